This is an optimization exercise on Yosys and OpenROAD, whose aim is small area, a short achievable clock period and few clock cycles, not a production implementation. RTL that was checked went through simulation tests only; none was proved equivalent to the original. Runs are listed by start time; runs that overlapped did not see each other's results, and the first one shown may already differ from the original design. Some runs may be left out. An edit can pass the tests and still lose a function that they never use. Function not checked in run 2: the RTL went through the layout flow alone. Power is estimated from default activity; no workload was simulated.

$ cat design/flow/constraint.sdc
create_clock -name core_clock -period 8.0 [get_ports {clk}]
set_input_delay 1.6000 -clock core_clock [delete_from_list [all_inputs] [get_ports {clk}]]
set_output_delay 1.6000 -clock core_clock [all_outputs]
set_load 0.01 [all_outputs]
$ cat design/flow/run.sh
#!/bin/bash
# synth_recipe.tcl (not shown) runs the flow's synth.tcl, then flattens the netlist and writes it again
# the make line also repeats each setting of config.mk as NAME=value (left out here)
make -C /OpenROAD-flow-scripts/flow DESIGN_CONFIG=/design/flow/config.mk WORK_HOME=/design/flow/orfs CLKGATE_MAP_FILE= SYNTH_SCRIPT=/design/flow/synth_recipe.tcl finish
$ cat design/flow/design.v
`timescale 1ns / 1ps
package mme_pkg;
    localparam int ELEM_W  = 16;    
    localparam int PROD_W  = 32;    
    localparam int ACC_W   = 35;    
    localparam int IDX_W   = 3;     
    localparam int DIM_W   = 4;     
    localparam int PADDR_W = 4;
    localparam int PDATA_W = 32;
    localparam logic [DIM_W-1:0] DIM_RESET = 4'd8;
    typedef enum logic [1:0] {
        ACT_LOAD_A  = 2'd0,
        ACT_LOAD_B  = 2'd1,
        ACT_COMPUTE = 2'd2,
        ACT_NONE    = 2'd3
    } action_t;
    typedef enum logic [1:0] {
        REG_ROWS_M  = 2'd0,
        REG_INNER_K = 2'd1,
        REG_COLS_N  = 2'd2,
        REG_UNUSED  = 2'd3
    } reg_idx_t;
    typedef enum logic [2:0] {
        ST_IDLE  = 3'b001,
        ST_ISSUE = 3'b010,
        ST_DRAIN = 3'b100
    } state_t;
    typedef struct packed {
        logic             valid;
        logic             first;       
        logic             last_k;      
        logic             last_elem;   
        logic [IDX_W-1:0] row;
        logic [IDX_W-1:0] col;
    } mac_tag_t;
endpackage
`timescale 1ns / 1ps
module mme_mac
(
    input  logic                                 clk,
    input  logic                                 rst_n,
    input  mme_pkg::mac_tag_t                    tag_in,
    input  logic signed [mme_pkg::ELEM_W-1:0]    a_data,
    input  logic signed [mme_pkg::ELEM_W-1:0]    b_data,
    output logic                                 out_valid,
    output logic                                 last,
    output logic [mme_pkg::IDX_W-1:0]            out_row,
    output logic [mme_pkg::IDX_W-1:0]            out_col,
    output logic signed [mme_pkg::ACC_W-1:0]     product_value
);
    mme_pkg::mac_tag_t                   prod_tag_reg;
    mme_pkg::mac_tag_t                   acc_tag_reg;
    logic signed [mme_pkg::PROD_W-1:0]   prod_reg;
    logic signed [mme_pkg::PROD_W-1:0]   prod_next;
    logic signed [mme_pkg::ACC_W-1:0]    acc_reg;
    logic signed [mme_pkg::ACC_W-1:0]    acc_next;
    assign prod_next = a_data * b_data;
    always_comb
    begin
        if (prod_tag_reg.first)
        begin
            acc_next = mme_pkg::ACC_W'(prod_reg);
        end
        else
        begin
            acc_next = acc_reg + mme_pkg::ACC_W'(prod_reg);
        end
    end
    always_ff @(posedge clk or negedge rst_n)
    begin
        if (!rst_n)
        begin
            prod_tag_reg <= '0;
            acc_tag_reg  <= '0;
        end
        else
        begin
            prod_tag_reg <= tag_in;
            acc_tag_reg  <= prod_tag_reg;
        end
    end
    always_ff @(posedge clk)
    begin
        prod_reg <= prod_next;
        if (prod_tag_reg.valid)
        begin
            acc_reg <= acc_next;
        end
    end
    assign out_valid     = acc_tag_reg.valid & acc_tag_reg.last_k;
    assign last          = acc_tag_reg.last_elem;
    assign out_row       = acc_tag_reg.row;
    assign out_col       = acc_tag_reg.col;
    assign product_value = acc_reg;
endmodule
`timescale 1ns / 1ps
module matrix_multiply_engine_core
#(
    parameter int MAX_DIM = 8
)
(
    input  logic                                  clk,
    input  logic                                  rst_n,
    input  logic                                  psel,
    input  logic                                  penable,
    input  logic                                  pwrite,
    input  logic [mme_pkg::PADDR_W-1:0]           paddr,
    input  logic [mme_pkg::PDATA_W-1:0]           pwdata,
    output logic [mme_pkg::PDATA_W-1:0]           prdata,
    output logic                                  pready,
    input  logic                                  start,
    output logic                                  busy,
    input  logic [1:0]                            action,
    input  logic [mme_pkg::IDX_W-1:0]             row_index,
    input  logic [mme_pkg::IDX_W-1:0]             col_index,
    input  logic signed [mme_pkg::ELEM_W-1:0]     element_value,
    output logic                                  out_valid,
    output logic [mme_pkg::IDX_W-1:0]             out_row,
    output logic [mme_pkg::IDX_W-1:0]             out_col,
    output logic signed [mme_pkg::ACC_W-1:0]      product_value,
    output logic                                  last
);
    localparam int DEPTH = MAX_DIM * MAX_DIM;
    localparam int AW    = $clog2(DEPTH);
    localparam int IW    = $clog2(MAX_DIM);
    logic [mme_pkg::DIM_W-1:0] rows_m_reg;
    logic [mme_pkg::DIM_W-1:0] inner_k_reg;
    logic [mme_pkg::DIM_W-1:0] cols_n_reg;
    logic                      cfg_wr;
    mme_pkg::reg_idx_t         cfg_idx;
    mme_pkg::state_t state_reg;
    mme_pkg::state_t state_next;
    logic [IW-1:0]   i_reg, i_next;
    logic [IW-1:0]   j_reg, j_next;
    logic [IW-1:0]   t_reg, t_next;
    logic [IW-1:0]   mm1_reg, mm1_next;
    logic [IW-1:0]   km1_reg, km1_next;
    logic [IW-1:0]   nm1_reg, nm1_next;
    logic [IW-1:0]   mm1_eff, km1_eff, nm1_eff;
    logic            accept;
    logic            t_end, j_end, i_end;
    logic [mme_pkg::ELEM_W-1:0] a_mem [DEPTH];
    logic [mme_pkg::ELEM_W-1:0] b_mem [DEPTH];
    logic [mme_pkg::ELEM_W-1:0] a_rd_reg;
    logic [mme_pkg::ELEM_W-1:0] b_rd_reg;
    logic [AW-1:0]              wr_addr;
    logic [AW-1:0]              a_rd_addr;
    logic [AW-1:0]              b_rd_addr;
    logic                       wr_in_range;
    logic                       a_we, b_we;
    mme_pkg::mac_tag_t          issue_tag;
    mme_pkg::mac_tag_t          rd_tag_reg;
    assign pready  = 1'b1;
    assign cfg_idx = mme_pkg::reg_idx_t'(paddr[3:2]);
    assign cfg_wr  = psel & penable & pwrite & pready;
    always_ff @(posedge clk or negedge rst_n)
    begin
        if (!rst_n)
        begin
            rows_m_reg  <= mme_pkg::DIM_RESET;
            inner_k_reg <= mme_pkg::DIM_RESET;
            cols_n_reg  <= mme_pkg::DIM_RESET;
        end
        else if (cfg_wr)
        begin
            unique case (cfg_idx)
                mme_pkg::REG_ROWS_M:  rows_m_reg  <= pwdata[mme_pkg::DIM_W-1:0];
                mme_pkg::REG_INNER_K: inner_k_reg <= pwdata[mme_pkg::DIM_W-1:0];
                mme_pkg::REG_COLS_N:  cols_n_reg  <= pwdata[mme_pkg::DIM_W-1:0];
                default:              ;
            endcase
        end
    end
    always_comb
    begin
        unique case (cfg_idx)
            mme_pkg::REG_ROWS_M:  prdata = mme_pkg::PDATA_W'(rows_m_reg);
            mme_pkg::REG_INNER_K: prdata = mme_pkg::PDATA_W'(inner_k_reg);
            mme_pkg::REG_COLS_N:  prdata = mme_pkg::PDATA_W'(cols_n_reg);
            default:              prdata = '0;
        endcase
    end
    function automatic logic [IW-1:0] dim_m1(input logic [mme_pkg::DIM_W-1:0] dim);
        logic [IW-1:0] r;
        if (dim == '0)
        begin
            r = '0;
        end
        else if (32'(dim) > MAX_DIM)
        begin
            r = IW'(MAX_DIM - 1);
        end
        else
        begin
            r = IW'(dim - mme_pkg::DIM_W'(1));
        end
        dim_m1 = r;
    endfunction
    assign mm1_eff = dim_m1(rows_m_reg);
    assign km1_eff = dim_m1(inner_k_reg);
    assign nm1_eff = dim_m1(cols_n_reg);
    assign busy   = (state_reg != mme_pkg::ST_IDLE);
    assign accept = start & ~busy;
    assign t_end  = (t_reg == km1_reg);
    assign j_end  = (j_reg == nm1_reg);
    assign i_end  = (i_reg == mm1_reg);
    always_comb
    begin
        state_next = state_reg;
        i_next     = i_reg;
        j_next     = j_reg;
        t_next     = t_reg;
        mm1_next   = mm1_reg;
        km1_next   = km1_reg;
        nm1_next   = nm1_reg;
        unique case (state_reg)
            mme_pkg::ST_IDLE:
            begin
                if (accept && action == mme_pkg::ACT_COMPUTE)
                begin
                    state_next = mme_pkg::ST_ISSUE;
                    i_next     = '0;
                    j_next     = '0;
                    t_next     = '0;
                    mm1_next   = mm1_eff;
                    km1_next   = km1_eff;
                    nm1_next   = nm1_eff;
                end
            end
            mme_pkg::ST_ISSUE:
            begin
                if (!t_end)
                begin
                    t_next = t_reg + IW'(1);
                end
                else
                begin
                    t_next = '0;
                    if (!j_end)
                    begin
                        j_next = j_reg + IW'(1);
                    end
                    else
                    begin
                        j_next = '0;
                        if (i_end)
                        begin
                            state_next = mme_pkg::ST_DRAIN;
                        end
                        else
                        begin
                            i_next = i_reg + IW'(1);
                        end
                    end
                end
            end
            mme_pkg::ST_DRAIN:
            begin
                if (out_valid && last)
                begin
                    state_next = mme_pkg::ST_IDLE;
                end
            end
            default:
            begin
                state_next = mme_pkg::ST_IDLE;
            end
        endcase
    end
    always_ff @(posedge clk or negedge rst_n)
    begin
        if (!rst_n)
        begin
            state_reg <= mme_pkg::ST_IDLE;
            i_reg     <= '0;
            j_reg     <= '0;
            t_reg     <= '0;
            mm1_reg   <= '0;
            km1_reg   <= '0;
            nm1_reg   <= '0;
        end
        else
        begin
            state_reg <= state_next;
            i_reg     <= i_next;
            j_reg     <= j_next;
            t_reg     <= t_next;
            mm1_reg   <= mm1_next;
            km1_reg   <= km1_next;
            nm1_reg   <= nm1_next;
        end
    end
    assign wr_in_range = (32'(row_index) < MAX_DIM) && (32'(col_index) < MAX_DIM);
    assign wr_addr     = AW'(32'(row_index) * MAX_DIM + 32'(col_index));
    assign a_we        = accept && action == mme_pkg::ACT_LOAD_A && wr_in_range;
    assign b_we        = accept && action == mme_pkg::ACT_LOAD_B && wr_in_range;
    assign a_rd_addr   = AW'(32'(i_reg) * MAX_DIM + 32'(t_reg));
    assign b_rd_addr   = AW'(32'(t_reg) * MAX_DIM + 32'(j_reg));
    always_ff @(posedge clk)
    begin
        if (a_we)
        begin
            a_mem[wr_addr] <= element_value;
        end
        a_rd_reg <= a_mem[a_rd_addr];
    end
    always_ff @(posedge clk)
    begin
        if (b_we)
        begin
            b_mem[wr_addr] <= element_value;
        end
        b_rd_reg <= b_mem[b_rd_addr];
    end
    always_comb
    begin
        issue_tag.valid     = (state_reg == mme_pkg::ST_ISSUE);
        issue_tag.first     = (t_reg == '0);
        issue_tag.last_k    = t_end;
        issue_tag.last_elem = t_end & j_end & i_end;
        issue_tag.row       = mme_pkg::IDX_W'(i_reg);
        issue_tag.col       = mme_pkg::IDX_W'(j_reg);
    end
    always_ff @(posedge clk or negedge rst_n)
    begin
        if (!rst_n)
        begin
            rd_tag_reg <= '0;
        end
        else
        begin
            rd_tag_reg <= issue_tag;
        end
    end
    mme_mac u_mac
    (
        .clk           (clk),
        .rst_n         (rst_n),
        .tag_in        (rd_tag_reg),
        .a_data        (a_rd_reg),
        .b_data        (b_rd_reg),
        .out_valid     (out_valid),
        .last          (last),
        .out_row       (out_row),
        .out_col       (out_col),
        .product_value (product_value)
    );
endmodule
$ cat design/flow/config.mk
export PLATFORM = sky130hd
export DESIGN_NAME = matrix_multiply_engine_core
export DESIGN_NICKNAME = matrix_multiply_engine_core
export VERILOG_FILES = /design/flow/design.v
export SDC_FILE = /design/flow/constraint.sdc
export NUM_CORES = 4
export LEC_CHECK = 0
export CAP_MARGIN = 20
export CORE_MARGIN = 2
export CORE_UTILIZATION = 45
export PLACE_DENSITY = 0.6
export SLEW_MARGIN = 20
==> results.py, run 1 <==
metrics = {
    "detailed_routing": {
        "vias": 45450,
        "drt_pass1_iterations": 5,
        "postRouteAntennaNets": 0,
        "drc_errors": 0,
        "viasPerCell": 5.634,
        "wirelength_um": 223500,
        "drt_iter0_markers": 4573,
        "wl_per_cell_um": 27.71,
    },
    "cts": {
        "cts_resized": 0,
        "clock_latency_ps": 870,
        "cts_buffers": 215,
        "post_cts_buffers": 0,
        "clockBufferDepth": 3,
        "cts_tree": "done",
        "clockRootBuffer": "clkbuf_16",
        "clk_pin_slew_worst_paths_ps": 60,
        "htree_levels": 4,
        "cts_sinks": 2209,
        "cts_hold_buf": 0,
    },
    "setup_path": {
        "cp_slowest_cell": "fa_1",
        "r2r_slack_ps": 1040,
        "crit_top_cell": "fa_1",
        "crit_chain": "nand2_1 -> inv_1 -> fa_1 -> fa_1 -> inv_1 -> fa_1 -> fa_1 -> fa_1 -> fa_1 -> inv_1 -> ha_1 -> a21o_1 -> a21o_1 -> a21oi_1 -> nor2b_1 -> or3_1 -> o32a_1 -> a221o_1 -> a21oi_1 -> xnor2_1",
        "worstPathBufferInverterCount": 3,
        "cp.arrival_ps": 7760,
        "crit_type": "reg -> reg",
        "cp-end-kind": "register",
        "slowest_delay_ps": 850,
        "required_ps": 8800,
        "cp_top_family": "adder cells",
        "crit_path_max_fanout": 16,
        "crit_path_start_kind": "register",
    },
    "timing": {
        "worst_slack_ps": 1044,
        "skew_ps": 40.26,
        "slew_violations": 0,
        "hold_violations": 0,
        "rsz0062_at_grt": "false",
        "period_minus_slack_ps": 6956,
        "setup_viol": 0,
        "finalCritPeriodShare_pct": 86.95,
        "slew-limit-headroom_pct": 22.36,
        "tightest_slew_ps": 1165,
        "max_freq_ghz": 0.1438,
        "tns_ps": 0,
    },
    "synthesis": {
        "synth_top_area_share_pct": 65.96,
        "yosys.area_share.simple_pct": 3.010,
        "synth_edf_count": 2083,
        "ys.flop_type": "edfxtp_1",
        "ys_ff_latch": 2209,
        "synth_area_leaders": "edfxtp_1 (66%), mux4_2 (16%), fa_1 (5.6%)",
        "synth_comb_area_leader": "multiplexers",
        "synth-compound-area-share_pct": 1.545,
        "avgSynthCellArea_um2": 19.77,
        "ys_seq_area_share_pct": 68.96,
        "synth_cell_types": 59,
        "synthArstFlopShare_pct": 2.807,
        "netlist_area_mm2": 0.09482,
        "yosys.area.top_type": "edfxtp_1",
        "netlist_instances": 4796,
        "synthAdderAreaFrac_pct": 7.175,
        "synth.mux.area_fraction_pct": 16.21,
        "synth-xor-area-share_pct": 0.6650,
        "ys.warnings.count": 2,
    },
    "floorplan": {
        "die_w_um": 463.0,
        "rows": 168,
        "initial_core_util_pct": 45.25,
        "num_io_pins": 143,
        "core_area_mm2": 0.2096,
        "fp.dieH_um": 463.0,
        "die_area_mm2": 0.2144,
    },
    "placed_design": {
        "place.gp.congestion": 0.8068,
        "dp.final_hpwl_um": 134200,
        "io_buffers": 83,
        "place_worst_setup_slack_ps": 956.5,
    },
    "global_routing": {
        "grt_antenna_before_repair": 37,
        "grt_pass1_vias": 46950,
        "met2_usage_pct": 33.04,
        "grtUsageMet3_pct": 4.796,
        "grt_overflow": 0,
        "globalRouteMet1Util_pct": 29.29,
        "grt.total_usage_pct": 20.94,
        "grt_max_degree": 134,
        "grt_pass1_wl_um": 324900,
        "top_usage_layer": "met2",
    },
    "finish": {
        "post-route-util_pct": 50.85,
        "drive_gt1_share_pct": 23.21,
        "synthToLayoutAreaGrowth_pct": 12.38,
        "nets": 5516,
    },
    "run": {
        "drv_cap": 0,
    },
    "power": {
        "leakage_nw": 36.29,
        "power_mw": 22.75,
        "power_density_mw_per_mm2": 213.5,
        "irDropWorstVdd_v": 0.0001793,
    },
    "outcome": {
        "status": "complete, no violations",
    },
    "hold_path": {
        "hold_path.class": "reg -> reg",
    },
}
==> kinds of logic after synthesis <==
| group | count (synthesis) |
|---|---|
| DFF | 2209 |
| muxes | 694 |
| and+or+nand+nor | 620 |
| buffers and inverters | 577 |
| adders and majority gates | 386 |
| AOI/OAI and AO/OA | 236 |
| xor gates and xnor gates | 72 |
| other | 2 |
==> path summary, 6_finish.rpt <==
kind                            depth (start not counted)          start               endpoint
worst max-delay path                                   20    b_rd_reg[1]     u_mac.prod_reg[31]
worst min-delay path                                    0  rd_tag_reg[0]  u_mac.prod_tag_reg[0]
worst max register to register                         20    b_rd_reg[1]     u_mac.prod_reg[31]
worst min register to register                          0  rd_tag_reg[0]  u_mac.prod_tag_reg[0]
max in group asynchronous                               1          rst_n               t_reg[0]
min in group asynchronous                               1          rst_n   u_mac.acc_tag_reg[4]
==> layout make-up <==
class | count | area (um^2)
fillers | 16670 | 103000
multi-input cells | 2037 | 27300
diodes | 9 | 22.52
clock inverters | 120 | 1025
repair buffers | 265 | 2262
flip-flops and latches | 2209 | 65420
clock buffers | 285 | 5767
well taps | 2805 | 3510
inverters | 336 | 1261
==> Yosys cell counts, drive strengths merged, types with 10 or more instances <==
master and number:
o31ai 10, xnor2 43, nor3 12, dfxtp 64
nand3 19, a21oi 63, inv 336, nor2 180
and2 122, nand2b 21, o21ai 78, ha 123
dfrtp 58, a21o 30, buf 98, fa 263
mux4 672, edfxtp 2083, mux2 15, xor2 29
nand2 226, clkbuf 143
==> layout by cell type, fill, tap and decap left out, drive strengths merged, types with 7 or more instances in the layout <==
cell type	n
o21bai	8
bufinv	13
and2	122
nand2b	21
edfxtp	2083
a21oi	63
nand3	19
clkinv	99
fa	263
mux2	15
conb	29
nor3	12
buf	199
dfrtp	58
nor2	180
o21ai	78
xnor2	43
diode	9
mux4	672
mux2i	7
o31ai	10
inv	342
clkbuf	285
clkdlybuf4s50	66
ha	123
dfxtp	64
a21o	30
xor2	29
a211oi	8
nand2	226
==> through the flow <==
step                      std cells  area, um^2  hold WS (ps)
after floorplan                4823       94920         331.2
after global placement         7651       99720         332.7
after detailed placement       7651       99720         334.7
after CTS                      8056      106500         344.3
after global routing           8063      106600         353.9
final                          8066      106600         349.5
==> report_power, final <==
part / internal [mW] / switching (mW) / total (mW)
clock: 5.49 / 4.30 / 9.78
sequential: 12.7 / 0.0137 / 12.7
combinational: 0.0526 / 0.247 / 0.300
==> per-layer routing <==
metal  routed length, um  up-vias  part of all wire (%)
met5                  41        -                 0.018
met4                5354        6                   2.4
met3               17750      306                   7.9
met2              107000     1479                    48
met1               93320    24380                    42
li1                    -    19270                     -
Testbench counts, summed over its fixed seeds: cycles 22,592.
--- run 2: outline of the changes from run 1 ---
design/flow/design.v: 348 -> 6846 lines; modules unchanged: 0
  mme_mac: edited, 58 -> 6591 lines, shown in part
  matrix_multiply_engine_core: edited, 252 -> 236 lines
  code outside the modules changed too, not shown
==> module mme_mac, changes in run 2, first 47 of 6640 lines <==
@@ -2,57 +2,6590 @@
 (
-    input  logic                                 clk,
-    input  logic                                 rst_n,
-    input  mme_pkg::mac_tag_t                    tag_in,
-    input  logic signed [mme_pkg::ELEM_W-1:0]    a_data,
-    input  logic signed [mme_pkg::ELEM_W-1:0]    b_data,
-    output logic                                 out_valid,
-    output logic                                 last,
-    output logic [mme_pkg::IDX_W-1:0]            out_row,
-    output logic [mme_pkg::IDX_W-1:0]            out_col,
-    output logic signed [mme_pkg::ACC_W-1:0]     product_value
+    input  logic                                       clk,
+    input  logic [mme_pkg::NDIM*8-1:0]                 a_one,
+    input  logic [mme_pkg::NDIM*8-1:0]                 a_two,
+    input  logic [mme_pkg::NDIM*8-1:0]                 a_neg,
+    input  logic [mme_pkg::NDIM*mme_pkg::ELEM_W-1:0]   b_vec,
+    output logic signed [mme_pkg::ACC_W-1:0]           sum
 );
-    mme_pkg::mac_tag_t                   prod_tag_reg;
-    mme_pkg::mac_tag_t                   acc_tag_reg;
-    logic signed [mme_pkg::PROD_W-1:0]   prod_reg;
-    logic signed [mme_pkg::PROD_W-1:0]   prod_next;
-    logic signed [mme_pkg::ACC_W-1:0]    acc_reg;
-    logic signed [mme_pkg::ACC_W-1:0]    acc_next;
-    assign prod_next = a_data * b_data;
-    always_comb
-    begin
-        if (prod_tag_reg.first)
-        begin
-            acc_next = mme_pkg::ACC_W'(prod_reg);
-        end
-        else
-        begin
-            acc_next = acc_reg + mme_pkg::ACC_W'(prod_reg);
-        end
-    end
-    always_ff @(posedge clk or negedge rst_n)
+    logic pp1;
+    logic pp2;
+    logic pp3;
+    logic pp4;
+    logic pp5;
+    logic pp6;
+    logic pp7;
+    logic pp8;
+    logic pp9;
==> module matrix_multiply_engine_core as of run 2 <==
module matrix_multiply_engine_core
#(
    parameter int MAX_DIM = 8
)
(
    input  logic                                  clk,
    input  logic                                  rst_n,
    input  logic                                  psel,
    input  logic                                  penable,
    input  logic                                  pwrite,
    input  logic [mme_pkg::PADDR_W-1:0]           paddr,
    input  logic [mme_pkg::PDATA_W-1:0]           pwdata,
    output logic [mme_pkg::PDATA_W-1:0]           prdata,
    output logic                                  pready,
    input  logic                                  start,
    output logic                                  busy,
    input  logic [1:0]                            action,
    input  logic [mme_pkg::IDX_W-1:0]             row_index,
    input  logic [mme_pkg::IDX_W-1:0]             col_index,
    input  logic signed [mme_pkg::ELEM_W-1:0]     element_value,
    output logic                                  out_valid,
    output logic [mme_pkg::IDX_W-1:0]             out_row,
    output logic [mme_pkg::IDX_W-1:0]             out_col,
    output logic signed [mme_pkg::ACC_W-1:0]      product_value,
    output logic                                  last
);
    localparam int N  = mme_pkg::NDIM;
    localparam int EW = mme_pkg::ELEM_W;
    localparam int IW = mme_pkg::IDX_W;
    localparam int DW = mme_pkg::DIM_W;
    logic [DW-1:0] rows_m_reg, inner_k_reg, cols_n_reg;
    logic [DW-1:0] rows_m_nxt, inner_k_nxt, cols_n_nxt;
    logic [DW-1:0] rdata_nxt;
    logic [DW-1:0] rdata_reg;
    logic          cfg_wr;
    assign pready = 1'b1;
    assign cfg_wr = psel & penable & pwrite;
    always_comb
    begin
        rows_m_nxt  = rows_m_reg;
        inner_k_nxt = inner_k_reg;
        cols_n_nxt  = cols_n_reg;
        if (cfg_wr)
        begin
            case (paddr[3:2])
                2'd0:    rows_m_nxt  = pwdata[DW-1:0];
                2'd1:    inner_k_nxt = pwdata[DW-1:0];
                2'd2:    cols_n_nxt  = pwdata[DW-1:0];
                default: ;
            endcase
        end
        case (paddr[3:2])
            2'd0:    rdata_nxt = rows_m_nxt;
            2'd1:    rdata_nxt = inner_k_nxt;
            2'd2:    rdata_nxt = cols_n_nxt;
            default: rdata_nxt = '0;
        endcase
    end
    always_ff @(posedge clk or negedge rst_n)
    begin
        if (!rst_n)
        begin
            rows_m_reg  <= mme_pkg::DIM_RESET;
            inner_k_reg <= mme_pkg::DIM_RESET;
            cols_n_reg  <= mme_pkg::DIM_RESET;
            rdata_reg   <= '0;
        end
        else
        begin
            rows_m_reg  <= rows_m_nxt;
            inner_k_reg <= inner_k_nxt;
            cols_n_reg  <= cols_n_nxt;
            rdata_reg   <= rdata_nxt;
        end
    end
    assign prdata = {{(mme_pkg::PDATA_W-DW){1'b0}}, rdata_reg};
    function automatic logic [IW-1:0] dim_m1(input logic [DW-1:0] dim);
        logic [IW-1:0] r;
        if (dim == '0)
            r = '0;
        else if (dim[3])
            r = IW'(N - 1);
        else
            r = IW'(dim - DW'(1));
        dim_m1 = r;
    endfunction
    logic          busy_reg;
    logic          issue_reg;
    logic [IW-1:0] i_reg, j_reg;
    logic [IW-1:0] mm1_reg, km1_reg, nm1_reg;
    logic          accept;
    logic          take_compute;
    logic          j_end, i_end;
    assign accept       = start & ~busy_reg;
    assign take_compute = accept & (action == mme_pkg::ACT_COMPUTE);
    assign j_end        = (j_reg == nm1_reg);
    assign i_end        = (i_reg == mm1_reg);
    assign busy         = busy_reg;
    localparam int D = mme_pkg::MAC_LAT + 1;
    logic [D-1:0]  v_reg, l_reg;
    logic [IW-1:0] r_reg [D];
    logic [IW-1:0] c_reg [D];
    always_ff @(posedge clk or negedge rst_n)
    begin
        if (!rst_n)
        begin
            busy_reg  <= 1'b0;
            issue_reg <= 1'b0;
            i_reg     <= '0;
            j_reg     <= '0;
            mm1_reg   <= '0;
            km1_reg   <= '0;
            nm1_reg   <= '0;
            v_reg     <= '0;
            l_reg     <= '0;
        end
        else
        begin
            if (take_compute)
            begin
                busy_reg  <= 1'b1;
                issue_reg <= 1'b1;
                i_reg     <= '0;
                j_reg     <= '0;
                mm1_reg   <= dim_m1(rows_m_reg);
                km1_reg   <= dim_m1(inner_k_reg);
                nm1_reg   <= dim_m1(cols_n_reg);
            end
            else
            begin
                if (issue_reg)
                begin
                    if (j_end)
                    begin
                        j_reg <= '0;
                        if (i_end)
                            issue_reg <= 1'b0;
                        else
                            i_reg <= i_reg + IW'(1);
                    end
                    else
                    begin
                        j_reg <= j_reg + IW'(1);
                    end
                end
                if (v_reg[D-1] & l_reg[D-1])
                    busy_reg <= 1'b0;
            end
            v_reg <= {v_reg[D-2:0], issue_reg};
            l_reg <= {l_reg[D-2:0], issue_reg & i_end & j_end};
        end
    end
    always_ff @(posedge clk)
    begin
        r_reg[0] <= i_reg;
        c_reg[0] <= j_reg;
        for (int s = 1; s < D; s++)
        begin
            r_reg[s] <= r_reg[s-1];
            c_reg[s] <= c_reg[s-1];
        end
    end
    logic          ld_v_reg;
    logic          ld_b_reg;
    logic [IW-1:0] ld_row_reg, ld_col_reg;
    logic [EW-1:0] ld_val_reg;
    logic [EW-1:0] a_mem [N][N];
    logic [EW-1:0] b_mem [N][N];
    always_ff @(posedge clk or negedge rst_n)
    begin
        if (!rst_n)
            ld_v_reg <= 1'b0;
        else
            ld_v_reg <= accept & ~action[1];
    end
    always_ff @(posedge clk)
    begin
        ld_b_reg   <= action[0];
        ld_row_reg <= row_index;
        ld_col_reg <= col_index;
        ld_val_reg <= element_value;
    end
    always_ff @(posedge clk)
    begin
        for (int r = 0; r < N; r++)
        begin
            for (int c = 0; c < N; c++)
            begin
                if (ld_v_reg && !ld_b_reg && ld_row_reg == IW'(r) && ld_col_reg == IW'(c))
                    a_mem[r][c] <= ld_val_reg;
                if (ld_v_reg && ld_b_reg && ld_row_reg == IW'(r) && ld_col_reg == IW'(c))
                    b_mem[r][c] <= ld_val_reg;
            end
        end
    end
    logic [N*EW-1:0]  b_vec_reg;
    logic [N*EW/2-1:0] a_one_reg, a_two_reg, a_neg_reg;
    always_ff @(posedge clk)
    begin
        for (int t = 0; t < N; t++)
        begin
            logic [EW:0] ax;
            ax = {a_mem[i_reg][t], 1'b0};
            for (int k = 0; k < EW/2; k++)
            begin
                if (IW'(t) <= km1_reg)
                begin
                    a_one_reg[t*EW/2+k] <= ax[2*k+1] ^ ax[2*k];
                    a_two_reg[t*EW/2+k] <= (ax[2*k+2] & ~ax[2*k+1] & ~ax[2*k])
                                         | (~ax[2*k+2] & ax[2*k+1] & ax[2*k]);
                    a_neg_reg[t*EW/2+k] <= ax[2*k+2];
                end
                else
                begin
                    a_one_reg[t*EW/2+k] <= 1'b0;
                    a_two_reg[t*EW/2+k] <= 1'b0;
                    a_neg_reg[t*EW/2+k] <= 1'b0;
                end
            end
            b_vec_reg[t*EW +: EW] <= b_mem[t][j_reg];
        end
    end
    mme_mac u_mac
    (
        .clk   (clk),
        .a_one (a_one_reg),
        .a_two (a_two_reg),
        .a_neg (a_neg_reg),
        .b_vec (b_vec_reg),
        .sum   (product_value)
    );
    assign out_valid = v_reg[D-1];
    assign last      = l_reg[D-1];
    assign out_row   = r_reg[D-1];
    assign out_col   = c_reg[D-1];
endmodule
--- a/design/flow/config.mk
+++ b/design/flow/config.mk
@@ -11,2 +11,3 @@
 export PLACE_DENSITY = 0.6
+export SETUP_SLACK_MARGIN = 4.7
 export SLEW_MARGIN = 20
==> run 2 against run 1 <==
  * Critical endpoint is now u_mac.r3_2884
  * Critical path depth shrank 14
  * Hold slack got worse by 28 ps
  * Highest routed layer unchanged
  * Area after synthesis up 55%
==> results.py, run 2 <==
metrics = {
    "finish": {
        "final_cell_mix": "edfxtp_1 (2,048), a22oi_1 (1,099), inv_1 (1,053)",
        "n_fill_cell": 27470,
        "final_common_cell": "edfxtp_1",
        "fin_cells": 15160,
        "synthToLayoutAreaGrowth_pct": 11.43,
        "nets": 11730,
        "drive_gt1_share_pct": 14.27,
    },
    "synthesis": {
        "netlist_instances": 10730,
        "synth_edf_count": 2048,
        "ys.flop_type": "edfxtp_1",
        "ys_ff_latch": 3022,
        "synth_area_leaders": "edfxtp_1 (42%), fa_1 (14%), dfxtp_1 (13%)",
        "ys.warnings.count": 6,
        "synth_top_area_share_pct": 41.90,
        "netlist_area_mm2": 0.1468,
        "ys_seq_area_share_pct": 55.33,
        "synth_cell_types": 69,
        "synth_top_cells_by_count": "edfxtp_1 (2,048), a22oi_1 (1,099), inv_1 (1,059)",
        "avgSynthCellArea_um2": 13.68,
        "yosysMostFrequentCell": "edfxtp_1",
        "yosys.area.top_type": "edfxtp_1",
        "synthArstFlopShare_pct": 1.456,
    },
    "floorplan": {
        "die_area_mm2": 0.3308,
        "rows": 209,
        "num_io_pins": 143,
        "die_w_um": 575.1,
        "fp.dieH_um": 575.1,
        "core_area_mm2": 0.3243,
        "initial_core_util_pct": 45.27,
    },
    "timing": {
        "finalCritPeriodShare_pct": 41.25,
        "period_minus_slack_ps": 3300,
        "rsz0062_at_grt": "true",
        "tightest_slew_ps": 1168,
        "tns_ps": 0,
        "slew_violations": 0,
        "hold_violations": 0,
        "slew-limit-headroom_pct": 22.14,
        "setup_viol": 0,
        "max_freq_ghz": 0.3030,
        "skew_ps": 51.43,
    },
    "global_routing": {
        "grt_antenna_before_repair": 31,
        "grt_overflow": 0,
        "grt_pass1_vias": 90580,
        "grt.total_usage_pct": 27.80,
        "grt_max_degree": 113,
        "grt_pass1_wl_um": 664100,
    },
    "setup_path": {
        "crit_type": "reg -> reg",
        "cp.arrival_ps": 4100,
        "cp_slowest_cell": "dfxtp_1",
        "worstPathBufferInverterCount": 1,
        "cp_top_family": "adder cells",
        "crit_chain": "a22oi_1 -> xor2_1 -> fa_1 -> fa_1 -> inv_1 -> fa_1",
        "r2r.worst_path.cells": 6,
        "cp.depth": 6,
        "required_ps": 8800,
        "cp-end-kind": "register",
        "crit_path_start_kind": "register",
        "slowest_delay_ps": 1040,
        "crit_path_max_fanout": 16,
        "crit_top_cell": "fa_1",
    },
    "cts": {
        "cts_tree": "done",
        "cts_hold_buf": 0,
        "clk_pin_slew_worst_paths_ps": 60,
        "clock_latency_ps": 940,
        "htree_levels": 5,
        "clockRootBuffer": "clkbuf_16",
        "clockBufferDepth": 4,
        "cts_buffers": 328,
        "cts_sinks": 3022,
    },
    "placed_design": {
        "io_buffers": 83,
        "dp.final_hpwl_um": 324500,
        "place.gp.congestion": 1.006,
        "numPlacedInstances": 14530,
    },
    "detailed_routing": {
        "wl_per_cell_um": 30.77,
        "drt_iter0_markers": 11440,
        "vias": 89390,
        "drc_errors": 0,
        "viasPerCell": 5.896,
        "wirelength_um": 466500,
        "drt_pass1_iterations": 9,
        "postRouteAntennaNets": 0,
    },
    "outcome": {
        "status": "complete, no violations",
    },
    "hold_path": {
        "hold_path.class": "reg -> reg",
        "whs_path_depth": 0,
    },
    "run": {
        "drv_cap": 0,
    },
}
## run 2: cell count changes after synthesis, sizes merged, moves of 518 or more
cell	before	now
mux4	672	0
xnor2	43	631
xor2	29	547
dfxtp	64	930
clkbuf	143	768
a22oi	0	1099
inv	336	1061
fa	263	1044
## run 2: worst register-to-register path, stage by stage (launching register included)
cell and delay, ps:
dfxtp_1 1040, a22oi_1 290, xor2_1 230, fa_1 550, fa_1 560, inv_1 70
fa_1 480
## run 2: timing repair
item	4_1_cts	5_1_grt
cloned	2	0
gates resized for setup	136	115
setup buffers	14	0
endpoints found under the setup margin	573	168
## run 2: cells by family (layout without fill, tap and decap cells)
family                   after synthesis  count (layout)  share of synthesized area, %
flip-flops                          3022            3022                         55.33
buffers and inverters               1963            2039                         5.189
AO/OA/AOI/OAI                       1791            1791                         9.298
XOR/XNOR                            1178            1178                         7.029
adder cells (fa/ha/maj)             1111            1111                         14.81
AND/OR/NAND/NOR                      901             901                         2.669
multiplexers                         760             760                         5.668
other                                  2              34                      0.005116
## run 2: worst paths after layout
check	start	to	slack [ps]
setup / recovery	b_vec_reg[87]	u_mac.r3_2884	4700
hold / removal	r_reg[0][2]	r_reg[1][2]	320
setup reg to reg	b_vec_reg[87]	u_mac.r3_2884	4700
hold reg to reg	r_reg[0][2]	r_reg[1][2]	320
max in group asynchronous	rst_n	i_reg[2]	6460
min in group asynchronous	rst_n	l_reg[2]	800
## run 2: area by class of cell
| class | count | area, um^2 | area share, % |
|---|---|---|---|
| Inverter | 1063 | 4008 | 2.450 |
| Multi-Input combinational cell | 5770 | 58440 | 35.73 |
| Clock buffer | 451 | 9333 | 5.706 |
| Timing Repair Buffer | 366 | 3264 | 1.996 |
| Clock inverter | 159 | 1620 | 0.9906 |
| Antenna cell | 5 | 12.51 | 0.007649 |
| Sequential cell | 3022 | 81480 | 49.81 |
| Tap cell | 4325 | 5411 | 3.308 |
## run 2: layer usage
layer  routed length (um)  GRT usage [%]  vias to the layer above  share of wire [%]
li1                     -              -                    37360                  -
met1               190100          38.19                    46240                 41
met2               211100          43.16                     4850                 45
met3                49270          7.215                      923                 11
met4                15940          8.872                       16                3.4
met5                  109              0                        -              0.023
## run 2: through the flow
| stage | hold WS [ps] | setup WS, ps | cell area (um^2) | utilization, % |
|---|---|---|---|---|
| detailed placement | 312.1 | 3813 | 151900 | 46.86 |
| CTS | 312.0 | 4494 | 163300 | 50.36 |
| global placement | 314.5 | 3873 | 151900 | 46.84 |
| global route | 316.6 | 4689 | 163600 | 50.44 |
| floorplan | 309.6 | 4965 | 146900 | - |
| finish | 321.9 | 4700 | 163600 | 50.44 |
Power of run 2 is left out: the tool's default activity adds up to more than one toggle a clock period on the data nets, which glitch-free logic cannot reach.
## Run 3: large edit since run 2, in outline
design/flow/design.v: 6846 -> 5806 lines; modules unchanged: 0
  mme_mac: edited, 6591 -> 5491 lines, shown in part
  mme_fa: new, 11 lines
  matrix_multiply_engine_core: edited, 236 -> 285 lines
==> module mme_mac as of run 3, first 97 of 5491 lines <==
module mme_mac
(
    input  logic                                       clk,
    input  logic [mme_pkg::NDIM*8-1:0]                 a_one,
    input  logic [mme_pkg::NDIM*8-1:0]                 a_two,
    input  logic [mme_pkg::NDIM*8-1:0]                 a_neg,
    input  logic [mme_pkg::NDIM*mme_pkg::ELEM_W-1:0]   b_vec,
    output logic signed [mme_pkg::ACC_W-1:0]           sum
);
    logic pp1;
    logic pp2;
    logic pp3;
    logic pp4;
    logic pp5;
    logic pp6;
    logic pp7;
    logic pp8;
    logic pp9;
    logic pp10;
    logic pp11;
    logic pp12;
    logic pp13;
    logic pp14;
    logic pp15;
    logic pp16;
    logic pp17;
    logic pp18;
    logic pp19;
    logic pp20;
    logic pp21;
    logic pp22;
    logic pp23;
    logic pp24;
    logic pp25;
    logic pp26;
    logic pp27;
    logic pp28;
    logic pp29;
    logic pp30;
    logic pp31;
    logic pp32;
    logic pp33;
    logic pp34;
    logic pp35;
    logic pp36;
    logic pp37;
    logic pp38;
    logic pp39;
    logic pp40;
    logic pp41;
    logic pp42;
    logic pp43;
    logic pp44;
    logic pp45;
    logic pp46;
    logic pp47;
    logic pp48;
    logic pp49;
    logic pp50;
    logic pp51;
    logic pp52;
    logic pp53;
    logic pp54;
    logic pp55;
    logic pp56;
    logic pp57;
    logic pp58;
    logic pp59;
    logic pp60;
    logic pp61;
    logic pp62;
    logic pp63;
    logic pp64;
    logic pp65;
    logic pp66;
    logic pp67;
    logic pp68;
    logic pp69;
    logic pp70;
    logic pp71;
    logic pp72;
    logic pp73;
    logic pp74;
    logic pp75;
    logic pp76;
    logic pp77;
    logic pp78;
    logic pp79;
    logic pp80;
    logic pp81;
    logic pp82;
    logic pp83;
    logic pp84;
    logic pp85;
    logic pp86;
    logic pp87;
    logic pp88;
==> module mme_fa as of run 3 <==
module mme_fa
(
    input  logic a,
    input  logic b,
    input  logic c,
    output logic s,
    output logic co
);
    assign s  = a ^ b ^ c;
    assign co = (a & b) | (a & c) | (b & c);
endmodule
==> module matrix_multiply_engine_core as of run 3 <==
module matrix_multiply_engine_core
#(
    parameter int MAX_DIM = 8
)
(
    input  logic                                  clk,
    input  logic                                  rst_n,
    input  logic                                  psel,
    input  logic                                  penable,
    input  logic                                  pwrite,
    input  logic [mme_pkg::PADDR_W-1:0]           paddr,
    input  logic [mme_pkg::PDATA_W-1:0]           pwdata,
    output logic [mme_pkg::PDATA_W-1:0]           prdata,
    output logic                                  pready,
    input  logic                                  start,
    output logic                                  busy,
    input  logic [1:0]                            action,
    input  logic [mme_pkg::IDX_W-1:0]             row_index,
    input  logic [mme_pkg::IDX_W-1:0]             col_index,
    input  logic signed [mme_pkg::ELEM_W-1:0]     element_value,
    output logic                                  out_valid,
    output logic [mme_pkg::IDX_W-1:0]             out_row,
    output logic [mme_pkg::IDX_W-1:0]             out_col,
    output logic signed [mme_pkg::ACC_W-1:0]      product_value,
    output logic                                  last
);
    localparam int N  = mme_pkg::NDIM;
    localparam int EW = mme_pkg::ELEM_W;
    localparam int IW = mme_pkg::IDX_W;
    localparam int DW = mme_pkg::DIM_W;
    logic [DW-1:0] rows_m_reg, inner_k_reg, cols_n_reg;
    logic [DW-1:0] rows_m_nxt, inner_k_nxt, cols_n_nxt;
    logic [DW-1:0] rdata_nxt;
    logic [DW-1:0] rdata_reg;
    logic          cfg_wr;
    assign pready = 1'b1;
    assign cfg_wr = psel & penable & pwrite;
    always_comb
    begin
        rows_m_nxt  = rows_m_reg;
        inner_k_nxt = inner_k_reg;
        cols_n_nxt  = cols_n_reg;
        if (cfg_wr)
        begin
            case (paddr[3:2])
                2'd0:    rows_m_nxt  = pwdata[DW-1:0];
                2'd1:    inner_k_nxt = pwdata[DW-1:0];
                2'd2:    cols_n_nxt  = pwdata[DW-1:0];
                default: ;
            endcase
        end
        case (paddr[3:2])
            2'd0:    rdata_nxt = rows_m_nxt;
            2'd1:    rdata_nxt = inner_k_nxt;
            2'd2:    rdata_nxt = cols_n_nxt;
            default: rdata_nxt = '0;
        endcase
    end
    always_ff @(posedge clk or negedge rst_n)
    begin
        if (!rst_n)
        begin
            rows_m_reg  <= mme_pkg::DIM_RESET;
            inner_k_reg <= mme_pkg::DIM_RESET;
            cols_n_reg  <= mme_pkg::DIM_RESET;
            rdata_reg   <= '0;
        end
        else
        begin
            rows_m_reg  <= rows_m_nxt;
            inner_k_reg <= inner_k_nxt;
            cols_n_reg  <= cols_n_nxt;
            rdata_reg   <= rdata_nxt;
        end
    end
    assign prdata = {{(mme_pkg::PDATA_W-DW){1'b0}}, rdata_reg};
    function automatic logic [IW-1:0] dim_m1(input logic [DW-1:0] dim);
        logic [IW-1:0] r;
        if (dim == '0)
            r = '0;
        else if (dim[3])
            r = IW'(N - 1);
        else
            r = IW'(dim - DW'(1));
        dim_m1 = r;
    endfunction
    logic          busy_reg, busy_nxt;
    logic          issue_reg, issue_nxt;
    logic [IW-1:0] i_reg, i_nxt;
    logic [IW-1:0] j_reg, j_nxt;
    logic [N-1:0]  i_oh_reg, j_oh_reg;    
    logic [N-1:0]  kmask_reg;             
    logic [IW-1:0] mm1_reg, nm1_reg;
    logic [IW-1:0] mm1_eff, nm1_eff;
    logic          accept;
    logic          take_compute;
    logic          j_end, i_end;
    logic          spec_ok;
    assign accept       = start & ~busy_reg;
    assign mm1_eff      = dim_m1(rows_m_reg);
    assign nm1_eff      = dim_m1(cols_n_reg);
    assign take_compute = accept & (action == mme_pkg::ACT_COMPUTE);
    assign j_end        = (j_reg == nm1_reg);
    assign i_end        = (i_reg == mm1_reg);
    assign busy         = busy_reg;
    localparam int D = mme_pkg::MAC_LAT + 1;
    logic [D-1:0]  v_reg, l_reg;
    logic [IW-1:0] orow_reg, ocol_reg;    
    always_comb
    begin
        busy_nxt  = busy_reg;
        issue_nxt = issue_reg;
        i_nxt     = i_reg;
        j_nxt     = j_reg;
        if (take_compute)
        begin
            busy_nxt = 1'b1;
            if (!spec_ok)
            begin
                issue_nxt = 1'b1;
            end
            else if (nm1_eff != '0)
            begin
                issue_nxt = 1'b1;
                j_nxt     = IW'(1);
            end
            else if (mm1_eff != '0)
            begin
                issue_nxt = 1'b1;
                i_nxt     = IW'(1);
            end
        end
        else
        begin
            if (issue_reg)
            begin
                if (j_end)
                begin
                    j_nxt = '0;
                    if (i_end)
                    begin
                        issue_nxt = 1'b0;
                        i_nxt     = '0;
                    end
                    else
                    begin
                        i_nxt = i_reg + IW'(1);
                    end
                end
                else
                begin
                    j_nxt = j_reg + IW'(1);
                end
            end
            if (v_reg[D-1] & l_reg[D-1])
                busy_nxt = 1'b0;
        end
    end
    always_ff @(posedge clk or negedge rst_n)
    begin
        if (!rst_n)
        begin
            busy_reg  <= 1'b0;
            issue_reg <= 1'b0;
            i_reg     <= '0;
            j_reg     <= '0;
            i_oh_reg  <= N'(1);
            j_oh_reg  <= N'(1);
            kmask_reg <= '1;
            mm1_reg   <= '0;
            nm1_reg   <= '0;
            v_reg     <= '0;
            l_reg     <= '0;
        end
        else
        begin
            busy_reg  <= busy_nxt;
            issue_reg <= issue_nxt;
            i_reg     <= i_nxt;
            j_reg     <= j_nxt;
            i_oh_reg  <= N'(1) << i_nxt;
            j_oh_reg  <= N'(1) << j_nxt;
            if (!busy_nxt)
            begin
                for (int t = 0; t < N; t++)
                    kmask_reg[t] <= (IW'(t) <= dim_m1(inner_k_nxt));
            end
            if (take_compute)
            begin
                mm1_reg <= mm1_eff;
                nm1_reg <= nm1_eff;
            end
            v_reg <= {v_reg[D-2:0], (take_compute & spec_ok) | issue_reg};
            l_reg <= {l_reg[D-2:0], take_compute ? (spec_ok && mm1_eff == '0 && nm1_eff == '0)
                                                 : (issue_reg & i_end & j_end)};
        end
    end
    always_ff @(posedge clk)
    begin
        if (take_compute)
        begin
            orow_reg <= '0;
            ocol_reg <= '0;
        end
        else if (v_reg[D-1])
        begin
            if (ocol_reg == nm1_reg)
            begin
                ocol_reg <= '0;
                orow_reg <= orow_reg + IW'(1);
            end
            else
            begin
                ocol_reg <= ocol_reg + IW'(1);
            end
        end
    end
    logic          ld_v_reg;
    logic          ld_b_reg;
    logic [IW-1:0] ld_row_reg, ld_col_reg;
    logic [EW-1:0] ld_val_reg;
    logic [EW-1:0] a_mem [N][N];
    logic [EW-1:0] b_mem [N][N];
    always_ff @(posedge clk)
    begin
        ld_v_reg   <= accept & ~action[1];
        ld_b_reg   <= action[0];
        ld_row_reg <= row_index;
        ld_col_reg <= col_index;
        ld_val_reg <= element_value;
    end
    always_ff @(posedge clk)
    begin
        for (int r = 0; r < N; r++)
        begin
            for (int c = 0; c < N; c++)
            begin
                if (ld_v_reg && !ld_b_reg && ld_row_reg == IW'(r) && ld_col_reg == IW'(c))
                    a_mem[r][c] <= ld_val_reg;
                if (ld_v_reg && ld_b_reg && ld_row_reg == IW'(r) && ld_col_reg == IW'(c))
                    b_mem[r][c] <= ld_val_reg;
            end
        end
    end
    assign spec_ok = ~(ld_v_reg & (ld_b_reg ? (ld_col_reg == '0) : (ld_row_reg == '0)));
    logic [N*EW-1:0]  b_vec_reg;
    logic [N*EW/2-1:0] a_one_reg, a_two_reg, a_neg_reg;
    always_ff @(posedge clk)
    begin
        for (int t = 0; t < N; t++)
        begin
            logic [EW-1:0] av, bv;
            logic [EW:0]   ax;
            av = '0;
            bv = '0;
            for (int r = 0; r < N; r++)
            begin
                av = av | (a_mem[r][t] & {EW{i_oh_reg[r]}});
                bv = bv | (b_mem[t][r] & {EW{j_oh_reg[r]}});
            end
            ax = {av, 1'b0};
            for (int k = 0; k < EW/2; k++)
            begin
                a_one_reg[t*EW/2+k] <= kmask_reg[t] & (ax[2*k+1] ^ ax[2*k]);
                a_two_reg[t*EW/2+k] <= kmask_reg[t] & ((ax[2*k+2] & ~ax[2*k+1] & ~ax[2*k])
                                                     | (~ax[2*k+2] & ax[2*k+1] & ax[2*k]));
                a_neg_reg[t*EW/2+k] <= kmask_reg[t] & ax[2*k+2];
            end
            b_vec_reg[t*EW +: EW] <= bv;
        end
    end
    mme_mac u_mac
    (
        .clk   (clk),
        .a_one (a_one_reg),
        .a_two (a_two_reg),
        .a_neg (a_neg_reg),
        .b_vec (b_vec_reg),
        .sum   (product_value)
    );
    assign out_valid = v_reg[D-1];
    assign last      = l_reg[D-1];
    assign out_row   = orow_reg;
    assign out_col   = ocol_reg;
endmodule
--- a/design/flow/config.mk
+++ b/design/flow/config.mk
@@ -7,7 +7,14 @@
 export LEC_CHECK = 0
+export ABC_CLOCK_PERIOD_IN_PS = 2500
 export CAP_MARGIN = 20
+export CELL_PAD_IN_SITES_DETAIL_PLACEMENT = 1
+export CELL_PAD_IN_SITES_GLOBAL_PLACEMENT = 1
 export CORE_MARGIN = 2
 export CORE_UTILIZATION = 45
-export PLACE_DENSITY = 0.6
-export SETUP_SLACK_MARGIN = 4.7
+export CTS_CLUSTER_DIAMETER = 150
+export CTS_CLUSTER_SIZE = 20
+export PLACE_DENSITY = 0.55
+export SETUP_SLACK_MARGIN = 4.9
 export SLEW_MARGIN = 20
+export SYNTH_HIERARCHICAL = 1
+export SYNTH_MINIMUM_KEEP_SIZE = 0
==> run 3 against run 2 <==
  * Clock skew rose by 22 ps
  * Cell count shrank 11%
  * First-iteration DRC count down 16%
  * Global-route usage up 3.4 points
  * Largest cell class unchanged
  * Highest routed layer unchanged
  * Via count is 5.7% lower
  * Non-clock buffer count is 25 higher
  * Setup slack better by 150 ps
  * Cell area is 7.9% lower
==> results.py, run 3 <==
metrics = {
    "synthesis": {
        "yosys.area.top_type": "edfxtp_1",
        "ys_seq_area_share_pct": 58.02,
        "ys.warnings.count": 10,
        "synthArstFlopShare_pct": 2.120,
        "netlist_area_mm2": 0.1401,
        "synth_comb_area_leader": "adder cells",
        "synth_cell_types": 93,
        "synth_edf_count": 2048,
        "ys_ff_latch": 3019,
        "avgSynthCellArea_um2": 14.74,
        "yosys.area_share.simple_pct": 3.776,
        "synth_top_cells_by_count": "edfxtp_1 (2,048), a22oi_1 (1,986), fa_1 (1,100)",
        "synth_area_leaders": "edfxtp_1 (44%), fa_1 (16%), dfxtp_1 (13%)",
        "yosysMostFrequentCell": "edfxtp_1",
        "synth-compound-area-share_pct": 11.90,
        "netlist_instances": 9504,
        "ys.flop_type": "edfxtp_1",
        "synth_top_area_share_pct": 43.90,
        "synth.mux.area_fraction_pct": 0.1518,
        "synth-xor-area-share_pct": 7.409,
        "synthAdderAreaFrac_pct": 16.17,
    },
    "setup_path": {
        "cp-end-kind": "output pin",
        "crit_type": "reg -> out",
        "crit_path_max_fanout": 2,
        "cp_slowest_cell": "dfrtp_2",
        "crit_chain": "clkdlybuf4s15_1",
        "cp_top_family": "flip-flops",
        "crit_path_start_kind": "register",
        "required_ps": 6400,
        "worstPathBufferInverterCount": 1,
        "cp.arrival_ps": 1550,
        "slowest_delay_ps": 440,
    },
    "outcome": {
        "status": "complete, no violations",
    },
    "cts": {
        "clockBufferDepth": 4,
        "htree_levels": 4,
        "cts_sinks": 3019,
        "cts_tree": "done",
        "cts_hold_buf": 0,
        "clockRootBuffer": "clkbuf_16",
        "clock_latency_ps": 950,
        "cts_buffers": 173,
        "clk_pin_slew_worst_paths_ps": 80,
    },
    "floorplan": {
        "fp.dieH_um": 561.9,
        "rows": 204,
        "die_w_um": 561.9,
        "num_io_pins": 143,
        "core_area_mm2": 0.3094,
        "initial_core_util_pct": 45.28,
        "die_area_mm2": 0.3158,
    },
    "timing": {
        "worst_slack_ps": 4848,
        "skew_ps": 73.35,
        "slew_violations": 0,
        "setup_viol": 0,
        "period_minus_slack_ps": 3152,
        "max_freq_ghz": 0.3173,
        "tns_ps": 0,
        "hold_violations": 0,
        "finalCritPeriodShare_pct": 39.40,
        "slew-limit-headroom_pct": 23.80,
        "tightest_slew_ps": 1140,
        "rsz0062_at_grt": "true",
    },
    "detailed_routing": {
        "drt_pass1_iterations": 6,
        "viasPerCell": 6.246,
        "drt_iter0_markers": 9653,
        "vias": 84270,
        "wl_per_cell_um": 36.92,
        "drc_errors": 0,
        "postRouteAntennaNets": 0,
        "wirelength_um": 498100,
    },
    "placed_design": {
        "io_buffers": 83,
        "place.gp.congestion": 0.9311,
        "place_worst_setup_slack_ps": 4117,
        "dp.final_hpwl_um": 354100,
    },
    "run": {
        "drv_cap": 0,
    },
    "global_routing": {
        "grt_antenna_before_repair": 54,
        "grt.total_usage_pct": 31.20,
        "grt_pass1_wl_um": 696800,
        "grt_max_degree": 104,
        "grt_overflow": 0,
        "grt_pass1_vias": 86240,
    },
    "hold_path": {
        "hold_path.class": "reg -> reg",
    },
    "finish": {
        "final_cell_mix": "edfxtp_1 (2,048), a22oi_1 (1,986), fa_1 (1,091)",
        "nets": 10450,
        "drive_gt1_share_pct": 9.637,
        "final_common_cell": "edfxtp_1",
        "synthToLayoutAreaGrowth_pct": 7.600,
    },
}
==> run 3: final timing paths <==
check / depth (start not counted) / start / end / slack (ps)
setup / recovery: 1 / v_reg[4] / out_valid / 4850
hold / removal: 0 / u_mac.r7_3661 / u_mac.r10_3836 / 330
setup reg to reg: 5 / a_two_reg[20] / u_mac.r3_2879 / 4860
hold reg to reg: 0 / u_mac.r7_3661 / u_mac.r10_3836 / 330
max in group asynchronous: 1 / rst_n / j_oh_reg[2] / 6520
min in group asynchronous: 1 / rst_n / inner_k_reg[2] / 790
==> run 3: cells by family after synthesis <==
family,after synthesis
other,3
AND/OR/NAND/NOR,990
adder cells (fa/ha/maj),1150
buffers and inverters,891
flip-flops,3019
XOR/XNOR,1185
AO/OA/AOI/OAI,2246
multiplexers,20
==> run 3: per-module statistics from Yosys (local to each module, per instance) <==
module / times used / cells / area (um^2)
mme_fa: 1100 / 1 / 20.02
matrix_multiply_engine_core: 1 / 4813 / 85340
mme_mac: 1 / 3591 / 32720
==> run 3: through the flow <==
| step | utilization (%) | hold WS (ps) | std cells | cell area (um^2) |
|---|---|---|---|---|
| after floorplan | - | 309.6 | 9538 | 140200 |
| after global placement | 46.94 | 315.1 | 13160 | 145200 |
| after detailed placement | 46.94 | 317.2 | 13160 | 145200 |
| after CTS | 48.65 | 325.6 | 13470 | 150500 |
| after global routing | 48.71 | 341.9 | 13470 | 150700 |
| final | 48.72 | 328.5 | 13490 | 150700 |
==> run 3: timing repair <==
item	4_1_cts	5_1_grt
setup buffers	10	3
endpoints found under the setup margin	576	75
pin swaps	2	1
hold endpoints to repair	0	0
gates resized for setup	394	49
==> run 3: final cells by class <==
type | instances | area [um^2]
flip-flops and latches | 3019 | 81710
fillers | 29640 | 158600
well taps | 4120 | 5155
clock buffers | 276 | 4737
inverters | 20 | 75.07
multi-input cells | 5628 | 55490
clock inverters | 15 | 317.8
repair buffers | 391 | 3181
diodes | 23 | 57.56
==> run 3: metal layers <==
metal | global-route usage (%) | vias to the layer above | part of all wire [%] | wire, um
li1 | - | 34430 | - | -
met1 | 46.31 | 45910 | 45 | 223600
met2 | 47.64 | 3378 | 45 | 222800
met3 | 6.358 | 551 | 8.2 | 40930
met4 | 6.192 | 8 | 2.1 | 10710
met5 | 0 | - | 0.011 | 53
Testbench counts for the RTL of run 3, summed over its fixed seeds: cycles 7,366.
Power of run 3 is left out for the same reason.
==> run 4, diff against run 3 <==
--- a/design/flow/design.v
+++ b/design/flow/design.v
@@ -10,3 +10,3 @@
     localparam int NDIM    = 8;     
-    localparam int MAC_LAT = 4;     
+    localparam int MAC_LAT = 3;     
     localparam logic [DIM_W-1:0] DIM_RESET = 4'd8;
@@ -2539,217 +2539,136 @@
     logic s3572, c3573;
-    logic r7_3574;
-    logic r7_3575;
-    logic r7_3576;
-    logic r7_3577;
-    logic r7_3578;
-    logic r7_3579;
-    logic r7_3580;
-    logic r7_3581;
-    logic r7_3582;
-    logic r7_3583;
-    logic r7_3584;
-    logic r7_3585;
-    logic r7_3586;
-    logic r7_3587;
-    logic r7_3588;
-    logic r7_3589;
-    logic r7_3590;
-    logic r7_3591;
-    logic r7_3592;
-    logic r7_3593;
-    logic r7_3594;
-    logic r7_3595;
-    logic r7_3596;
-    logic r7_3597;
-    logic r7_3598;
-    logic r7_3599;
-    logic r7_3600;
-    logic r7_3601;
-    logic r7_3602;
-    logic r7_3603;
-    logic r7_3604;
-    logic r7_3605;
-    logic r7_3606;
-    logic r7_3607;
-    logic r7_3608;
-    logic r7_3609;
-    logic r7_3610;
-    logic r7_3611;
-    logic r7_3612;
-    logic r7_3613;
-    logic r7_3614;
-    logic r7_3615;
-    logic r7_3616;
-    logic r7_3617;
-    logic r7_3618;
-    logic r7_3619;
-    logic r7_3620;
-    logic r7_3621;
-    logic r7_3622;
-    logic r7_3623;
-    logic r7_3624;
-    logic r7_3625;
-    logic r7_3626;
-    logic r7_3627;
-    logic r7_3628;
-    logic r7_3629;
-    logic r7_3630;
-    logic r7_3631;
-    logic r7_3632;
-    logic r7_3633;
-    logic r7_3634;
-    logic r7_3635;
-    logic r7_3636;
-    logic r7_3637;
-    logic r7_3638;
-    logic r7_3639;
-    logic r7_3640;
-    logic r7_3641;
-    logic r7_3642;
-    logic r7_3643;
-    logic r7_3644;
-    logic r7_3645;
-    logic r7_3646;
-    logic r7_3647;
-    logic r7_3648;
-    logic r7_3649;
-    logic r7_3650;
-    logic r7_3651;
-    logic r7_3652;
-    logic r7_3653;
-    logic r7_3654;
-    logic r7_3655;
-    logic r7_3656;
-    logic r7_3657;
-    logic r7_3658;
-    logic r7_3659;
-    logic r7_3660;
-    logic r7_3661;
-    logic r7_3662;
-    logic r7_3663;
-    logic r7_3664;
-    logic r7_3665;
-    logic r7_3666;
-    logic r7_3667;
-    logic r7_3668;
-    logic r7_3669;
-    logic r7_3670;
-    logic r7_3671;
-    logic r7_3672;
-    logic s3673, c3674;
-    logic s3675, c3676;
-    logic s3677, c3678;
-    logic s3679, c3680;
-    logic s3681, c3682;
-    logic s3683, c3684;
-    logic s3685, c3686;
-    logic s3687, c3688;
-    logic s3689, c3690;
-    logic s3691, c3692;
-    logic s3693, c3694;
-    logic s3695, c3696;
-    logic s3697, c3698;
-    logic s3699, c3700;
-    logic s3701, c3702;
-    logic s3703, c3704;
-    logic s3705, c3706;
-    logic s3707, c3708;
-    logic s3709, c3710;
-    logic s3711, c3712;
-    logic s3713, c3714;
-    logic s3715, c3716;
-    logic s3717, c3718;
-    logic s3719, c3720;
-    logic s3721, c3722;
-    logic s3723, c3724;
-    logic s3725, c3726;
-    logic s3727, c3728;
-    logic s3729, c3730;
-    logic s3731, c3732;
-    logic s3733, c3734;
-    logic s3735, c3736;
-    logic s3737, c3738;
-    logic s3739, c3740;
-    logic s3741, c3742;
-    logic s3743, c3744;
-    logic s3745, c3746;
-    logic s3747, c3748;
-    logic s3749, c3750;
-    logic s3751, c3752;
-    logic s3753, c3754;
-    logic s3755, c3756;
-    logic s3757, c3758;
-    logic s3759, c3760;
-    logic s3761, c3762;
-    logic s3763, c3764;
-    logic s3765, c3766;
-    logic s3767, c3768;
-    logic s3769, c3770;
-    logic s3771, c3772;
-    logic s3773, c3774;
-    logic s3775, c3776;
-    logic s3777, c3778;
-    logic s3779, c3780;
-    logic s3781, c3782;
-    logic s3783, c3784;
-    logic r10_3785;
-    logic r10_3786;
-    logic r10_3787;
-    logic r10_3788;
-    logic r10_3789;
-    logic r10_3790;
-    logic r10_3791;
-    logic r10_3792;
-    logic r10_3793;
-    logic r10_3794;
-    logic r10_3795;
-    logic r10_3796;
-    logic r10_3797;
-    logic r10_3798;
-    logic r10_3799;
-    logic r10_3800;
-    logic r10_3801;
-    logic r10_3802;
-    logic r10_3803;
-    logic r10_3804;
-    logic r10_3805;
-    logic r10_3806;
-    logic r10_3807;
-    logic r10_3808;
-    logic r10_3809;
-    logic r10_3810;
-    logic r10_3811;
-    logic r10_3812;
-    logic r10_3813;
-    logic r10_3814;
-    logic r10_3815;
-    logic r10_3816;
-    logic r10_3817;
-    logic r10_3818;
-    logic r10_3819;
-    logic r10_3820;
-    logic r10_3821;
-    logic r10_3822;
-    logic r10_3823;
-    logic r10_3824;
-    logic r10_3825;
-    logic r10_3826;
-    logic r10_3827;
-    logic r10_3828;
-    logic r10_3829;
-    logic r10_3830;
-    logic r10_3831;
-    logic r10_3832;
-    logic r10_3833;
-    logic r10_3834;
-    logic r10_3835;
-    logic r10_3836;
-    logic r10_3837;
-    logic r10_3838;
-    logic r10_3839;
-    logic r10_3840;
-    logic r10_3841;
-    logic r10_3842;
-    logic r10_3843;
-    logic r10_3844;
+    logic s3574, c3575;
+    logic s3576, c3577;
+    logic s3578, c3579;
+    logic s3580, c3581;
+    logic s3582, c3583;
+    logic s3584, c3585;
+    logic s3586, c3587;
+    logic s3588, c3589;
+    logic s3590, c3591;
+    logic s3592, c3593;
+    logic s3594, c3595;
+    logic s3596, c3597;
+    logic s3598, c3599;
+    logic s3600, c3601;
+    logic s3602, c3603;
+    logic s3604, c3605;
+    logic s3606, c3607;
+    logic s3608, c3609;
+    logic s3610, c3611;
+    logic s3612, c3613;
+    logic s3614, c3615;
+    logic r8_3616;
+    logic r8_3617;
+    logic r8_3618;
+    logic r8_3619;
+    logic r8_3620;
+    logic r8_3621;
+    logic r8_3622;
+    logic r8_3623;
+    logic r8_3624;
+    logic r8_3625;
+    logic r8_3626;
+    logic r8_3627;
+    logic r8_3628;
+    logic r8_3629;
+    logic r8_3630;
+    logic r8_3631;
+    logic r8_3632;
+    logic r8_3633;
+    logic r8_3634;
+    logic r8_3635;
+    logic r8_3636;
+    logic r8_3637;
+    logic r8_3638;
+    logic r8_3639;
+    logic r8_3640;
+    logic r8_3641;
+    logic r8_3642;
+    logic r8_3643;
+    logic r8_3644;
+    logic r8_3645;
+    logic r8_3646;
+    logic r8_3647;
+    logic r8_3648;
+    logic r8_3649;
+    logic r8_3650;
+    logic r8_3651;
+    logic r8_3652;
+    logic r8_3653;
+    logic r8_3654;
+    logic r8_3655;
+    logic r8_3656;
+    logic r8_3657;
+    logic r8_3658;
+    logic r8_3659;
+    logic r8_3660;
+    logic r8_3661;
+    logic r8_3662;
+    logic r8_3663;
+    logic r8_3664;
+    logic r8_3665;
+    logic r8_3666;
+    logic r8_3667;
+    logic r8_3668;
+    logic r8_3669;
+    logic r8_3670;
+    logic r8_3671;
+    logic r8_3672;
+    logic r8_3673;
+    logic r8_3674;
+    logic r8_3675;
+    logic r8_3676;
+    logic r8_3677;
+    logic r8_3678;
+    logic r8_3679;
+    logic r8_3680;
+    logic r8_3681;
+    logic r8_3682;
+    logic r8_3683;
+    logic r8_3684;
+    logic r8_3685;
+    logic r8_3686;
+    logic r8_3687;
+    logic r8_3688;
+    logic r8_3689;
+    logic r8_3690;
+    logic r8_3691;
+    logic r8_3692;
+    logic r8_3693;
+    logic s3694, c3695;
+    logic s3696, c3697;
+    logic s3698, c3699;
+    logic s3700, c3701;
+    logic s3702, c3703;
+    logic s3704, c3705;
+    logic s3706, c3707;
+    logic s3708, c3709;
+    logic s3710, c3711;
+    logic s3712, c3713;
+    logic s3714, c3715;
+    logic s3716, c3717;
+    logic s3718, c3719;
+    logic s3720, c3721;
+    logic s3722, c3723;
+    logic s3724, c3725;
+    logic s3726, c3727;
+    logic s3728, c3729;
+    logic s3730, c3731;
+    logic s3732, c3733;
+    logic s3734, c3735;
+    logic s3736, c3737;
+    logic s3738, c3739;
+    logic s3740, c3741;
+    logic s3742, c3743;
+    logic s3744, c3745;
+    logic s3746, c3747;
+    logic s3748, c3749;
+    logic s3750, c3751;
+    logic s3752, c3753;
+    logic s3754, c3755;
+    logic s3756, c3757;
+    logic s3758, c3759;
+    logic s3760, c3761;
+    logic s3762, c3763;
     assign pp1 = ((a_one[0] & b_vec[0]) ^ a_neg[0]);
@@ -4903,75 +4822,75 @@
     mme_fa u_s3572 (.a(c3507), .b(c3405), .c(s3406), .s(s3572), .co(c3573));
-    mme_fa u_s3673 (.a(r7_3580), .b(r7_3581), .c(r7_3582), .s(s3673), .co(c3674));
-    mme_fa u_s3675 (.a(r7_3589), .b(r7_3590), .c(r7_3591), .s(s3675), .co(c3676));
-    mme_fa u_s3677 (.a(r7_3593), .b(r7_3594), .c(r7_3595), .s(s3677), .co(c3678));
-    mme_fa u_s3679 (.a(r7_3596), .b(r7_3597), .c(r7_3598), .s(s3679), .co(c3680));
-    mme_fa u_s3681 (.a(r7_3599), .b(r7_3600), .c(r7_3601), .s(s3681), .co(c3682));
-    mme_fa u_s3683 (.a(r7_3602), .b(r7_3603), .c(r7_3604), .s(s3683), .co(c3684));
-    mme_fa u_s3685 (.a(r7_3607), .b(r7_3608), .c(r7_3609), .s(s3685), .co(c3686));
-    mme_fa u_s3687 (.a(r7_3611), .b(r7_3612), .c(r7_3613), .s(s3687), .co(c3688));
-    mme_fa u_s3689 (.a(r7_3615), .b(r7_3616), .c(r7_3617), .s(s3689), .co(c3690));
-    mme_fa u_s3691 (.a(r7_3619), .b(r7_3620), .c(r7_3621), .s(s3691), .co(c3692));
-    mme_fa u_s3693 (.a(r7_3623), .b(r7_3624), .c(r7_3625), .s(s3693), .co(c3694));
-    mme_fa u_s3695 (.a(r7_3627), .b(r7_3628), .c(r7_3629), .s(s3695), .co(c3696));
-    mme_fa u_s3697 (.a(r7_3632), .b(r7_3633), .c(r7_3634), .s(s3697), .co(c3698));
-    mme_fa u_s3699 (.a(r7_3636), .b(r7_3637), .c(r7_3638), .s(s3699), .co(c3700));
-    mme_fa u_s3701 (.a(r7_3641), .b(r7_3642), .c(r7_3643), .s(s3701), .co(c3702));
-    mme_fa u_s3703 (.a(r7_3645), .b(r7_3646), .c(r7_3647), .s(s3703), .co(c3704));
-    mme_fa u_s3705 (.a(r7_3648), .b(r7_3649), .c(r7_3650), .s(s3705), .co(c3706));
-    mme_fa u_s3707 (.a(r7_3651), .b(r7_3652), .c(r7_3653), .s(s3707), .co(c3708));
-    mme_fa u_s3709 (.a(r7_3655), .b(r7_3656), .c(r7_3657), .s(s3709), .co(c3710));
-    mme_fa u_s3711 (.a(r7_3662), .b(r7_3663), .c(r7_3664), .s(s3711), .co(c3712));
-    mme_fa u_s3713 (.a(r7_3667), .b(r7_3668), .c(r7_3669), .s(s3713), .co(c3714));
-    mme_fa u_s3715 (.a(c3674), .b(r7_3583), .c(r7_3584), .s(s3715), .co(c3716));
-    mme_fa u_s3717 (.a(c3682), .b(s3683), .c(r7_3605), .s(s3717), .co(c3718));
-    mme_fa u_s3719 (.a(c3684), .b(s3685), .c(r7_3610), .s(s3719), .co(c3720));
-    mme_fa u_s3721 (.a(c3686), .b(s3687), .c(r7_3614), .s(s3721), .co(c3722));
-    mme_fa u_s3723 (.a(c3688), .b(s3689), .c(r7_3618), .s(s3723), .co(c3724));
-    mme_fa u_s3725 (.a(c3690), .b(s3691), .c(r7_3622), .s(s3725), .co(c3726));
-    mme_fa u_s3727 (.a(c3692), .b(s3693), .c(r7_3626), .s(s3727), .co(c3728));
-    mme_fa u_s3729 (.a(c3694), .b(s3695), .c(r7_3630), .s(s3729), .co(c3730));
-    mme_fa u_s3731 (.a(c3696), .b(s3697), .c(r7_3635), .s(s3731), .co(c3732));
-    mme_fa u_s3733 (.a(c3698), .b(s3699), .c(r7_3639), .s(s3733), .co(c3734));
-    mme_fa u_s3735 (.a(c3700), .b(s3701), .c(r7_3644), .s(s3735), .co(c3736));
-    mme_fa u_s3737 (.a(c3706), .b(s3707), .c(r7_3654), .s(s3737), .co(c3738));
-    mme_fa u_s3739 (.a(c3710), .b(r7_3658), .c(r7_3659), .s(s3739), .co(c3740));
-    mme_fa u_s3741 (.a(c3712), .b(r7_3665), .c(r7_3666), .s(s3741), .co(c3742));
-    mme_fa u_s3743 (.a(c3714), .b(r7_3670), .c(r7_3671), .s(s3743), .co(c3744));
-    assign s3745 = c3716 ^ r7_3585;
-    assign c3746 = c3716 & r7_3585;
-    assign s3747 = r7_3587 ^ r7_3588;
-    assign c3748 = r7_3587 & r7_3588;
-    assign s3749 = s3675 ^ r7_3592;
-    assign c3750 = s3675 & r7_3592;
-    assign s3751 = c3676 ^ s3677;
-    assign c3752 = c3676 & s3677;
-    assign s3753 = c3678 ^ s3679;
-    assign c3754 = c3678 & s3679;
-    assign s3755 = c3680 ^ s3681;
-    assign c3756 = c3680 & s3681;
-    assign s3757 = s3717 ^ r7_3606;
-    assign c3758 = s3717 & r7_3606;
-    assign s3759 = c3718 ^ s3719;
-    assign c3760 = c3718 & s3719;
-    assign s3761 = c3720 ^ s3721;
-    assign c3762 = c3720 & s3721;
-    assign s3763 = c3722 ^ s3723;
-    assign c3764 = c3722 & s3723;
-    assign s3765 = c3724 ^ s3725;
-    assign c3766 = c3724 & s3725;
-    assign s3767 = c3726 ^ s3727;
-    assign c3768 = c3726 & s3727;
-    mme_fa u_s3769 (.a(c3728), .b(s3729), .c(r7_3631), .s(s3769), .co(c3770));
-    assign s3771 = c3730 ^ s3731;
-    assign c3772 = c3730 & s3731;
-    mme_fa u_s3773 (.a(c3732), .b(s3733), .c(r7_3640), .s(s3773), .co(c3774));
-    assign s3775 = c3734 ^ s3735;
-    assign c3776 = c3734 & s3735;
-    mme_fa u_s3777 (.a(c3736), .b(c3702), .c(s3703), .s(s3777), .co(c3778));
-    assign s3779 = c3704 ^ s3705;
-    assign c3780 = c3704 & s3705;
-    assign s3781 = c3738 ^ c3708;
-    assign c3782 = c3738 & c3708;
-    assign s3783 = c3740 ^ r7_3660;
-    assign c3784 = c3740 & r7_3660;
+    mme_fa u_s3574 (.a(c3509), .b(c3415), .c(s3416), .s(s3574), .co(c3575));
+    mme_fa u_s3576 (.a(c3515), .b(s3516), .c(s3282), .s(s3576), .co(c3577));
+    mme_fa u_s3578 (.a(c3517), .b(s3518), .c(s3288), .s(s3578), .co(c3579));
+    mme_fa u_s3580 (.a(c3519), .b(s3520), .c(r3_2775), .s(s3580), .co(c3581));
+    mme_fa u_s3582 (.a(c3521), .b(s3522), .c(s3524), .s(s3582), .co(c3583));
+    mme_fa u_s3584 (.a(c3523), .b(c3525), .c(s3526), .s(s3584), .co(c3585));
+    mme_fa u_s3586 (.a(c3527), .b(s3528), .c(s3444), .s(s3586), .co(c3587));
+    mme_fa u_s3588 (.a(c3529), .b(s3530), .c(s3532), .s(s3588), .co(c3589));
+    mme_fa u_s3590 (.a(c3531), .b(c3533), .c(s3534), .s(s3590), .co(c3591));
+    mme_fa u_s3592 (.a(c3535), .b(c3537), .c(s3538), .s(s3592), .co(c3593));
+    mme_fa u_s3594 (.a(c3539), .b(c3541), .c(s3542), .s(s3594), .co(c3595));
+    mme_fa u_s3596 (.a(c3543), .b(c3545), .c(s3546), .s(s3596), .co(c3597));
+    mme_fa u_s3598 (.a(c3547), .b(c3549), .c(s3550), .s(s3598), .co(c3599));
+    mme_fa u_s3600 (.a(c3551), .b(c3553), .c(s3554), .s(s3600), .co(c3601));
+    mme_fa u_s3602 (.a(c3555), .b(s3556), .c(s3484), .s(s3602), .co(c3603));
+    mme_fa u_s3604 (.a(c3557), .b(s3558), .c(s3490), .s(s3604), .co(c3605));
+    mme_fa u_s3606 (.a(c3559), .b(s3560), .c(s3494), .s(s3606), .co(c3607));
+    mme_fa u_s3608 (.a(c3561), .b(s3562), .c(s3498), .s(s3608), .co(c3609));
+    mme_fa u_s3610 (.a(c3563), .b(s3564), .c(s3394), .s(s3610), .co(c3611));
+    mme_fa u_s3612 (.a(c3569), .b(s3570), .c(r3_3028), .s(s3612), .co(c3613));
+    mme_fa u_s3614 (.a(c3573), .b(c3407), .c(s3408), .s(s3614), .co(c3615));
+    mme_fa u_s3694 (.a(r8_3623), .b(r8_3624), .c(r8_3625), .s(s3694), .co(c3695));
+    mme_fa u_s3696 (.a(r8_3638), .b(r8_3639), .c(r8_3640), .s(s3696), .co(c3697));
+    mme_fa u_s3698 (.a(r8_3642), .b(r8_3643), .c(r8_3644), .s(s3698), .co(c3699));
+    mme_fa u_s3700 (.a(r8_3645), .b(r8_3646), .c(r8_3647), .s(s3700), .co(c3701));
+    mme_fa u_s3702 (.a(r8_3648), .b(r8_3649), .c(r8_3650), .s(s3702), .co(c3703));
+    mme_fa u_s3704 (.a(r8_3651), .b(r8_3652), .c(r8_3653), .s(s3704), .co(c3705));
+    mme_fa u_s3706 (.a(r8_3654), .b(r8_3655), .c(r8_3656), .s(s3706), .co(c3707));
+    mme_fa u_s3708 (.a(r8_3657), .b(r8_3658), .c(r8_3659), .s(s3708), .co(c3709));
+    mme_fa u_s3710 (.a(r8_3661), .b(r8_3662), .c(r8_3663), .s(s3710), .co(c3711));
+    mme_fa u_s3712 (.a(r8_3664), .b(r8_3665), .c(r8_3666), .s(s3712), .co(c3713));
+    mme_fa u_s3714 (.a(r8_3668), .b(r8_3669), .c(r8_3670), .s(s3714), .co(c3715));
+    mme_fa u_s3716 (.a(r8_3675), .b(r8_3676), .c(r8_3677), .s(s3716), .co(c3717));
+    mme_fa u_s3718 (.a(r8_3680), .b(r8_3681), .c(r8_3682), .s(s3718), .co(c3719));
+    mme_fa u_s3720 (.a(r8_3686), .b(r8_3687), .c(r8_3688), .s(s3720), .co(c3721));
+    mme_fa u_s3722 (.a(r8_3690), .b(r8_3691), .c(r8_3692), .s(s3722), .co(c3723));
+    assign s3724 = c3695 ^ r8_3626;
+    assign c3725 = c3695 & r8_3626;
+    assign s3726 = r8_3628 ^ r8_3629;
+    assign c3727 = r8_3628 & r8_3629;
+    assign s3728 = r8_3630 ^ r8_3631;
+    assign c3729 = r8_3630 & r8_3631;
+    assign s3730 = r8_3632 ^ r8_3633;
+    assign c3731 = r8_3632 & r8_3633;
+    assign s3732 = r8_3634 ^ r8_3635;
+    assign c3733 = r8_3634 & r8_3635;
+    assign s3734 = r8_3636 ^ r8_3637;
+    assign c3735 = r8_3636 & r8_3637;
+    assign s3736 = s3696 ^ r8_3641;
+    assign c3737 = s3696 & r8_3641;
+    assign s3738 = c3697 ^ s3698;
+    assign c3739 = c3697 & s3698;
+    assign s3740 = c3699 ^ s3700;
+    assign c3741 = c3699 & s3700;
+    assign s3742 = c3701 ^ s3702;
+    assign c3743 = c3701 & s3702;
+    assign s3744 = c3703 ^ s3704;
+    assign c3745 = c3703 & s3704;
+    assign s3746 = c3705 ^ s3706;
+    assign c3747 = c3705 & s3706;
+    mme_fa u_s3748 (.a(c3707), .b(s3708), .c(r8_3660), .s(s3748), .co(c3749));
+    assign s3750 = c3709 ^ s3710;
+    assign c3751 = c3709 & s3710;
+    mme_fa u_s3752 (.a(c3711), .b(s3712), .c(r8_3667), .s(s3752), .co(c3753));
+    assign s3754 = c3713 ^ s3714;
+    assign c3755 = c3713 & s3714;
+    mme_fa u_s3756 (.a(c3715), .b(r8_3671), .c(r8_3672), .s(s3756), .co(c3757));
+    assign s3758 = r8_3673 ^ r8_3674;
+    assign c3759 = r8_3673 & r8_3674;
+    assign s3760 = c3717 ^ r8_3678;
+    assign c3761 = c3717 & r8_3678;
+    assign s3762 = c3719 ^ r8_3683;
+    assign c3763 = c3719 & r8_3683;
     always_ff @(posedge clk)
@@ -5341,165 +5260,84 @@
         r3_3037 <= c2340;
-        r7_3574 <= r3_2675;
-        r7_3575 <= r3_2676;
-        r7_3576 <= s3038;
-        r7_3577 <= s3260;
-        r7_3578 <= s3412;
-        r7_3579 <= s3508;
-        r7_3580 <= c3509;
-        r7_3581 <= c3415;
-        r7_3582 <= s3416;
-        r7_3583 <= s3510;
-        r7_3584 <= s3056;
-        r7_3585 <= c3511;
-        r7_3586 <= s3512;
-        r7_3587 <= c3513;
-        r7_3588 <= s3514;
-        r7_3589 <= c3515;
-        r7_3590 <= s3516;
-        r7_3591 <= s3282;
-        r7_3592 <= s3076;
-        r7_3593 <= c3517;
-        r7_3594 <= s3518;
-        r7_3595 <= s3288;
-        r7_3596 <= c3519;
-        r7_3597 <= s3520;
-        r7_3598 <= r3_2775;
-        r7_3599 <= c3521;
-        r7_3600 <= s3522;
-        r7_3601 <= s3524;
-        r7_3602 <= c3523;
-        r7_3603 <= c3525;
-        r7_3604 <= s3526;
-        r7_3605 <= s3440;
-        r7_3606 <= s3308;
-        r7_3607 <= c3527;
-        r7_3608 <= s3528;
-        r7_3609 <= s3444;
-        r7_3610 <= s3446;
-        r7_3611 <= c3529;
-        r7_3612 <= s3530;
-        r7_3613 <= s3532;
-        r7_3614 <= r3_2845;
-        r7_3615 <= c3531;
-        r7_3616 <= c3533;
-        r7_3617 <= s3534;
-        r7_3618 <= s3536;
-        r7_3619 <= c3535;
-        r7_3620 <= c3537;
-        r7_3621 <= s3538;
-        r7_3622 <= s3540;
-        r7_3623 <= c3539;
-        r7_3624 <= c3541;
-        r7_3625 <= s3542;
-        r7_3626 <= s3544;
-        r7_3627 <= c3543;
-        r7_3628 <= c3545;
-        r7_3629 <= s3546;
-        r7_3630 <= s3548;
-        r7_3631 <= s3354;
-        r7_3632 <= c3547;
-        r7_3633 <= c3549;
-        r7_3634 <= s3550;
-        r7_3635 <= s3552;
-        r7_3636 <= c3551;
-        r7_3637 <= c3553;
-        r7_3638 <= s3554;
-        r7_3639 <= s3480;
-        r7_3640 <= s3482;
-        r7_3641 <= c3555;
-        r7_3642 <= s3556;
-        r7_3643 <= s3484;
-        r7_3644 <= s3486;
-        r7_3645 <= c3557;
-        r7_3646 <= s3558;
-        r7_3647 <= s3490;
-        r7_3648 <= c3559;
-        r7_3649 <= s3560;
-        r7_3650 <= s3494;
-        r7_3651 <= c3561;
-        r7_3652 <= s3562;
-        r7_3653 <= s3498;
-        r7_3654 <= r3_2999;
-        r7_3655 <= c3563;
-        r7_3656 <= s3564;
-        r7_3657 <= s3394;
-        r7_3658 <= c3565;
-        r7_3659 <= s3566;
-        r7_3660 <= c3567;
-        r7_3661 <= s3568;
-        r7_3662 <= c3569;
-        r7_3663 <= s3570;
-        r7_3664 <= r3_3028;
-        r7_3665 <= c3571;
-        r7_3666 <= s3572;
-        r7_3667 <= c3573;
-        r7_3668 <= c3407;
-        r7_3669 <= s3408;
-        r7_3670 <= c3409;
-        r7_3671 <= s3410;
-        r7_3672 <= c3411;
-        r10_3785 <= r7_3574;
-        r10_3786 <= r7_3575;
-        r10_3787 <= r7_3576;
-        r10_3788 <= r7_3577;
-        r10_3789 <= r7_3578;
-        r10_3790 <= r7_3579;
-        r10_3791 <= s3673;
-        r10_3792 <= s3715;
-        r10_3793 <= s3745;
-        r10_3794 <= r7_3586;
-        r10_3795 <= s3747;
-        r10_3796 <= c3746;
-        r10_3797 <= s3749;
-        r10_3798 <= c3748;
-        r10_3799 <= s3751;
-        r10_3800 <= c3750;
-        r10_3801 <= s3753;
-        r10_3802 <= c3752;
-        r10_3803 <= s3755;
-        r10_3804 <= c3754;
-        r10_3805 <= s3757;
-        r10_3806 <= c3756;
-        r10_3807 <= s3759;
-        r10_3808 <= c3758;
-        r10_3809 <= s3761;
-        r10_3810 <= c3760;
-        r10_3811 <= s3763;
-        r10_3812 <= c3762;
-        r10_3813 <= s3765;
-        r10_3814 <= c3764;
-        r10_3815 <= s3767;
-        r10_3816 <= c3766;
-        r10_3817 <= s3769;
-        r10_3818 <= c3768;
-        r10_3819 <= s3771;
-        r10_3820 <= c3770;
-        r10_3821 <= s3773;
-        r10_3822 <= c3772;
-        r10_3823 <= s3775;
-        r10_3824 <= c3774;
-        r10_3825 <= s3777;
-        r10_3826 <= c3776;
-        r10_3827 <= s3779;
-        r10_3828 <= c3778;
-        r10_3829 <= s3737;
-        r10_3830 <= c3780;
-        r10_3831 <= s3781;
-        r10_3832 <= s3709;
-        r10_3833 <= s3739;
-        r10_3834 <= c3782;
-        r10_3835 <= s3783;
-        r10_3836 <= r7_3661;
-        r10_3837 <= s3711;
-        r10_3838 <= c3784;
-        r10_3839 <= s3741;
-        r10_3840 <= c3742;
-        r10_3841 <= s3713;
-        r10_3842 <= s3743;
-        r10_3843 <= c3744;
-        r10_3844 <= r7_3672;
+        r8_3616 <= r3_2675;
+        r8_3617 <= r3_2676;
+        r8_3618 <= s3038;
+        r8_3619 <= s3260;
+        r8_3620 <= s3412;
+        r8_3621 <= s3508;
+        r8_3622 <= s3574;
+        r8_3623 <= c3575;
+        r8_3624 <= s3510;
+        r8_3625 <= s3056;
+        r8_3626 <= c3511;
+        r8_3627 <= s3512;
+        r8_3628 <= c3513;
+        r8_3629 <= s3514;
+        r8_3630 <= s3576;
+        r8_3631 <= s3076;
+        r8_3632 <= c3577;
+        r8_3633 <= s3578;
+        r8_3634 <= c3579;
+        r8_3635 <= s3580;
+        r8_3636 <= c3581;
+        r8_3637 <= s3582;
+        r8_3638 <= c3583;
+        r8_3639 <= s3584;
+        r8_3640 <= s3440;
+        r8_3641 <= s3308;
+        r8_3642 <= c3585;
+        r8_3643 <= s3586;
+        r8_3644 <= s3446;
+        r8_3645 <= c3587;
+        r8_3646 <= s3588;
+        r8_3647 <= r3_2845;
+        r8_3648 <= c3589;
+        r8_3649 <= s3590;
+        r8_3650 <= s3536;
+        r8_3651 <= c3591;
+        r8_3652 <= s3592;
+        r8_3653 <= s3540;
+        r8_3654 <= c3593;
+        r8_3655 <= s3594;
+        r8_3656 <= s3544;
+        r8_3657 <= c3595;
+        r8_3658 <= s3596;
+        r8_3659 <= s3548;
+        r8_3660 <= s3354;
+        r8_3661 <= c3597;
+        r8_3662 <= s3598;
+        r8_3663 <= s3552;
+        r8_3664 <= c3599;
+        r8_3665 <= s3600;
+        r8_3666 <= s3480;
+        r8_3667 <= s3482;
+        r8_3668 <= c3601;
+        r8_3669 <= s3602;
+        r8_3670 <= s3486;
+        r8_3671 <= c3603;
+        r8_3672 <= s3604;
+        r8_3673 <= c3605;
+        r8_3674 <= s3606;
+        r8_3675 <= c3607;
+        r8_3676 <= s3608;
+        r8_3677 <= r3_2999;
+        r8_3678 <= c3609;
+        r8_3679 <= s3610;
+        r8_3680 <= c3611;
+        r8_3681 <= c3565;
+        r8_3682 <= s3566;
+        r8_3683 <= c3567;
+        r8_3684 <= s3568;
+        r8_3685 <= s3612;
+        r8_3686 <= c3613;
+        r8_3687 <= c3571;
+        r8_3688 <= s3572;
+        r8_3689 <= s3614;
+        r8_3690 <= c3615;
+        r8_3691 <= c3409;
+        r8_3692 <= s3410;
+        r8_3693 <= c3411;
     end
     logic [34:0] row_a, row_b;
-    assign row_a = {1'b1, r10_3843, r10_3842, r10_3840, r10_3839, r10_3837, r10_3835, r10_3833, r10_3831, r10_3829, r10_3827, r10_3825, r10_3823, r10_3821, r10_3819, r10_3817, r10_3815, r10_3813, r10_3811, r10_3809, r10_3807, r10_3805, r10_3803, r10_3801, r10_3799, r10_3797, r10_3795, r10_3793, r10_3792, r10_3791, r10_3790, r10_3789, r10_3788, r10_3787, r10_3785};
-    assign row_b = {1'b0, r10_3844, 1'b0, r10_3841, 1'b0, r10_3838, r10_3836, r10_3834, r10_3832, r10_3830, r10_3828, r10_3826, r10_3824, r10_3822, r10_3820, r10_3818, r10_3816, r10_3814, r10_3812, r10_3810, r10_3808, r10_3806, r10_3804, r10_3802, r10_3800, r10_3798, r10_3796, r10_3794, 1'b0, 1'b0, 1'b0, 1'b0, 1'b0, 1'b0, r10_3786};
+    assign row_a = {1'b1, c3723, s3722, c3721, s3720, r8_3685, s3762, s3718, s3760, s3716, s3758, s3756, s3754, s3752, s3750, s3748, s3746, s3744, s3742, s3740, s3738, s3736, s3734, s3732, s3730, s3728, s3726, s3724, s3694, r8_3622, r8_3621, r8_3620, r8_3619, r8_3618, r8_3616};
+    assign row_b = {1'b0, r8_3693, 1'b0, r8_3689, 1'b0, c3763, r8_3684, c3761, r8_3679, c3759, c3757, c3755, c3753, c3751, c3749, c3747, c3745, c3743, c3741, c3739, c3737, c3735, c3733, c3731, c3729, c3727, c3725, r8_3627, 1'b0, 1'b0, 1'b0, 1'b0, 1'b0, 1'b0, r8_3617};
     always_ff @(posedge clk)
==> run 4 against run 3 <==
  * Still clean on timing, DRC and antenna
  * Wire length up 7.7%
  * Critical path depth grew 4
  * Non-clock buffer count grew 5
  * Setup slack got worse by 100 ps
  * First-iteration DRC count is 8.0% higher
  * Flip-flop and latch count is 83 lower
  * Synthesized cell count is 0.82% lower
  * Hold slack improved by 9.9 ps
  * Die area down 1.2%
  * Count of clock-buffer cells in the layout fell by 18
  * Critical path type is now reg -> reg
  * Highest routed layer unchanged
==> results.py, run 4 <==
metrics = {
    "finish": {
        "regArea_mm2": 0.08024,
        "final_cell_mix": "edfxtp_1 (2,048), a22oi_1 (1,986), xnor2_1 (1,052)",
        "n_fill_cell": 29300,
        "nets": 10370,
        "drive_gt1_share_pct": 10.75,
        "final_common_cell": "edfxtp_1",
        "multiInputGateArea_mm2": 0.05599,
        "synthToLayoutAreaGrowth_pct": 8.158,
    },
    "detailed_routing": {
        "drt_pass1_iterations": 6,
        "drc_errors": 0,
        "wirelength_um": 536700,
        "vias": 85310,
        "postRouteAntennaNets": 0,
        "drt_iter0_markers": 10420,
        "wl_per_cell_um": 40.10,
        "viasPerCell": 6.374,
    },
    "cts": {
        "clockRootBuffer": "clkbuf_16",
        "cts_tree": "done",
        "cts_buffers": 171,
        "clockBufferDepth": 4,
        "clk_pin_slew_worst_paths_ps": 90,
        "cts_sinks": 2936,
        "clock_latency_ps": 900,
        "htree_levels": 4,
    },
    "floorplan": {
        "die_area_mm2": 0.3121,
        "num_io_pins": 143,
        "initial_core_util_pct": 45.23,
        "fp.dieH_um": 558.6,
        "core_area_mm2": 0.3061,
        "die_w_um": 558.6,
        "rows": 203,
    },
    "global_routing": {
        "grt_pass1_wl_um": 732200,
        "grt_max_degree": 110,
        "grt.total_usage_pct": 34.11,
        "grt_pass1_vias": 86510,
        "grt_overflow": 0,
        "grt_antenna_before_repair": 31,
    },
    "setup_path": {
        "crit_chain": "fa_2 -> fa_2 -> fa_2 -> fa_2 -> fa_2",
        "r2r.worst_path.cells": 5,
        "crit_type": "reg -> reg",
        "slowest_delay_ps": 700,
        "cp_slowest_cell": "fa_2",
        "required_ps": 8740,
        "r2r_start": "u_mac.r3_2753",
        "cp.arrival_ps": 4000,
        "r2r_slack_ps": 4750,
        "crit_top_cell": "fa_2",
        "crit-reg2reg-capture": "u_mac.r8_3635",
        "crit_path_max_fanout": 1,
        "cp-end-kind": "register",
        "crit_path_start_kind": "register",
    },
    "synthesis": {
        "synthArstFlopShare_pct": 2.112,
        "yosys.area.top_type": "edfxtp_1",
        "synth_top_cells_by_count": "edfxtp_1 (2,048), a22oi_1 (1,986), fa_1 (1,100)",
        "avgSynthCellArea_um2": 14.68,
        "netlist_instances": 9426,
        "ys.warnings.count": 10,
        "netlist_area_mm2": 0.1384,
        "ys_ff_latch": 2936,
        "ys.flop_type": "edfxtp_1",
        "yosysMostFrequentCell": "edfxtp_1",
        "synth_edf_count": 2048,
        "synth_area_leaders": "edfxtp_1 (44%), fa_1 (16%), dfxtp_1 (12%)",
        "synth_cell_types": 86,
        "ys_seq_area_share_pct": 57.51,
        "synth_top_area_share_pct": 44.43,
    },
    "outcome": {
        "status": "complete, no violations",
    },
    "timing": {
        "skew_ps": 44.66,
        "setup_viol": 0,
        "max_freq_ghz": 0.3075,
        "slew_violations": 0,
        "rsz0062_at_grt": "true",
        "slew-limit-headroom_pct": 17.37,
        "tightest_slew_ps": 1235,
        "finalCritPeriodShare_pct": 40.65,
        "period_minus_slack_ps": 3252,
        "tns_ps": 0,
        "hold_violations": 0,
    },
    "hold_path": {
        "whs_path_depth": 0,
        "holdPathEnd": "u_mac.r8_3647",
        "holdCritStartpoint": "u_mac.r3_2845",
        "hold_path.class": "reg -> reg",
    },
    "placed_design": {
        "place.gp.congestion": 1.004,
        "dp.final_hpwl_um": 370200,
        "io_buffers": 83,
    },
    "run": {
        "drv_cap": 0,
    },
}
## run 4: how the worst max path moves through the flow
stage,cells past startpoint,start,endpoint
after global routing,5,u_mac.r3_2773,u_mac.r8_3635
after global placement,5,paddr[2],rdata_reg[2]
after detailed placement,6,action[0],kmask_reg[4]
after floorplan,5,paddr[3],rdata_reg[2]
after CTS,3,ld_row_reg[1],a_mem[18][15]
final,5,u_mac.r3_2753,u_mac.r8_3635
## run 4: timing repair
| action | in CTS | in global routing |
|---|---|---|
| resized for setup | 454 | 108 |
| setup buffers | 16 | 18 |
| pin swaps | 22 | 31 |
| endpoints found under the setup margin | 514 | 176 |
| cloned | 0 | 0 |
| hold buffers | 0 | 0 |
## run 4: routing by layer
metal	global-route usage [%]	wire, um	up-vias
li1	-	-	34170
met1	48.03	226200	46310
met2	51.74	238600	4051
met3	5.811	41630	771
met4	15.66	30160	12
met5	0	77	-
## run 4: final cells by class
| type | count | area share (%) |
|---|---|---|
| multi-input cells | 5626 | 37.40 |
| diodes | 30 | 0.05014 |
| well taps | 4100 | 3.427 |
| clock inverters | 16 | 0.1772 |
| clock buffers | 258 | 3.091 |
| repair buffers | 396 | 2.208 |
| flip-flops and latches | 2936 | 53.60 |
| inverters | 22 | 0.05516 |
## run 4: per-module statistics from Yosys (local to each module, per instance)
module                       cell area (um^2)  flops+latches
mme_mac                                 31110            476
matrix_multiply_engine_core             85290           2460
mme_fa                                  20.02              0
## run 4: worst max-delay path, delay by kind of cell, from the launching register on
kind	cells	cell delay, ps
flops	1	380
fa+ha+maj	5	2720
## run 4: metrics by stage
step	instances	cell area (um^2)	setup slack (ps)	hold WS (ps)	util (%)
3_5_place_dp	13050	143500	4176	319.8	46.90
6_report	13380	149700	4748	338.4	48.92
3_3_place_gp	13040	143400	4229	317.6	46.86
2_1_floorplan	9460	138500	4924	309.6	-
4_1_cts	13340	149100	4783	340.1	48.73
5_1_grt	13370	149700	4789	351.0	48.90
## run 4: cell families after synthesis
| logic type | share of synthesized area (%) |
|---|---|
| compound gates | 12.00 |
| xor+xnor | 7.517 |
| fa+ha+maj | 16.36 |
| buf+inv | 2.638 |
| flops | 57.51 |
| mux | 0.1537 |
| other cells | 0.008135 |
| simple gates | 3.815 |
Testbench counts for the RTL of run 4, summed over its fixed seeds: cycles 7,318.
Power of run 4 is left out for the same reason.
==> run 5, diff against run 4 <==
--- a/design/flow/design.v
+++ b/design/flow/design.v
@@ -10,3 +10,3 @@
     localparam int NDIM    = 8;     
-    localparam int MAC_LAT = 3;     
+    localparam int MAC_LAT = 4;     
     localparam logic [DIM_W-1:0] DIM_RESET = 4'd8;
@@ -2539,136 +2539,217 @@
     logic s3572, c3573;
-    logic s3574, c3575;
-    logic s3576, c3577;
-    logic s3578, c3579;
-    logic s3580, c3581;
-    logic s3582, c3583;
-    logic s3584, c3585;
-    logic s3586, c3587;
-    logic s3588, c3589;
-    logic s3590, c3591;
-    logic s3592, c3593;
-    logic s3594, c3595;
-    logic s3596, c3597;
-    logic s3598, c3599;
-    logic s3600, c3601;
-    logic s3602, c3603;
-    logic s3604, c3605;
-    logic s3606, c3607;
-    logic s3608, c3609;
-    logic s3610, c3611;
-    logic s3612, c3613;
-    logic s3614, c3615;
-    logic r8_3616;
-    logic r8_3617;
-    logic r8_3618;
-    logic r8_3619;
-    logic r8_3620;
-    logic r8_3621;
-    logic r8_3622;
-    logic r8_3623;
-    logic r8_3624;
-    logic r8_3625;
-    logic r8_3626;
-    logic r8_3627;
-    logic r8_3628;
-    logic r8_3629;
-    logic r8_3630;
-    logic r8_3631;
-    logic r8_3632;
-    logic r8_3633;
-    logic r8_3634;
-    logic r8_3635;
-    logic r8_3636;
-    logic r8_3637;
-    logic r8_3638;
-    logic r8_3639;
-    logic r8_3640;
-    logic r8_3641;
-    logic r8_3642;
-    logic r8_3643;
-    logic r8_3644;
-    logic r8_3645;
-    logic r8_3646;
-    logic r8_3647;
-    logic r8_3648;
-    logic r8_3649;
-    logic r8_3650;
-    logic r8_3651;
-    logic r8_3652;
-    logic r8_3653;
-    logic r8_3654;
-    logic r8_3655;
-    logic r8_3656;
-    logic r8_3657;
-    logic r8_3658;
-    logic r8_3659;
-    logic r8_3660;
-    logic r8_3661;
-    logic r8_3662;
-    logic r8_3663;
-    logic r8_3664;
-    logic r8_3665;
-    logic r8_3666;
-    logic r8_3667;
-    logic r8_3668;
-    logic r8_3669;
-    logic r8_3670;
-    logic r8_3671;
-    logic r8_3672;
-    logic r8_3673;
-    logic r8_3674;
-    logic r8_3675;
-    logic r8_3676;
-    logic r8_3677;
-    logic r8_3678;
-    logic r8_3679;
-    logic r8_3680;
-    logic r8_3681;
-    logic r8_3682;
-    logic r8_3683;
-    logic r8_3684;
-    logic r8_3685;
-    logic r8_3686;
-    logic r8_3687;
-    logic r8_3688;
-    logic r8_3689;
-    logic r8_3690;
-    logic r8_3691;
-    logic r8_3692;
-    logic r8_3693;
-    logic s3694, c3695;
-    logic s3696, c3697;
-    logic s3698, c3699;
-    logic s3700, c3701;
-    logic s3702, c3703;
-    logic s3704, c3705;
-    logic s3706, c3707;
-    logic s3708, c3709;
-    logic s3710, c3711;
-    logic s3712, c3713;
-    logic s3714, c3715;
-    logic s3716, c3717;
-    logic s3718, c3719;
-    logic s3720, c3721;
-    logic s3722, c3723;
-    logic s3724, c3725;
-    logic s3726, c3727;
-    logic s3728, c3729;
-    logic s3730, c3731;
-    logic s3732, c3733;
-    logic s3734, c3735;
-    logic s3736, c3737;
-    logic s3738, c3739;
-    logic s3740, c3741;
-    logic s3742, c3743;
-    logic s3744, c3745;
-    logic s3746, c3747;
-    logic s3748, c3749;
-    logic s3750, c3751;
-    logic s3752, c3753;
-    logic s3754, c3755;
-    logic s3756, c3757;
-    logic s3758, c3759;
-    logic s3760, c3761;
-    logic s3762, c3763;
+    logic r7_3574;
+    logic r7_3575;
+    logic r7_3576;
+    logic r7_3577;
+    logic r7_3578;
+    logic r7_3579;
+    logic r7_3580;
+    logic r7_3581;
+    logic r7_3582;
+    logic r7_3583;
+    logic r7_3584;
+    logic r7_3585;
+    logic r7_3586;
+    logic r7_3587;
+    logic r7_3588;
+    logic r7_3589;
+    logic r7_3590;
+    logic r7_3591;
+    logic r7_3592;
+    logic r7_3593;
+    logic r7_3594;
+    logic r7_3595;
+    logic r7_3596;
+    logic r7_3597;
+    logic r7_3598;
+    logic r7_3599;
+    logic r7_3600;
+    logic r7_3601;
+    logic r7_3602;
+    logic r7_3603;
+    logic r7_3604;
+    logic r7_3605;
+    logic r7_3606;
+    logic r7_3607;
+    logic r7_3608;
+    logic r7_3609;
+    logic r7_3610;
+    logic r7_3611;
+    logic r7_3612;
+    logic r7_3613;
+    logic r7_3614;
+    logic r7_3615;
+    logic r7_3616;
+    logic r7_3617;
+    logic r7_3618;
+    logic r7_3619;
+    logic r7_3620;
+    logic r7_3621;
+    logic r7_3622;
+    logic r7_3623;
+    logic r7_3624;
+    logic r7_3625;
+    logic r7_3626;
+    logic r7_3627;
+    logic r7_3628;
+    logic r7_3629;
+    logic r7_3630;
+    logic r7_3631;
+    logic r7_3632;
+    logic r7_3633;
+    logic r7_3634;
+    logic r7_3635;
+    logic r7_3636;
+    logic r7_3637;
+    logic r7_3638;
+    logic r7_3639;
+    logic r7_3640;
+    logic r7_3641;
+    logic r7_3642;
+    logic r7_3643;
+    logic r7_3644;
+    logic r7_3645;
+    logic r7_3646;
+    logic r7_3647;
+    logic r7_3648;
+    logic r7_3649;
+    logic r7_3650;
+    logic r7_3651;
+    logic r7_3652;
+    logic r7_3653;
+    logic r7_3654;
+    logic r7_3655;
+    logic r7_3656;
+    logic r7_3657;
+    logic r7_3658;
+    logic r7_3659;
+    logic r7_3660;
+    logic r7_3661;
+    logic r7_3662;
+    logic r7_3663;
+    logic r7_3664;
+    logic r7_3665;
+    logic r7_3666;
+    logic r7_3667;
+    logic r7_3668;
+    logic r7_3669;
+    logic r7_3670;
+    logic r7_3671;
+    logic r7_3672;
+    logic s3673, c3674;
+    logic s3675, c3676;
+    logic s3677, c3678;
+    logic s3679, c3680;
+    logic s3681, c3682;
+    logic s3683, c3684;
+    logic s3685, c3686;
+    logic s3687, c3688;
+    logic s3689, c3690;
+    logic s3691, c3692;
+    logic s3693, c3694;
+    logic s3695, c3696;
+    logic s3697, c3698;
+    logic s3699, c3700;
+    logic s3701, c3702;
+    logic s3703, c3704;
+    logic s3705, c3706;
+    logic s3707, c3708;
+    logic s3709, c3710;
+    logic s3711, c3712;
+    logic s3713, c3714;
+    logic s3715, c3716;
+    logic s3717, c3718;
+    logic s3719, c3720;
+    logic s3721, c3722;
+    logic s3723, c3724;
+    logic s3725, c3726;
+    logic s3727, c3728;
+    logic s3729, c3730;
+    logic s3731, c3732;
+    logic s3733, c3734;
+    logic s3735, c3736;
+    logic s3737, c3738;
+    logic s3739, c3740;
+    logic s3741, c3742;
+    logic s3743, c3744;
+    logic s3745, c3746;
+    logic s3747, c3748;
+    logic s3749, c3750;
+    logic s3751, c3752;
+    logic s3753, c3754;
+    logic s3755, c3756;
+    logic s3757, c3758;
+    logic s3759, c3760;
+    logic s3761, c3762;
+    logic s3763, c3764;
+    logic s3765, c3766;
+    logic s3767, c3768;
+    logic s3769, c3770;
+    logic s3771, c3772;
+    logic s3773, c3774;
+    logic s3775, c3776;
+    logic s3777, c3778;
+    logic s3779, c3780;
+    logic s3781, c3782;
+    logic s3783, c3784;
+    logic r10_3785;
+    logic r10_3786;
+    logic r10_3787;
+    logic r10_3788;
+    logic r10_3789;
+    logic r10_3790;
+    logic r10_3791;
+    logic r10_3792;
+    logic r10_3793;
+    logic r10_3794;
+    logic r10_3795;
+    logic r10_3796;
+    logic r10_3797;
+    logic r10_3798;
+    logic r10_3799;
+    logic r10_3800;
+    logic r10_3801;
+    logic r10_3802;
+    logic r10_3803;
+    logic r10_3804;
+    logic r10_3805;
+    logic r10_3806;
+    logic r10_3807;
+    logic r10_3808;
+    logic r10_3809;
+    logic r10_3810;
+    logic r10_3811;
+    logic r10_3812;
+    logic r10_3813;
+    logic r10_3814;
+    logic r10_3815;
+    logic r10_3816;
+    logic r10_3817;
+    logic r10_3818;
+    logic r10_3819;
+    logic r10_3820;
+    logic r10_3821;
+    logic r10_3822;
+    logic r10_3823;
+    logic r10_3824;
+    logic r10_3825;
+    logic r10_3826;
+    logic r10_3827;
+    logic r10_3828;
+    logic r10_3829;
+    logic r10_3830;
+    logic r10_3831;
+    logic r10_3832;
+    logic r10_3833;
+    logic r10_3834;
+    logic r10_3835;
+    logic r10_3836;
+    logic r10_3837;
+    logic r10_3838;
+    logic r10_3839;
+    logic r10_3840;
+    logic r10_3841;
+    logic r10_3842;
+    logic r10_3843;
+    logic r10_3844;
     assign pp1 = ((a_one[0] & b_vec[0]) ^ a_neg[0]);
@@ -4822,75 +4903,75 @@
     mme_fa u_s3572 (.a(c3507), .b(c3405), .c(s3406), .s(s3572), .co(c3573));
-    mme_fa u_s3574 (.a(c3509), .b(c3415), .c(s3416), .s(s3574), .co(c3575));
-    mme_fa u_s3576 (.a(c3515), .b(s3516), .c(s3282), .s(s3576), .co(c3577));
-    mme_fa u_s3578 (.a(c3517), .b(s3518), .c(s3288), .s(s3578), .co(c3579));
-    mme_fa u_s3580 (.a(c3519), .b(s3520), .c(r3_2775), .s(s3580), .co(c3581));
-    mme_fa u_s3582 (.a(c3521), .b(s3522), .c(s3524), .s(s3582), .co(c3583));
-    mme_fa u_s3584 (.a(c3523), .b(c3525), .c(s3526), .s(s3584), .co(c3585));
-    mme_fa u_s3586 (.a(c3527), .b(s3528), .c(s3444), .s(s3586), .co(c3587));
-    mme_fa u_s3588 (.a(c3529), .b(s3530), .c(s3532), .s(s3588), .co(c3589));
-    mme_fa u_s3590 (.a(c3531), .b(c3533), .c(s3534), .s(s3590), .co(c3591));
-    mme_fa u_s3592 (.a(c3535), .b(c3537), .c(s3538), .s(s3592), .co(c3593));
-    mme_fa u_s3594 (.a(c3539), .b(c3541), .c(s3542), .s(s3594), .co(c3595));
-    mme_fa u_s3596 (.a(c3543), .b(c3545), .c(s3546), .s(s3596), .co(c3597));
-    mme_fa u_s3598 (.a(c3547), .b(c3549), .c(s3550), .s(s3598), .co(c3599));
-    mme_fa u_s3600 (.a(c3551), .b(c3553), .c(s3554), .s(s3600), .co(c3601));
-    mme_fa u_s3602 (.a(c3555), .b(s3556), .c(s3484), .s(s3602), .co(c3603));
-    mme_fa u_s3604 (.a(c3557), .b(s3558), .c(s3490), .s(s3604), .co(c3605));
-    mme_fa u_s3606 (.a(c3559), .b(s3560), .c(s3494), .s(s3606), .co(c3607));
-    mme_fa u_s3608 (.a(c3561), .b(s3562), .c(s3498), .s(s3608), .co(c3609));
-    mme_fa u_s3610 (.a(c3563), .b(s3564), .c(s3394), .s(s3610), .co(c3611));
-    mme_fa u_s3612 (.a(c3569), .b(s3570), .c(r3_3028), .s(s3612), .co(c3613));
-    mme_fa u_s3614 (.a(c3573), .b(c3407), .c(s3408), .s(s3614), .co(c3615));
-    mme_fa u_s3694 (.a(r8_3623), .b(r8_3624), .c(r8_3625), .s(s3694), .co(c3695));
-    mme_fa u_s3696 (.a(r8_3638), .b(r8_3639), .c(r8_3640), .s(s3696), .co(c3697));
-    mme_fa u_s3698 (.a(r8_3642), .b(r8_3643), .c(r8_3644), .s(s3698), .co(c3699));
-    mme_fa u_s3700 (.a(r8_3645), .b(r8_3646), .c(r8_3647), .s(s3700), .co(c3701));
-    mme_fa u_s3702 (.a(r8_3648), .b(r8_3649), .c(r8_3650), .s(s3702), .co(c3703));
-    mme_fa u_s3704 (.a(r8_3651), .b(r8_3652), .c(r8_3653), .s(s3704), .co(c3705));
-    mme_fa u_s3706 (.a(r8_3654), .b(r8_3655), .c(r8_3656), .s(s3706), .co(c3707));
-    mme_fa u_s3708 (.a(r8_3657), .b(r8_3658), .c(r8_3659), .s(s3708), .co(c3709));
-    mme_fa u_s3710 (.a(r8_3661), .b(r8_3662), .c(r8_3663), .s(s3710), .co(c3711));
-    mme_fa u_s3712 (.a(r8_3664), .b(r8_3665), .c(r8_3666), .s(s3712), .co(c3713));
-    mme_fa u_s3714 (.a(r8_3668), .b(r8_3669), .c(r8_3670), .s(s3714), .co(c3715));
-    mme_fa u_s3716 (.a(r8_3675), .b(r8_3676), .c(r8_3677), .s(s3716), .co(c3717));
-    mme_fa u_s3718 (.a(r8_3680), .b(r8_3681), .c(r8_3682), .s(s3718), .co(c3719));
-    mme_fa u_s3720 (.a(r8_3686), .b(r8_3687), .c(r8_3688), .s(s3720), .co(c3721));
-    mme_fa u_s3722 (.a(r8_3690), .b(r8_3691), .c(r8_3692), .s(s3722), .co(c3723));
-    assign s3724 = c3695 ^ r8_3626;
-    assign c3725 = c3695 & r8_3626;
-    assign s3726 = r8_3628 ^ r8_3629;
-    assign c3727 = r8_3628 & r8_3629;
-    assign s3728 = r8_3630 ^ r8_3631;
-    assign c3729 = r8_3630 & r8_3631;
-    assign s3730 = r8_3632 ^ r8_3633;
-    assign c3731 = r8_3632 & r8_3633;
-    assign s3732 = r8_3634 ^ r8_3635;
-    assign c3733 = r8_3634 & r8_3635;
-    assign s3734 = r8_3636 ^ r8_3637;
-    assign c3735 = r8_3636 & r8_3637;
-    assign s3736 = s3696 ^ r8_3641;
-    assign c3737 = s3696 & r8_3641;
-    assign s3738 = c3697 ^ s3698;
-    assign c3739 = c3697 & s3698;
-    assign s3740 = c3699 ^ s3700;
-    assign c3741 = c3699 & s3700;
-    assign s3742 = c3701 ^ s3702;
-    assign c3743 = c3701 & s3702;
-    assign s3744 = c3703 ^ s3704;
-    assign c3745 = c3703 & s3704;
-    assign s3746 = c3705 ^ s3706;
-    assign c3747 = c3705 & s3706;
-    mme_fa u_s3748 (.a(c3707), .b(s3708), .c(r8_3660), .s(s3748), .co(c3749));
-    assign s3750 = c3709 ^ s3710;
-    assign c3751 = c3709 & s3710;
-    mme_fa u_s3752 (.a(c3711), .b(s3712), .c(r8_3667), .s(s3752), .co(c3753));
-    assign s3754 = c3713 ^ s3714;
-    assign c3755 = c3713 & s3714;
-    mme_fa u_s3756 (.a(c3715), .b(r8_3671), .c(r8_3672), .s(s3756), .co(c3757));
-    assign s3758 = r8_3673 ^ r8_3674;
-    assign c3759 = r8_3673 & r8_3674;
-    assign s3760 = c3717 ^ r8_3678;
-    assign c3761 = c3717 & r8_3678;
-    assign s3762 = c3719 ^ r8_3683;
-    assign c3763 = c3719 & r8_3683;
+    mme_fa u_s3673 (.a(r7_3580), .b(r7_3581), .c(r7_3582), .s(s3673), .co(c3674));
+    mme_fa u_s3675 (.a(r7_3589), .b(r7_3590), .c(r7_3591), .s(s3675), .co(c3676));
+    mme_fa u_s3677 (.a(r7_3593), .b(r7_3594), .c(r7_3595), .s(s3677), .co(c3678));
+    mme_fa u_s3679 (.a(r7_3596), .b(r7_3597), .c(r7_3598), .s(s3679), .co(c3680));
+    mme_fa u_s3681 (.a(r7_3599), .b(r7_3600), .c(r7_3601), .s(s3681), .co(c3682));
+    mme_fa u_s3683 (.a(r7_3602), .b(r7_3603), .c(r7_3604), .s(s3683), .co(c3684));
+    mme_fa u_s3685 (.a(r7_3607), .b(r7_3608), .c(r7_3609), .s(s3685), .co(c3686));
+    mme_fa u_s3687 (.a(r7_3611), .b(r7_3612), .c(r7_3613), .s(s3687), .co(c3688));
+    mme_fa u_s3689 (.a(r7_3615), .b(r7_3616), .c(r7_3617), .s(s3689), .co(c3690));
+    mme_fa u_s3691 (.a(r7_3619), .b(r7_3620), .c(r7_3621), .s(s3691), .co(c3692));
+    mme_fa u_s3693 (.a(r7_3623), .b(r7_3624), .c(r7_3625), .s(s3693), .co(c3694));
+    mme_fa u_s3695 (.a(r7_3627), .b(r7_3628), .c(r7_3629), .s(s3695), .co(c3696));
+    mme_fa u_s3697 (.a(r7_3632), .b(r7_3633), .c(r7_3634), .s(s3697), .co(c3698));
+    mme_fa u_s3699 (.a(r7_3636), .b(r7_3637), .c(r7_3638), .s(s3699), .co(c3700));
+    mme_fa u_s3701 (.a(r7_3641), .b(r7_3642), .c(r7_3643), .s(s3701), .co(c3702));
+    mme_fa u_s3703 (.a(r7_3645), .b(r7_3646), .c(r7_3647), .s(s3703), .co(c3704));
+    mme_fa u_s3705 (.a(r7_3648), .b(r7_3649), .c(r7_3650), .s(s3705), .co(c3706));
+    mme_fa u_s3707 (.a(r7_3651), .b(r7_3652), .c(r7_3653), .s(s3707), .co(c3708));
+    mme_fa u_s3709 (.a(r7_3655), .b(r7_3656), .c(r7_3657), .s(s3709), .co(c3710));
+    mme_fa u_s3711 (.a(r7_3662), .b(r7_3663), .c(r7_3664), .s(s3711), .co(c3712));
+    mme_fa u_s3713 (.a(r7_3667), .b(r7_3668), .c(r7_3669), .s(s3713), .co(c3714));
+    mme_fa u_s3715 (.a(c3674), .b(r7_3583), .c(r7_3584), .s(s3715), .co(c3716));
+    mme_fa u_s3717 (.a(c3682), .b(s3683), .c(r7_3605), .s(s3717), .co(c3718));
+    mme_fa u_s3719 (.a(c3684), .b(s3685), .c(r7_3610), .s(s3719), .co(c3720));
+    mme_fa u_s3721 (.a(c3686), .b(s3687), .c(r7_3614), .s(s3721), .co(c3722));
+    mme_fa u_s3723 (.a(c3688), .b(s3689), .c(r7_3618), .s(s3723), .co(c3724));
+    mme_fa u_s3725 (.a(c3690), .b(s3691), .c(r7_3622), .s(s3725), .co(c3726));
+    mme_fa u_s3727 (.a(c3692), .b(s3693), .c(r7_3626), .s(s3727), .co(c3728));
+    mme_fa u_s3729 (.a(c3694), .b(s3695), .c(r7_3630), .s(s3729), .co(c3730));
+    mme_fa u_s3731 (.a(c3696), .b(s3697), .c(r7_3635), .s(s3731), .co(c3732));
+    mme_fa u_s3733 (.a(c3698), .b(s3699), .c(r7_3639), .s(s3733), .co(c3734));
+    mme_fa u_s3735 (.a(c3700), .b(s3701), .c(r7_3644), .s(s3735), .co(c3736));
+    mme_fa u_s3737 (.a(c3706), .b(s3707), .c(r7_3654), .s(s3737), .co(c3738));
+    mme_fa u_s3739 (.a(c3710), .b(r7_3658), .c(r7_3659), .s(s3739), .co(c3740));
+    mme_fa u_s3741 (.a(c3712), .b(r7_3665), .c(r7_3666), .s(s3741), .co(c3742));
+    mme_fa u_s3743 (.a(c3714), .b(r7_3670), .c(r7_3671), .s(s3743), .co(c3744));
+    assign s3745 = c3716 ^ r7_3585;
+    assign c3746 = c3716 & r7_3585;
+    assign s3747 = r7_3587 ^ r7_3588;
+    assign c3748 = r7_3587 & r7_3588;
+    assign s3749 = s3675 ^ r7_3592;
+    assign c3750 = s3675 & r7_3592;
+    assign s3751 = c3676 ^ s3677;
+    assign c3752 = c3676 & s3677;
+    assign s3753 = c3678 ^ s3679;
+    assign c3754 = c3678 & s3679;
+    assign s3755 = c3680 ^ s3681;
+    assign c3756 = c3680 & s3681;
+    assign s3757 = s3717 ^ r7_3606;
+    assign c3758 = s3717 & r7_3606;
+    assign s3759 = c3718 ^ s3719;
+    assign c3760 = c3718 & s3719;
+    assign s3761 = c3720 ^ s3721;
+    assign c3762 = c3720 & s3721;
+    assign s3763 = c3722 ^ s3723;
+    assign c3764 = c3722 & s3723;
+    assign s3765 = c3724 ^ s3725;
+    assign c3766 = c3724 & s3725;
+    assign s3767 = c3726 ^ s3727;
+    assign c3768 = c3726 & s3727;
+    mme_fa u_s3769 (.a(c3728), .b(s3729), .c(r7_3631), .s(s3769), .co(c3770));
+    assign s3771 = c3730 ^ s3731;
+    assign c3772 = c3730 & s3731;
+    mme_fa u_s3773 (.a(c3732), .b(s3733), .c(r7_3640), .s(s3773), .co(c3774));
+    assign s3775 = c3734 ^ s3735;
+    assign c3776 = c3734 & s3735;
+    mme_fa u_s3777 (.a(c3736), .b(c3702), .c(s3703), .s(s3777), .co(c3778));
+    assign s3779 = c3704 ^ s3705;
+    assign c3780 = c3704 & s3705;
+    assign s3781 = c3738 ^ c3708;
+    assign c3782 = c3738 & c3708;
+    assign s3783 = c3740 ^ r7_3660;
+    assign c3784 = c3740 & r7_3660;
     always_ff @(posedge clk)
@@ -5260,84 +5341,165 @@
         r3_3037 <= c2340;
-        r8_3616 <= r3_2675;
-        r8_3617 <= r3_2676;
-        r8_3618 <= s3038;
-        r8_3619 <= s3260;
-        r8_3620 <= s3412;
-        r8_3621 <= s3508;
-        r8_3622 <= s3574;
-        r8_3623 <= c3575;
-        r8_3624 <= s3510;
-        r8_3625 <= s3056;
-        r8_3626 <= c3511;
-        r8_3627 <= s3512;
-        r8_3628 <= c3513;
-        r8_3629 <= s3514;
-        r8_3630 <= s3576;
-        r8_3631 <= s3076;
-        r8_3632 <= c3577;
-        r8_3633 <= s3578;
-        r8_3634 <= c3579;
-        r8_3635 <= s3580;
-        r8_3636 <= c3581;
-        r8_3637 <= s3582;
-        r8_3638 <= c3583;
-        r8_3639 <= s3584;
-        r8_3640 <= s3440;
-        r8_3641 <= s3308;
-        r8_3642 <= c3585;
-        r8_3643 <= s3586;
-        r8_3644 <= s3446;
-        r8_3645 <= c3587;
-        r8_3646 <= s3588;
-        r8_3647 <= r3_2845;
-        r8_3648 <= c3589;
-        r8_3649 <= s3590;
-        r8_3650 <= s3536;
-        r8_3651 <= c3591;
-        r8_3652 <= s3592;
-        r8_3653 <= s3540;
-        r8_3654 <= c3593;
-        r8_3655 <= s3594;
-        r8_3656 <= s3544;
-        r8_3657 <= c3595;
-        r8_3658 <= s3596;
-        r8_3659 <= s3548;
-        r8_3660 <= s3354;
-        r8_3661 <= c3597;
-        r8_3662 <= s3598;
-        r8_3663 <= s3552;
-        r8_3664 <= c3599;
-        r8_3665 <= s3600;
-        r8_3666 <= s3480;
-        r8_3667 <= s3482;
-        r8_3668 <= c3601;
-        r8_3669 <= s3602;
-        r8_3670 <= s3486;
-        r8_3671 <= c3603;
-        r8_3672 <= s3604;
-        r8_3673 <= c3605;
-        r8_3674 <= s3606;
-        r8_3675 <= c3607;
-        r8_3676 <= s3608;
-        r8_3677 <= r3_2999;
-        r8_3678 <= c3609;
-        r8_3679 <= s3610;
-        r8_3680 <= c3611;
-        r8_3681 <= c3565;
-        r8_3682 <= s3566;
-        r8_3683 <= c3567;
-        r8_3684 <= s3568;
-        r8_3685 <= s3612;
-        r8_3686 <= c3613;
-        r8_3687 <= c3571;
-        r8_3688 <= s3572;
-        r8_3689 <= s3614;
-        r8_3690 <= c3615;
-        r8_3691 <= c3409;
-        r8_3692 <= s3410;
-        r8_3693 <= c3411;
+        r7_3574 <= r3_2675;
+        r7_3575 <= r3_2676;
+        r7_3576 <= s3038;
+        r7_3577 <= s3260;
+        r7_3578 <= s3412;
+        r7_3579 <= s3508;
+        r7_3580 <= c3509;
+        r7_3581 <= c3415;
+        r7_3582 <= s3416;
+        r7_3583 <= s3510;
+        r7_3584 <= s3056;
+        r7_3585 <= c3511;
+        r7_3586 <= s3512;
+        r7_3587 <= c3513;
+        r7_3588 <= s3514;
+        r7_3589 <= c3515;
+        r7_3590 <= s3516;
+        r7_3591 <= s3282;
+        r7_3592 <= s3076;
+        r7_3593 <= c3517;
+        r7_3594 <= s3518;
+        r7_3595 <= s3288;
+        r7_3596 <= c3519;
+        r7_3597 <= s3520;
+        r7_3598 <= r3_2775;
+        r7_3599 <= c3521;
+        r7_3600 <= s3522;
+        r7_3601 <= s3524;
+        r7_3602 <= c3523;
+        r7_3603 <= c3525;
+        r7_3604 <= s3526;
+        r7_3605 <= s3440;
+        r7_3606 <= s3308;
+        r7_3607 <= c3527;
+        r7_3608 <= s3528;
+        r7_3609 <= s3444;
+        r7_3610 <= s3446;
+        r7_3611 <= c3529;
+        r7_3612 <= s3530;
+        r7_3613 <= s3532;
+        r7_3614 <= r3_2845;
+        r7_3615 <= c3531;
+        r7_3616 <= c3533;
+        r7_3617 <= s3534;
+        r7_3618 <= s3536;
+        r7_3619 <= c3535;
+        r7_3620 <= c3537;
+        r7_3621 <= s3538;
+        r7_3622 <= s3540;
+        r7_3623 <= c3539;
+        r7_3624 <= c3541;
+        r7_3625 <= s3542;
+        r7_3626 <= s3544;
+        r7_3627 <= c3543;
+        r7_3628 <= c3545;
+        r7_3629 <= s3546;
+        r7_3630 <= s3548;
+        r7_3631 <= s3354;
+        r7_3632 <= c3547;
+        r7_3633 <= c3549;
+        r7_3634 <= s3550;
+        r7_3635 <= s3552;
+        r7_3636 <= c3551;
+        r7_3637 <= c3553;
+        r7_3638 <= s3554;
+        r7_3639 <= s3480;
+        r7_3640 <= s3482;
+        r7_3641 <= c3555;
+        r7_3642 <= s3556;
+        r7_3643 <= s3484;
+        r7_3644 <= s3486;
+        r7_3645 <= c3557;
+        r7_3646 <= s3558;
+        r7_3647 <= s3490;
+        r7_3648 <= c3559;
+        r7_3649 <= s3560;
+        r7_3650 <= s3494;
+        r7_3651 <= c3561;
+        r7_3652 <= s3562;
+        r7_3653 <= s3498;
+        r7_3654 <= r3_2999;
+        r7_3655 <= c3563;
+        r7_3656 <= s3564;
+        r7_3657 <= s3394;
+        r7_3658 <= c3565;
+        r7_3659 <= s3566;
+        r7_3660 <= c3567;
+        r7_3661 <= s3568;
+        r7_3662 <= c3569;
+        r7_3663 <= s3570;
+        r7_3664 <= r3_3028;
+        r7_3665 <= c3571;
+        r7_3666 <= s3572;
+        r7_3667 <= c3573;
+        r7_3668 <= c3407;
+        r7_3669 <= s3408;
+        r7_3670 <= c3409;
+        r7_3671 <= s3410;
+        r7_3672 <= c3411;
+        r10_3785 <= r7_3574;
+        r10_3786 <= r7_3575;
+        r10_3787 <= r7_3576;
+        r10_3788 <= r7_3577;
+        r10_3789 <= r7_3578;
+        r10_3790 <= r7_3579;
+        r10_3791 <= s3673;
+        r10_3792 <= s3715;
+        r10_3793 <= s3745;
+        r10_3794 <= r7_3586;
+        r10_3795 <= s3747;
+        r10_3796 <= c3746;
+        r10_3797 <= s3749;
+        r10_3798 <= c3748;
+        r10_3799 <= s3751;
+        r10_3800 <= c3750;
+        r10_3801 <= s3753;
+        r10_3802 <= c3752;
+        r10_3803 <= s3755;
+        r10_3804 <= c3754;
+        r10_3805 <= s3757;
+        r10_3806 <= c3756;
+        r10_3807 <= s3759;
+        r10_3808 <= c3758;
+        r10_3809 <= s3761;
+        r10_3810 <= c3760;
+        r10_3811 <= s3763;
+        r10_3812 <= c3762;
+        r10_3813 <= s3765;
+        r10_3814 <= c3764;
+        r10_3815 <= s3767;
+        r10_3816 <= c3766;
+        r10_3817 <= s3769;
+        r10_3818 <= c3768;
+        r10_3819 <= s3771;
+        r10_3820 <= c3770;
+        r10_3821 <= s3773;
+        r10_3822 <= c3772;
+        r10_3823 <= s3775;
+        r10_3824 <= c3774;
+        r10_3825 <= s3777;
+        r10_3826 <= c3776;
+        r10_3827 <= s3779;
+        r10_3828 <= c3778;
+        r10_3829 <= s3737;
+        r10_3830 <= c3780;
+        r10_3831 <= s3781;
+        r10_3832 <= s3709;
+        r10_3833 <= s3739;
+        r10_3834 <= c3782;
+        r10_3835 <= s3783;
+        r10_3836 <= r7_3661;
+        r10_3837 <= s3711;
+        r10_3838 <= c3784;
+        r10_3839 <= s3741;
+        r10_3840 <= c3742;
+        r10_3841 <= s3713;
+        r10_3842 <= s3743;
+        r10_3843 <= c3744;
+        r10_3844 <= r7_3672;
     end
     logic [34:0] row_a, row_b;
-    assign row_a = {1'b1, c3723, s3722, c3721, s3720, r8_3685, s3762, s3718, s3760, s3716, s3758, s3756, s3754, s3752, s3750, s3748, s3746, s3744, s3742, s3740, s3738, s3736, s3734, s3732, s3730, s3728, s3726, s3724, s3694, r8_3622, r8_3621, r8_3620, r8_3619, r8_3618, r8_3616};
-    assign row_b = {1'b0, r8_3693, 1'b0, r8_3689, 1'b0, c3763, r8_3684, c3761, r8_3679, c3759, c3757, c3755, c3753, c3751, c3749, c3747, c3745, c3743, c3741, c3739, c3737, c3735, c3733, c3731, c3729, c3727, c3725, r8_3627, 1'b0, 1'b0, 1'b0, 1'b0, 1'b0, 1'b0, r8_3617};
+    assign row_a = {1'b1, r10_3843, r10_3842, r10_3840, r10_3839, r10_3837, r10_3835, r10_3833, r10_3831, r10_3829, r10_3827, r10_3825, r10_3823, r10_3821, r10_3819, r10_3817, r10_3815, r10_3813, r10_3811, r10_3809, r10_3807, r10_3805, r10_3803, r10_3801, r10_3799, r10_3797, r10_3795, r10_3793, r10_3792, r10_3791, r10_3790, r10_3789, r10_3788, r10_3787, r10_3785};
+    assign row_b = {1'b0, r10_3844, 1'b0, r10_3841, 1'b0, r10_3838, r10_3836, r10_3834, r10_3832, r10_3830, r10_3828, r10_3826, r10_3824, r10_3822, r10_3820, r10_3818, r10_3816, r10_3814, r10_3812, r10_3810, r10_3808, r10_3806, r10_3804, r10_3802, r10_3800, r10_3798, r10_3796, r10_3794, 1'b0, 1'b0, 1'b0, 1'b0, 1'b0, 1'b0, r10_3786};
     always_ff @(posedge clk)
@@ -5531,3 +5693,2 @@
             v_reg     <= '0;
-            l_reg     <= '0;
         end
@@ -5552,6 +5713,9 @@
             v_reg <= {v_reg[D-2:0], (take_compute & spec_ok) | issue_reg};
-            l_reg <= {l_reg[D-2:0], take_compute ? (spec_ok && mm1_eff == '0 && nm1_eff == '0)
-                                                 : (issue_reg & i_end & j_end)};
         end
     end
+    always_ff @(posedge clk)
+    begin
+        l_reg <= {l_reg[D-2:0], take_compute ? (spec_ok && mm1_eff == '0 && nm1_eff == '0)
+                                             : (issue_reg & i_end & j_end)};
+    end
     always_ff @(posedge clk)
--- a/design/flow/config.mk
+++ b/design/flow/config.mk
@@ -9,10 +9,8 @@
 export CAP_MARGIN = 20
-export CELL_PAD_IN_SITES_DETAIL_PLACEMENT = 1
-export CELL_PAD_IN_SITES_GLOBAL_PLACEMENT = 1
 export CORE_MARGIN = 2
-export CORE_UTILIZATION = 45
+export CORE_UTILIZATION = 55
 export CTS_CLUSTER_DIAMETER = 150
 export CTS_CLUSTER_SIZE = 20
-export PLACE_DENSITY = 0.55
-export SETUP_SLACK_MARGIN = 4.9
+export PLACE_DENSITY = 0.65
+export SETUP_SLACK_MARGIN = 4.95
 export SLEW_MARGIN = 20
==> run 5 against run 4 <==
  * Die area shrank 17%
  * Global-route usage grew 0.27 points
  * Flip-flop and latch count grew 83
  * Largest cell class unchanged
  * First-iteration DRC count grew 20%
  * Via count shrank 0.18%
  * Fmax grew 4.7%
  * Cell area shrank 0.18%
  * Non-clock buffer count shrank 28
  * Clock skew grew 15 ps
  * Utilization grew 10 points
  * Setup slack gained 140 ps
  * Cell count shrank 5.1%
==> results.py, run 5 <==
metrics = {
    "setup_path": {
        "crit_path_start_kind": "register",
        "crit_type": "reg -> reg",
        "cp.arrival_ps": 3840,
        "required_ps": 8730,
        "r2r_slack_ps": 4890,
        "cp-end-kind": "register",
        "crit_path_max_fanout": 16,
    },
    "detailed_routing": {
        "viasPerCell": 6.708,
        "dr.max_layer_used": "met5",
        "route.met2.wl_um": 199700,
        "drt_pass1_iterations": 6,
        "drt_iter0_markers": 12460,
        "postRouteAntennaNets": 0,
        "wl_met3_um": 59380,
        "drc_errors": 0,
        "vias": 85150,
        "wirelength_um": 449200,
        "wl_per_cell_um": 35.38,
        "met1Wirelength_um": 170800,
    },
    "synthesis": {
        "ys_seq_area_share_pct": 58.01,
        "avgSynthCellArea_um2": 14.74,
        "synth_top_area_share_pct": 43.91,
        "synthArstFlopShare_pct": 1.954,
        "synth_top_cells_by_count": "edfxtp_1 (2,048), a22oi_1 (1,986), fa_1 (1,100)",
        "synth_edf_count": 2048,
        "yosys.area.top_type": "edfxtp_1",
        "ys_ff_latch": 3019,
        "netlist_instances": 9504,
        "ys.flop_type": "edfxtp_1",
        "synth_cell_types": 93,
        "netlist_area_mm2": 0.1401,
        "yosysMostFrequentCell": "edfxtp_1",
        "ys.warnings.count": 10,
        "synth_area_leaders": "edfxtp_1 (44%), fa_1 (16%), dfxtp_1 (13%)",
    },
    "cts": {
        "cts_sinks": 3019,
        "clockBufferDepth": 3,
        "htree_levels": 4,
        "cts_tree": "done",
        "clk_pin_slew_worst_paths_ps": 90,
        "clock_latency_ps": 910,
        "cts_buffers": 168,
        "clockRootBuffer": "clkbuf_16",
    },
    "placed_design": {
        "dp.final_hpwl_um": 305700,
        "io_buffers": 83,
        "place.gp.congestion": 1.019,
    },
    "finish": {
        "regArea_mm2": 0.08184,
        "nets": 10420,
        "n_fill_cell": 19370,
        "drive_gt1_share_pct": 9.261,
        "multiInputGateArea_mm2": 0.05548,
        "final_cell_mix": "edfxtp_1 (2,048), a22oi_1 (1,986), fa_1 (1,087)",
        "synthToLayoutAreaGrowth_pct": 6.700,
        "final_common_cell": "edfxtp_1",
    },
    "outcome": {
        "status": "complete, no violations",
    },
    "timing": {
        "slew_violations": 0,
        "tns_ps": 0,
        "setup_viol": 0,
        "slew-limit-headroom_pct": 25.26,
        "hold_violations": 0,
        "finalCritPeriodShare_pct": 38.85,
        "tightest_slew_ps": 1120,
        "max_freq_ghz": 0.3218,
        "skew_ps": 59.23,
        "period_minus_slack_ps": 3108,
        "rsz0062_at_grt": "true",
    },
    "hold_path": {
        "hold_path.class": "reg -> reg",
    },
    "floorplan": {
        "initial_core_util_pct": 55.21,
        "core_area_mm2": 0.2537,
        "rows": 185,
        "num_io_pins": 143,
        "die_w_um": 508.6,
        "fp.dieH_um": 508.6,
        "die_area_mm2": 0.2587,
    },
    "global_routing": {
        "grt_pass1_vias": 84130,
        "grt_max_degree": 129,
        "grt.total_usage_pct": 34.38,
        "grt_overflow": 0,
        "grt_pass1_wl_um": 628600,
        "grt_antenna_before_repair": 25,
    },
    "run": {
        "drv_cap": 0,
    },
}
## run 5: cell count changes in the layout (fill, tap and decap cells not counted), moves of 22 or more
| cell | before | now |
|---|---|---|
| dfxtp_1 | 596 | 672 |
| dfxtp_4 | 115 | 93 |
| buf_2 | 17 | 46 |
| fa_2 | 51 | 13 |
| fa_1 | 1049 | 1087 |
| dfxtp_2 | 115 | 147 |
| nor2_2 | 47 | 7 |
| nor2_1 | 168 | 226 |
## run 5: repair_timing
action | CTS | global route
hold endpoints to repair | 0 | 0
setup buffers | 7 | 8
setup endpoints to repair | 475 | 188
pin swaps | 0 | 3
hold buffers | 0 | 0
resized for setup | 427 | 90
## run 5: path summary, 6_finish.rpt
check                               from              to  cells past startpoint
hold / removal             u_mac.r7_3574  u_mac.r10_3785                      0
setup reg to reg           a_two_reg[19]   u_mac.r3_2864                      5
hold reg to reg            u_mac.r7_3574  u_mac.r10_3785                      0
max in group asynchronous          rst_n     i_oh_reg[3]                      1
setup / recovery           a_two_reg[19]   u_mac.r3_2864                      5
min in group asynchronous          rst_n        busy_reg                      1
## run 5: critical path, cell delays in order, from the launching register on
cell	delay (ps)
dfxtp_4	600
a22oi_1	180
xnor2_1	250
fa_1	500
fa_1	620
fa_1	790
## run 5: logic make-up after synthesis
group / after synthesis / share of synthesized area [%]
flip-flops: 3019 / 58.01
multiplexers: 20 / 0.1519
buffers and inverters: 891 / 2.573
adder cells (fa/ha/maj): 1150 / 16.17
XOR/XNOR: 1185 / 7.410
AO/OA/AOI/OAI: 2246 / 11.90
other: 3 / 0.008040
AND/OR/NAND/NOR: 990 / 3.776
## run 5: Yosys stat by module (local to each module, per instance)
module,flip-flops and latches,cells inside
matrix_multiply_engine_core,2462,4813
mme_mac,557,3591
mme_fa,0,1
## run 5: area by class of cell
class                   instances  share of cell area [%]
well taps                    3366                   2.818
repair buffers                368                   1.963
flip-flops and latches       3019                   54.77
clock buffers                 276                   3.127
multi-input cells            5628                   37.13
inverters                      20                 0.05024
clock inverters                 8                  0.1314
diodes                         10                 0.01675
## run 5: per-layer routing
| metal | global-route usage, % | vias up |
|---|---|---|
| li1 | - | 34350 |
| met1 | 46.36 | 44000 |
| met2 | 51.42 | 5703 |
| met3 | 12.17 | 1085 |
| met4 | 12.90 | 16 |
| met5 | 0.2037 | - |
## run 5: stage by stage
step,hold slack [ps],cell area [um^2],cells,setup slack [ps],utilization [%]
2_1_floorplan,309.6,140200,9538,5042,-
3_3_place_gp,310.8,144000,12390,4218,56.75
3_5_place_dp,312.1,144000,12390,4172,56.75
4_1_cts,330.9,149000,12680,4870,58.75
5_1_grt,334.8,149400,12690,4839,58.90
6_report,330.3,149400,12700,4892,58.91
Testbench counts for the RTL of run 5, summed over its fixed seeds: cycles 7,366.
Power of run 5 is left out for the same reason.
==> run 6, diff against run 5 <==
--- a/design/flow/config.mk
+++ b/design/flow/config.mk
@@ -9,8 +9,10 @@
 export CAP_MARGIN = 20
+export CELL_PAD_IN_SITES_DETAIL_PLACEMENT = 1
+export CELL_PAD_IN_SITES_GLOBAL_PLACEMENT = 1
 export CORE_MARGIN = 2
-export CORE_UTILIZATION = 55
+export CORE_UTILIZATION = 45
 export CTS_CLUSTER_DIAMETER = 150
 export CTS_CLUSTER_SIZE = 20
-export PLACE_DENSITY = 0.65
-export SETUP_SLACK_MARGIN = 4.95
+export PLACE_DENSITY = 0.6
+export SETUP_SLACK_MARGIN = 5.0
 export SLEW_MARGIN = 20
==> run 6 against run 5 <==
  * Count of clock-buffer cells in the layout up 3
  * Die area increased by 22%
  * Fmax is 1.5% higher
  * Register-to-register slack improved by 90 ps
  * Critical path depth down 4
  * Utilization fell by 10 points
  * Hold slack worse by 2.2 ps
  * Global-route usage down 3.9 points
  * Critical path type is now reg -> out
  * Largest cell class unchanged
==> results.py, run 6 <==
metrics = {
    "outcome": {
        "status": "complete, no violations",
    },
    "setup_path": {
        "crit_path_max_fanout": 2,
        "cp.depth": 1,
        "crit_type": "reg -> out",
        "r2r.worst_path.cells": 6,
        "crit-reg2reg-capture": "u_mac.r3_2824",
        "crit_path_start_kind": "register",
        "r2r_start": "b_vec_reg[19]",
        "slowest_delay_ps": 440,
        "crit_end": "busy",
        "cp-end-kind": "output pin",
        "cp_top_family": "flip-flops",
        "crit_chain": "buf_6",
        "crit_path_start": "busy_reg",
        "required_ps": 6400,
        "cp_slowest_cell": "dfrtp_2",
        "r2r_slack_ps": 4980,
        "worstPathBufferInverterCount": 1,
        "cp.arrival_ps": 1460,
    },
    "global_routing": {
        "grt_pass1_wl_um": 684100,
        "grt_pass1_vias": 87920,
        "grt_overflow": 0,
        "grt.total_usage_pct": 30.47,
        "grt_max_degree": 104,
        "grt_antenna_before_repair": 48,
    },
    "placed_design": {
        "dp.final_hpwl_um": 341200,
        "place.gp.congestion": 0.9688,
        "io_buffers": 83,
    },
    "floorplan": {
        "num_io_pins": 143,
        "fp.dieH_um": 561.9,
        "die_area_mm2": 0.3157,
        "die_w_um": 561.9,
        "rows": 204,
        "initial_core_util_pct": 45.27,
        "core_area_mm2": 0.3094,
    },
    "synthesis": {
        "ys_ff_latch": 3019,
        "netlist_area_mm2": 0.1401,
        "ys.flop_type": "edfxtp_1",
        "avgSynthCellArea_um2": 14.74,
        "yosysMostFrequentCell": "edfxtp_1",
        "synthArstFlopShare_pct": 1.954,
        "synth_area_leaders": "edfxtp_1 (44%), fa_1 (16%), dfxtp_1 (13%)",
        "ys_seq_area_share_pct": 58.01,
        "synth_top_cells_by_count": "edfxtp_1 (2,048), a22oi_1 (1,986), fa_1 (1,100)",
        "netlist_instances": 9504,
        "synth_cell_types": 93,
        "synth_top_area_share_pct": 43.91,
        "ys.warnings.count": 10,
        "yosys.area.top_type": "edfxtp_1",
        "synth_edf_count": 2048,
    },
    "finish": {
        "n_fill_cell": 29730,
        "regArea_mm2": 0.08192,
        "multiInputGateArea_mm2": 0.05557,
        "nets": 10430,
        "synthToLayoutAreaGrowth_pct": 7.770,
        "drive_gt1_share_pct": 9.920,
        "final_cell_mix": "edfxtp_1 (2,048), a22oi_1 (1,986), fa_1 (1,084)",
        "final_common_cell": "edfxtp_1",
    },
    "timing": {
        "hold_violations": 0,
        "rsz0062_at_grt": "true",
        "period_minus_slack_ps": 3062,
        "slew-limit-headroom_pct": 26.93,
        "tns_ps": 0,
        "skew_ps": 61.86,
        "holdWs_ps": 328.1,
        "max_freq_ghz": 0.3266,
        "slew_violations": 0,
        "finalCritPeriodShare_pct": 38.27,
        "setup_viol": 0,
        "tightest_slew_ps": 1096,
    },
    "detailed_routing": {
        "wirelength_um": 486200,
        "wl_per_cell_um": 36.12,
        "drt_pass1_iterations": 6,
        "postRouteAntennaNets": 0,
        "viasPerCell": 6.305,
        "drt_iter0_markers": 9642,
        "vias": 84880,
        "drc_errors": 0,
    },
    "cts": {
        "cts_tree": "done",
        "htree_levels": 4,
        "cts_sinks": 3019,
        "clockBufferDepth": 4,
        "clockRootBuffer": "clkbuf_16",
        "clk_pin_slew_worst_paths_ps": 100,
        "clock_latency_ps": 920,
        "cts_hold_buf": 0,
        "cts_buffers": 173,
    },
    "run": {
        "drv_cap": 0,
    },
    "hold_path": {
        "hold_path.class": "reg -> reg",
    },
}
## run 6: cell types whose count changed in the layout (fill, tap and decap cells not counted), moves of 8 or more
| cell | previous run | this run |
|---|---|---|
| buf_2 | 46 | 15 |
| buf_4 | 269 | 261 |
| buf_6 | 4 | 38 |
| dfxtp_1 | 672 | 640 |
| dfxtp_2 | 147 | 165 |
| dfxtp_4 | 93 | 107 |
| nor2_1 | 226 | 217 |
| nor2_2 | 7 | 15 |
## run 6: layout make-up
type | instances | share of cell area (%)
diodes | 16 | 0.02653
clock buffers | 279 | 3.174
clock inverters | 12 | 0.1376
inverters | 20 | 0.04974
multi-input cells | 5628 | 36.82
flip-flops and latches | 3019 | 54.27
well taps | 4120 | 3.415
repair buffers | 367 | 2.106
## run 6: per-module statistics from Yosys (local to each module, per instance)
module | flip-flops and latches | area [um^2] | copies in the design
mme_fa | 0 | 20.02 | 1100
matrix_multiply_engine_core | 2462 | 85310 | 1
mme_mac | 557 | 32720 | 1
## run 6: cells by family after synthesis
| logic type | after synthesis | share of synthesized area, % |
|---|---|---|
| AOI/OAI and AO/OA | 2246 | 11.90 |
| xor gates and xnor gates | 1185 | 7.410 |
| adders and majority gates | 1150 | 16.17 |
| buffers and inverters | 891 | 2.573 |
| DFF | 3019 | 58.01 |
| muxes | 20 | 0.1519 |
| other | 3 | 0.008040 |
| and+or+nand+nor | 990 | 3.776 |
## run 6: how the worst min path moves through the flow
stage                       start  slack, ps              to  depth (start not counted)
CTS                 u_mac.r7_3672        330  u_mac.r10_3844                          0
floorplan                l_reg[0]        310        l_reg[1]                          0
global placement    u_mac.r7_3574        310  u_mac.r10_3785                          0
detailed placement  u_mac.r7_3575        310  u_mac.r10_3786                          0
global route        u_mac.r7_3579        340  u_mac.r10_3790                          0
finish              u_mac.r7_3672        330  u_mac.r10_3844                          0
## run 6: timing repair
item | in CTS | in global routing
endpoints found under the setup margin | 943 | 168
pin swaps | 1 | 6
setup buffers | 12 | 10
gates cloned | 0 | 0
resized for setup | 539 | 89
## run 6: metal layers
layer  GRT usage, %  vias to the layer above  wire (um)
met3          7.435                      725      46090
met1          43.04                    45890     205300
li1               -                    34360          -
met4          7.670                       28      13170
met2          47.35                     3876     221500
met5              0                        -        184
## run 6: through the flow
| step | instances | setup slack [ps] | instance area (um^2) | utilization, % |
|---|---|---|---|---|
| finish | 13460 | 4938 | 150900 | 48.79 |
| CTS | 13440 | 4870 | 150500 | 48.66 |
| floorplan | 9538 | 5042 | 140200 | - |
| detailed placement | 13130 | 4083 | 145000 | 46.87 |
| global placement | 13130 | 4158 | 145000 | 46.86 |
| global route | 13450 | 4873 | 150900 | 48.78 |
Power of run 6 is left out for the same reason.
==> run 7, diff against run 6 <==
--- a/design/flow/design.v
+++ b/design/flow/design.v
@@ -10,3 +10,3 @@
     localparam int NDIM    = 8;     
-    localparam int MAC_LAT = 4;     
+    localparam int MAC_LAT = 3;     
     localparam logic [DIM_W-1:0] DIM_RESET = 4'd8;
@@ -2539,217 +2539,136 @@
     logic s3572, c3573;
-    logic r7_3574;
-    logic r7_3575;
-    logic r7_3576;
-    logic r7_3577;
-    logic r7_3578;
-    logic r7_3579;
-    logic r7_3580;
-    logic r7_3581;
-    logic r7_3582;
-    logic r7_3583;
-    logic r7_3584;
-    logic r7_3585;
-    logic r7_3586;
-    logic r7_3587;
-    logic r7_3588;
-    logic r7_3589;
-    logic r7_3590;
-    logic r7_3591;
-    logic r7_3592;
-    logic r7_3593;
-    logic r7_3594;
-    logic r7_3595;
-    logic r7_3596;
-    logic r7_3597;
-    logic r7_3598;
-    logic r7_3599;
-    logic r7_3600;
-    logic r7_3601;
-    logic r7_3602;
-    logic r7_3603;
-    logic r7_3604;
-    logic r7_3605;
-    logic r7_3606;
-    logic r7_3607;
-    logic r7_3608;
-    logic r7_3609;
-    logic r7_3610;
-    logic r7_3611;
-    logic r7_3612;
-    logic r7_3613;
-    logic r7_3614;
-    logic r7_3615;
-    logic r7_3616;
-    logic r7_3617;
-    logic r7_3618;
-    logic r7_3619;
-    logic r7_3620;
-    logic r7_3621;
-    logic r7_3622;
-    logic r7_3623;
-    logic r7_3624;
-    logic r7_3625;
-    logic r7_3626;
-    logic r7_3627;
-    logic r7_3628;
-    logic r7_3629;
-    logic r7_3630;
-    logic r7_3631;
-    logic r7_3632;
-    logic r7_3633;
-    logic r7_3634;
-    logic r7_3635;
-    logic r7_3636;
-    logic r7_3637;
-    logic r7_3638;
-    logic r7_3639;
-    logic r7_3640;
-    logic r7_3641;
-    logic r7_3642;
-    logic r7_3643;
-    logic r7_3644;
-    logic r7_3645;
-    logic r7_3646;
-    logic r7_3647;
-    logic r7_3648;
-    logic r7_3649;
-    logic r7_3650;
-    logic r7_3651;
-    logic r7_3652;
-    logic r7_3653;
-    logic r7_3654;
-    logic r7_3655;
-    logic r7_3656;
-    logic r7_3657;
-    logic r7_3658;
-    logic r7_3659;
-    logic r7_3660;
-    logic r7_3661;
-    logic r7_3662;
-    logic r7_3663;
-    logic r7_3664;
-    logic r7_3665;
-    logic r7_3666;
-    logic r7_3667;
-    logic r7_3668;
-    logic r7_3669;
-    logic r7_3670;
-    logic r7_3671;
-    logic r7_3672;
-    logic s3673, c3674;
-    logic s3675, c3676;
-    logic s3677, c3678;
-    logic s3679, c3680;
-    logic s3681, c3682;
-    logic s3683, c3684;
-    logic s3685, c3686;
-    logic s3687, c3688;
-    logic s3689, c3690;
-    logic s3691, c3692;
-    logic s3693, c3694;
-    logic s3695, c3696;
-    logic s3697, c3698;
-    logic s3699, c3700;
-    logic s3701, c3702;
-    logic s3703, c3704;
-    logic s3705, c3706;
-    logic s3707, c3708;
-    logic s3709, c3710;
-    logic s3711, c3712;
-    logic s3713, c3714;
-    logic s3715, c3716;
-    logic s3717, c3718;
-    logic s3719, c3720;
-    logic s3721, c3722;
-    logic s3723, c3724;
-    logic s3725, c3726;
-    logic s3727, c3728;
-    logic s3729, c3730;
-    logic s3731, c3732;
-    logic s3733, c3734;
-    logic s3735, c3736;
-    logic s3737, c3738;
-    logic s3739, c3740;
-    logic s3741, c3742;
-    logic s3743, c3744;
-    logic s3745, c3746;
-    logic s3747, c3748;
-    logic s3749, c3750;
-    logic s3751, c3752;
-    logic s3753, c3754;
-    logic s3755, c3756;
-    logic s3757, c3758;
-    logic s3759, c3760;
-    logic s3761, c3762;
-    logic s3763, c3764;
-    logic s3765, c3766;
-    logic s3767, c3768;
-    logic s3769, c3770;
-    logic s3771, c3772;
-    logic s3773, c3774;
-    logic s3775, c3776;
-    logic s3777, c3778;
-    logic s3779, c3780;
-    logic s3781, c3782;
-    logic s3783, c3784;
-    logic r10_3785;
-    logic r10_3786;
-    logic r10_3787;
-    logic r10_3788;
-    logic r10_3789;
-    logic r10_3790;
-    logic r10_3791;
-    logic r10_3792;
-    logic r10_3793;
-    logic r10_3794;
-    logic r10_3795;
-    logic r10_3796;
-    logic r10_3797;
-    logic r10_3798;
-    logic r10_3799;
-    logic r10_3800;
-    logic r10_3801;
-    logic r10_3802;
-    logic r10_3803;
-    logic r10_3804;
-    logic r10_3805;
-    logic r10_3806;
-    logic r10_3807;
-    logic r10_3808;
-    logic r10_3809;
-    logic r10_3810;
-    logic r10_3811;
-    logic r10_3812;
-    logic r10_3813;
-    logic r10_3814;
-    logic r10_3815;
-    logic r10_3816;
-    logic r10_3817;
-    logic r10_3818;
-    logic r10_3819;
-    logic r10_3820;
-    logic r10_3821;
-    logic r10_3822;
-    logic r10_3823;
-    logic r10_3824;
-    logic r10_3825;
-    logic r10_3826;
-    logic r10_3827;
-    logic r10_3828;
-    logic r10_3829;
-    logic r10_3830;
-    logic r10_3831;
-    logic r10_3832;
-    logic r10_3833;
-    logic r10_3834;
-    logic r10_3835;
-    logic r10_3836;
-    logic r10_3837;
-    logic r10_3838;
-    logic r10_3839;
-    logic r10_3840;
-    logic r10_3841;
-    logic r10_3842;
-    logic r10_3843;
-    logic r10_3844;
+    logic s3574, c3575;
+    logic s3576, c3577;
+    logic s3578, c3579;
+    logic s3580, c3581;
+    logic s3582, c3583;
+    logic s3584, c3585;
+    logic s3586, c3587;
+    logic s3588, c3589;
+    logic s3590, c3591;
+    logic s3592, c3593;
+    logic s3594, c3595;
+    logic s3596, c3597;
+    logic s3598, c3599;
+    logic s3600, c3601;
+    logic s3602, c3603;
+    logic s3604, c3605;
+    logic s3606, c3607;
+    logic s3608, c3609;
+    logic s3610, c3611;
+    logic s3612, c3613;
+    logic s3614, c3615;
+    logic r8_3616;
+    logic r8_3617;
+    logic r8_3618;
+    logic r8_3619;
+    logic r8_3620;
+    logic r8_3621;
+    logic r8_3622;
+    logic r8_3623;
+    logic r8_3624;
+    logic r8_3625;
+    logic r8_3626;
+    logic r8_3627;
+    logic r8_3628;
+    logic r8_3629;
+    logic r8_3630;
+    logic r8_3631;
+    logic r8_3632;
+    logic r8_3633;
+    logic r8_3634;
+    logic r8_3635;
+    logic r8_3636;
+    logic r8_3637;
+    logic r8_3638;
+    logic r8_3639;
+    logic r8_3640;
+    logic r8_3641;
+    logic r8_3642;
+    logic r8_3643;
+    logic r8_3644;
+    logic r8_3645;
+    logic r8_3646;
+    logic r8_3647;
+    logic r8_3648;
+    logic r8_3649;
+    logic r8_3650;
+    logic r8_3651;
+    logic r8_3652;
+    logic r8_3653;
+    logic r8_3654;
+    logic r8_3655;
+    logic r8_3656;
+    logic r8_3657;
+    logic r8_3658;
+    logic r8_3659;
+    logic r8_3660;
+    logic r8_3661;
+    logic r8_3662;
+    logic r8_3663;
+    logic r8_3664;
+    logic r8_3665;
+    logic r8_3666;
+    logic r8_3667;
+    logic r8_3668;
+    logic r8_3669;
+    logic r8_3670;
+    logic r8_3671;
+    logic r8_3672;
+    logic r8_3673;
+    logic r8_3674;
+    logic r8_3675;
+    logic r8_3676;
+    logic r8_3677;
+    logic r8_3678;
+    logic r8_3679;
+    logic r8_3680;
+    logic r8_3681;
+    logic r8_3682;
+    logic r8_3683;
+    logic r8_3684;
+    logic r8_3685;
+    logic r8_3686;
+    logic r8_3687;
+    logic r8_3688;
+    logic r8_3689;
+    logic r8_3690;
+    logic r8_3691;
+    logic r8_3692;
+    logic r8_3693;
+    logic s3694, c3695;
+    logic s3696, c3697;
+    logic s3698, c3699;
+    logic s3700, c3701;
+    logic s3702, c3703;
+    logic s3704, c3705;
+    logic s3706, c3707;
+    logic s3708, c3709;
+    logic s3710, c3711;
+    logic s3712, c3713;
+    logic s3714, c3715;
+    logic s3716, c3717;
+    logic s3718, c3719;
+    logic s3720, c3721;
+    logic s3722, c3723;
+    logic s3724, c3725;
+    logic s3726, c3727;
+    logic s3728, c3729;
+    logic s3730, c3731;
+    logic s3732, c3733;
+    logic s3734, c3735;
+    logic s3736, c3737;
+    logic s3738, c3739;
+    logic s3740, c3741;
+    logic s3742, c3743;
+    logic s3744, c3745;
+    logic s3746, c3747;
+    logic s3748, c3749;
+    logic s3750, c3751;
+    logic s3752, c3753;
+    logic s3754, c3755;
+    logic s3756, c3757;
+    logic s3758, c3759;
+    logic s3760, c3761;
+    logic s3762, c3763;
     assign pp1 = ((a_one[0] & b_vec[0]) ^ a_neg[0]);
@@ -4903,75 +4822,75 @@
     mme_fa u_s3572 (.a(c3507), .b(c3405), .c(s3406), .s(s3572), .co(c3573));
-    mme_fa u_s3673 (.a(r7_3580), .b(r7_3581), .c(r7_3582), .s(s3673), .co(c3674));
-    mme_fa u_s3675 (.a(r7_3589), .b(r7_3590), .c(r7_3591), .s(s3675), .co(c3676));
-    mme_fa u_s3677 (.a(r7_3593), .b(r7_3594), .c(r7_3595), .s(s3677), .co(c3678));
-    mme_fa u_s3679 (.a(r7_3596), .b(r7_3597), .c(r7_3598), .s(s3679), .co(c3680));
-    mme_fa u_s3681 (.a(r7_3599), .b(r7_3600), .c(r7_3601), .s(s3681), .co(c3682));
-    mme_fa u_s3683 (.a(r7_3602), .b(r7_3603), .c(r7_3604), .s(s3683), .co(c3684));
-    mme_fa u_s3685 (.a(r7_3607), .b(r7_3608), .c(r7_3609), .s(s3685), .co(c3686));
-    mme_fa u_s3687 (.a(r7_3611), .b(r7_3612), .c(r7_3613), .s(s3687), .co(c3688));
-    mme_fa u_s3689 (.a(r7_3615), .b(r7_3616), .c(r7_3617), .s(s3689), .co(c3690));
-    mme_fa u_s3691 (.a(r7_3619), .b(r7_3620), .c(r7_3621), .s(s3691), .co(c3692));
-    mme_fa u_s3693 (.a(r7_3623), .b(r7_3624), .c(r7_3625), .s(s3693), .co(c3694));
-    mme_fa u_s3695 (.a(r7_3627), .b(r7_3628), .c(r7_3629), .s(s3695), .co(c3696));
-    mme_fa u_s3697 (.a(r7_3632), .b(r7_3633), .c(r7_3634), .s(s3697), .co(c3698));
-    mme_fa u_s3699 (.a(r7_3636), .b(r7_3637), .c(r7_3638), .s(s3699), .co(c3700));
-    mme_fa u_s3701 (.a(r7_3641), .b(r7_3642), .c(r7_3643), .s(s3701), .co(c3702));
-    mme_fa u_s3703 (.a(r7_3645), .b(r7_3646), .c(r7_3647), .s(s3703), .co(c3704));
-    mme_fa u_s3705 (.a(r7_3648), .b(r7_3649), .c(r7_3650), .s(s3705), .co(c3706));
-    mme_fa u_s3707 (.a(r7_3651), .b(r7_3652), .c(r7_3653), .s(s3707), .co(c3708));
-    mme_fa u_s3709 (.a(r7_3655), .b(r7_3656), .c(r7_3657), .s(s3709), .co(c3710));
-    mme_fa u_s3711 (.a(r7_3662), .b(r7_3663), .c(r7_3664), .s(s3711), .co(c3712));
-    mme_fa u_s3713 (.a(r7_3667), .b(r7_3668), .c(r7_3669), .s(s3713), .co(c3714));
-    mme_fa u_s3715 (.a(c3674), .b(r7_3583), .c(r7_3584), .s(s3715), .co(c3716));
-    mme_fa u_s3717 (.a(c3682), .b(s3683), .c(r7_3605), .s(s3717), .co(c3718));
-    mme_fa u_s3719 (.a(c3684), .b(s3685), .c(r7_3610), .s(s3719), .co(c3720));
-    mme_fa u_s3721 (.a(c3686), .b(s3687), .c(r7_3614), .s(s3721), .co(c3722));
-    mme_fa u_s3723 (.a(c3688), .b(s3689), .c(r7_3618), .s(s3723), .co(c3724));
-    mme_fa u_s3725 (.a(c3690), .b(s3691), .c(r7_3622), .s(s3725), .co(c3726));
-    mme_fa u_s3727 (.a(c3692), .b(s3693), .c(r7_3626), .s(s3727), .co(c3728));
-    mme_fa u_s3729 (.a(c3694), .b(s3695), .c(r7_3630), .s(s3729), .co(c3730));
-    mme_fa u_s3731 (.a(c3696), .b(s3697), .c(r7_3635), .s(s3731), .co(c3732));
-    mme_fa u_s3733 (.a(c3698), .b(s3699), .c(r7_3639), .s(s3733), .co(c3734));
-    mme_fa u_s3735 (.a(c3700), .b(s3701), .c(r7_3644), .s(s3735), .co(c3736));
-    mme_fa u_s3737 (.a(c3706), .b(s3707), .c(r7_3654), .s(s3737), .co(c3738));
-    mme_fa u_s3739 (.a(c3710), .b(r7_3658), .c(r7_3659), .s(s3739), .co(c3740));
-    mme_fa u_s3741 (.a(c3712), .b(r7_3665), .c(r7_3666), .s(s3741), .co(c3742));
-    mme_fa u_s3743 (.a(c3714), .b(r7_3670), .c(r7_3671), .s(s3743), .co(c3744));
-    assign s3745 = c3716 ^ r7_3585;
-    assign c3746 = c3716 & r7_3585;
-    assign s3747 = r7_3587 ^ r7_3588;
-    assign c3748 = r7_3587 & r7_3588;
-    assign s3749 = s3675 ^ r7_3592;
-    assign c3750 = s3675 & r7_3592;
-    assign s3751 = c3676 ^ s3677;
-    assign c3752 = c3676 & s3677;
-    assign s3753 = c3678 ^ s3679;
-    assign c3754 = c3678 & s3679;
-    assign s3755 = c3680 ^ s3681;
-    assign c3756 = c3680 & s3681;
-    assign s3757 = s3717 ^ r7_3606;
-    assign c3758 = s3717 & r7_3606;
-    assign s3759 = c3718 ^ s3719;
-    assign c3760 = c3718 & s3719;
-    assign s3761 = c3720 ^ s3721;
-    assign c3762 = c3720 & s3721;
-    assign s3763 = c3722 ^ s3723;
-    assign c3764 = c3722 & s3723;
-    assign s3765 = c3724 ^ s3725;
-    assign c3766 = c3724 & s3725;
-    assign s3767 = c3726 ^ s3727;
-    assign c3768 = c3726 & s3727;
-    mme_fa u_s3769 (.a(c3728), .b(s3729), .c(r7_3631), .s(s3769), .co(c3770));
-    assign s3771 = c3730 ^ s3731;
-    assign c3772 = c3730 & s3731;
-    mme_fa u_s3773 (.a(c3732), .b(s3733), .c(r7_3640), .s(s3773), .co(c3774));
-    assign s3775 = c3734 ^ s3735;
-    assign c3776 = c3734 & s3735;
-    mme_fa u_s3777 (.a(c3736), .b(c3702), .c(s3703), .s(s3777), .co(c3778));
-    assign s3779 = c3704 ^ s3705;
-    assign c3780 = c3704 & s3705;
-    assign s3781 = c3738 ^ c3708;
-    assign c3782 = c3738 & c3708;
-    assign s3783 = c3740 ^ r7_3660;
-    assign c3784 = c3740 & r7_3660;
+    mme_fa u_s3574 (.a(c3509), .b(c3415), .c(s3416), .s(s3574), .co(c3575));
+    mme_fa u_s3576 (.a(c3515), .b(s3516), .c(s3282), .s(s3576), .co(c3577));
+    mme_fa u_s3578 (.a(c3517), .b(s3518), .c(s3288), .s(s3578), .co(c3579));
+    mme_fa u_s3580 (.a(c3519), .b(s3520), .c(r3_2775), .s(s3580), .co(c3581));
+    mme_fa u_s3582 (.a(c3521), .b(s3522), .c(s3524), .s(s3582), .co(c3583));
+    mme_fa u_s3584 (.a(c3523), .b(c3525), .c(s3526), .s(s3584), .co(c3585));
+    mme_fa u_s3586 (.a(c3527), .b(s3528), .c(s3444), .s(s3586), .co(c3587));
+    mme_fa u_s3588 (.a(c3529), .b(s3530), .c(s3532), .s(s3588), .co(c3589));
+    mme_fa u_s3590 (.a(c3531), .b(c3533), .c(s3534), .s(s3590), .co(c3591));
+    mme_fa u_s3592 (.a(c3535), .b(c3537), .c(s3538), .s(s3592), .co(c3593));
+    mme_fa u_s3594 (.a(c3539), .b(c3541), .c(s3542), .s(s3594), .co(c3595));
+    mme_fa u_s3596 (.a(c3543), .b(c3545), .c(s3546), .s(s3596), .co(c3597));
+    mme_fa u_s3598 (.a(c3547), .b(c3549), .c(s3550), .s(s3598), .co(c3599));
+    mme_fa u_s3600 (.a(c3551), .b(c3553), .c(s3554), .s(s3600), .co(c3601));
+    mme_fa u_s3602 (.a(c3555), .b(s3556), .c(s3484), .s(s3602), .co(c3603));
+    mme_fa u_s3604 (.a(c3557), .b(s3558), .c(s3490), .s(s3604), .co(c3605));
+    mme_fa u_s3606 (.a(c3559), .b(s3560), .c(s3494), .s(s3606), .co(c3607));
+    mme_fa u_s3608 (.a(c3561), .b(s3562), .c(s3498), .s(s3608), .co(c3609));
+    mme_fa u_s3610 (.a(c3563), .b(s3564), .c(s3394), .s(s3610), .co(c3611));
+    mme_fa u_s3612 (.a(c3569), .b(s3570), .c(r3_3028), .s(s3612), .co(c3613));
+    mme_fa u_s3614 (.a(c3573), .b(c3407), .c(s3408), .s(s3614), .co(c3615));
+    mme_fa u_s3694 (.a(r8_3623), .b(r8_3624), .c(r8_3625), .s(s3694), .co(c3695));
+    mme_fa u_s3696 (.a(r8_3638), .b(r8_3639), .c(r8_3640), .s(s3696), .co(c3697));
+    mme_fa u_s3698 (.a(r8_3642), .b(r8_3643), .c(r8_3644), .s(s3698), .co(c3699));
+    mme_fa u_s3700 (.a(r8_3645), .b(r8_3646), .c(r8_3647), .s(s3700), .co(c3701));
+    mme_fa u_s3702 (.a(r8_3648), .b(r8_3649), .c(r8_3650), .s(s3702), .co(c3703));
+    mme_fa u_s3704 (.a(r8_3651), .b(r8_3652), .c(r8_3653), .s(s3704), .co(c3705));
+    mme_fa u_s3706 (.a(r8_3654), .b(r8_3655), .c(r8_3656), .s(s3706), .co(c3707));
+    mme_fa u_s3708 (.a(r8_3657), .b(r8_3658), .c(r8_3659), .s(s3708), .co(c3709));
+    mme_fa u_s3710 (.a(r8_3661), .b(r8_3662), .c(r8_3663), .s(s3710), .co(c3711));
+    mme_fa u_s3712 (.a(r8_3664), .b(r8_3665), .c(r8_3666), .s(s3712), .co(c3713));
+    mme_fa u_s3714 (.a(r8_3668), .b(r8_3669), .c(r8_3670), .s(s3714), .co(c3715));
+    mme_fa u_s3716 (.a(r8_3675), .b(r8_3676), .c(r8_3677), .s(s3716), .co(c3717));
+    mme_fa u_s3718 (.a(r8_3680), .b(r8_3681), .c(r8_3682), .s(s3718), .co(c3719));
+    mme_fa u_s3720 (.a(r8_3686), .b(r8_3687), .c(r8_3688), .s(s3720), .co(c3721));
+    mme_fa u_s3722 (.a(r8_3690), .b(r8_3691), .c(r8_3692), .s(s3722), .co(c3723));
+    assign s3724 = c3695 ^ r8_3626;
+    assign c3725 = c3695 & r8_3626;
+    assign s3726 = r8_3628 ^ r8_3629;
+    assign c3727 = r8_3628 & r8_3629;
+    assign s3728 = r8_3630 ^ r8_3631;
+    assign c3729 = r8_3630 & r8_3631;
+    assign s3730 = r8_3632 ^ r8_3633;
+    assign c3731 = r8_3632 & r8_3633;
+    assign s3732 = r8_3634 ^ r8_3635;
+    assign c3733 = r8_3634 & r8_3635;
+    assign s3734 = r8_3636 ^ r8_3637;
+    assign c3735 = r8_3636 & r8_3637;
+    assign s3736 = s3696 ^ r8_3641;
+    assign c3737 = s3696 & r8_3641;
+    assign s3738 = c3697 ^ s3698;
+    assign c3739 = c3697 & s3698;
+    assign s3740 = c3699 ^ s3700;
+    assign c3741 = c3699 & s3700;
+    assign s3742 = c3701 ^ s3702;
+    assign c3743 = c3701 & s3702;
+    assign s3744 = c3703 ^ s3704;
+    assign c3745 = c3703 & s3704;
+    assign s3746 = c3705 ^ s3706;
+    assign c3747 = c3705 & s3706;
+    mme_fa u_s3748 (.a(c3707), .b(s3708), .c(r8_3660), .s(s3748), .co(c3749));
+    assign s3750 = c3709 ^ s3710;
+    assign c3751 = c3709 & s3710;
+    mme_fa u_s3752 (.a(c3711), .b(s3712), .c(r8_3667), .s(s3752), .co(c3753));
+    assign s3754 = c3713 ^ s3714;
+    assign c3755 = c3713 & s3714;
+    mme_fa u_s3756 (.a(c3715), .b(r8_3671), .c(r8_3672), .s(s3756), .co(c3757));
+    assign s3758 = r8_3673 ^ r8_3674;
+    assign c3759 = r8_3673 & r8_3674;
+    assign s3760 = c3717 ^ r8_3678;
+    assign c3761 = c3717 & r8_3678;
+    assign s3762 = c3719 ^ r8_3683;
+    assign c3763 = c3719 & r8_3683;
     always_ff @(posedge clk)
@@ -5341,165 +5260,84 @@
         r3_3037 <= c2340;
-        r7_3574 <= r3_2675;
-        r7_3575 <= r3_2676;
-        r7_3576 <= s3038;
-        r7_3577 <= s3260;
-        r7_3578 <= s3412;
-        r7_3579 <= s3508;
-        r7_3580 <= c3509;
-        r7_3581 <= c3415;
-        r7_3582 <= s3416;
-        r7_3583 <= s3510;
-        r7_3584 <= s3056;
-        r7_3585 <= c3511;
-        r7_3586 <= s3512;
-        r7_3587 <= c3513;
-        r7_3588 <= s3514;
-        r7_3589 <= c3515;
-        r7_3590 <= s3516;
-        r7_3591 <= s3282;
-        r7_3592 <= s3076;
-        r7_3593 <= c3517;
-        r7_3594 <= s3518;
-        r7_3595 <= s3288;
-        r7_3596 <= c3519;
-        r7_3597 <= s3520;
-        r7_3598 <= r3_2775;
-        r7_3599 <= c3521;
-        r7_3600 <= s3522;
-        r7_3601 <= s3524;
-        r7_3602 <= c3523;
-        r7_3603 <= c3525;
-        r7_3604 <= s3526;
-        r7_3605 <= s3440;
-        r7_3606 <= s3308;
-        r7_3607 <= c3527;
-        r7_3608 <= s3528;
-        r7_3609 <= s3444;
-        r7_3610 <= s3446;
-        r7_3611 <= c3529;
-        r7_3612 <= s3530;
-        r7_3613 <= s3532;
-        r7_3614 <= r3_2845;
-        r7_3615 <= c3531;
-        r7_3616 <= c3533;
-        r7_3617 <= s3534;
-        r7_3618 <= s3536;
-        r7_3619 <= c3535;
-        r7_3620 <= c3537;
-        r7_3621 <= s3538;
-        r7_3622 <= s3540;
-        r7_3623 <= c3539;
-        r7_3624 <= c3541;
-        r7_3625 <= s3542;
-        r7_3626 <= s3544;
-        r7_3627 <= c3543;
-        r7_3628 <= c3545;
-        r7_3629 <= s3546;
-        r7_3630 <= s3548;
-        r7_3631 <= s3354;
-        r7_3632 <= c3547;
-        r7_3633 <= c3549;
-        r7_3634 <= s3550;
-        r7_3635 <= s3552;
-        r7_3636 <= c3551;
-        r7_3637 <= c3553;
-        r7_3638 <= s3554;
-        r7_3639 <= s3480;
-        r7_3640 <= s3482;
-        r7_3641 <= c3555;
-        r7_3642 <= s3556;
-        r7_3643 <= s3484;
-        r7_3644 <= s3486;
-        r7_3645 <= c3557;
-        r7_3646 <= s3558;
-        r7_3647 <= s3490;
-        r7_3648 <= c3559;
-        r7_3649 <= s3560;
-        r7_3650 <= s3494;
-        r7_3651 <= c3561;
-        r7_3652 <= s3562;
-        r7_3653 <= s3498;
-        r7_3654 <= r3_2999;
-        r7_3655 <= c3563;
-        r7_3656 <= s3564;
-        r7_3657 <= s3394;
-        r7_3658 <= c3565;
-        r7_3659 <= s3566;
-        r7_3660 <= c3567;
-        r7_3661 <= s3568;
-        r7_3662 <= c3569;
-        r7_3663 <= s3570;
-        r7_3664 <= r3_3028;
-        r7_3665 <= c3571;
-        r7_3666 <= s3572;
-        r7_3667 <= c3573;
-        r7_3668 <= c3407;
-        r7_3669 <= s3408;
-        r7_3670 <= c3409;
-        r7_3671 <= s3410;
-        r7_3672 <= c3411;
-        r10_3785 <= r7_3574;
-        r10_3786 <= r7_3575;
-        r10_3787 <= r7_3576;
-        r10_3788 <= r7_3577;
-        r10_3789 <= r7_3578;
-        r10_3790 <= r7_3579;
-        r10_3791 <= s3673;
-        r10_3792 <= s3715;
-        r10_3793 <= s3745;
-        r10_3794 <= r7_3586;
-        r10_3795 <= s3747;
-        r10_3796 <= c3746;
-        r10_3797 <= s3749;
-        r10_3798 <= c3748;
-        r10_3799 <= s3751;
-        r10_3800 <= c3750;
-        r10_3801 <= s3753;
-        r10_3802 <= c3752;
-        r10_3803 <= s3755;
-        r10_3804 <= c3754;
-        r10_3805 <= s3757;
-        r10_3806 <= c3756;
-        r10_3807 <= s3759;
-        r10_3808 <= c3758;
-        r10_3809 <= s3761;
-        r10_3810 <= c3760;
-        r10_3811 <= s3763;
-        r10_3812 <= c3762;
-        r10_3813 <= s3765;
-        r10_3814 <= c3764;
-        r10_3815 <= s3767;
-        r10_3816 <= c3766;
-        r10_3817 <= s3769;
-        r10_3818 <= c3768;
-        r10_3819 <= s3771;
-        r10_3820 <= c3770;
-        r10_3821 <= s3773;
-        r10_3822 <= c3772;
-        r10_3823 <= s3775;
-        r10_3824 <= c3774;
-        r10_3825 <= s3777;
-        r10_3826 <= c3776;
-        r10_3827 <= s3779;
-        r10_3828 <= c3778;
-        r10_3829 <= s3737;
-        r10_3830 <= c3780;
-        r10_3831 <= s3781;
-        r10_3832 <= s3709;
-        r10_3833 <= s3739;
-        r10_3834 <= c3782;
-        r10_3835 <= s3783;
-        r10_3836 <= r7_3661;
-        r10_3837 <= s3711;
-        r10_3838 <= c3784;
-        r10_3839 <= s3741;
-        r10_3840 <= c3742;
-        r10_3841 <= s3713;
-        r10_3842 <= s3743;
-        r10_3843 <= c3744;
-        r10_3844 <= r7_3672;
+        r8_3616 <= r3_2675;
+        r8_3617 <= r3_2676;
+        r8_3618 <= s3038;
+        r8_3619 <= s3260;
+        r8_3620 <= s3412;
+        r8_3621 <= s3508;
+        r8_3622 <= s3574;
+        r8_3623 <= c3575;
+        r8_3624 <= s3510;
+        r8_3625 <= s3056;
+        r8_3626 <= c3511;
+        r8_3627 <= s3512;
+        r8_3628 <= c3513;
+        r8_3629 <= s3514;
+        r8_3630 <= s3576;
+        r8_3631 <= s3076;
+        r8_3632 <= c3577;
+        r8_3633 <= s3578;
+        r8_3634 <= c3579;
+        r8_3635 <= s3580;
+        r8_3636 <= c3581;
+        r8_3637 <= s3582;
+        r8_3638 <= c3583;
+        r8_3639 <= s3584;
+        r8_3640 <= s3440;
+        r8_3641 <= s3308;
+        r8_3642 <= c3585;
+        r8_3643 <= s3586;
+        r8_3644 <= s3446;
+        r8_3645 <= c3587;
+        r8_3646 <= s3588;
+        r8_3647 <= r3_2845;
+        r8_3648 <= c3589;
+        r8_3649 <= s3590;
+        r8_3650 <= s3536;
+        r8_3651 <= c3591;
+        r8_3652 <= s3592;
+        r8_3653 <= s3540;
+        r8_3654 <= c3593;
+        r8_3655 <= s3594;
+        r8_3656 <= s3544;
+        r8_3657 <= c3595;
+        r8_3658 <= s3596;
+        r8_3659 <= s3548;
+        r8_3660 <= s3354;
+        r8_3661 <= c3597;
+        r8_3662 <= s3598;
+        r8_3663 <= s3552;
+        r8_3664 <= c3599;
+        r8_3665 <= s3600;
+        r8_3666 <= s3480;
+        r8_3667 <= s3482;
+        r8_3668 <= c3601;
+        r8_3669 <= s3602;
+        r8_3670 <= s3486;
+        r8_3671 <= c3603;
+        r8_3672 <= s3604;
+        r8_3673 <= c3605;
+        r8_3674 <= s3606;
+        r8_3675 <= c3607;
+        r8_3676 <= s3608;
+        r8_3677 <= r3_2999;
+        r8_3678 <= c3609;
+        r8_3679 <= s3610;
+        r8_3680 <= c3611;
+        r8_3681 <= c3565;
+        r8_3682 <= s3566;
+        r8_3683 <= c3567;
+        r8_3684 <= s3568;
+        r8_3685 <= s3612;
+        r8_3686 <= c3613;
+        r8_3687 <= c3571;
+        r8_3688 <= s3572;
+        r8_3689 <= s3614;
+        r8_3690 <= c3615;
+        r8_3691 <= c3409;
+        r8_3692 <= s3410;
+        r8_3693 <= c3411;
     end
     logic [34:0] row_a, row_b;
-    assign row_a = {1'b1, r10_3843, r10_3842, r10_3840, r10_3839, r10_3837, r10_3835, r10_3833, r10_3831, r10_3829, r10_3827, r10_3825, r10_3823, r10_3821, r10_3819, r10_3817, r10_3815, r10_3813, r10_3811, r10_3809, r10_3807, r10_3805, r10_3803, r10_3801, r10_3799, r10_3797, r10_3795, r10_3793, r10_3792, r10_3791, r10_3790, r10_3789, r10_3788, r10_3787, r10_3785};
-    assign row_b = {1'b0, r10_3844, 1'b0, r10_3841, 1'b0, r10_3838, r10_3836, r10_3834, r10_3832, r10_3830, r10_3828, r10_3826, r10_3824, r10_3822, r10_3820, r10_3818, r10_3816, r10_3814, r10_3812, r10_3810, r10_3808, r10_3806, r10_3804, r10_3802, r10_3800, r10_3798, r10_3796, r10_3794, 1'b0, 1'b0, 1'b0, 1'b0, 1'b0, 1'b0, r10_3786};
+    assign row_a = {1'b1, c3723, s3722, c3721, s3720, r8_3685, s3762, s3718, s3760, s3716, s3758, s3756, s3754, s3752, s3750, s3748, s3746, s3744, s3742, s3740, s3738, s3736, s3734, s3732, s3730, s3728, s3726, s3724, s3694, r8_3622, r8_3621, r8_3620, r8_3619, r8_3618, r8_3616};
+    assign row_b = {1'b0, r8_3693, 1'b0, r8_3689, 1'b0, c3763, r8_3684, c3761, r8_3679, c3759, c3757, c3755, c3753, c3751, c3749, c3747, c3745, c3743, c3741, c3739, c3737, c3735, c3733, c3731, c3729, c3727, c3725, r8_3627, 1'b0, 1'b0, 1'b0, 1'b0, 1'b0, 1'b0, r8_3617};
     always_ff @(posedge clk)
==> run 7 against run 6 <==
  * Die area down 1.2%
  * Utilization is 0.19 points higher
  * Wire length up 0.71%
  * Count of clock-buffer cells in the layout up 1
  * Cell count shrank 0.80%
  * Flip-flop and latch count is 83 lower
  * Register-to-register slack lost 110 ps
  * Critical endpoint is now u_mac.r8_3646
==> results.py, run 7 <==
metrics = {
    "detailed_routing": {
        "postRouteAntennaNets": 0,
        "viasPerCell": 6.349,
        "drt_pass1_iterations": 6,
        "vias": 84780,
        "wl_per_cell_um": 36.67,
        "drt_iter0_markers": 9646,
        "wirelength_um": 489700,
        "drc_errors": 0,
    },
    "synthesis": {
        "avgSynthCellArea_um2": 14.68,
        "synth_cell_types": 86,
        "netlist_area_mm2": 0.1384,
        "synth_top_area_share_pct": 44.44,
        "synth_area_leaders": "edfxtp_1 (44%), fa_1 (16%), dfxtp_1 (12%)",
        "yosys.area.top_type": "edfxtp_1",
        "ys_seq_area_share_pct": 57.50,
        "synth_edf_count": 2048,
        "yosysMostFrequentCell": "edfxtp_1",
        "netlist_instances": 9426,
        "ys.flop_type": "edfxtp_1",
        "synthArstFlopShare_pct": 1.975,
        "ys_ff_latch": 2936,
        "synth_top_cells_by_count": "edfxtp_1 (2,048), a22oi_1 (1,986), fa_1 (1,100)",
        "ys.warnings.count": 10,
    },
    "cts": {
        "clockRootBuffer": "clkbuf_16",
        "clk_pin_slew_worst_paths_ps": 90,
        "clock_latency_ps": 910,
        "clockBufferDepth": 4,
        "cts_tree": "done",
        "cts_buffers": 170,
        "cts_sinks": 2936,
        "htree_levels": 4,
    },
    "finish": {
        "final_cell_mix": "edfxtp_1 (2,048), a22oi_1 (1,986), xnor2_1 (1,053)",
        "n_fill_cell": 29360,
        "drive_gt1_share_pct": 12.53,
        "finalInstanceArea_mm2": 0.1498,
        "nets": 10340,
        "final_common_cell": "edfxtp_1",
        "synthToLayoutAreaGrowth_pct": 8.238,
    },
    "placed_design": {
        "io_buffers": 83,
        "place_area_mm2": 0.1432,
        "place_worst_setup_slack_ps": 4109,
        "dp.final_hpwl_um": 337700,
        "place.gp.congestion": 0.9827,
    },
    "global_routing": {
        "grt_pass1_vias": 86960,
        "grt_antenna_before_repair": 36,
        "grt_max_degree": 108,
        "grt.total_usage_pct": 31.10,
        "grt_pass1_wl_um": 686800,
        "grt_overflow": 0,
    },
    "timing": {
        "tightest_slew_ps": 1184,
        "worst_slack_ps": 4872,
        "skew_ps": 52.53,
        "rsz0062_at_grt": "true",
        "hold_violations": 0,
        "max_freq_ghz": 0.3197,
        "tns_ps": 0,
        "period_minus_slack_ps": 3128,
        "setup_viol": 0,
        "slew-limit-headroom_pct": 21.04,
        "slew_violations": 0,
        "finalCritPeriodShare_pct": 39.10,
    },
    "setup_path": {
        "required_ps": 8810,
        "crit_path_max_fanout": 1,
        "cp.arrival_ps": 3940,
        "cp-end-kind": "register",
        "crit_type": "reg -> reg",
        "crit_path_start_kind": "register",
    },
    "floorplan": {
        "num_io_pins": 143,
        "fp.dieH_um": 558.6,
        "core_area_mm2": 0.3058,
        "rows": 203,
        "die_w_um": 558.6,
        "die_area_mm2": 0.3120,
        "initial_core_util_pct": 45.26,
    },
    "outcome": {
        "status": "complete, no violations",
    },
    "hold_path": {
        "hold_path.class": "reg -> reg",
    },
    "run": {
        "drv_cap": 0,
    },
}
-- run 7: changes by cell type after synthesis, sizes merged, moves of 3 or more --
cell and change:
nor2 -3, and3 -3, dfxtp -82, xnor2 +3, nand2 +4, and4 +4
a211oi -3, a21oi +9, o21a -4, buf +9, nand2b -3, clkbuf -4
-- run 7: routing by layer --
layer | global-route usage, % | vias to the layer above | wire [um]
met5 | 0 | - | 13
met4 | 7.111 | 2 | 12710
met3 | 7.013 | 637 | 46320
met2 | 48.42 | 4005 | 223800
met1 | 44.46 | 46060 | 206800
li1 | - | 34080 | -
-- run 7: modules after synthesis (local to each module, per instance) --
module | cells inside | times used | area, um^2 | flops+latches
mme_fa | 1 | 1100 | 20.02 | 0
mme_mac | 3515 | 1 | 31110 | 476
matrix_multiply_engine_core | 4811 | 1 | 85270 | 2460
-- run 7: cell type report --
class / instances / area (um^2) / share of cell area [%]
clock buffers: 280 / 4710 / 3.144
repair buffers: 365 / 3194 / 2.132
clock inverters: 14 / 205.2 / 0.1370
diodes: 10 / 25.02 / 0.01670
multi-input cells: 5626 / 56110 / 37.45
inverters: 22 / 82.58 / 0.05513
flip-flops and latches: 2936 / 80350 / 53.64
well taps: 4100 / 5130 / 3.424
-- run 7: worst paths after layout --
path | startpoint | to | slack (ps) | depth (start not counted)
max | u_mac.r3_2827 | u_mac.r8_3646 | 4870 | 5
min | l_reg[2] | l_reg[3] | 330 | 0
max reg2reg | u_mac.r3_2827 | u_mac.r8_3646 | 4870 | 5
min reg2reg | l_reg[2] | l_reg[3] | 330 | 0
max in group asynchronous | rst_n | j_oh_reg[6] | 6580 | 2
min in group asynchronous | rst_n | rows_m_reg[0] | 830 | 2
-- run 7: logic make-up after synthesis --
| logic type | count (synthesis) | share of synthesized area (%) |
|---|---|---|
| AO/OA/AOI/OAI | 2247 | 12.00 |
| buffers and inverters | 898 | 2.638 |
| other | 3 | 0.008136 |
| multiplexers | 20 | 0.1537 |
| flip-flops | 2936 | 57.50 |
| adder cells (fa/ha/maj) | 1150 | 16.36 |
| AND/OR/NAND/NOR | 984 | 3.816 |
| XOR/XNOR | 1188 | 7.518 |
-- run 7: worst max-delay path, stage by stage, from the launching register on --
cell and delay [ps]:
dfxtp_2 360, fa_2 590, fa_2 450, fa_2 550
fa_2 450, fa_2 630
-- run 7: stage by stage --
stage | util (%) | std cells | hold slack [ps]
2_1_floorplan | - | 9460 | 309.6
3_3_place_gp | 46.83 | 13020 | 314.9
3_5_place_dp | 46.84 | 13020 | 315.0
4_1_cts | 48.80 | 13340 | 335.3
5_1_grt | 48.98 | 13340 | 340.1
6_report | 48.99 | 13350 | 332.0
-- run 7: timing repair --
item | CTS | global route
gates cloned | 0 | 0
pin swaps | 93 | 89
setup endpoints to repair | 547 | 225
resized for setup | 725 | 150
hold buffers | 0 | 0
setup buffers | 22 | 7
Testbench counts for the RTL of run 7, summed over its fixed seeds: cycles 7,318.
Power of run 7 is left out for the same reason.
==> run 8, diff against run 7 <==
--- a/design/flow/design.v
+++ b/design/flow/design.v
@@ -5424,3 +5424,2 @@
             cols_n_reg  <= mme_pkg::DIM_RESET;
-            rdata_reg   <= '0;
         end
@@ -5431,5 +5430,8 @@
             cols_n_reg  <= cols_n_nxt;
-            rdata_reg   <= rdata_nxt;
         end
     end
+    always_ff @(posedge clk)
+    begin
+        rdata_reg <= rdata_nxt;
+    end
     assign prdata = {{(mme_pkg::PDATA_W-DW){1'b0}}, rdata_reg};
@@ -5528,4 +5530,2 @@
             kmask_reg <= '1;
-            mm1_reg   <= '0;
-            nm1_reg   <= '0;
             v_reg     <= '0;
@@ -5545,7 +5545,2 @@
             end
-            if (take_compute)
-            begin
-                mm1_reg <= mm1_eff;
-                nm1_reg <= nm1_eff;
-            end
             v_reg <= {v_reg[D-2:0], (take_compute & spec_ok) | issue_reg};
@@ -5555,2 +5550,7 @@
     begin
+        if (take_compute)
+        begin
+            mm1_reg <= mm1_eff;
+            nm1_reg <= nm1_eff;
+        end
         l_reg <= {l_reg[D-2:0], take_compute ? (spec_ok && mm1_eff == '0 && nm1_eff == '0)
==> run 8 against run 7 <==
  * Still clean on timing, DRC and antenna
  * Cell area is 0.14% higher
  * Synthesized cell count is 0.22% lower
  * First-iteration DRC count is 2.9% higher
  * Setup slack worse by 3.9 ps
  * Utilization is 0.069 points higher
  * Count of clock-buffer cells in the layout is 5 lower
  * Sequential share of layout area hardly changed
  * Critical endpoint is now u_mac.r8_3635
  * Highest routed layer unchanged
==> results.py, run 8 <==
metrics = {
    "floorplan": {
        "rows": 203,
        "initial_core_util_pct": 45.20,
        "die_w_um": 558.3,
        "core_area_mm2": 0.3058,
        "num_io_pins": 143,
        "die_area_mm2": 0.3116,
        "fp.dieH_um": 558.3,
    },
    "placed_design": {
        "dp.final_hpwl_um": 347300,
        "place_area_mm2": 0.1433,
        "io_buffers": 83,
        "place_worst_setup_slack_ps": 3799,
        "place.gp.congestion": 0.9506,
    },
    "finish": {
        "finalInstanceArea_mm2": 0.1500,
        "final_cell_mix": "edfxtp_1 (2,054), a22oi_1 (1,983), xnor2_1 (1,040)",
        "synthToLayoutAreaGrowth_pct": 8.517,
        "drive_gt1_share_pct": 11.92,
        "final_common_cell": "edfxtp_1",
        "nets": 10360,
    },
    "detailed_routing": {
        "viasPerCell": 6.317,
        "vias": 84470,
        "drt_pass1_iterations": 7,
        "wirelength_um": 497800,
        "drc_errors": 0,
        "drt_iter0_markers": 9921,
        "wl_per_cell_um": 37.23,
        "postRouteAntennaNets": 0,
    },
    "synthesis": {
        "ys_seq_area_share_pct": 57.58,
        "synth_edf_count": 2054,
        "synthArstFlopShare_pct": 1.635,
        "netlist_area_mm2": 0.1382,
        "synth_area_leaders": "edfxtp_1 (45%), fa_1 (16%), dfxtp_1 (12%)",
        "yosys.area.top_type": "edfxtp_1",
        "ys.flop_type": "edfxtp_1",
        "ys.warnings.count": 10,
        "netlist_instances": 9405,
        "avgSynthCellArea_um2": 14.70,
        "synth_cell_types": 84,
        "yosysMostFrequentCell": "edfxtp_1",
        "synth_top_area_share_pct": 44.62,
        "synth_top_cells_by_count": "edfxtp_1 (2,054), a22oi_1 (1,984), fa_1 (1,100)",
        "ys_ff_latch": 2936,
    },
    "timing": {
        "hold_violations": 0,
        "setup_viol": 0,
        "slew_violations": 0,
        "rsz0062_at_grt": "true",
        "finalCritPeriodShare_pct": 39.15,
        "tightest_slew_ps": 1169,
        "period_minus_slack_ps": 3132,
        "skew_ps": 83.60,
        "slew-limit-headroom_pct": 22.06,
        "worst_slack_ps": 4868,
        "tns_ps": 0,
        "max_freq_ghz": 0.3193,
    },
    "global_routing": {
        "grt_overflow": 0,
        "grt_max_degree": 102,
        "grt.total_usage_pct": 31.61,
        "grt_pass1_wl_um": 691700,
        "grt_pass1_vias": 86730,
        "grt_antenna_before_repair": 36,
    },
    "cts": {
        "htree_levels": 4,
        "clockRootBuffer": "clkbuf_16",
        "clk_pin_slew_worst_paths_ps": 90,
        "cts_tree": "done",
        "clock_latency_ps": 930,
        "clockBufferDepth": 4,
        "cts_buffers": 169,
        "cts_sinks": 2936,
    },
    "hold_path": {
        "hold_path.class": "reg -> reg",
    },
    "setup_path": {
        "r2r_slack_ps": 4870,
        "cp.arrival_ps": 3920,
        "required_ps": 8790,
        "crit_path_max_fanout": 1,
        "crit_type": "reg -> reg",
        "crit_path_start_kind": "register",
        "cp-end-kind": "register",
    },
    "run": {
        "drv_cap": 0,
    },
    "outcome": {
        "status": "complete, no violations",
    },
}
[run 8: cell types whose count changed in the layout (fill, tap and decap cells not counted), moves of 32 or more]
cell,delta
buf_4,+32
dfxtp_1,+84
dfxtp_2,-133
dfxtp_4,+53
fa_1,+44
fa_2,-44
[run 8: logic make-up (layout without fill, tap and decap cells)]
group	after synthesis	count (layout)	share of synthesized area, %
adders and majority gates	1150	1150	16.38
AOI/OAI and AO/OA	2244	2244	11.99
buffers and inverters	897	718	2.599
xor gates and xnor gates	1185	1185	7.524
muxes	21	21	0.1638
DFF	2936	2936	57.58
and+or+nand+nor	969	969	3.757
other	3	48	0.008145
[run 8: worst paths after layout]
path,start,endpoint,depth (start not counted)
worst min-delay path,u_mac.r3_2999,u_mac.r8_3677,0
min in group asynchronous,rst_n,rows_m_reg[1],2
worst max-delay path,u_mac.r3_2753,u_mac.r8_3635,5
worst max register to register,u_mac.r3_2753,u_mac.r8_3635,5
max in group asynchronous,rst_n,i_oh_reg[2],2
worst min register to register,u_mac.r3_2999,u_mac.r8_3677,0
[run 8: modules after synthesis, one instance, submodules excluded]
module                       copies in the design  cells
mme_mac                                         1   3515
mme_fa                                       1100      1
matrix_multiply_engine_core                     1   4790
[run 8: cell type report]
cell class	instances	area (um^2)
inverter	23	88.84
tap	4100	5130
antenna	11	27.53
clock inverter	14	203.9
sequential	2936	80390
clock buffer	275	4658
fill	29350	155800
multi-input combinational	5606	56050
timing repair buffer	406	3463
[run 8: per-layer routing]
metal	part of all wire, %	up-vias	GRT usage, %	routed length (um)
met3	9.6	659	7.332	47870
li1	-	34130	-	-
met4	2.9	16	8.325	14350
met5	0.023	-	0	113
met1	42	45770	45.02	210400
met2	45	3896	48.76	225100
[run 8: what timing repair did]
action / 4_1_cts / 5_1_grt
resized for setup: 631 / 170
pin swaps: 49 / 56
setup endpoints to repair: 531 / 237
setup buffers: 23 / 21
hold buffers: 0 / 0
[run 8: worst max-delay path: stages (launching register included)]
cell and delay [ps]:
dfxtp_1 390, fa_1 490, fa_2 580, fa_1 430
fa_2 670, fa_2 460
[run 8: per-stage QoR]
step	util (%)	hold slack [ps]	instances
6_report	49.05	339.2	13370
5_1_grt	49.05	345.6	13360
4_1_cts	48.74	331.5	13340
3_5_place_dp	46.85	314.6	13030
3_3_place_gp	46.82	315.3	13020
2_1_floorplan	-	309.6	9439
Testbench counts for the RTL of run 8, summed over its fixed seeds: cycles 7,318.
Power of run 8 is left out for the same reason.
==> run 9, diff against run 8 <==
--- a/design/flow/design.v
+++ b/design/flow/design.v
@@ -10,3 +10,3 @@
     localparam int NDIM    = 8;     
-    localparam int MAC_LAT = 3;     
+    localparam int MAC_LAT = 4;     
     localparam logic [DIM_W-1:0] DIM_RESET = 4'd8;
@@ -2539,136 +2539,217 @@
     logic s3572, c3573;
-    logic s3574, c3575;
-    logic s3576, c3577;
-    logic s3578, c3579;
-    logic s3580, c3581;
-    logic s3582, c3583;
-    logic s3584, c3585;
-    logic s3586, c3587;
-    logic s3588, c3589;
-    logic s3590, c3591;
-    logic s3592, c3593;
-    logic s3594, c3595;
-    logic s3596, c3597;
-    logic s3598, c3599;
-    logic s3600, c3601;
-    logic s3602, c3603;
-    logic s3604, c3605;
-    logic s3606, c3607;
-    logic s3608, c3609;
-    logic s3610, c3611;
-    logic s3612, c3613;
-    logic s3614, c3615;
-    logic r8_3616;
-    logic r8_3617;
-    logic r8_3618;
-    logic r8_3619;
-    logic r8_3620;
-    logic r8_3621;
-    logic r8_3622;
-    logic r8_3623;
-    logic r8_3624;
-    logic r8_3625;
-    logic r8_3626;
-    logic r8_3627;
-    logic r8_3628;
-    logic r8_3629;
-    logic r8_3630;
-    logic r8_3631;
-    logic r8_3632;
-    logic r8_3633;
-    logic r8_3634;
-    logic r8_3635;
-    logic r8_3636;
-    logic r8_3637;
-    logic r8_3638;
-    logic r8_3639;
-    logic r8_3640;
-    logic r8_3641;
-    logic r8_3642;
-    logic r8_3643;
-    logic r8_3644;
-    logic r8_3645;
-    logic r8_3646;
-    logic r8_3647;
-    logic r8_3648;
-    logic r8_3649;
-    logic r8_3650;
-    logic r8_3651;
-    logic r8_3652;
-    logic r8_3653;
-    logic r8_3654;
-    logic r8_3655;
-    logic r8_3656;
-    logic r8_3657;
-    logic r8_3658;
-    logic r8_3659;
-    logic r8_3660;
-    logic r8_3661;
-    logic r8_3662;
-    logic r8_3663;
-    logic r8_3664;
-    logic r8_3665;
-    logic r8_3666;
-    logic r8_3667;
-    logic r8_3668;
-    logic r8_3669;
-    logic r8_3670;
-    logic r8_3671;
-    logic r8_3672;
-    logic r8_3673;
-    logic r8_3674;
-    logic r8_3675;
-    logic r8_3676;
-    logic r8_3677;
-    logic r8_3678;
-    logic r8_3679;
-    logic r8_3680;
-    logic r8_3681;
-    logic r8_3682;
-    logic r8_3683;
-    logic r8_3684;
-    logic r8_3685;
-    logic r8_3686;
-    logic r8_3687;
-    logic r8_3688;
-    logic r8_3689;
-    logic r8_3690;
-    logic r8_3691;
-    logic r8_3692;
-    logic r8_3693;
-    logic s3694, c3695;
-    logic s3696, c3697;
-    logic s3698, c3699;
-    logic s3700, c3701;
-    logic s3702, c3703;
-    logic s3704, c3705;
-    logic s3706, c3707;
-    logic s3708, c3709;
-    logic s3710, c3711;
-    logic s3712, c3713;
-    logic s3714, c3715;
-    logic s3716, c3717;
-    logic s3718, c3719;
-    logic s3720, c3721;
-    logic s3722, c3723;
-    logic s3724, c3725;
-    logic s3726, c3727;
-    logic s3728, c3729;
-    logic s3730, c3731;
-    logic s3732, c3733;
-    logic s3734, c3735;
-    logic s3736, c3737;
-    logic s3738, c3739;
-    logic s3740, c3741;
-    logic s3742, c3743;
-    logic s3744, c3745;
-    logic s3746, c3747;
-    logic s3748, c3749;
-    logic s3750, c3751;
-    logic s3752, c3753;
-    logic s3754, c3755;
-    logic s3756, c3757;
-    logic s3758, c3759;
-    logic s3760, c3761;
-    logic s3762, c3763;
+    logic r7_3574;
+    logic r7_3575;
+    logic r7_3576;
+    logic r7_3577;
+    logic r7_3578;
+    logic r7_3579;
+    logic r7_3580;
+    logic r7_3581;
+    logic r7_3582;
+    logic r7_3583;
+    logic r7_3584;
+    logic r7_3585;
+    logic r7_3586;
+    logic r7_3587;
+    logic r7_3588;
+    logic r7_3589;
+    logic r7_3590;
+    logic r7_3591;
+    logic r7_3592;
+    logic r7_3593;
+    logic r7_3594;
+    logic r7_3595;
+    logic r7_3596;
+    logic r7_3597;
+    logic r7_3598;
+    logic r7_3599;
+    logic r7_3600;
+    logic r7_3601;
+    logic r7_3602;
+    logic r7_3603;
+    logic r7_3604;
+    logic r7_3605;
+    logic r7_3606;
+    logic r7_3607;
+    logic r7_3608;
+    logic r7_3609;
+    logic r7_3610;
+    logic r7_3611;
+    logic r7_3612;
+    logic r7_3613;
+    logic r7_3614;
+    logic r7_3615;
+    logic r7_3616;
+    logic r7_3617;
+    logic r7_3618;
+    logic r7_3619;
+    logic r7_3620;
+    logic r7_3621;
+    logic r7_3622;
+    logic r7_3623;
+    logic r7_3624;
+    logic r7_3625;
+    logic r7_3626;
+    logic r7_3627;
+    logic r7_3628;
+    logic r7_3629;
+    logic r7_3630;
+    logic r7_3631;
+    logic r7_3632;
+    logic r7_3633;
+    logic r7_3634;
+    logic r7_3635;
+    logic r7_3636;
+    logic r7_3637;
+    logic r7_3638;
+    logic r7_3639;
+    logic r7_3640;
+    logic r7_3641;
+    logic r7_3642;
+    logic r7_3643;
+    logic r7_3644;
+    logic r7_3645;
+    logic r7_3646;
+    logic r7_3647;
+    logic r7_3648;
+    logic r7_3649;
+    logic r7_3650;
+    logic r7_3651;
+    logic r7_3652;
+    logic r7_3653;
+    logic r7_3654;
+    logic r7_3655;
+    logic r7_3656;
+    logic r7_3657;
+    logic r7_3658;
+    logic r7_3659;
+    logic r7_3660;
+    logic r7_3661;
+    logic r7_3662;
+    logic r7_3663;
+    logic r7_3664;
+    logic r7_3665;
+    logic r7_3666;
+    logic r7_3667;
+    logic r7_3668;
+    logic r7_3669;
+    logic r7_3670;
+    logic r7_3671;
+    logic r7_3672;
+    logic s3673, c3674;
+    logic s3675, c3676;
+    logic s3677, c3678;
+    logic s3679, c3680;
+    logic s3681, c3682;
+    logic s3683, c3684;
+    logic s3685, c3686;
+    logic s3687, c3688;
+    logic s3689, c3690;
+    logic s3691, c3692;
+    logic s3693, c3694;
+    logic s3695, c3696;
+    logic s3697, c3698;
+    logic s3699, c3700;
+    logic s3701, c3702;
+    logic s3703, c3704;
+    logic s3705, c3706;
+    logic s3707, c3708;
+    logic s3709, c3710;
+    logic s3711, c3712;
+    logic s3713, c3714;
+    logic s3715, c3716;
+    logic s3717, c3718;
+    logic s3719, c3720;
+    logic s3721, c3722;
+    logic s3723, c3724;
+    logic s3725, c3726;
+    logic s3727, c3728;
+    logic s3729, c3730;
+    logic s3731, c3732;
+    logic s3733, c3734;
+    logic s3735, c3736;
+    logic s3737, c3738;
+    logic s3739, c3740;
+    logic s3741, c3742;
+    logic s3743, c3744;
+    logic s3745, c3746;
+    logic s3747, c3748;
+    logic s3749, c3750;
+    logic s3751, c3752;
+    logic s3753, c3754;
+    logic s3755, c3756;
+    logic s3757, c3758;
+    logic s3759, c3760;
+    logic s3761, c3762;
+    logic s3763, c3764;
+    logic s3765, c3766;
+    logic s3767, c3768;
+    logic s3769, c3770;
+    logic s3771, c3772;
+    logic s3773, c3774;
+    logic s3775, c3776;
+    logic s3777, c3778;
+    logic s3779, c3780;
+    logic s3781, c3782;
+    logic s3783, c3784;
+    logic r10_3785;
+    logic r10_3786;
+    logic r10_3787;
+    logic r10_3788;
+    logic r10_3789;
+    logic r10_3790;
+    logic r10_3791;
+    logic r10_3792;
+    logic r10_3793;
+    logic r10_3794;
+    logic r10_3795;
+    logic r10_3796;
+    logic r10_3797;
+    logic r10_3798;
+    logic r10_3799;
+    logic r10_3800;
+    logic r10_3801;
+    logic r10_3802;
+    logic r10_3803;
+    logic r10_3804;
+    logic r10_3805;
+    logic r10_3806;
+    logic r10_3807;
+    logic r10_3808;
+    logic r10_3809;
+    logic r10_3810;
+    logic r10_3811;
+    logic r10_3812;
+    logic r10_3813;
+    logic r10_3814;
+    logic r10_3815;
+    logic r10_3816;
+    logic r10_3817;
+    logic r10_3818;
+    logic r10_3819;
+    logic r10_3820;
+    logic r10_3821;
+    logic r10_3822;
+    logic r10_3823;
+    logic r10_3824;
+    logic r10_3825;
+    logic r10_3826;
+    logic r10_3827;
+    logic r10_3828;
+    logic r10_3829;
+    logic r10_3830;
+    logic r10_3831;
+    logic r10_3832;
+    logic r10_3833;
+    logic r10_3834;
+    logic r10_3835;
+    logic r10_3836;
+    logic r10_3837;
+    logic r10_3838;
+    logic r10_3839;
+    logic r10_3840;
+    logic r10_3841;
+    logic r10_3842;
+    logic r10_3843;
+    logic r10_3844;
     assign pp1 = ((a_one[0] & b_vec[0]) ^ a_neg[0]);
@@ -4822,75 +4903,75 @@
     mme_fa u_s3572 (.a(c3507), .b(c3405), .c(s3406), .s(s3572), .co(c3573));
-    mme_fa u_s3574 (.a(c3509), .b(c3415), .c(s3416), .s(s3574), .co(c3575));
-    mme_fa u_s3576 (.a(c3515), .b(s3516), .c(s3282), .s(s3576), .co(c3577));
-    mme_fa u_s3578 (.a(c3517), .b(s3518), .c(s3288), .s(s3578), .co(c3579));
-    mme_fa u_s3580 (.a(c3519), .b(s3520), .c(r3_2775), .s(s3580), .co(c3581));
-    mme_fa u_s3582 (.a(c3521), .b(s3522), .c(s3524), .s(s3582), .co(c3583));
-    mme_fa u_s3584 (.a(c3523), .b(c3525), .c(s3526), .s(s3584), .co(c3585));
-    mme_fa u_s3586 (.a(c3527), .b(s3528), .c(s3444), .s(s3586), .co(c3587));
-    mme_fa u_s3588 (.a(c3529), .b(s3530), .c(s3532), .s(s3588), .co(c3589));
-    mme_fa u_s3590 (.a(c3531), .b(c3533), .c(s3534), .s(s3590), .co(c3591));
-    mme_fa u_s3592 (.a(c3535), .b(c3537), .c(s3538), .s(s3592), .co(c3593));
-    mme_fa u_s3594 (.a(c3539), .b(c3541), .c(s3542), .s(s3594), .co(c3595));
-    mme_fa u_s3596 (.a(c3543), .b(c3545), .c(s3546), .s(s3596), .co(c3597));
-    mme_fa u_s3598 (.a(c3547), .b(c3549), .c(s3550), .s(s3598), .co(c3599));
-    mme_fa u_s3600 (.a(c3551), .b(c3553), .c(s3554), .s(s3600), .co(c3601));
-    mme_fa u_s3602 (.a(c3555), .b(s3556), .c(s3484), .s(s3602), .co(c3603));
-    mme_fa u_s3604 (.a(c3557), .b(s3558), .c(s3490), .s(s3604), .co(c3605));
-    mme_fa u_s3606 (.a(c3559), .b(s3560), .c(s3494), .s(s3606), .co(c3607));
-    mme_fa u_s3608 (.a(c3561), .b(s3562), .c(s3498), .s(s3608), .co(c3609));
-    mme_fa u_s3610 (.a(c3563), .b(s3564), .c(s3394), .s(s3610), .co(c3611));
-    mme_fa u_s3612 (.a(c3569), .b(s3570), .c(r3_3028), .s(s3612), .co(c3613));
-    mme_fa u_s3614 (.a(c3573), .b(c3407), .c(s3408), .s(s3614), .co(c3615));
-    mme_fa u_s3694 (.a(r8_3623), .b(r8_3624), .c(r8_3625), .s(s3694), .co(c3695));
-    mme_fa u_s3696 (.a(r8_3638), .b(r8_3639), .c(r8_3640), .s(s3696), .co(c3697));
-    mme_fa u_s3698 (.a(r8_3642), .b(r8_3643), .c(r8_3644), .s(s3698), .co(c3699));
-    mme_fa u_s3700 (.a(r8_3645), .b(r8_3646), .c(r8_3647), .s(s3700), .co(c3701));
-    mme_fa u_s3702 (.a(r8_3648), .b(r8_3649), .c(r8_3650), .s(s3702), .co(c3703));
-    mme_fa u_s3704 (.a(r8_3651), .b(r8_3652), .c(r8_3653), .s(s3704), .co(c3705));
-    mme_fa u_s3706 (.a(r8_3654), .b(r8_3655), .c(r8_3656), .s(s3706), .co(c3707));
-    mme_fa u_s3708 (.a(r8_3657), .b(r8_3658), .c(r8_3659), .s(s3708), .co(c3709));
-    mme_fa u_s3710 (.a(r8_3661), .b(r8_3662), .c(r8_3663), .s(s3710), .co(c3711));
-    mme_fa u_s3712 (.a(r8_3664), .b(r8_3665), .c(r8_3666), .s(s3712), .co(c3713));
-    mme_fa u_s3714 (.a(r8_3668), .b(r8_3669), .c(r8_3670), .s(s3714), .co(c3715));
-    mme_fa u_s3716 (.a(r8_3675), .b(r8_3676), .c(r8_3677), .s(s3716), .co(c3717));
-    mme_fa u_s3718 (.a(r8_3680), .b(r8_3681), .c(r8_3682), .s(s3718), .co(c3719));
-    mme_fa u_s3720 (.a(r8_3686), .b(r8_3687), .c(r8_3688), .s(s3720), .co(c3721));
-    mme_fa u_s3722 (.a(r8_3690), .b(r8_3691), .c(r8_3692), .s(s3722), .co(c3723));
-    assign s3724 = c3695 ^ r8_3626;
-    assign c3725 = c3695 & r8_3626;
-    assign s3726 = r8_3628 ^ r8_3629;
-    assign c3727 = r8_3628 & r8_3629;
-    assign s3728 = r8_3630 ^ r8_3631;
-    assign c3729 = r8_3630 & r8_3631;
-    assign s3730 = r8_3632 ^ r8_3633;
-    assign c3731 = r8_3632 & r8_3633;
-    assign s3732 = r8_3634 ^ r8_3635;
-    assign c3733 = r8_3634 & r8_3635;
-    assign s3734 = r8_3636 ^ r8_3637;
-    assign c3735 = r8_3636 & r8_3637;
-    assign s3736 = s3696 ^ r8_3641;
-    assign c3737 = s3696 & r8_3641;
-    assign s3738 = c3697 ^ s3698;
-    assign c3739 = c3697 & s3698;
-    assign s3740 = c3699 ^ s3700;
-    assign c3741 = c3699 & s3700;
-    assign s3742 = c3701 ^ s3702;
-    assign c3743 = c3701 & s3702;
-    assign s3744 = c3703 ^ s3704;
-    assign c3745 = c3703 & s3704;
-    assign s3746 = c3705 ^ s3706;
-    assign c3747 = c3705 & s3706;
-    mme_fa u_s3748 (.a(c3707), .b(s3708), .c(r8_3660), .s(s3748), .co(c3749));
-    assign s3750 = c3709 ^ s3710;
-    assign c3751 = c3709 & s3710;
-    mme_fa u_s3752 (.a(c3711), .b(s3712), .c(r8_3667), .s(s3752), .co(c3753));
-    assign s3754 = c3713 ^ s3714;
-    assign c3755 = c3713 & s3714;
-    mme_fa u_s3756 (.a(c3715), .b(r8_3671), .c(r8_3672), .s(s3756), .co(c3757));
-    assign s3758 = r8_3673 ^ r8_3674;
-    assign c3759 = r8_3673 & r8_3674;
-    assign s3760 = c3717 ^ r8_3678;
-    assign c3761 = c3717 & r8_3678;
-    assign s3762 = c3719 ^ r8_3683;
-    assign c3763 = c3719 & r8_3683;
+    mme_fa u_s3673 (.a(r7_3580), .b(r7_3581), .c(r7_3582), .s(s3673), .co(c3674));
+    mme_fa u_s3675 (.a(r7_3589), .b(r7_3590), .c(r7_3591), .s(s3675), .co(c3676));
+    mme_fa u_s3677 (.a(r7_3593), .b(r7_3594), .c(r7_3595), .s(s3677), .co(c3678));
+    mme_fa u_s3679 (.a(r7_3596), .b(r7_3597), .c(r7_3598), .s(s3679), .co(c3680));
+    mme_fa u_s3681 (.a(r7_3599), .b(r7_3600), .c(r7_3601), .s(s3681), .co(c3682));
+    mme_fa u_s3683 (.a(r7_3602), .b(r7_3603), .c(r7_3604), .s(s3683), .co(c3684));
+    mme_fa u_s3685 (.a(r7_3607), .b(r7_3608), .c(r7_3609), .s(s3685), .co(c3686));
+    mme_fa u_s3687 (.a(r7_3611), .b(r7_3612), .c(r7_3613), .s(s3687), .co(c3688));
+    mme_fa u_s3689 (.a(r7_3615), .b(r7_3616), .c(r7_3617), .s(s3689), .co(c3690));
+    mme_fa u_s3691 (.a(r7_3619), .b(r7_3620), .c(r7_3621), .s(s3691), .co(c3692));
+    mme_fa u_s3693 (.a(r7_3623), .b(r7_3624), .c(r7_3625), .s(s3693), .co(c3694));
+    mme_fa u_s3695 (.a(r7_3627), .b(r7_3628), .c(r7_3629), .s(s3695), .co(c3696));
+    mme_fa u_s3697 (.a(r7_3632), .b(r7_3633), .c(r7_3634), .s(s3697), .co(c3698));
+    mme_fa u_s3699 (.a(r7_3636), .b(r7_3637), .c(r7_3638), .s(s3699), .co(c3700));
+    mme_fa u_s3701 (.a(r7_3641), .b(r7_3642), .c(r7_3643), .s(s3701), .co(c3702));
+    mme_fa u_s3703 (.a(r7_3645), .b(r7_3646), .c(r7_3647), .s(s3703), .co(c3704));
+    mme_fa u_s3705 (.a(r7_3648), .b(r7_3649), .c(r7_3650), .s(s3705), .co(c3706));
+    mme_fa u_s3707 (.a(r7_3651), .b(r7_3652), .c(r7_3653), .s(s3707), .co(c3708));
+    mme_fa u_s3709 (.a(r7_3655), .b(r7_3656), .c(r7_3657), .s(s3709), .co(c3710));
+    mme_fa u_s3711 (.a(r7_3662), .b(r7_3663), .c(r7_3664), .s(s3711), .co(c3712));
+    mme_fa u_s3713 (.a(r7_3667), .b(r7_3668), .c(r7_3669), .s(s3713), .co(c3714));
+    mme_fa u_s3715 (.a(c3674), .b(r7_3583), .c(r7_3584), .s(s3715), .co(c3716));
+    mme_fa u_s3717 (.a(c3682), .b(s3683), .c(r7_3605), .s(s3717), .co(c3718));
+    mme_fa u_s3719 (.a(c3684), .b(s3685), .c(r7_3610), .s(s3719), .co(c3720));
+    mme_fa u_s3721 (.a(c3686), .b(s3687), .c(r7_3614), .s(s3721), .co(c3722));
+    mme_fa u_s3723 (.a(c3688), .b(s3689), .c(r7_3618), .s(s3723), .co(c3724));
+    mme_fa u_s3725 (.a(c3690), .b(s3691), .c(r7_3622), .s(s3725), .co(c3726));
+    mme_fa u_s3727 (.a(c3692), .b(s3693), .c(r7_3626), .s(s3727), .co(c3728));
+    mme_fa u_s3729 (.a(c3694), .b(s3695), .c(r7_3630), .s(s3729), .co(c3730));
+    mme_fa u_s3731 (.a(c3696), .b(s3697), .c(r7_3635), .s(s3731), .co(c3732));
+    mme_fa u_s3733 (.a(c3698), .b(s3699), .c(r7_3639), .s(s3733), .co(c3734));
+    mme_fa u_s3735 (.a(c3700), .b(s3701), .c(r7_3644), .s(s3735), .co(c3736));
+    mme_fa u_s3737 (.a(c3706), .b(s3707), .c(r7_3654), .s(s3737), .co(c3738));
+    mme_fa u_s3739 (.a(c3710), .b(r7_3658), .c(r7_3659), .s(s3739), .co(c3740));
+    mme_fa u_s3741 (.a(c3712), .b(r7_3665), .c(r7_3666), .s(s3741), .co(c3742));
+    mme_fa u_s3743 (.a(c3714), .b(r7_3670), .c(r7_3671), .s(s3743), .co(c3744));
+    assign s3745 = c3716 ^ r7_3585;
+    assign c3746 = c3716 & r7_3585;
+    assign s3747 = r7_3587 ^ r7_3588;
+    assign c3748 = r7_3587 & r7_3588;
+    assign s3749 = s3675 ^ r7_3592;
+    assign c3750 = s3675 & r7_3592;
+    assign s3751 = c3676 ^ s3677;
+    assign c3752 = c3676 & s3677;
+    assign s3753 = c3678 ^ s3679;
+    assign c3754 = c3678 & s3679;
+    assign s3755 = c3680 ^ s3681;
+    assign c3756 = c3680 & s3681;
+    assign s3757 = s3717 ^ r7_3606;
+    assign c3758 = s3717 & r7_3606;
+    assign s3759 = c3718 ^ s3719;
+    assign c3760 = c3718 & s3719;
+    assign s3761 = c3720 ^ s3721;
+    assign c3762 = c3720 & s3721;
+    assign s3763 = c3722 ^ s3723;
+    assign c3764 = c3722 & s3723;
+    assign s3765 = c3724 ^ s3725;
+    assign c3766 = c3724 & s3725;
+    assign s3767 = c3726 ^ s3727;
+    assign c3768 = c3726 & s3727;
+    mme_fa u_s3769 (.a(c3728), .b(s3729), .c(r7_3631), .s(s3769), .co(c3770));
+    assign s3771 = c3730 ^ s3731;
+    assign c3772 = c3730 & s3731;
+    mme_fa u_s3773 (.a(c3732), .b(s3733), .c(r7_3640), .s(s3773), .co(c3774));
+    assign s3775 = c3734 ^ s3735;
+    assign c3776 = c3734 & s3735;
+    mme_fa u_s3777 (.a(c3736), .b(c3702), .c(s3703), .s(s3777), .co(c3778));
+    assign s3779 = c3704 ^ s3705;
+    assign c3780 = c3704 & s3705;
+    assign s3781 = c3738 ^ c3708;
+    assign c3782 = c3738 & c3708;
+    assign s3783 = c3740 ^ r7_3660;
+    assign c3784 = c3740 & r7_3660;
     always_ff @(posedge clk)
@@ -5260,84 +5341,165 @@
         r3_3037 <= c2340;
-        r8_3616 <= r3_2675;
-        r8_3617 <= r3_2676;
-        r8_3618 <= s3038;
-        r8_3619 <= s3260;
-        r8_3620 <= s3412;
-        r8_3621 <= s3508;
-        r8_3622 <= s3574;
-        r8_3623 <= c3575;
-        r8_3624 <= s3510;
-        r8_3625 <= s3056;
-        r8_3626 <= c3511;
-        r8_3627 <= s3512;
-        r8_3628 <= c3513;
-        r8_3629 <= s3514;
-        r8_3630 <= s3576;
-        r8_3631 <= s3076;
-        r8_3632 <= c3577;
-        r8_3633 <= s3578;
-        r8_3634 <= c3579;
-        r8_3635 <= s3580;
-        r8_3636 <= c3581;
-        r8_3637 <= s3582;
-        r8_3638 <= c3583;
-        r8_3639 <= s3584;
-        r8_3640 <= s3440;
-        r8_3641 <= s3308;
-        r8_3642 <= c3585;
-        r8_3643 <= s3586;
-        r8_3644 <= s3446;
-        r8_3645 <= c3587;
-        r8_3646 <= s3588;
-        r8_3647 <= r3_2845;
-        r8_3648 <= c3589;
-        r8_3649 <= s3590;
-        r8_3650 <= s3536;
-        r8_3651 <= c3591;
-        r8_3652 <= s3592;
-        r8_3653 <= s3540;
-        r8_3654 <= c3593;
-        r8_3655 <= s3594;
-        r8_3656 <= s3544;
-        r8_3657 <= c3595;
-        r8_3658 <= s3596;
-        r8_3659 <= s3548;
-        r8_3660 <= s3354;
-        r8_3661 <= c3597;
-        r8_3662 <= s3598;
-        r8_3663 <= s3552;
-        r8_3664 <= c3599;
-        r8_3665 <= s3600;
-        r8_3666 <= s3480;
-        r8_3667 <= s3482;
-        r8_3668 <= c3601;
-        r8_3669 <= s3602;
-        r8_3670 <= s3486;
-        r8_3671 <= c3603;
-        r8_3672 <= s3604;
-        r8_3673 <= c3605;
-        r8_3674 <= s3606;
-        r8_3675 <= c3607;
-        r8_3676 <= s3608;
-        r8_3677 <= r3_2999;
-        r8_3678 <= c3609;
-        r8_3679 <= s3610;
-        r8_3680 <= c3611;
-        r8_3681 <= c3565;
-        r8_3682 <= s3566;
-        r8_3683 <= c3567;
-        r8_3684 <= s3568;
-        r8_3685 <= s3612;
-        r8_3686 <= c3613;
-        r8_3687 <= c3571;
-        r8_3688 <= s3572;
-        r8_3689 <= s3614;
-        r8_3690 <= c3615;
-        r8_3691 <= c3409;
-        r8_3692 <= s3410;
-        r8_3693 <= c3411;
+        r7_3574 <= r3_2675;
+        r7_3575 <= r3_2676;
+        r7_3576 <= s3038;
+        r7_3577 <= s3260;
+        r7_3578 <= s3412;
+        r7_3579 <= s3508;
+        r7_3580 <= c3509;
+        r7_3581 <= c3415;
+        r7_3582 <= s3416;
+        r7_3583 <= s3510;
+        r7_3584 <= s3056;
+        r7_3585 <= c3511;
+        r7_3586 <= s3512;
+        r7_3587 <= c3513;
+        r7_3588 <= s3514;
+        r7_3589 <= c3515;
+        r7_3590 <= s3516;
+        r7_3591 <= s3282;
+        r7_3592 <= s3076;
+        r7_3593 <= c3517;
+        r7_3594 <= s3518;
+        r7_3595 <= s3288;
+        r7_3596 <= c3519;
+        r7_3597 <= s3520;
+        r7_3598 <= r3_2775;
+        r7_3599 <= c3521;
+        r7_3600 <= s3522;
+        r7_3601 <= s3524;
+        r7_3602 <= c3523;
+        r7_3603 <= c3525;
+        r7_3604 <= s3526;
+        r7_3605 <= s3440;
+        r7_3606 <= s3308;
+        r7_3607 <= c3527;
+        r7_3608 <= s3528;
+        r7_3609 <= s3444;
+        r7_3610 <= s3446;
+        r7_3611 <= c3529;
+        r7_3612 <= s3530;
+        r7_3613 <= s3532;
+        r7_3614 <= r3_2845;
+        r7_3615 <= c3531;
+        r7_3616 <= c3533;
+        r7_3617 <= s3534;
+        r7_3618 <= s3536;
+        r7_3619 <= c3535;
+        r7_3620 <= c3537;
+        r7_3621 <= s3538;
+        r7_3622 <= s3540;
+        r7_3623 <= c3539;
+        r7_3624 <= c3541;
+        r7_3625 <= s3542;
+        r7_3626 <= s3544;
+        r7_3627 <= c3543;
+        r7_3628 <= c3545;
+        r7_3629 <= s3546;
+        r7_3630 <= s3548;
+        r7_3631 <= s3354;
+        r7_3632 <= c3547;
+        r7_3633 <= c3549;
+        r7_3634 <= s3550;
+        r7_3635 <= s3552;
+        r7_3636 <= c3551;
+        r7_3637 <= c3553;
+        r7_3638 <= s3554;
+        r7_3639 <= s3480;
+        r7_3640 <= s3482;
+        r7_3641 <= c3555;
+        r7_3642 <= s3556;
+        r7_3643 <= s3484;
+        r7_3644 <= s3486;
+        r7_3645 <= c3557;
+        r7_3646 <= s3558;
+        r7_3647 <= s3490;
+        r7_3648 <= c3559;
+        r7_3649 <= s3560;
+        r7_3650 <= s3494;
+        r7_3651 <= c3561;
+        r7_3652 <= s3562;
+        r7_3653 <= s3498;
+        r7_3654 <= r3_2999;
+        r7_3655 <= c3563;
+        r7_3656 <= s3564;
+        r7_3657 <= s3394;
+        r7_3658 <= c3565;
+        r7_3659 <= s3566;
+        r7_3660 <= c3567;
+        r7_3661 <= s3568;
+        r7_3662 <= c3569;
+        r7_3663 <= s3570;
+        r7_3664 <= r3_3028;
+        r7_3665 <= c3571;
+        r7_3666 <= s3572;
+        r7_3667 <= c3573;
+        r7_3668 <= c3407;
+        r7_3669 <= s3408;
+        r7_3670 <= c3409;
+        r7_3671 <= s3410;
+        r7_3672 <= c3411;
+        r10_3785 <= r7_3574;
+        r10_3786 <= r7_3575;
+        r10_3787 <= r7_3576;
+        r10_3788 <= r7_3577;
+        r10_3789 <= r7_3578;
+        r10_3790 <= r7_3579;
+        r10_3791 <= s3673;
+        r10_3792 <= s3715;
+        r10_3793 <= s3745;
+        r10_3794 <= r7_3586;
+        r10_3795 <= s3747;
+        r10_3796 <= c3746;
+        r10_3797 <= s3749;
+        r10_3798 <= c3748;
+        r10_3799 <= s3751;
+        r10_3800 <= c3750;
+        r10_3801 <= s3753;
+        r10_3802 <= c3752;
+        r10_3803 <= s3755;
+        r10_3804 <= c3754;
+        r10_3805 <= s3757;
+        r10_3806 <= c3756;
+        r10_3807 <= s3759;
+        r10_3808 <= c3758;
+        r10_3809 <= s3761;
+        r10_3810 <= c3760;
+        r10_3811 <= s3763;
+        r10_3812 <= c3762;
+        r10_3813 <= s3765;
+        r10_3814 <= c3764;
+        r10_3815 <= s3767;
+        r10_3816 <= c3766;
+        r10_3817 <= s3769;
+        r10_3818 <= c3768;
+        r10_3819 <= s3771;
+        r10_3820 <= c3770;
+        r10_3821 <= s3773;
+        r10_3822 <= c3772;
+        r10_3823 <= s3775;
+        r10_3824 <= c3774;
+        r10_3825 <= s3777;
+        r10_3826 <= c3776;
+        r10_3827 <= s3779;
+        r10_3828 <= c3778;
+        r10_3829 <= s3737;
+        r10_3830 <= c3780;
+        r10_3831 <= s3781;
+        r10_3832 <= s3709;
+        r10_3833 <= s3739;
+        r10_3834 <= c3782;
+        r10_3835 <= s3783;
+        r10_3836 <= r7_3661;
+        r10_3837 <= s3711;
+        r10_3838 <= c3784;
+        r10_3839 <= s3741;
+        r10_3840 <= c3742;
+        r10_3841 <= s3713;
+        r10_3842 <= s3743;
+        r10_3843 <= c3744;
+        r10_3844 <= r7_3672;
     end
     logic [34:0] row_a, row_b;
-    assign row_a = {1'b1, c3723, s3722, c3721, s3720, r8_3685, s3762, s3718, s3760, s3716, s3758, s3756, s3754, s3752, s3750, s3748, s3746, s3744, s3742, s3740, s3738, s3736, s3734, s3732, s3730, s3728, s3726, s3724, s3694, r8_3622, r8_3621, r8_3620, r8_3619, r8_3618, r8_3616};
-    assign row_b = {1'b0, r8_3693, 1'b0, r8_3689, 1'b0, c3763, r8_3684, c3761, r8_3679, c3759, c3757, c3755, c3753, c3751, c3749, c3747, c3745, c3743, c3741, c3739, c3737, c3735, c3733, c3731, c3729, c3727, c3725, r8_3627, 1'b0, 1'b0, 1'b0, 1'b0, 1'b0, 1'b0, r8_3617};
+    assign row_a = {1'b1, r10_3843, r10_3842, r10_3840, r10_3839, r10_3837, r10_3835, r10_3833, r10_3831, r10_3829, r10_3827, r10_3825, r10_3823, r10_3821, r10_3819, r10_3817, r10_3815, r10_3813, r10_3811, r10_3809, r10_3807, r10_3805, r10_3803, r10_3801, r10_3799, r10_3797, r10_3795, r10_3793, r10_3792, r10_3791, r10_3790, r10_3789, r10_3788, r10_3787, r10_3785};
+    assign row_b = {1'b0, r10_3844, 1'b0, r10_3841, 1'b0, r10_3838, r10_3836, r10_3834, r10_3832, r10_3830, r10_3828, r10_3826, r10_3824, r10_3822, r10_3820, r10_3818, r10_3816, r10_3814, r10_3812, r10_3810, r10_3808, r10_3806, r10_3804, r10_3802, r10_3800, r10_3798, r10_3796, r10_3794, 1'b0, 1'b0, 1'b0, 1'b0, 1'b0, 1'b0, r10_3786};
     always_ff @(posedge clk)
==> run 9 against run 8 <==
  * Synthesized cell count is 0.83% higher
  * Flip-flop and latch count is 83 higher
  * Register-to-register slack better by 50 ps
  * Hold slack worse by 28 ps
  * Area after synthesis is 1.2% higher
  * Fmax is 1.7% higher
  * First-iteration DRC count is 2.4% lower
  * Largest cell class unchanged
==> results.py, run 9 <==
metrics = {
    "synthesis": {
        "ys.flop_type": "edfxtp_1",
        "synthArstFlopShare_pct": 1.623,
        "ys_ff_latch": 3019,
        "netlist_area_mm2": 0.1399,
        "synth_top_cells_by_count": "edfxtp_1 (2,054), a22oi_1 (1,984), fa_1 (1,100)",
        "synth_edf_count": 2054,
        "synth_cell_types": 87,
        "yosysMostFrequentCell": "edfxtp_1",
        "synth.mux.area_fraction_pct": 0.1619,
        "synthAdderAreaFrac_pct": 16.19,
        "ys_seq_area_share_pct": 58.09,
        "yosys.area_share.simple_pct": 3.718,
        "synth_area_leaders": "edfxtp_1 (44%), fa_1 (16%), dfxtp_1 (13%)",
        "ys.warnings.count": 10,
        "synth_top_area_share_pct": 44.09,
        "synth-compound-area-share_pct": 11.89,
        "synth-xor-area-share_pct": 7.416,
        "netlist_instances": 9483,
        "yosys.area.top_type": "edfxtp_1",
        "avgSynthCellArea_um2": 14.75,
        "synth_comb_area_leader": "adder cells",
    },
    "cts": {
        "clockRootBuffer": "clkbuf_16",
        "htree_levels": 4,
        "cts_sinks": 3019,
        "clk_pin_slew_worst_paths_ps": 90,
        "cts_buffers": 174,
        "cts_tree": "done",
        "cts_hold_buf": 0,
        "clockBufferDepth": 4,
        "clock_latency_ps": 920,
    },
    "floorplan": {
        "fp.dieH_um": 561.6,
        "die_area_mm2": 0.3154,
        "num_io_pins": 143,
        "rows": 204,
        "initial_core_util_pct": 45.26,
        "core_area_mm2": 0.3091,
        "die_w_um": 561.6,
    },
    "timing": {
        "slew-limit-headroom_pct": 21.22,
        "max_freq_ghz": 0.3248,
        "skew_ps": 66.18,
        "setup_viol": 0,
        "rsz0062_at_grt": "true",
        "period_minus_slack_ps": 3079,
        "hold_violations": 0,
        "finalCritPeriodShare_pct": 38.49,
        "slew_violations": 0,
        "tightest_slew_ps": 1182,
        "tns_ps": 0,
    },
    "finish": {
        "final_cell_mix": "edfxtp_1 (2,054), a22oi_1 (1,984), fa_1 (1,086)",
        "drive_gt1_share_pct": 10.03,
        "nets": 10420,
        "synthToLayoutAreaGrowth_pct": 7.871,
        "final_common_cell": "edfxtp_1",
        "post-route-util_pct": 48.82,
    },
    "detailed_routing": {
        "wl_met3_um": 44520,
        "wirelength_um": 486500,
        "drt_pass1_iterations": 6,
        "route.met2.wl_um": 221000,
        "dr.max_layer_used": "met5",
        "vias": 84370,
        "met1Wirelength_um": 211000,
        "drt_iter0_markers": 9682,
        "postRouteAntennaNets": 0,
        "viasPerCell": 6.272,
        "wl_per_cell_um": 36.16,
        "drc_errors": 0,
    },
    "setup_path": {
        "cp_slowest_cell": "nand4_1",
        "worstPathBufferInverterCount": 1,
        "cp_top_family": "simple AND/OR/NAND/NOR gates",
        "required_ps": 8790,
        "crit_path_start_kind": "register",
        "cp-end-kind": "register",
        "slowest_delay_ps": 810,
        "cp.arrival_ps": 3870,
        "crit_chain": "buf_12 -> a22oi_1 -> nand4_1 -> xor2_1 -> and2_1",
        "crit_type": "reg -> reg",
        "crit_path_max_fanout": 99,
    },
    "global_routing": {
        "grt_antenna_before_repair": 39,
        "grt_pass1_vias": 86820,
        "grt_max_degree": 100,
        "grt_pass1_wl_um": 682700,
        "grt.total_usage_pct": 30.46,
        "grt_overflow": 0,
    },
    "outcome": {
        "status": "complete, no violations",
    },
    "placed_design": {
        "place.gp.congestion": 0.9363,
        "dp.final_hpwl_um": 344500,
        "io_buffers": 83,
    },
    "hold_path": {
        "hold_path.class": "reg -> reg",
    },
    "run": {
        "drv_cap": 0,
    },
}
## run 9: repair_timing
| action | in CTS | in global routing |
|---|---|---|
| endpoints found under the setup margin | 594 | 181 |
| pin swaps | 6 | 2 |
| resized for setup | 514 | 95 |
| setup buffers | 14 | 6 |
## run 9: path summary, 6_finish.rpt
| path | endpoint | depth (start not counted) | slack (ps) | start |
|---|---|---|---|---|
| max | a_one_reg[62] | 5 | 4920 | i_oh_reg[3] |
| min | u_mac.r10_3844 | 0 | 310 | u_mac.r7_3672 |
| max reg2reg | a_one_reg[62] | 5 | 4920 | i_oh_reg[3] |
| min reg2reg | u_mac.r10_3844 | 0 | 310 | u_mac.r7_3672 |
| max in group asynchronous | j_oh_reg[5] | 2 | 6720 | rst_n |
| min in group asynchronous | inner_k_reg[2] | 2 | 800 | rst_n |
## run 9: final cells by class
cell class	instances	area (um^2)
clock inverters	11	207.7
clock buffers	282	4855
multi-input cells	5608	55410
fillers	29490	158200
diodes	7	17.52
flip-flops and latches	3019	81920
well taps	4120	5155
inverters	21	83.83
repair buffers	384	3258
## run 9: routing by layer
layer,GRT usage [%],vias up
met5,0,-
li1,-,34320
met2,47.42,3607
met3,6.786,526
met1,44.05,45900
met4,5.953,18
## run 9: metrics by stage
step	area [um^2]	worst slack (ps)	cells	hold WS, ps
final	150900	4921	13450	311.2
after global routing	150900	4882	13450	316.8
after CTS	150600	4757	13440	307.1
after detailed placement	145000	4025	13130	313.5
after global placement	145000	4072	13130	311.6
after floorplan	140000	5070	9517	309.6
## run 9: cell families after synthesis
| family | after synthesis |
|---|---|
| xor+xnor | 1182 |
| buf+inv | 890 |
| fa+ha+maj | 1150 |
| other cells | 3 |
| compound gates | 2243 |
| flops | 3019 |
| mux | 21 |
| simple gates | 975 |
## run 9: modules after synthesis, one instance, submodules excluded
module / cell area (um^2) / cells inside
mme_mac: 32720 / 3591
mme_fa: 20.02 / 1
matrix_multiply_engine_core: 85150 / 4792
Testbench counts for the RTL of run 9, summed over its fixed seeds: cycles 7,366.
Power of run 9 is left out for the same reason.

-- re-timing with driven ports --
No port has a modelled driver above. Below, the same layouts with a new extraction and two added sets of constraints.
Step 1 (the two cells are an assumption about what drives the block):
set clk [get_ports {clk}]
set_driving_cell -lib_cell sky130_fd_sc_hd__clkbuf_16 $clk
set_driving_cell -lib_cell sky130_fd_sc_hd__buf_2 [delete_from_list [all_inputs] $clk]
Step 2, shift: input delay + t, output delay - t, t = (earliest + latest rising clock arrival at the registers) / 2. This alone moves slack from input paths to output paths.
a / b / c = ideal / step 1 / step 2; a / b = the first two.
run | t (ns) | setup WS [ns] | worst setup path after step 2 | worst data-port slew with drivers (ns) | cell pins on the clock port's net
run 1 | 0.929 | 1.044 / 1.044 / 1.044 | register to register | 0.19 | 1
run 2 | 1.015 | 4.700 / 4.684 / 4.070 | input to register | 0.04 | 1
run 3 | 1.012 | 4.848 / 4.745 / 4.087 | input to register | 0.11 | 1
run 4 | 0.985 | 4.748 / 4.748 / 4.193 | input to register | 0.08 | 1
run 5 | 0.974 | 4.892 / 4.852 / 4.350 | input to register | 0.12 | 1
run 6 | 0.989 | 4.938 / 4.839 / 4.317 | input to register | 0.09 | 1
run 7 | 0.989 | 4.872 / 4.826 / 4.355 | input to register | 0.04 | 1
run 8 | 0.984 | 4.868 / 4.833 / 4.308 | input to register | 0.07 | 1
run 9 | 0.984 | 4.921 / 4.841 / 4.367 | input to register | 0.04 | 1
After both steps every run listed still meets setup and hold. For run 3, which loses most, drivers alone change the setup slack by -0.103 ns; drivers and shift together by -0.761 ns.
